Context: an optimization exercise on an open-source flow, tuned for small area, a short achievable clock period and few clock cycles per item. The choices shown serve that exercise and are no tape-out recipe.
Where RTL was checked, it was by simulation tests only, not by an equivalence proof against the original.
Runs are listed by start time; runs that overlapped did not see each other's results, and the first one shown may already differ from the original design.
Not every run is shown, and edits may drop behaviour that the tests do not exercise.
Only the layout flow was run in runs 3 to 6 and 11 to 13; the RTL was not checked for function there.

`design/flow/run.sh`:
```
#!/bin/bash
# synth_recipe.tcl (not shown) runs the flow's synth.tcl, then flattens the netlist and writes it again
# the make line also repeats each setting of config.mk as NAME=value (left out here)
make -C /OpenROAD-flow-scripts/flow DESIGN_CONFIG=/design/flow/config.mk WORK_HOME=/design/flow/orfs CLKGATE_MAP_FILE= SYNTH_SCRIPT=/design/flow/synth_recipe.tcl finish
```
`design/flow/config.mk`:
```
export PLATFORM = sky130hd
export DESIGN_NAME = sw_top
export DESIGN_NICKNAME = sw_top
export VERILOG_FILES = /design/flow/design.v
export SDC_FILE = /design/flow/constraint.sdc
export NUM_CORES = 4
export LEC_CHECK = 0
export CAP_MARGIN = 20
export CORE_MARGIN = 2
export CORE_UTILIZATION = 40
export SLEW_MARGIN = 20
```
`design/flow/constraint.sdc`:
```
create_clock -name core_clock -period 11.0 [get_ports {clk}]
set_input_delay 2.2000 -clock core_clock [delete_from_list [all_inputs] [get_ports {clk}]]
set_output_delay 2.2000 -clock core_clock [all_outputs]
set_load 0.01 [all_outputs]
```
`design/flow/design.v`:
```
`default_nettype none
package sw_pkg;
    localparam int REF_LEN      = 64;
    localparam int QUERY_LEN    = 48;
    localparam int PE_COUNT     = 4;
    localparam int STRIP_COUNT  = QUERY_LEN / PE_COUNT;
    localparam int SWEEP_CYCLES = REF_LEN + PE_COUNT - 1;
    localparam logic signed [7:0] MATCH_SCORE    = 8'sd2;
    localparam logic signed [7:0] MISMATCH_SCORE = -8'sd1;
    localparam logic signed [7:0] GAP_OPEN       = 8'sd2;
    localparam logic signed [7:0] GAP_EXTEND     = 8'sd1;
    localparam logic signed [7:0] NEG_INF        = -8'sd32;
endpackage
`default_nettype wire
`timescale 1ns/1ps
`default_nettype none
module sw_ctrl (
    input  logic clk,
    input  logic reset,
    input  logic valid_i,
    input  logic load_done_i,
    input  logic sweep_done_i,
    output logic load_en_o,
    output logic sweep_en_o,
    output logic finish_o
);
    typedef enum logic [1:0] {
        ST_IDLE,
        ST_LOAD,
        ST_SWEEP,
        ST_DONE
    } state_t;
    state_t state_q;
    state_t state_d;
    logic   finish_q;
    always_comb begin
        state_d = state_q;
        case (state_q)
            ST_IDLE:  if (valid_i) state_d = ST_LOAD;
            ST_LOAD:  if (load_done_i) state_d = ST_SWEEP;
            ST_SWEEP: if (sweep_done_i) state_d = ST_DONE;
            default:  state_d = ST_IDLE;
        endcase
    end
    always_ff @(posedge clk or posedge reset) begin
        if (reset) begin
            state_q  <= ST_IDLE;
            finish_q <= 1'b0;
        end else begin
            state_q  <= state_d;
            finish_q <= (state_q == ST_DONE);
        end
    end
    assign load_en_o  = (state_q == ST_LOAD) || ((state_q == ST_IDLE) && valid_i);
    assign sweep_en_o = (state_q == ST_SWEEP);
    assign finish_o   = finish_q;
endmodule
`default_nettype wire
`timescale 1ns/1ps
`default_nettype none
module sw_sweep_counter (
    input  logic       clk,
    input  logic       reset,
    input  logic       valid_i,
    input  logic       load_en_i,
    input  logic       sweep_en_i,
    output logic [6:0]   beat_o,
    output logic [6:0] tick_o,
    output logic [3:0] strip_o,
    output logic       load_done_o,
    output logic       strip_start_o,
    output logic       sweep_done_o
);
    logic [6:0]   beat_q;
    logic [6:0] tick_q;
    logic [3:0] strip_q;
    logic       last_tick;
    assign last_tick     = (tick_q == 7'(sw_pkg::SWEEP_CYCLES - 1));
    assign load_done_o   = load_en_i && valid_i && (beat_q == 7'(sw_pkg::REF_LEN - 1));
    assign strip_start_o = sweep_en_i && (tick_q == '0);
    assign sweep_done_o  = sweep_en_i && last_tick && (strip_q == 4'(sw_pkg::STRIP_COUNT - 1));
    always_ff @(posedge clk or posedge reset) begin
        if (reset) begin
            beat_q  <= '0;
            tick_q  <= '0;
            strip_q <= '0;
        end else if (load_en_i) begin
            if (valid_i) begin
                beat_q <= load_done_o ? '0 : beat_q + 1'b1;
            end
            tick_q  <= '0;
            strip_q <= '0;
        end else if (sweep_en_i) begin
            if (last_tick) begin
                tick_q  <= '0;
                strip_q <= sweep_done_o ? '0 : strip_q + 1'b1;
            end else begin
                tick_q <= tick_q + 1'b1;
            end
        end else begin
            beat_q  <= '0;
            tick_q  <= '0;
            strip_q <= '0;
        end
    end
    assign beat_o  = beat_q;
    assign tick_o  = tick_q;
    assign strip_o = strip_q;
endmodule
`default_nettype wire
`timescale 1ns/1ps
`default_nettype none
module sw_seq_store #(
    parameter int W     = 2,
    parameter int DEPTH = 64
) (
    input  logic         clk,
    input  logic         wr_en_i,
    input  logic [6:0]   wr_addr_i,
    input  logic [W-1:0] wr_data_i,
    input  logic [6:0]   rd_addr_i,
    output logic [W-1:0] rd_data_o
);
    localparam int AW = $clog2(DEPTH);
    logic [W-1:0] mem [DEPTH];
    always_ff @(posedge clk) begin
        if (wr_en_i && (wr_addr_i < DEPTH)) begin
            mem[wr_addr_i[AW-1:0]] <= wr_data_i;
        end
    end
    assign rd_data_o = (rd_addr_i < DEPTH) ? mem[rd_addr_i[AW-1:0]] : '0;
endmodule
`default_nettype wire
`timescale 1ns/1ps
`default_nettype none
module sw_pe (
    input  logic              clk,
    input  logic              reset,
    input  logic              valid_i,
    input  logic              first_i,    
    input  logic [1:0]        base_i,     
    input  logic signed [7:0] h_i,        
    input  logic signed [7:0] i_i,        
    input  logic [1:0]        query_base_i,
    input  logic [5:0]        query_pos_i,
    output logic              valid_o,
    output logic              first_o,
    output logic [1:0]        base_o,
    output logic signed [7:0] h_o,
    output logic signed [7:0] i_o,
    output logic signed [7:0] score_o,
    output logic [6:0]        ref_pos_o,
    output logic [5:0]        query_pos_o
);
    logic signed [7:0] diag_q;
    logic signed [7:0] left_h_q;
    logic signed [7:0] left_d_q;
    logic [6:0]        col_q;
    logic signed [7:0] diag;
    logic signed [7:0] left_h;
    logic signed [7:0] left_d;
    logic signed [7:0] sub;
    logic signed [7:0] diag_sum;
    logic signed [7:0] i_new;
    logic signed [7:0] d_new;
    logic signed [7:0] h_new;
    logic [6:0]        col;
    always_comb begin
        diag   = first_i ? 8'sd0 : diag_q;
        left_h = first_i ? 8'sd0 : left_h_q;
        left_d = first_i ? sw_pkg::NEG_INF : left_d_q;
        col    = first_i ? 7'd1 : col_q + 7'd1;
        sub = (base_i == query_base_i) ? sw_pkg::MATCH_SCORE : sw_pkg::MISMATCH_SCORE;
        if (h_i - sw_pkg::GAP_OPEN > i_i - sw_pkg::GAP_EXTEND)
            i_new = h_i - sw_pkg::GAP_OPEN;
        else
            i_new = i_i - sw_pkg::GAP_EXTEND;
        if (left_h - sw_pkg::GAP_OPEN > left_d - sw_pkg::GAP_EXTEND)
            d_new = left_h - sw_pkg::GAP_OPEN;
        else
            d_new = left_d - sw_pkg::GAP_EXTEND;
        diag_sum = diag + sub;
        h_new    = 8'sd0;
        if (diag_sum > h_new) h_new = diag_sum;
        if (i_new > h_new) h_new = i_new;
        if (d_new > h_new) h_new = d_new;
    end
    always_ff @(posedge clk or posedge reset) begin
        if (reset) begin
            valid_o     <= 1'b0;
            first_o     <= 1'b0;
            base_o      <= '0;
            h_o         <= '0;
            i_o         <= '0;
            score_o     <= '0;
            ref_pos_o   <= '0;
            query_pos_o <= '0;
            col_q       <= '0;
        end else begin
            valid_o     <= valid_i;
            first_o     <= first_i;
            base_o      <= base_i;
            h_o         <= h_new;
            i_o         <= i_new;
            score_o     <= '0;
            ref_pos_o   <= '0;
            query_pos_o <= '0;
            if (valid_i) begin
                col_q       <= col;
                score_o     <= h_new;
                ref_pos_o   <= col;
                query_pos_o <= query_pos_i;
            end
        end
    end
    always_ff @(posedge clk) begin
        if (valid_i) begin
            diag_q   <= h_i;
            left_h_q <= h_new;
            left_d_q <= d_new;
        end
    end
endmodule
`default_nettype wire
`timescale 1ns/1ps
`default_nettype none
module sw_pe_array #(
    parameter int P = sw_pkg::PE_COUNT
) (
    input  logic            clk,
    input  logic            reset,
    input  logic            sweep_en_i,
    input  logic            strip_start_i,
    input  logic [6:0]      tick_i,
    input  logic [3:0]      strip_i,
    input  logic [1:0]      ref_base_i,
    input  logic [1:0]      query_base_i,
    output logic [6:0]      ref_addr_o,
    output logic [6:0]      query_addr_o,
    output logic [21*P-1:0] result_o
);
    logic              l_valid [P+1];
    logic              l_first [P+1];
    logic [1:0]        l_base  [P+1];
    logic signed [7:0] l_h     [P+1];
    logic signed [7:0] l_i     [P+1];
    logic [1:0]        q_base_q [P];
    logic [15:0]       row_rd;
    logic [15:0]       row_wr;
    logic [6:0]        row_wr_addr;
    assign ref_addr_o   = tick_i;
    assign query_addr_o = 7'(strip_i * P + tick_i % P);
    always_ff @(posedge clk) begin
        for (int k = 0; k < P; k++) begin
            if (sweep_en_i && (tick_i == 7'(k))) begin
                q_base_q[k] <= query_base_i;
            end
        end
    end
    assign l_valid[0] = sweep_en_i && (tick_i < sw_pkg::REF_LEN);
    assign l_first[0] = strip_start_i;
    assign l_base[0]  = ref_base_i;
    assign l_h[0]     = (strip_i == '0) ? 8'sd0 : row_rd[15:8];
    assign l_i[0]     = (strip_i == '0) ? sw_pkg::NEG_INF : row_rd[7:0];
    for (genvar k = 0; k < P; k++) begin : g_pe
        logic [1:0] qbase;
        logic [5:0] qpos;
        assign qbase = (tick_i == 7'(k)) ? query_base_i : q_base_q[k];
        assign qpos  = 6'(strip_i * P + k + 1);
        sw_pe u_pe (
            .clk          (clk),
            .reset        (reset),
            .valid_i      (l_valid[k]),
            .first_i      (l_first[k]),
            .base_i       (l_base[k]),
            .h_i          (l_h[k]),
            .i_i          (l_i[k]),
            .query_base_i (qbase),
            .query_pos_i  (qpos),
            .valid_o      (l_valid[k+1]),
            .first_o      (l_first[k+1]),
            .base_o       (l_base[k+1]),
            .h_o          (l_h[k+1]),
            .i_o          (l_i[k+1]),
            .score_o      (result_o[21*k+13 +: 8]),
            .ref_pos_o    (result_o[21*k+6 +: 7]),
            .query_pos_o  (result_o[21*k +: 6])
        );
    end
    assign row_wr      = {l_h[P], l_i[P]};
    assign row_wr_addr = result_o[21*(P-1)+6 +: 7] - 7'd1;
    sw_seq_store #(
        .W     (16),
        .DEPTH (sw_pkg::REF_LEN)
    ) u_row_store (
        .clk       (clk),
        .wr_en_i   (l_valid[P]),
        .wr_addr_i (row_wr_addr),
        .wr_data_i (row_wr),
        .rd_addr_i (tick_i),
        .rd_data_o (row_rd)
    );
endmodule
`default_nettype wire
`timescale 1ns/1ps
`default_nettype none
module sw_max_tracker #(
    parameter int P = sw_pkg::PE_COUNT
) (
    input  logic            clk,
    input  logic            reset,
    input  logic            clear_i,
    input  logic [21*P-1:0] cand_i,
    output logic [20:0]     best_o
);
    logic [20:0] best_q;
    logic [20:0] pick;
    function automatic logic better(input logic [20:0] a, input logic [20:0] b);
        logic signed [7:0] sa;
        logic signed [7:0] sb;
        sa = a[20:13];
        sb = b[20:13];
        if (sa != sb) better = sa > sb;
        else if (a[5:0] != b[5:0]) better = a[5:0] < b[5:0];
        else better = a[12:6] < b[12:6];
    endfunction
    always_comb begin
        pick = best_q;
        for (int k = 0; k < P; k++) begin
            if ((cand_i[21*k +: 6] != '0) && better(cand_i[21*k +: 21], pick)) begin
                pick = cand_i[21*k +: 21];
            end
        end
    end
    always_ff @(posedge clk or posedge reset) begin
        if (reset) begin
            best_q <= '0;
        end else if (clear_i) begin
            best_q <= '0;
        end else begin
            best_q <= pick;
        end
    end
    assign best_o = best_q;
endmodule
`default_nettype wire
`timescale 1ns/1ps
`default_nettype none
module sw_top (
    input  logic        clk,
    input  logic        reset,
    input  logic        valid_i,
    input  logic [1:0]  ref_base_i,
    input  logic [1:0]  query_base_i,
    output logic        finish_o,
    output logic [20:0] result_o
);
    localparam int P = sw_pkg::PE_COUNT;
    logic             load_en;
    logic             sweep_en;
    logic             load_done;
    logic             sweep_done;
    logic             strip_start;
    logic             load_wr;
    logic             tracker_clear;
    logic [6:0]       beat;
    logic [6:0]       tick;
    logic [3:0]       strip;
    logic [6:0]       ref_addr;
    logic [6:0]       query_addr;
    logic [1:0]       ref_rd;
    logic [1:0]       query_rd;
    logic [21*P-1:0]  pe_res;
    assign load_wr       = valid_i && load_en;
    assign tracker_clear = strip_start && (strip == '0);
    sw_ctrl u_ctrl (
        .clk (clk), .reset (reset), .valid_i (valid_i),
        .load_done_i (load_done), .sweep_done_i (sweep_done),
        .load_en_o (load_en), .sweep_en_o (sweep_en), .finish_o (finish_o)
    );
    sw_sweep_counter u_counter (
        .clk (clk), .reset (reset), .valid_i (valid_i),
        .load_en_i (load_en), .sweep_en_i (sweep_en),
        .beat_o (beat), .tick_o (tick), .strip_o (strip),
        .load_done_o (load_done), .strip_start_o (strip_start),
        .sweep_done_o (sweep_done)
    );
    sw_seq_store #(.W (2), .DEPTH (sw_pkg::REF_LEN)) u_ref_store (
        .clk (clk), .wr_en_i (load_wr), .wr_addr_i (beat), .wr_data_i (ref_base_i),
        .rd_addr_i (ref_addr), .rd_data_o (ref_rd)
    );
    sw_seq_store #(.W (2), .DEPTH (sw_pkg::QUERY_LEN)) u_query_store (
        .clk (clk), .wr_en_i (load_wr), .wr_addr_i (beat), .wr_data_i (query_base_i),
        .rd_addr_i (query_addr), .rd_data_o (query_rd)
    );
    sw_pe_array #(.P (P)) u_array (
        .clk (clk), .reset (reset), .sweep_en_i (sweep_en), .strip_start_i (strip_start),
        .tick_i (tick), .strip_i (strip), .ref_base_i (ref_rd), .query_base_i (query_rd),
        .ref_addr_o (ref_addr), .query_addr_o (query_addr), .result_o (pe_res)
    );
    sw_max_tracker #(.P (P)) u_tracker (
        .clk (clk), .reset (reset), .clear_i (tracker_clear),
        .cand_i (pe_res), .best_o (result_o)
    );
endmodule
`default_nettype wire
```
==> results.yml, run 1 <==
status:
  status: "complete, no violations"
placement:
  place_hpwl_mm: 106
  place_inst: 6578
  place_congestion: 0.893
  port_buffers: 28
  dpl_worst_slack_ns: 0.649
synth:
  synth.yosys.seq_area_share_pct: 65.7
  ys_async_sr_fraction_pct: 14.2
  yosysTopAreaCellShare_pct: 57.7
  syn_inst: 4262
  yosysTopAreaCell: "edfxtp_1"
  ys_top_cells_by_area: "edfxtp_1 (58%), mux4_2 (12%), dfrtp_1 (7.9%)"
  synth-edff-count: 1352
  yosysUniqueCellTypes: 87
  synth_area_sq_um: 70300
  synth-seq-cells: 1575
  synth_warnings: 20
  syn_avg_cell_area_sq_um: 16.5
  synth_flop_cell: "edfxtp_1"
run:
  maxCapViolCount: 0
floorplanning:
  fp.dieArea_sq_um: 179000
  row_count: 153
  fp.dieH_um: 423
  start_util_pct: 40.4
  coreArea_sq_um: 174000
  ios: 29
  die_w_um: 423
detailed_routing:
  drt-vias-per-instance: 5.49
  drc_errors: 0
  ant_nets: 0
  routed_wirelength_mm: 167
  wire_per_inst_um: 24.2
  vias: 37800
  firstDrtPassIters: 6
  drtIter0Drc: 3378
timing:
  fmax_mhz: 99.1
  slew_headroom_pct: 26.5
  finalHoldViolCount: 0
  finalCriticalPeriod_ns: 10.09
  tightestPinTransition_ns: 1.10
  post-route-period-util_pct: 91.7
  setup_slack_ns: 0.908
  tns_ns: 0
  finalMaxSlewViolations: 0
  setup_violations: 0
  finalClockSkew_ns: 0.0294
  rsz0062_at_grt: "false"
cts:
  cts_sinks: 1575
  cts_buffer_depth: 3
  cts_setup_buffers: 0
  path_clk_slew_ns: 0.06
  cts_tree: "built"
  cts.repair.resized: 0
  worstSkewPairLatency_ns: 0.80
  hold_buffers: 0
  ctsHtreeMaxLevel: 4
  cts-root-buf: "clkbuf_16"
  cts_buffers: 164
critical_path:
  end_kind: "flop"
  critical-path-max-stage-delay_ns: 0.75
  crit_required_ns: 11.52
  start_kind: "flop"
  critPathMaxFanout: 34
  r2r_slack_ns: 0.91
  crit_path_top_delay_cell: "dfrtp_4"
  worstSetupPathType: "flop to flop"
  cp.arrival_ns: 10.61
  crit_top_cell: "o21a_1"
finish:
  area_growth_pct: 12.7
  final_cell_count_no_fill: 6879
  fin_nets: 4689
  drive_gt1_share_pct: 19.1
min_path:
  hold_class: "flop to flop"
grt:
  antenna_found_initial: 3
  grt_pass1_vias: 38500
  grt_remaining_overflow: 0
  grt_max_degree: 115
  grt_pass1_wl_mm: 251
  grt_usage_pct: 18.7
==> critical path: cells and delay by family, from the launching register on <==
kind            cells  cell delay (ns)
flops               1             0.75
fa+ha+maj           3             0.89
simple gates       10             1.20
compound gates     20             4.00
xor+xnor            2             0.58
mux                 4             1.65
buf+inv             4             0.72
==> per-stage QoR <==
step | utilization, % | area [sq um] | hold slack (ns)
2_1_floorplan | - | 70300 | 0.352
3_3_place_gp | 42.4 | 73900 | 0.378
3_5_place_dp | 42.4 | 73900 | 0.385
4_1_cts | 45.5 | 79200 | 0.397
5_1_grt | 45.5 | 79300 | 0.418
6_report | 45.5 | 79300 | 0.397
==> cell usage after synthesis, types with 49 or more instances <==
| cell type | n |
|---|---|
| a21o_1 | 49 |
| a21oi_1 | 127 |
| and2_1 | 49 |
| clkbuf_1 | 93 |
| dfrtp_1 | 223 |
| edfxtp_1 | 1352 |
| ha_1 | 263 |
| inv_1 | 181 |
| mux2i_1 | 104 |
| mux4_2 | 380 |
| nand2_1 | 151 |
| nand3_1 | 61 |
| nor2_1 | 393 |
| nor2b_1 | 78 |
| nor3_1 | 52 |
| o21a_1 | 52 |
| o21ai_0 | 82 |
| xnor2_1 | 66 |
| xor2_1 | 60 |
==> final cells by class <==
cell class / count / area (sq um)
diodes: 1 / 2.50
clock buffers: 214 / 4460
clock inverters: 86 / 861
fillers: 15100 / 94900
inverters: 183 / 694
multi-input cells: 2337 / 22700
flip-flops and latches: 1575 / 46200
well taps: 2325 / 2910
repair buffers: 158 / 1440
==> kinds of logic after synthesis <==
kind of cell,share of synthesized area [%]
flip-flops,65.7
AND/OR/NAND/NOR,6.31
multiplexers,15.0
AO/OA/AOI/OAI,4.35
buffers and inverters,2.27
adder cells (fa/ha/maj),4.68
XOR/XNOR,1.71
other,0.00533
==> registers in the layout, summed over array words and instances, names as in the netlist, 2 cells and up <==
register and count:
u_array.q_base_q 8, u_counter.tick_q 7, u_array.g_pe.u_pe.base_o 6, u_array.g_pe.u_pe.left_d_q 32
u_query_store.mem 96, u_array.u_row_store.mem 1024, u_counter.beat_q 7, u_ref_store.mem 128
u_array.g_pe.u_pe.score_o 32, u_counter.strip_q 4, u_array.g_pe.u_pe.left_h_q 32, u_array.g_pe.u_pe.h_o 32
u_array.g_pe.u_pe.i_o 32, u_array.g_pe.u_pe.ref_pos_o 28, u_array.g_pe.u_pe.diag_q 32, u_ctrl.state_q 2
u_tracker.best_q 21, u_array.g_pe.u_pe.col_q 28, u_array.g_pe.u_pe.first_o 3, u_array.g_pe.u_pe.query_pos_o 19
==> layer usage <==
layer | global-route usage (%) | part of all wire [%] | vias to the layer above
met5 | 0 | 0 | -
met4 | 4.54 | 1.9 | 0
met3 | 2.82 | 5.2 | 194
met2 | 30.1 | 48 | 1016
met1 | 26.7 | 45 | 19700
li1 | - | - | 16900
==> worst paths after layout <==
kind,startpoint,to,depth (start not counted)
max in group asynchronous,reset,u_array.g_pe[3].u_pe.h_o[0]$_DFF_PP0_,3
setup / recovery,u_counter.tick_q[0]$_DFF_PP0_,u_array.g_pe[1].u_pe.left_h_q[5]$_DFFE_PP_,43
min in group asynchronous,reset,u_array.g_pe[1].u_pe.col_q[4]$_DFFE_PP0P_,2
setup reg to reg,u_counter.tick_q[0]$_DFF_PP0_,u_array.g_pe[1].u_pe.left_h_q[5]$_DFFE_PP_,43
hold / removal,u_array.g_pe[1].u_pe.base_o[0]$_DFF_PP0_,u_array.g_pe[2].u_pe.base_o[0]$_DFF_PP0_,0
hold reg to reg,u_array.g_pe[1].u_pe.base_o[0]$_DFF_PP0_,u_array.g_pe[2].u_pe.base_o[0]$_DFF_PP0_,0
==> cell usage in the layout (no fill, tap or decap), drive strengths merged, types with 52 or more instances in the layout <==
| cell | instances |
|---|---|
| o21a | 53 |
| buf | 132 |
| inv | 197 |
| clkinv | 59 |
| nor2b | 78 |
| mux2i | 104 |
| clkbuf | 214 |
| xnor2 | 67 |
| xor2 | 61 |
| mux4 | 400 |
| a21oi | 128 |
| nand3 | 61 |
| dfrtp | 223 |
| nor2 | 393 |
| ha | 263 |
| nor3 | 52 |
| nand2 | 151 |
| edfxtp | 1352 |
| o21ai | 83 |
Testbench counts, summed over its fixed seeds: cycles 111,240, alignments 128.
Power of run 1 is not shown: the default activity estimate is doubtful for this run.
==> inputs of run 2 (changes only) <==
==> design/flow/design.v (replaced) <==
`default_nettype none
package sw_pkg;
    localparam int REF_LEN   = 64;
    localparam int QUERY_LEN = 48;
    localparam int PE_COUNT  = QUERY_LEN;
    localparam int HW = 7;
endpackage
`default_nettype wire
`timescale 1ns/1ps
`default_nettype none
module sw_ctrl #(
    parameter int P = sw_pkg::PE_COUNT
) (
    input  logic         clk,
    input  logic         reset,
    input  logic         valid_i,
    input  logic [1:0]   ref_base_i,
    input  logic [1:0]   query_base_i,
    input  logic         replay_i,       
    input  logic         replay_f_i,     
    input  logic [1:0]   replay_rb_i,
    output logic         shift_o,        
    output logic [1:0]   beat_rb_o,      
    output logic         replay_start_o,
    output logic         kill_o,
    output logic         f_o,            
    output logic [1:0]   rb_o,
    output logic [P-1:0] cap_o,
    output logic [1:0]   bq_o
);
    logic       v_q;
    logic [1:0] r_q;
    logic [1:0] q_q;
    logic [5:0] beat_q;    
    logic       gap_q;
    always_ff @(posedge clk or posedge reset) begin
        if (reset) begin
            v_q    <= 1'b0;
            beat_q <= '0;
            gap_q  <= 1'b0;
        end else begin
            v_q <= valid_i;
            if (v_q) beat_q <= beat_q + 6'd1;
            if (kill_o) gap_q <= 1'b1;
            else if (v_q && (beat_q == '0)) gap_q <= 1'b0;
        end
    end
    always_ff @(posedge clk) begin
        r_q <= ref_base_i;
        q_q <= query_base_i;
    end
    assign kill_o         = !v_q && (beat_q != '0);
    assign replay_start_o = v_q && (beat_q == 6'(sw_pkg::REF_LEN - 1)) && gap_q;
    assign shift_o        = v_q || replay_i;
    assign beat_rb_o      = r_q;
    assign f_o  = (v_q && (beat_q == '0)) || replay_f_i;
    assign rb_o = replay_i ? replay_rb_i : r_q;
    assign bq_o = q_q;
    for (genvar k = 0; k < P; k++) begin : g_cap
        assign cap_o[k] = v_q && (beat_q == 6'(k));
    end
endmodule
`default_nettype wire
`timescale 1ns/1ps
`default_nettype none
module sw_sweep_counter (
    input  logic clk,
    input  logic reset,
    input  logic start_i,
    output logic active_o,
    output logic first_o
);
    logic       act_q;
    logic [5:0] cnt_q;
    always_ff @(posedge clk or posedge reset) begin
        if (reset) begin
            act_q <= 1'b0;
            cnt_q <= '0;
        end else if (start_i) begin
            act_q <= 1'b1;
            cnt_q <= '0;
        end else if (act_q) begin
            cnt_q <= cnt_q + 6'd1;
            if (cnt_q == 6'(sw_pkg::REF_LEN - 1)) act_q <= 1'b0;
        end
    end
    assign active_o = act_q;
    assign first_o  = act_q && (cnt_q == '0);
endmodule
`default_nettype wire
`timescale 1ns/1ps
`default_nettype none
module sw_seq_store #(
    parameter int W     = 2,
    parameter int DEPTH = 64
) (
    input  logic         clk,
    input  logic         shift_i,
    input  logic [W-1:0] data_i,
    output logic [W-1:0] tail_o
);
    logic [W-1:0] mem [DEPTH];
    always_ff @(posedge clk) begin
        if (shift_i) begin
            mem[0] <= data_i;
            for (int k = 1; k < DEPTH; k++) mem[k] <= mem[k-1];
        end
    end
    assign tail_o = mem[DEPTH-1];
endmodule
`default_nettype wire
`timescale 1ns/1ps
`default_nettype none
module sw_pe #(
    parameter int ROW = 1
) (
    input  logic                  clk,
    input  logic                  reset,
    input  logic                  kill_i,      
    input  logic                  f_i,         
    input  logic [1:0]            rb_i,        
    input  logic [1:0]            rb_pk_i,     
    input  logic [sw_pkg::HW-1:0] hu_i,        
    input  logic                  eiu_i,       
    input  logic [sw_pkg::HW-1:0] cbs_i,       
    input  logic [5:0]            cbi_i,       
    input  logic                  cap_i,
    input  logic [1:0]            bq_i,
    output logic                  f_o,
    output logic [1:0]            rb_o,
    output logic [sw_pkg::HW-1:0] h_o,         
    output logic                  ei_o,
    output logic [sw_pkg::HW-1:0] cbs_o,       
    output logic [5:0]            cbi_o
);
    localparam int W = sw_pkg::HW;
    logic [1:0]   q_q;
    logic [W-1:0] x_q;     
    logic         ed_q;    
    logic [1:0]   q;
    logic [W-1:0] iv, dv, xv, hv, xn;
    logic         i_ge_x, i_ge_d, d_ge_i, d_ge_x, i_max, d_max;
    assign q = cap_i ? bq_i : q_q;
    always_comb begin
        if (ROW == 1)      iv = '0;
        else if (eiu_i)    iv = (hu_i == '0) ? '0 : hu_i - W'(1);
        else               iv = (hu_i <= W'(1)) ? '0 : hu_i - W'(2);
        if (f_i)           dv = '0;
        else if (ed_q)     dv = (h_o == '0) ? '0 : h_o - W'(1);
        else               dv = (h_o <= W'(1)) ? '0 : h_o - W'(2);
        if (ROW == 1 || f_i) xv = (rb_i == q) ? W'(2) : '0;
        else                 xv = x_q;
        i_ge_x = iv >= xv;
        i_ge_d = iv >= dv;
        d_ge_i = dv >= iv;
        d_ge_x = dv >= xv;
        i_max  = i_ge_x && i_ge_d;
        d_max  = d_ge_x && d_ge_i;
        hv     = i_max ? iv : (d_max ? dv : xv);
        xn = (rb_pk_i == q) ? hu_i + W'(2) : ((hu_i == '0) ? '0 : hu_i - W'(1));
    end
    always_ff @(posedge clk or posedge reset) begin
        if (reset) f_o <= 1'b0;
        else       f_o <= f_i && !kill_i;
    end
    always_ff @(posedge clk) begin
        rb_o <= rb_i;
        h_o  <= hv;
        ei_o <= i_max;
        ed_q <= d_max;
        x_q  <= xn;
        if (cap_i) q_q <= bq_i;
    end
    if (ROW == 1) begin : g_no_best
        assign cbs_o = '0;
        assign cbi_o = '0;
    end else begin : g_best
        always_ff @(posedge clk) begin
            if (hu_i > cbs_i) begin
                cbs_o <= hu_i;
                cbi_o <= 6'(ROW - 1);
            end else begin
                cbs_o <= cbs_i;
                cbi_o <= cbi_i;
            end
        end
    end
endmodule
`default_nettype wire
`timescale 1ns/1ps
`default_nettype none
module sw_pe_array #(
    parameter int P = sw_pkg::PE_COUNT
) (
    input  logic                  clk,
    input  logic                  reset,
    input  logic                  kill_i,
    input  logic                  f_i,
    input  logic [1:0]            rb_i,
    input  logic [P-1:0]          cap_i,
    input  logic [1:0]            bq_i,
    output logic                  f_o,
    output logic [sw_pkg::HW-1:0] h_o,
    output logic [sw_pkg::HW-1:0] cbs_o,
    output logic [5:0]            cbi_o
);
    localparam int W = sw_pkg::HW;
    logic         l_f   [P+1];
    logic [1:0]   l_rb  [P+1];
    logic [W-1:0] l_h   [P+1];
    logic         l_ei  [P+1];
    logic [W-1:0] l_cbs [P+1];
    logic [5:0]   l_cbi [P+1];
    assign l_f[0]   = f_i;
    assign l_rb[0]  = rb_i;
    assign l_h[0]   = '0;
    assign l_ei[0]  = 1'b0;
    assign l_cbs[0] = '0;
    assign l_cbi[0] = '0;
    for (genvar k = 0; k < P; k++) begin : g_pe
        logic [1:0] pk;
        if (k == 0) begin : g_pk0
            assign pk = rb_i;
        end else begin : g_pkn
            assign pk = l_rb[k-1];
        end
        sw_pe #(.ROW (k + 1)) u_pe (
            .clk     (clk),
            .reset   (reset),
            .kill_i  (kill_i),
            .f_i     (l_f[k]),
            .rb_i    (l_rb[k]),
            .rb_pk_i (pk),
            .hu_i    (l_h[k]),
            .eiu_i   (l_ei[k]),
            .cbs_i   (l_cbs[k]),
            .cbi_i   (l_cbi[k]),
            .cap_i   (cap_i[k]),
            .bq_i    (bq_i),
            .f_o     (l_f[k+1]),
            .rb_o    (l_rb[k+1]),
            .h_o     (l_h[k+1]),
            .ei_o    (l_ei[k+1]),
            .cbs_o   (l_cbs[k+1]),
            .cbi_o   (l_cbi[k+1])
        );
    end
    assign f_o   = l_f[P];
    assign h_o   = l_h[P];
    assign cbs_o = l_cbs[P];
    assign cbi_o = l_cbi[P];
endmodule
`default_nettype wire
`timescale 1ns/1ps
`default_nettype none
module sw_max_tracker #(
    parameter int P = sw_pkg::PE_COUNT
) (
    input  logic                  clk,
    input  logic                  reset,
    input  logic                  kill_i,
    input  logic                  f_i,       
    input  logic [sw_pkg::HW-1:0] h_i,       
    input  logic [sw_pkg::HW-1:0] cbs_i,     
    input  logic [5:0]            cbi_i,
    output logic                  finish_o,
    output logic [20:0]           best_o
);
    localparam int W = sw_pkg::HW;
    logic         act_q;
    logic [6:0]   j_q;
    logic         fin_q;
    logic [W-1:0] bs_q;
    logic [6:0]   bj_q;
    logic [5:0]   bi_q;
    logic         act;
    logic [6:0]   j;
    logic [W-1:0] cs;
    logic [5:0]   ci;
    logic [W-1:0] ps;
    logic [5:0]   pi;
    logic         take;
    always_comb begin
        act = f_i || act_q;
        j   = f_i ? 7'd1 : j_q;
        if (h_i > cbs_i) begin
            cs = h_i;
            ci = 6'(P);
        end else begin
            cs = cbs_i;
            ci = cbi_i;
        end
        ps   = f_i ? '0 : bs_q;
        pi   = f_i ? '0 : bi_q;
        take = (cs > ps) || ((cs == ps) && (ci < pi));
    end
    always_ff @(posedge clk or posedge reset) begin
        if (reset) begin
            act_q <= 1'b0;
            fin_q <= 1'b0;
        end else begin
            act_q <= act && (j != 7'(sw_pkg::REF_LEN)) && !kill_i;
            fin_q <= act && (j == 7'(sw_pkg::REF_LEN)) && !kill_i;
        end
    end
    always_ff @(posedge clk) begin
        j_q <= j + 7'd1;
        if (act) begin
            if (f_i) begin
                bs_q <= '0;
                bj_q <= '0;
                bi_q <= '0;
            end
            if (take) begin
                bs_q <= cs;
                bj_q <= j;
                bi_q <= ci;
            end
        end
    end
    assign finish_o = fin_q;
    assign best_o   = {{(8 - W){1'b0}}, bs_q, bj_q, bi_q};
endmodule
`default_nettype wire
`timescale 1ns/1ps
`default_nettype none
module sw_top (
    input  logic        clk,
    input  logic        reset,
    input  logic        valid_i,
    input  logic [1:0]  ref_base_i,
    input  logic [1:0]  query_base_i,
    output logic        finish_o,
    output logic [20:0] result_o
);
    localparam int P = sw_pkg::PE_COUNT;
    localparam int W = sw_pkg::HW;
    logic         shift;
    logic [1:0]   beat_rb;
    logic         replay_start;
    logic         replay;
    logic         replay_f;
    logic [1:0]   replay_rb;
    logic         kill;
    logic         s_f;
    logic [1:0]   s_rb;
    logic [P-1:0] cap;
    logic [1:0]   bq;
    logic         a_f;
    logic [W-1:0] a_h;
    logic [W-1:0] a_cbs;
    logic [5:0]   a_cbi;
    sw_ctrl #(.P (P)) u_ctrl (
        .clk (clk), .reset (reset), .valid_i (valid_i),
        .ref_base_i (ref_base_i), .query_base_i (query_base_i),
        .replay_i (replay), .replay_f_i (replay_f), .replay_rb_i (replay_rb),
        .shift_o (shift), .beat_rb_o (beat_rb), .replay_start_o (replay_start),
        .kill_o (kill), .f_o (s_f), .rb_o (s_rb), .cap_o (cap), .bq_o (bq)
    );
    sw_seq_store #(.W (2), .DEPTH (sw_pkg::REF_LEN)) u_ref_store (
        .clk (clk), .shift_i (shift), .data_i (beat_rb), .tail_o (replay_rb)
    );
    sw_sweep_counter u_replay (
        .clk (clk), .reset (reset), .start_i (replay_start),
        .active_o (replay), .first_o (replay_f)
    );
    sw_pe_array #(.P (P)) u_array (
        .clk (clk), .reset (reset), .kill_i (kill), .f_i (s_f), .rb_i (s_rb),
        .cap_i (cap), .bq_i (bq),
        .f_o (a_f), .h_o (a_h), .cbs_o (a_cbs), .cbi_o (a_cbi)
    );
    sw_max_tracker #(.P (P)) u_tracker (
        .clk (clk), .reset (reset), .kill_i (kill), .f_i (a_f), .h_i (a_h),
        .cbs_i (a_cbs), .cbi_i (a_cbi), .finish_o (finish_o), .best_o (result_o)
    );
endmodule
`default_nettype wire
==> results.yml, run 2 <==
timing:
  setup_violations: 0
  setup_slack_ns: 5.60
  slew_headroom_pct: 25.8
  fmax_mhz: 185
  rsz0062_at_grt: "false"
  finalHoldViolCount: 0
  tightestPinTransition_ns: 1.11
  tns_ns: 0
  finalCriticalPeriod_ns: 5.40
  whs_ns: 0.382
  post-route-period-util_pct: 49.1
  finalClockSkew_ns: 0.0918
  finalMaxSlewViolations: 0
synth:
  synth-edff-count: 148
  synthMuxAreaShare_pct: 10.4
  synth_comb_area_leader: "adder cells"
  syn_inst: 13400
  synth_area_sq_um: 116000
  synthXorXnorAreaFrac_pct: 3.70
  synth.yosys.seq_area_share_pct: 31.4
  yosysTopAreaCellShare_pct: 26.2
  synth_warnings: 66
  synth_compound_area_share_pct: 15.1
  ys_top_cells_by_area: "dfxtp_1 (26%), ha_1 (17%), mux2i_1 (6.7%)"
  yosysUniqueCellTypes: 85
  syn_avg_cell_area_sq_um: 8.67
  synth.most_common_cell: "ha_1"
  synth-seq-cells: 1728
  synth_flop_cell: "dfxtp_1"
  synthSimpleGateAreaFrac_pct: 15.9
  yosysTopAreaCell: "dfxtp_1"
  ys_async_sr_fraction_pct: 3.76
  synth_fa_ha_area_share_pct: 17.0
  ys_top_cells_by_count: "ha_1 (1578), dfxtp_1 (1515), inv_1 (1500), a21oi_1 (959), nor2_1 (913)"
floorplanning:
  fp.dieH_um: 542
  start_util_pct: 40.3
  die_w_um: 542
  row_count: 197
  ios: 29
  coreArea_sq_um: 288000
  fp.dieArea_sq_um: 294000
grt:
  grt_pass1_wl_mm: 462
  grt_usage_pct: 18.7
  grt_remaining_overflow: 0
  grt_pass1_vias: 88000
  grt_max_degree: 77
  antenna_found_initial: 3
critical_path:
  crit-reg2reg-launch: "u_ctrl.beat_q[3]$_DFFE_PP0P_"
  cp.arrival_ns: 6.15
  crit_start: "u_ctrl.beat_q[3]$_DFFE_PP0P_"
  crit_required_ns: 11.76
  critPathMaxFanout: 33
  worstSetupPathType: "flop to flop"
  end_kind: "flop"
  start_kind: "flop"
detailed_routing:
  drtIter0Drc: 5516
  vias: 90700
  drt-vias-per-instance: 5.30
  routed_wirelength_mm: 282
  ant_nets: 0
  firstDrtPassIters: 6
  drc_errors: 0
  wire_per_inst_um: 16.5
cts:
  cts.repair.resized: 0
  cts_buffer_depth: 4
  hold_buffers: 0
  cts_buffers: 198
  cts_sinks: 1728
  cts_setup_buffers: 0
  path_clk_slew_ns: 0.06
  worstSkewPairLatency_ns: 0.91
  ctsHtreeMaxLevel: 4
  cts_tree: "built"
  cts-root-buf: "clkbuf_16"
finish:
  final_cell_area_sq_um: 126000
  final_common_cell: "ha_1"
  n_fill_cell: 28500
  fin_nets: 14800
  drive_gt1_share_pct: 7.50
  area_growth_pct: 8.99
  final_cell_mix: "ha_1 (1577), dfxtp_1 (1513), inv_1 (1499)"
  largest_reg_flops: 336
run:
  maxCapViolCount: 0
status:
  status: "complete, no violations"
min_path:
  hp-start: "u_array.g_pe[37].u_pe.cbi_o[5]$_SDFF_PP1_"
  hold_class: "flop to flop"
placement:
  dpl_worst_slack_ns: 5.68
  place_hpwl_mm: 212
  place_congestion: 0.868
  dpl_cell_area_sq_um: 120000
  port_buffers: 27
==> run 2: changes by cell type after synthesis, sizes merged, moves of 361 or more <==
cell	delta
nand2	+484
nor2	+523
dfxtp	+1515
mux2i	+670
edfxtp	-1204
a21oi	+831
ha	+1315
inv	+1319
nor2b	+361
mux4	-397
o21ai	+592
==> run 2: routing by layer <==
layer	vias up	GRT usage, %	wire [um]
met5	-	0	0
met4	0	4.32	5720
met3	360	1.91	10100
met2	1558	32.5	134000
met1	42300	24.9	131000
li1	46500	-	-
==> run 2: cell type report <==
| cell class | instances | area, sq um | area share (%) |
|---|---|---|---|
| Timing Repair Buffer | 89 | 736 | 0.582 |
| Multi-Input combinational cell | 9661 | 72200 | 57.1 |
| Inverter | 1500 | 5640 | 4.46 |
| Tap cell | 3781 | 4730 | 3.74 |
| Clock buffer | 270 | 5640 | 4.46 |
| Sequential cell | 1728 | 36400 | 28.8 |
| Antenna cell | 2 | 5.00 | 0.00396 |
| Clock inverter | 88 | 1020 | 0.804 |
==> run 2: worst paths after layout <==
kind / depth (start not counted) / slack (ns) / endpoint
setup reg to reg: 13 / 5.60 / u_array.g_pe[41].u_pe.h_o[4]$_DFF_P_
min in group asynchronous: 2 / 1.80 / u_tracker.act_q$_DFF_PP0_
hold / removal: 1 / 0.38 / u_array.g_pe[38].u_pe.cbi_o[5]$_SDFF_PP1_
setup / recovery: 13 / 5.60 / u_array.g_pe[41].u_pe.h_o[4]$_DFF_P_
hold reg to reg: 1 / 0.38 / u_array.g_pe[38].u_pe.cbi_o[5]$_SDFF_PP1_
max in group asynchronous: 3 / 7.84 / u_array.g_pe[27].u_pe.f_o$_DFF_PP0_
==> run 2: cells by family (layout without fill, tap and decap cells) <==
family,after synthesis,after routing
simple gates,3606,3606
compound gates,2829,2829
buf+inv,1981,1947
flops,1728,1728
fa+ha+maj,1578,1578
mux,1157,1157
xor+xnor,490,490
other cells,1,3
==> run 2: critical path, cell delays in order, from the launching register on <==
cell and delay [ns]:
dfrtp_1 1.07, nand3b_1 0.71, nor2_1 0.40, mux2i_1 0.39, xnor2_1 0.10, o31ai_1 0.43
inv_1 0.14, ha_1 0.29, o21ai_0 0.07, a21oi_1 0.09, a2111oi_0 0.38, nor2_1 0.10
o22ai_1 0.77, mux2i_1 0.30
==> run 2: per-stage QoR <==
| step | util (%) | std cells |
|---|---|---|
| final | 43.9 | 17100 |
| after global placement | 41.5 | 16800 |
| after detailed placement | 41.5 | 16800 |
| after floorplan | - | 13400 |
| after CTS | 43.8 | 17100 |
| after global routing | 43.9 | 17100 |
Testbench counts for the RTL of run 2, summed over its fixed seeds: cycles 14,472, alignments 128.
Power of run 2 is left out: the tool's default activity adds up to more than one toggle a clock period on the data nets, which glitch-free logic cannot reach.
==> inputs of run 3 (changes only) <==
--- a/design/flow/design.v
+++ b/design/flow/design.v
@@ -5,4 +5,16 @@
     localparam int PE_COUNT  = QUERY_LEN;
     localparam int HW = 7;
+    function automatic logic gt7(input logic [HW-1:0] a, input logic [HW-1:0] b);
+        logic g;
+        g = 1'b0;
+        for (int k = 0; k < HW; k++) g = (a[k] & ~b[k]) | ((a[k] | ~b[k]) & g);
+        gt7 = g;
+    endfunction
+    function automatic logic gt3(input logic [2:0] a, input logic [2:0] b);
+        logic g;
+        g = 1'b0;
+        for (int k = 0; k < 3; k++) g = (a[k] & ~b[k]) | ((a[k] | ~b[k]) & g);
+        gt3 = g;
+    endfunction
 endpackage
 `default_nettype wire
@@ -31,32 +43,30 @@
     logic       v_q;
     logic [1:0] r_q;
-    logic [1:0] q_q;
-    logic [5:0] beat_q;    
+    logic [5:0] cnt_q;     
     logic       gap_q;
     always_ff @(posedge clk or posedge reset) begin
         if (reset) begin
-            v_q    <= 1'b0;
-            beat_q <= '0;
-            gap_q  <= 1'b0;
+            v_q   <= 1'b0;
+            cnt_q <= '0;
+            gap_q <= 1'b0;
         end else begin
             v_q <= valid_i;
-            if (v_q) beat_q <= beat_q + 6'd1;
+            if (valid_i) cnt_q <= cnt_q + 6'd1;
             if (kill_o) gap_q <= 1'b1;
-            else if (v_q && (beat_q == '0)) gap_q <= 1'b0;
+            else if (f_o) gap_q <= 1'b0;
         end
     end
     always_ff @(posedge clk) begin
         r_q <= ref_base_i;
-        q_q <= query_base_i;
     end
-    assign kill_o         = !v_q && (beat_q != '0);
-    assign replay_start_o = v_q && (beat_q == 6'(sw_pkg::REF_LEN - 1)) && gap_q;
+    assign kill_o         = !v_q && (cnt_q != '0);
+    assign replay_start_o = v_q && (cnt_q == '0) && gap_q;
     assign shift_o        = v_q || replay_i;
     assign beat_rb_o      = r_q;
-    assign f_o  = (v_q && (beat_q == '0)) || replay_f_i;
+    assign f_o  = (v_q && (cnt_q == 6'd1)) || replay_f_i;
     assign rb_o = replay_i ? replay_rb_i : r_q;
-    assign bq_o = q_q;
+    assign bq_o = query_base_i;
     for (genvar k = 0; k < P; k++) begin : g_cap
-        assign cap_o[k] = v_q && (beat_q == 6'(k));
+        assign cap_o[k] = valid_i && (cnt_q == 6'(k));
     end
 endmodule
@@ -120,8 +130,10 @@
     input  logic                  f_i,         
     input  logic [1:0]            rb_i,        
-    input  logic [1:0]            rb_pk_i,     
+    input  logic                  f_pk_i,      
     input  logic [sw_pkg::HW-1:0] hu_i,        
-    input  logic                  eiu_i,       
-    input  logic [sw_pkg::HW-1:0] cbs_i,       
+    input  logic [2:0]            uu_i,        
+    input  logic                  eu_i,        
+    input  logic [2:0]            vu_i,        
+    input  logic [sw_pkg::HW-1:0] cbf_i,       
     input  logic [5:0]            cbi_i,       
     input  logic                  cap_i,
@@ -130,33 +142,42 @@
     output logic [1:0]            rb_o,
     output logic [sw_pkg::HW-1:0] h_o,         
-    output logic                  ei_o,
-    output logic [sw_pkg::HW-1:0] cbs_o,       
+    output logic [2:0]            u_o,         
+    output logic                  e_o,         
+    output logic [2:0]            v_o,         
+    output logic [sw_pkg::HW-1:0] cbf_o,       
     output logic [5:0]            cbi_o
 );
     localparam int W = sw_pkg::HW;
     logic [1:0]   q_q;
-    logic [W-1:0] x_q;     
+    logic [W-1:0] d0_q;    
+    logic         z0_q;    
+    logic [2:0]   v_q;     
     logic         ed_q;    
-    logic [1:0]   q;
-    logic [W-1:0] iv, dv, xv, hv, xn;
-    logic         i_ge_x, i_ge_d, d_ge_i, d_ge_x, i_max, d_max;
-    assign q = cap_i ? bq_i : q_q;
+    logic [2:0]   a, b, s, c, m1, m2, tt;
+    logic [2:0]   vl;
+    logic [1:0]   t3;      
+    logic [W-1:0] hv;
+    logic [2:0]   un, vn;
+    logic         en, edn;
     always_comb begin
-        if (ROW == 1)      iv = '0;
-        else if (eiu_i)    iv = (hu_i == '0) ? '0 : hu_i - W'(1);
-        else               iv = (hu_i <= W'(1)) ? '0 : hu_i - W'(2);
-        if (f_i)           dv = '0;
-        else if (ed_q)     dv = (h_o == '0) ? '0 : h_o - W'(1);
-        else               dv = (h_o <= W'(1)) ? '0 : h_o - W'(2);
-        if (ROW == 1 || f_i) xv = (rb_i == q) ? W'(2) : '0;
-        else                 xv = x_q;
-        i_ge_x = iv >= xv;
-        i_ge_d = iv >= dv;
-        d_ge_i = dv >= iv;
-        d_ge_x = dv >= xv;
-        i_max  = i_ge_x && i_ge_d;
-        d_max  = d_ge_x && d_ge_i;
-        hv     = i_max ? iv : (d_max ? dv : xv);
-        xn = (rb_pk_i == q) ? hu_i + W'(2) : ((hu_i == '0) ? '0 : hu_i - W'(1));
+        a = uu_i + {2'b00, eu_i};
+        if (ROW == 1 && f_i) begin
+            b  = 3'd0;
+            vl = 3'd2;
+        end else begin
+            b  = v_q + {2'b00, ed_q};
+            vl = v_q;
+        end
+        s = (rb_i == q_q) ? 3'd6 : 3'd3;
+        c = (ROW == 1 || z0_q) ? 3'd4 : 3'd3;
+        m1 = sw_pkg::gt3(a, b) ? a : b;
+        m2 = sw_pkg::gt3(s, c) ? s : c;
+        tt = sw_pkg::gt3(m1, m2) ? m1 : m2;      
+        t3 = 2'(tt - 3'd3);
+        hv = ((ROW == 1) ? '0 : d0_q) + W'(t3) - W'(1);
+        un  = tt - vl;                 
+        vn  = tt - uu_i;               
+        en  = (a == tt);
+        edn = (b == tt);
     end
     always_ff @(posedge clk or posedge reset) begin
@@ -167,21 +188,36 @@
         rb_o <= rb_i;
         h_o  <= hv;
-        ei_o <= i_max;
-        ed_q <= d_max;
-        x_q  <= xn;
+        u_o  <= un;
+        e_o  <= en;
         if (cap_i) q_q <= bq_i;
+        if (ROW != 1 && f_pk_i) begin
+            d0_q <= '0;
+            z0_q <= 1'b1;
+            v_q  <= 3'd2;
+            ed_q <= 1'b0;
+        end else begin
+            d0_q <= hu_i;
+            z0_q <= (hu_i == '0);
+            v_q  <= vn;
+            ed_q <= edn;
+        end
+    end
+    assign v_o = v_q;
+    logic [W:0]   cbd;     
+    logic [W-1:0] cbn;
+    logic         cbu;
+    always_comb begin
+        cbd = {1'b0, cbf_i} + (W + 1)'(2) - {{(W - 2){1'b0}}, vu_i};
+        cbu = cbd[W];
+        cbn = cbu ? '0 : cbd[W-1:0];
+        if (ROW == sw_pkg::PE_COUNT) cbn = hu_i + cbn;
     end
     if (ROW == 1) begin : g_no_best
-        assign cbs_o = '0;
+        assign cbf_o = '0;
         assign cbi_o = '0;
     end else begin : g_best
         always_ff @(posedge clk) begin
-            if (hu_i > cbs_i) begin
-                cbs_o <= hu_i;
-                cbi_o <= 6'(ROW - 1);
-            end else begin
-                cbs_o <= cbs_i;
-                cbi_o <= cbi_i;
-            end
+            cbf_o <= cbn;
+            cbi_o <= cbu ? 6'(ROW - 1) : cbi_i;
         end
     end
@@ -209,19 +245,23 @@
     logic [1:0]   l_rb  [P+1];
     logic [W-1:0] l_h   [P+1];
-    logic         l_ei  [P+1];
-    logic [W-1:0] l_cbs [P+1];
+    logic [2:0]   l_u   [P+1];
+    logic         l_e   [P+1];
+    logic [2:0]   l_v   [P+1];
+    logic [W-1:0] l_cbf [P+1];
     logic [5:0]   l_cbi [P+1];
     assign l_f[0]   = f_i;
     assign l_rb[0]  = rb_i;
     assign l_h[0]   = '0;
-    assign l_ei[0]  = 1'b0;
-    assign l_cbs[0] = '0;
+    assign l_u[0]   = 3'd2;
+    assign l_e[0]   = 1'b0;
+    assign l_v[0]   = 3'd2;
+    assign l_cbf[0] = '0;
     assign l_cbi[0] = '0;
     for (genvar k = 0; k < P; k++) begin : g_pe
-        logic [1:0] pk;
+        logic pk;
         if (k == 0) begin : g_pk0
-            assign pk = rb_i;
+            assign pk = 1'b0;
         end else begin : g_pkn
-            assign pk = l_rb[k-1];
+            assign pk = l_f[k-1];
         end
         sw_pe #(.ROW (k + 1)) u_pe (
@@ -231,8 +271,10 @@
             .f_i     (l_f[k]),
             .rb_i    (l_rb[k]),
-            .rb_pk_i (pk),
+            .f_pk_i  (pk),
             .hu_i    (l_h[k]),
-            .eiu_i   (l_ei[k]),
-            .cbs_i   (l_cbs[k]),
+            .uu_i    (l_u[k]),
+            .eu_i    (l_e[k]),
+            .vu_i    (l_v[k]),
+            .cbf_i   (l_cbf[k]),
             .cbi_i   (l_cbi[k]),
             .cap_i   (cap_i[k]),
@@ -241,6 +283,8 @@
             .rb_o    (l_rb[k+1]),
             .h_o     (l_h[k+1]),
-            .ei_o    (l_ei[k+1]),
-            .cbs_o   (l_cbs[k+1]),
+            .u_o     (l_u[k+1]),
+            .e_o     (l_e[k+1]),
+            .v_o     (l_v[k+1]),
+            .cbf_o   (l_cbf[k+1]),
             .cbi_o   (l_cbi[k+1])
         );
@@ -248,5 +292,5 @@
     assign f_o   = l_f[P];
     assign h_o   = l_h[P];
-    assign cbs_o = l_cbs[P];
+    assign cbs_o = l_cbf[P];
     assign cbi_o = l_cbi[P];
 endmodule
==> results.yml, run 3 <==
status:
  status: "complete, no violations"
placement:
  dpl_worst_slack_ns: 6.70
  place_hpwl_mm: 134
  port_buffers: 27
  place_congestion: 0.826
finish:
  final_common_cell: "dfxtp_1"
  area_growth_pct: 11.5
  largest_reg_flops: 329
  fin_nets: 11200
  final_cell_mix: "dfxtp_1 (1730), inv_1 (1598), ha_1 (1092)"
  antenna_cells: 0
  drive_gt1_share_pct: 4.85
grt:
  grt_max_degree: 69
  grt_remaining_overflow: 0
  grt_pass1_vias: 63800
  antenna_found_initial: 3
  grt_pass1_wl_mm: 302
  grt_usage_pct: 14.3
cts:
  cts_setup_buffers: 0
  cts-root-buf: "clkbuf_16"
  ctsHtreeMaxLevel: 4
  cts_buffers: 211
  hold_buffers: 0
  cts.repair.resized: 0
  worstSkewPairLatency_ns: 0.84
  cts_buffer_depth: 3
  cts_tree: "built"
  cts_sinks: 2039
  path_clk_slew_ns: 0.06
synth:
  synth_warnings: 70
  ys_async_sr_fraction_pct: 3.19
  synth-seq-cells: 2039
  synth-edff-count: 244
  synth_area_sq_um: 98200
  syn_avg_cell_area_sq_um: 10.1
  yosysUniqueCellTypes: 100
  synth.yosys.seq_area_share_pct: 44.4
  syn_inst: 9754
  yosysTopAreaCellShare_pct: 35.3
  yosysTopAreaCell: "dfxtp_1"
  synth.most_common_cell: "dfxtp_1"
  ys_top_cells_by_count: "dfxtp_1 (1730), inv_1 (1599), ha_1 (1092), xnor2_1 (703), nor2_1 (666)"
  synth_flop_cell: "dfxtp_1"
  ys_top_cells_by_area: "dfxtp_1 (35%), ha_1 (14%), edfxtp_1 (7.5%)"
critical_path:
  crit_top_cell: "ha_1"
  worstSetupPathType: "flop to flop"
  r2r_slack_ns: 6.60
  worstPathBufferInverterCount: 1
  crit_family: "compound AO/OA/AOI/OAI gates"
  start_kind: "flop"
  cp_cell_sequence: "ha_1 > ha_1 > xor2_1 > nand2_1 > a31oi_1 > o22a_1 > nor2_1 > o21ai_1 > xnor2_1 > ha_1 > inv_1 > ha_1 > fa_1 > a21o_1 > a21oi_1 > xnor2_1"
  critPathMaxFanout: 11
  critical-path-max-stage-delay_ns: 0.62
  end_kind: "flop"
  crit_required_ns: 11.78
  crit_path_top_delay_cell: "xor2_1"
  cp.arrival_ns: 5.18
floorplanning:
  start_util_pct: 40.3
  fp.dieH_um: 499
  fp.dieArea_sq_um: 249000
  row_count: 181
  coreArea_sq_um: 244000
  die_w_um: 499
  ios: 29
detailed_routing:
  ant_nets: 0
  wire_per_inst_um: 13.4
  drc_errors: 0
  vias: 62600
  routed_wirelength_mm: 178
  drt-vias-per-instance: 4.71
  drtIter0Drc: 2680
  firstDrtPassIters: 7
min_path:
  hold_class: "flop to flop"
timing:
  slew_headroom_pct: 21.5
  tightestPinTransition_ns: 1.17
  finalClockSkew_ns: 0.0485
  fmax_mhz: 227
  post-route-period-util_pct: 40.0
  finalCriticalPeriod_ns: 4.40
  setup_violations: 0
  tns_ns: 0
  rsz0062_at_grt: "false"
  finalHoldViolCount: 0
  setup_slack_ns: 6.60
  finalMaxSlewViolations: 0
run:
  maxCapViolCount: 0
run 3: cell types whose count changed in the layout (fill, tap and decap cells not counted), sizes merged, moves of 211 or more:
cell	previous run	this run
nand3	273	48
mux2i	774	16
xnor2	354	704
a21oi	959	382
xor2	136	347
mux2	380	10
o21ai	675	193
nand2	635	178
ha	1578	1092
nor2	916	666
dfxtp	1515	1730
run 3: cell type report:
type | instances | area [sq um]
repair buffers | 36 | 328
multi-input cells | 5998 | 48200
fillers | 22900 | 134000
clock inverters | 109 | 1320
inverters | 1612 | 6050
well taps | 3202 | 4010
flip-flops and latches | 2039 | 43600
clock buffers | 292 | 6000
run 3: cells by family (layout without fill, tap and decap cells):
family | count (synthesis) | after routing | synth area share [%]
mux | 26 | 26 | 0.290
fa+ha+maj | 1320 | 1320 | 18.2
buf+inv | 1719 | 2049 | 6.58
flops | 2039 | 2039 | 44.4
xor+xnor | 1051 | 1051 | 9.38
compound gates | 1364 | 1364 | 9.30
other cells | 1 | 3 | 0.00382
simple gates | 2234 | 2234 | 11.9
run 3: path summary, 6_finish.rpt:
kind,start,endpoint,cells past startpoint
max in group asynchronous,reset,u_array.g_pe[22].u_pe.f_o$_DFF_PP0_,3
worst min register to register,u_array.g_pe[23].u_pe.rb_o[1]$_DFF_P_,u_array.g_pe[24].u_pe.rb_o[1]$_DFF_P_,0
worst max register to register,u_array.g_pe[2].u_pe.u_o[0]$_DFF_P_,u_array.g_pe[3].u_pe.h_o[5]$_DFF_P_,16
worst min-delay path,u_array.g_pe[23].u_pe.rb_o[1]$_DFF_P_,u_array.g_pe[24].u_pe.rb_o[1]$_DFF_P_,0
worst max-delay path,u_array.g_pe[2].u_pe.u_o[0]$_DFF_P_,u_array.g_pe[3].u_pe.h_o[5]$_DFF_P_,16
min in group asynchronous,reset,u_tracker.act_q$_DFF_PP0_,2
run 3: through the flow:
step                cell area (sq um)  cells  util [%]  hold slack (ns)
floorplan                       98200   9756         -            0.349
global placement               102000  12900      41.9            0.351
detailed placement             102000  12900      41.9            0.354
CTS                            109000  13300      44.9            0.359
global route                   109000  13300      44.9            0.365
finish                         109000  13300      44.9            0.358
run 3: per-layer routing:
layer	wire length (um)	up-vias	GRT usage [%]	part of all wire (%)
met5	22	-	0	0.012
met4	3710	4	3.67	2.1
met3	5980	298	2.32	3.4
met2	87900	842	25.8	50
met1	79900	29400	17.5	45
li1	-	32000	-	-
Power of run 3 is left out for the same reason.
==> inputs of run 4 (changes only) <==
--- a/design/flow/design.v
+++ b/design/flow/design.v
@@ -131,7 +131,7 @@
     input  logic [1:0]            rb_i,        
     input  logic                  f_pk_i,      
-    input  logic [sw_pkg::HW-1:0] hu_i,        
     input  logic [2:0]            uu_i,        
     input  logic                  eu_i,        
+    input  logic [sw_pkg::HW-1:0] au_i,        
     input  logic [2:0]            vu_i,        
     input  logic [sw_pkg::HW-1:0] cbf_i,       
@@ -141,7 +141,7 @@
     output logic                  f_o,
     output logic [1:0]            rb_o,
-    output logic [sw_pkg::HW-1:0] h_o,         
     output logic [2:0]            u_o,         
     output logic                  e_o,         
+    output logic [sw_pkg::HW-1:0] a_o,         
     output logic [2:0]            v_o,         
     output logic [sw_pkg::HW-1:0] cbf_o,       
@@ -150,15 +150,13 @@
     localparam int W = sw_pkg::HW;
     logic [1:0]   q_q;
-    logic [W-1:0] d0_q;    
-    logic         z0_q;    
     logic [2:0]   v_q;     
     logic         ed_q;    
+    logic [W-1:0] a_q;     
     logic [2:0]   a, b, s, c, m1, m2, tt;
     logic [2:0]   vl;
-    logic [1:0]   t3;      
-    logic [W-1:0] hv;
     logic [2:0]   un, vn;
-    logic         en, edn;
+    logic         z0, en, edn;
     always_comb begin
+        z0 = (ROW == 1) || f_i || (au_i == '0);
         a = uu_i + {2'b00, eu_i};
         if (ROW == 1 && f_i) begin
@@ -170,10 +168,8 @@
         end
         s = (rb_i == q_q) ? 3'd6 : 3'd3;
-        c = (ROW == 1 || z0_q) ? 3'd4 : 3'd3;
-        m1 = sw_pkg::gt3(a, b) ? a : b;
-        m2 = sw_pkg::gt3(s, c) ? s : c;
-        tt = sw_pkg::gt3(m1, m2) ? m1 : m2;      
-        t3 = 2'(tt - 3'd3);
-        hv = ((ROW == 1) ? '0 : d0_q) + W'(t3) - W'(1);
+        c = z0 ? 3'd4 : 3'd3;
+        m1 = (a > b) ? a : b;
+        m2 = (s > c) ? s : c;
+        tt = (m1 > m2) ? m1 : m2;      
         un  = tt - vl;                 
         vn  = tt - uu_i;               
@@ -187,29 +183,23 @@
     always_ff @(posedge clk) begin
         rb_o <= rb_i;
-        h_o  <= hv;
         u_o  <= un;
         e_o  <= en;
         if (cap_i) q_q <= bq_i;
         if (ROW != 1 && f_pk_i) begin
-            d0_q <= '0;
-            z0_q <= 1'b1;
             v_q  <= 3'd2;
             ed_q <= 1'b0;
         end else begin
-            d0_q <= hu_i;
-            z0_q <= (hu_i == '0);
             v_q  <= vn;
             ed_q <= edn;
         end
+        a_q <= (f_o ? '0 : a_q) + W'(u_o) - W'(2);
     end
+    assign a_o = a_q;
     assign v_o = v_q;
     logic [W:0]   cbd;     
-    logic [W-1:0] cbn;
     logic         cbu;
     always_comb begin
         cbd = {1'b0, cbf_i} + (W + 1)'(2) - {{(W - 2){1'b0}}, vu_i};
         cbu = cbd[W];
-        cbn = cbu ? '0 : cbd[W-1:0];
-        if (ROW == sw_pkg::PE_COUNT) cbn = hu_i + cbn;
     end
     if (ROW == 1) begin : g_no_best
@@ -218,5 +208,5 @@
     end else begin : g_best
         always_ff @(posedge clk) begin
-            cbf_o <= cbn;
+            cbf_o <= cbu ? '0 : cbd[W-1:0];
             cbi_o <= cbu ? 6'(ROW - 1) : cbi_i;
         end
@@ -236,15 +226,16 @@
     input  logic [P-1:0]          cap_i,
     input  logic [1:0]            bq_i,
-    output logic                  f_o,
-    output logic [sw_pkg::HW-1:0] h_o,
-    output logic [sw_pkg::HW-1:0] cbs_o,
-    output logic [5:0]            cbi_o
+    output logic                  f_o,         
+    output logic [2:0]            v_o,         
+    output logic [sw_pkg::HW-1:0] cbf_o,       
+    output logic [5:0]            cbi_o,
+    output logic [sw_pkg::HW-1:0] a_o          
 );
     localparam int W = sw_pkg::HW;
     logic         l_f   [P+1];
     logic [1:0]   l_rb  [P+1];
-    logic [W-1:0] l_h   [P+1];
     logic [2:0]   l_u   [P+1];
     logic         l_e   [P+1];
+    logic [W-1:0] l_a   [P+1];
     logic [2:0]   l_v   [P+1];
     logic [W-1:0] l_cbf [P+1];
@@ -252,7 +243,7 @@
     assign l_f[0]   = f_i;
     assign l_rb[0]  = rb_i;
-    assign l_h[0]   = '0;
     assign l_u[0]   = 3'd2;
     assign l_e[0]   = 1'b0;
+    assign l_a[0]   = '0;
     assign l_v[0]   = 3'd2;
     assign l_cbf[0] = '0;
@@ -272,7 +263,7 @@
             .rb_i    (l_rb[k]),
             .f_pk_i  (pk),
-            .hu_i    (l_h[k]),
             .uu_i    (l_u[k]),
             .eu_i    (l_e[k]),
+            .au_i    (l_a[k]),
             .vu_i    (l_v[k]),
             .cbf_i   (l_cbf[k]),
@@ -282,7 +273,7 @@
             .f_o     (l_f[k+1]),
             .rb_o    (l_rb[k+1]),
-            .h_o     (l_h[k+1]),
             .u_o     (l_u[k+1]),
             .e_o     (l_e[k+1]),
+            .a_o     (l_a[k+1]),
             .v_o     (l_v[k+1]),
             .cbf_o   (l_cbf[k+1]),
@@ -291,7 +282,8 @@
     end
     assign f_o   = l_f[P];
-    assign h_o   = l_h[P];
-    assign cbs_o = l_cbf[P];
+    assign v_o   = l_v[P];
+    assign cbf_o = l_cbf[P];
     assign cbi_o = l_cbi[P];
+    assign a_o   = l_a[P];
 endmodule
 `default_nettype wire
@@ -305,11 +297,29 @@
     input  logic                  kill_i,
     input  logic                  f_i,       
-    input  logic [sw_pkg::HW-1:0] h_i,       
-    input  logic [sw_pkg::HW-1:0] cbs_i,     
+    input  logic [2:0]            v_i,       
+    input  logic [sw_pkg::HW-1:0] cbf_i,     
     input  logic [5:0]            cbi_i,
+    input  logic [sw_pkg::HW-1:0] a_i,       
     output logic                  finish_o,
     output logic [20:0]           best_o
 );
     localparam int W = sw_pkg::HW;
+    logic         f1_q;
+    logic [W-1:0] cf_q;
+    logic [5:0]   ci_q;
+    logic [W:0]   cbd;
+    logic         cbu;
+    always_comb begin
+        cbd = {1'b0, cbf_i} + (W + 1)'(2) - {{(W - 2){1'b0}}, v_i};
+        cbu = cbd[W];
+    end
+    always_ff @(posedge clk or posedge reset) begin
+        if (reset) f1_q <= 1'b0;
+        else       f1_q <= f_i && !kill_i;
+    end
+    always_ff @(posedge clk) begin
+        cf_q <= cbu ? '0 : cbd[W-1:0];
+        ci_q <= cbu ? 6'(P) : cbi_i;
+    end
     logic         act_q;
     logic [6:0]   j_q;
@@ -321,21 +331,14 @@
     logic [6:0]   j;
     logic [W-1:0] cs;
-    logic [5:0]   ci;
     logic [W-1:0] ps;
     logic [5:0]   pi;
     logic         take;
     always_comb begin
-        act = f_i || act_q;
-        j   = f_i ? 7'd1 : j_q;
-        if (h_i > cbs_i) begin
-            cs = h_i;
-            ci = 6'(P);
-        end else begin
-            cs = cbs_i;
-            ci = cbi_i;
-        end
-        ps   = f_i ? '0 : bs_q;
-        pi   = f_i ? '0 : bi_q;
-        take = (cs > ps) || ((cs == ps) && (ci < pi));
+        act = f1_q || act_q;
+        j   = f1_q ? 7'd1 : j_q;
+        cs  = a_i + cf_q;
+        ps   = f1_q ? '0 : bs_q;
+        pi   = f1_q ? '0 : bi_q;
+        take = (cs > ps) || ((cs == ps) && (ci_q < pi));
     end
     always_ff @(posedge clk or posedge reset) begin
@@ -351,5 +354,5 @@
         j_q <= j + 7'd1;
         if (act) begin
-            if (f_i) begin
+            if (f1_q) begin
                 bs_q <= '0;
                 bj_q <= '0;
@@ -359,5 +362,5 @@
                 bs_q <= cs;
                 bj_q <= j;
-                bi_q <= ci;
+                bi_q <= ci_q;
             end
         end
@@ -392,7 +395,8 @@
     logic [1:0]   bq;
     logic         a_f;
-    logic [W-1:0] a_h;
-    logic [W-1:0] a_cbs;
+    logic [2:0]   a_v;
+    logic [W-1:0] a_cbf;
     logic [5:0]   a_cbi;
+    logic [W-1:0] a_a;
     sw_ctrl #(.P (P)) u_ctrl (
         .clk (clk), .reset (reset), .valid_i (valid_i),
@@ -412,9 +416,9 @@
         .clk (clk), .reset (reset), .kill_i (kill), .f_i (s_f), .rb_i (s_rb),
         .cap_i (cap), .bq_i (bq),
-        .f_o (a_f), .h_o (a_h), .cbs_o (a_cbs), .cbi_o (a_cbi)
+        .f_o (a_f), .v_o (a_v), .cbf_o (a_cbf), .cbi_o (a_cbi), .a_o (a_a)
     );
     sw_max_tracker #(.P (P)) u_tracker (
-        .clk (clk), .reset (reset), .kill_i (kill), .f_i (a_f), .h_i (a_h),
-        .cbs_i (a_cbs), .cbi_i (a_cbi), .finish_o (finish_o), .best_o (result_o)
+        .clk (clk), .reset (reset), .kill_i (kill), .f_i (a_f), .v_i (a_v),
+        .cbf_i (a_cbf), .cbi_i (a_cbi), .a_i (a_a), .finish_o (finish_o), .best_o (result_o)
     );
 endmodule
==> results.yml, run 4 <==
critical_path:
  end_kind: "flop"
  crit_required_ns: 11.72
  critPathMaxFanout: 13
  crit_path_top_delay_cell: "a32oi_1"
  crit_top_cell: "ha_1"
  start_kind: "flop"
  rr_endpoint: "u_array.g_pe[33].u_pe.v_q[2]$_SDFF_PP0_"
  r2r_slack_ns: 5.54
  worstSetupPathType: "flop to flop"
  cp_cell_sequence: "ha_1 > ha_1 > xnor2_1 > inv_1 > ha_1 > o21a_1 > o21ai_1 > mux2i_1 > inv_1 > ha_1 > nor2b_1 > o21ai_0 > a32oi_1 > a21boi_0 > fa_1 > xor2_1 > a2111o_1 > o21ai_0"
  cp.arrival_ns: 6.19
  critical-path-max-stage-delay_ns: 0.75
  crit-reg2reg-launch: "u_array.g_pe[32].u_pe.u_o[0]$_DFF_P_"
  crit_start: "u_array.g_pe[32].u_pe.u_o[0]$_DFF_P_"
  reg2reg_depth: 18
cts:
  path_clk_slew_ns: 0.06
  cts_sinks: 1695
  cts_buffers: 189
  cts_tree: "built"
  cts_buffer_depth: 3
  ctsHtreeMaxLevel: 4
  cts.repair.resized: 0
  cts-root-buf: "clkbuf_16"
  worstSkewPairLatency_ns: 0.86
  hold_buffers: 0
  cts_setup_buffers: 0
status:
  status: "complete, no violations"
synth:
  synth_flop_cell: "dfxtp_1"
  syn_avg_cell_area_sq_um: 9.77
  synth-seq-cells: 1695
  yosysTopAreaCellShare_pct: 28.2
  ys_async_sr_fraction_pct: 3.89
  synth_warnings: 70
  yosysUniqueCellTypes: 83
  synth-edff-count: 244
  ys_top_cells_by_area: "dfxtp_1 (28%), ha_1 (18%), edfxtp_1 (7.5%)"
  ys_top_cells_by_count: "inv_1 (1739), ha_1 (1399), dfxtp_1 (1385), xnor2_1 (709), nor2_1 (499)"
  yosysTopAreaCell: "dfxtp_1"
  synth_area_sq_um: 98200
  syn_inst: 10100
  synth.yosys.seq_area_share_pct: 37.4
  synth.most_common_cell: "inv_1"
floorplanning:
  fp.dieArea_sq_um: 249000
  row_count: 181
  ios: 29
  coreArea_sq_um: 244000
  fp.dieH_um: 499
  die_w_um: 499
  start_util_pct: 40.3
placement:
  place_hpwl_mm: 146
  port_buffers: 27
  place_congestion: 0.823
  dpl_cell_area_sq_um: 102000
timing:
  post-route-period-util_pct: 49.7
  finalMaxSlewViolations: 0
  setup_violations: 0
  finalClockSkew_ns: 0.0722
  finalHoldViolCount: 0
  finalCriticalPeriod_ns: 5.46
  slew_headroom_pct: 32.4
  tightestPinTransition_ns: 1.01
  tns_ns: 0
  fmax_mhz: 183
  rsz0062_at_grt: "false"
finish:
  final_cell_mix: "inv_1 (1738), ha_1 (1399), dfxtp_1 (1385)"
  largest_reg_flops: 336
  area_growth_pct: 10.9
  final_common_cell: "inv_1"
  final_core_util_pct: 44.7
  final_cell_area_sq_um: 109000
  drive_gt1_share_pct: 5.59
  fin_nets: 11800
grt:
  grt_usage_pct: 15.5
  grt_pass1_vias: 67700
  grt_pass1_wl_mm: 327
  grt_max_degree: 79
  grt_remaining_overflow: 0
  antenna_found_initial: 7
detailed_routing:
  highest_layer: "met5"
  wire_per_inst_um: 14.2
  firstDrtPassIters: 7
  drc_errors: 0
  met1_length_mm: 89.6
  vias: 65900
  wl_met3_mm: 5.67
  routed_wirelength_mm: 192
  ant_nets: 0
  drtIter0Drc: 2748
  drt-vias-per-instance: 4.86
  met2WireLength_mm: 90.9
min_path:
  min_to: "u_array.g_pe[40].u_pe.rb_o[0]$_DFF_P_"
  hold_class: "flop to flop"
  hp-start: "u_array.g_pe[39].u_pe.rb_o[0]$_DFF_P_"
  whs_path_depth: 0
run:
  maxCapViolCount: 0
run 4: cell count changes in the layout (fill, tap and decap cells not counted), moves of 163 or more:
cell      before   now
nor2b_1      535   274
ha_1        1092  1399
xor2_1       347   184
nor2_1       665   498
dfxtp_1     1730  1385
nand2b_1     182   396
run 4: how the worst max path moves through the flow:
stage | depth (start not counted) | slack [ns] | endpoint
floorplan | 21 | 6.39 | u_array.g_pe[31].u_pe.v_q[2]$_SDFF_PP0_
global placement | 17 | 5.62 | u_array.g_pe[34].u_pe.v_q[2]$_SDFF_PP0_
detailed placement | 18 | 5.63 | u_array.g_pe[24].u_pe.v_q[2]$_SDFF_PP0_
CTS | 18 | 5.60 | u_array.g_pe[33].u_pe.v_q[2]$_SDFF_PP0_
global route | 18 | 5.10 | u_array.g_pe[33].u_pe.v_q[2]$_SDFF_PP0_
finish | 18 | 5.54 | u_array.g_pe[33].u_pe.v_q[2]$_SDFF_PP0_
run 4: final cells by class:
type	count	area, sq um
tap	3202	4010
inverter	1742	6540
clock buffer	255	5240
sequential	1695	36700
clock inverter	102	1480
fill	23000	135000
timing repair buffer	38	343
antenna	3	7.51
multi-input combinational	6515	54500
run 4: routing by layer:
layer / GRT usage (%) / up-vias
met5: 0 / -
met3: 2.28 / 322
li1: - / 33900
met4: 4.90 / 4
met1: 19.8 / 30900
met2: 26.9 / 741
run 4: cells by family (layout without fill, tap and decap cells):
family / after synthesis / in the layout / synth area share [%]
mux: 213 / 213 / 2.44
fa+ha+maj: 1591 / 1591 / 21.7
xor+xnor: 893 / 893 / 7.97
simple gates: 2352 / 2352 / 13.1
flops: 1695 / 1695 / 37.4
compound gates: 1463 / 1463 / 10.2
other cells: 1 / 6 / 0.00382
buf+inv: 1845 / 2137 / 7.14
run 4: per-stage QoR:
| step | std cells | hold WS (ns) | worst slack (ns) |
|---|---|---|---|
| after global placement | 13200 | 0.357 | 5.62 |
| after global routing | 13600 | 0.322 | 5.10 |
| final | 13600 | 0.315 | 5.54 |
| after detailed placement | 13200 | 0.356 | 5.63 |
| after floorplan | 10100 | 0.349 | 6.39 |
| after CTS | 13500 | 0.310 | 5.60 |
run 4: critical path, delay by kind of cell (launching register included):
kind / cells / cell delay (ns)
compound gates: 7 / 2.27
xor+xnor: 2 / 0.58
fa+ha+maj: 5 / 1.57
buf+inv: 2 / 0.18
flops: 1 / 0.34
mux: 1 / 0.29
simple gates: 1 / 0.14
Power of run 4 is left out for the same reason.
==> inputs of run 5 (changes only) <==
--- a/design/flow/design.v
+++ b/design/flow/design.v
@@ -134,6 +134,6 @@
     input  logic                  eu_i,        
     input  logic [sw_pkg::HW-1:0] au_i,        
-    input  logic [2:0]            vu_i,        
-    input  logic [sw_pkg::HW-1:0] cbf_i,       
+    input  logic [sw_pkg::HW-1:0] a2_i,        
+    input  logic [sw_pkg::HW-1:0] cbs_i,       
     input  logic [5:0]            cbi_i,       
     input  logic                  cap_i,
@@ -144,6 +144,5 @@
     output logic                  e_o,         
     output logic [sw_pkg::HW-1:0] a_o,         
-    output logic [2:0]            v_o,         
-    output logic [sw_pkg::HW-1:0] cbf_o,       
+    output logic [sw_pkg::HW-1:0] cbs_o,       
     output logic [5:0]            cbi_o
 );
@@ -196,18 +195,13 @@
     end
     assign a_o = a_q;
-    assign v_o = v_q;
-    logic [W:0]   cbd;     
-    logic         cbu;
-    always_comb begin
-        cbd = {1'b0, cbf_i} + (W + 1)'(2) - {{(W - 2){1'b0}}, vu_i};
-        cbu = cbd[W];
-    end
-    if (ROW == 1) begin : g_no_best
-        assign cbf_o = '0;
+    if (ROW <= 2) begin : g_no_best
+        assign cbs_o = '0;
         assign cbi_o = '0;
     end else begin : g_best
+        logic take;
+        assign take = sw_pkg::gt7(a2_i, cbs_i);
         always_ff @(posedge clk) begin
-            cbf_o <= cbu ? '0 : cbd[W-1:0];
-            cbi_o <= cbu ? 6'(ROW - 1) : cbi_i;
+            cbs_o <= take ? a2_i : cbs_i;
+            cbi_o <= take ? 6'(ROW - 2) : cbi_i;
         end
     end
@@ -227,7 +221,7 @@
     input  logic [1:0]            bq_i,
     output logic                  f_o,         
-    output logic [2:0]            v_o,         
-    output logic [sw_pkg::HW-1:0] cbf_o,       
+    output logic [sw_pkg::HW-1:0] cbs_o,       
     output logic [5:0]            cbi_o,
+    output logic [sw_pkg::HW-1:0] a1_o,        
     output logic [sw_pkg::HW-1:0] a_o          
 );
@@ -238,6 +232,5 @@
     logic         l_e   [P+1];
     logic [W-1:0] l_a   [P+1];
-    logic [2:0]   l_v   [P+1];
-    logic [W-1:0] l_cbf [P+1];
+    logic [W-1:0] l_cbs [P+1];
     logic [5:0]   l_cbi [P+1];
     assign l_f[0]   = f_i;
@@ -246,13 +239,15 @@
     assign l_e[0]   = 1'b0;
     assign l_a[0]   = '0;
-    assign l_v[0]   = 3'd2;
-    assign l_cbf[0] = '0;
+    assign l_cbs[0] = '0;
     assign l_cbi[0] = '0;
     for (genvar k = 0; k < P; k++) begin : g_pe
-        logic pk;
+        logic         pk;
+        logic [W-1:0] a2;
         if (k == 0) begin : g_pk0
             assign pk = 1'b0;
+            assign a2 = '0;
         end else begin : g_pkn
             assign pk = l_f[k-1];
+            assign a2 = l_a[k-1];
         end
         sw_pe #(.ROW (k + 1)) u_pe (
@@ -266,6 +261,6 @@
             .eu_i    (l_e[k]),
             .au_i    (l_a[k]),
-            .vu_i    (l_v[k]),
-            .cbf_i   (l_cbf[k]),
+            .a2_i    (a2),
+            .cbs_i   (l_cbs[k]),
             .cbi_i   (l_cbi[k]),
             .cap_i   (cap_i[k]),
@@ -276,12 +271,11 @@
             .e_o     (l_e[k+1]),
             .a_o     (l_a[k+1]),
-            .v_o     (l_v[k+1]),
-            .cbf_o   (l_cbf[k+1]),
+            .cbs_o   (l_cbs[k+1]),
             .cbi_o   (l_cbi[k+1])
         );
     end
     assign f_o   = l_f[P];
-    assign v_o   = l_v[P];
-    assign cbf_o = l_cbf[P];
+    assign cbs_o = l_cbs[P];
+    assign a1_o  = l_a[P-1];
     assign cbi_o = l_cbi[P];
     assign a_o   = l_a[P];
@@ -297,7 +291,7 @@
     input  logic                  kill_i,
     input  logic                  f_i,       
-    input  logic [2:0]            v_i,       
-    input  logic [sw_pkg::HW-1:0] cbf_i,     
+    input  logic [sw_pkg::HW-1:0] cbs_i,     
     input  logic [5:0]            cbi_i,
+    input  logic [sw_pkg::HW-1:0] a1_i,      
     input  logic [sw_pkg::HW-1:0] a_i,       
     output logic                  finish_o,
@@ -306,12 +300,8 @@
     localparam int W = sw_pkg::HW;
     logic         f1_q;
-    logic [W-1:0] cf_q;
-    logic [5:0]   ci_q;
-    logic [W:0]   cbd;
-    logic         cbu;
-    always_comb begin
-        cbd = {1'b0, cbf_i} + (W + 1)'(2) - {{(W - 2){1'b0}}, v_i};
-        cbu = cbd[W];
-    end
+    logic [W-1:0] c1s_q;
+    logic [5:0]   c1i_q;
+    logic         t1;
+    assign t1 = sw_pkg::gt7(a1_i, cbs_i);
     always_ff @(posedge clk or posedge reset) begin
         if (reset) f1_q <= 1'b0;
@@ -319,6 +309,6 @@
     end
     always_ff @(posedge clk) begin
-        cf_q <= cbu ? '0 : cbd[W-1:0];
-        ci_q <= cbu ? 6'(P) : cbi_i;
+        c1s_q <= t1 ? a1_i : cbs_i;
+        c1i_q <= t1 ? 6'(P - 1) : cbi_i;
     end
     logic         act_q;
@@ -331,4 +321,5 @@
     logic [6:0]   j;
     logic [W-1:0] cs;
+    logic [5:0]   ci;
     logic [W-1:0] ps;
     logic [5:0]   pi;
@@ -337,8 +328,14 @@
         act = f1_q || act_q;
         j   = f1_q ? 7'd1 : j_q;
-        cs  = a_i + cf_q;
+        if (sw_pkg::gt7(a_i, c1s_q)) begin
+            cs = a_i;
+            ci = 6'(P);
+        end else begin
+            cs = c1s_q;
+            ci = c1i_q;
+        end
         ps   = f1_q ? '0 : bs_q;
         pi   = f1_q ? '0 : bi_q;
-        take = (cs > ps) || ((cs == ps) && (ci_q < pi));
+        take = (cs > ps) || ((cs == ps) && (ci < pi));
     end
     always_ff @(posedge clk or posedge reset) begin
@@ -362,5 +359,5 @@
                 bs_q <= cs;
                 bj_q <= j;
-                bi_q <= ci_q;
+                bi_q <= ci;
             end
         end
@@ -395,7 +392,7 @@
     logic [1:0]   bq;
     logic         a_f;
-    logic [2:0]   a_v;
-    logic [W-1:0] a_cbf;
+    logic [W-1:0] a_cbs;
     logic [5:0]   a_cbi;
+    logic [W-1:0] a_a1;
     logic [W-1:0] a_a;
     sw_ctrl #(.P (P)) u_ctrl (
@@ -416,9 +413,9 @@
         .clk (clk), .reset (reset), .kill_i (kill), .f_i (s_f), .rb_i (s_rb),
         .cap_i (cap), .bq_i (bq),
-        .f_o (a_f), .v_o (a_v), .cbf_o (a_cbf), .cbi_o (a_cbi), .a_o (a_a)
+        .f_o (a_f), .cbs_o (a_cbs), .cbi_o (a_cbi), .a1_o (a_a1), .a_o (a_a)
     );
     sw_max_tracker #(.P (P)) u_tracker (
-        .clk (clk), .reset (reset), .kill_i (kill), .f_i (a_f), .v_i (a_v),
-        .cbf_i (a_cbf), .cbi_i (a_cbi), .a_i (a_a), .finish_o (finish_o), .best_o (result_o)
+        .clk (clk), .reset (reset), .kill_i (kill), .f_i (a_f), .cbs_i (a_cbs),
+        .cbi_i (a_cbi), .a1_i (a_a1), .a_i (a_a), .finish_o (finish_o), .best_o (result_o)
     );
 endmodule
==> results.yml, run 5 <==
detailed_routing:
  firstDrtPassIters: 8
  ant_nets: 0
  drt-vias-per-instance: 4.93
  routed_wirelength_mm: 183
  drc_errors: 0
  drtIter0Drc: 2710
  vias: 61300
  wire_per_inst_um: 14.7
cts:
  path_clk_slew_ns: 0.06
  cts_tree: "built"
  cts_buffer_depth: 3
  worstSkewPairLatency_ns: 0.81
  cts-root-buf: "clkbuf_16"
  cts_buffers: 179
  hold_buffers: 0
  cts_setup_buffers: 0
  cts.repair.resized: 0
  ctsHtreeMaxLevel: 4
  cts_sinks: 1686
grt:
  grt_usage_pct: 15.8
  grt_max_degree: 98
  grt_remaining_overflow: 0
  antenna_found_initial: 5
  grt_pass1_wl_mm: 305
  grt_pass1_vias: 62600
finish:
  n_fill_cell: 21300
  fin_nets: 10400
  final_common_cell: "dfxtp_1"
  final_cell_mix: "dfxtp_1 (1376), inv_1 (1339), ha_1 (972)"
  seq_area_sq_um: 36500
  drive_gt1_share_pct: 7.89
  area_growth_pct: 10.7
  multi_input_area_sq_um: 48800
  largest_reg_flops: 336
floorplanning:
  row_count: 175
  die_w_um: 481
  fp.dieH_um: 481
  start_util_pct: 40.1
  ios: 29
  fp.dieArea_sq_um: 231000
  coreArea_sq_um: 227000
critical_path:
  crit_top_cell: "ha_1"
  r2r_slack_ns: 5.74
  crit-reg2reg-launch: "u_array.g_pe[4].u_pe.u_o[0]$_DFF_P_"
  cp_cell_sequence: "ha_1 > ha_1 > xnor2_1 > inv_1 > ha_1 > o21ai_0 > nand2b_1 > inv_1 > a31oi_1 > mux2_2 > ha_1 > nor2b_1 > o21ai_0 > a32oi_1 > nor2_1 > a21o_1 > ha_1 > inv_1 > fa_1 > or2_2"
  start_kind: "flop"
  cp.arrival_ns: 5.96
  critPathMaxFanout: 10
  critical-path-max-stage-delay_ns: 0.60
  crit_path_top_delay_cell: "a32oi_1"
  crit_start: "u_array.g_pe[4].u_pe.u_o[0]$_DFF_P_"
  end_kind: "flop"
  crit_required_ns: 11.70
  reg2reg_depth: 20
  rr_endpoint: "u_array.g_pe[5].u_pe.v_q[1]$_SDFF_PP1_"
  worstSetupPathType: "flop to flop"
synth:
  syn_inst: 9187
  ys_async_sr_fraction_pct: 3.91
  yosysTopAreaCellShare_pct: 30.3
  synth-seq-cells: 1686
  synth_flop_cell: "dfxtp_1"
  syn_avg_cell_area_sq_um: 9.90
  ys_top_cells_by_count: "dfxtp_1 (1376), inv_1 (1340), ha_1 (972), xnor2_1 (580), a21oi_1 (481)"
  synth.most_common_cell: "dfxtp_1"
  synth_warnings: 68
  synth-edff-count: 244
  ys_top_cells_by_area: "dfxtp_1 (30%), ha_1 (13%), edfxtp_1 (8.1%)"
  yosysTopAreaCell: "dfxtp_1"
  synth_area_sq_um: 90900
  yosysUniqueCellTypes: 86
  synth.yosys.seq_area_share_pct: 40.2
timing:
  setup_violations: 0
  finalHoldViolCount: 0
  tightestPinTransition_ns: 1.08
  fmax_mhz: 190
  slew_headroom_pct: 28.1
  tns_ns: 0
  rsz0062_at_grt: "false"
  finalMaxSlewViolations: 0
  finalCriticalPeriod_ns: 5.26
  post-route-period-util_pct: 47.9
  finalClockSkew_ns: 0.0298
min_path:
  hold_class: "flop to flop"
  hp-start: "u_array.g_pe[45].u_pe.rb_o[1]$_DFF_P_"
  min_to: "u_array.g_pe[46].u_pe.rb_o[1]$_DFF_P_"
  whs_path_depth: 0
placement:
  port_buffers: 27
  place_congestion: 0.826
  place_hpwl_mm: 137
status:
  status: "complete, no violations"
run:
  maxCapViolCount: 0
[run 5: cell families after synthesis]
| group | Yosys count | share of synthesized area, % |
|---|---|---|
| compound gates | 1517 | 11.1 |
| xor+xnor | 831 | 8.00 |
| fa+ha+maj | 1262 | 18.2 |
| buf+inv | 1481 | 6.24 |
| flops | 1686 | 40.2 |
| mux | 346 | 4.17 |
| other cells | 1 | 0.00412 |
| simple gates | 2063 | 12.2 |
[run 5: area by class of cell]
type / count / area share (%)
well taps: 3009 / 3.74
inverters: 1340 / 5.00
clock inverters: 81 / 1.05
multi-input cells: 6021 / 48.4
repair buffers: 40 / 0.359
flip-flops and latches: 1686 / 36.3
clock buffers: 252 / 5.16
diodes: 3 / 0.00746
[run 5: through the flow]
step | utilization [%] | setup WS, ns | instances | hold slack, ns | instance area, sq um
final | 44.4 | 5.74 | 12400 | 0.350 | 101000
after global routing | 44.4 | 5.40 | 12400 | 0.353 | 101000
after CTS | 44.4 | 5.79 | 12400 | 0.348 | 101000
after detailed placement | 41.7 | 5.80 | 12100 | 0.355 | 94400
after global placement | 41.7 | 5.77 | 12100 | 0.354 | 94400
after floorplan | - | 6.40 | 9188 | 0.349 | 90900
[run 5: per-layer routing]
layer / global-route usage (%) / routed length (um) / vias to the layer above
met5: 0 / 0 / -
met4: 4.72 / 4330 / 0
met3: 2.09 / 5020 / 298
met2: 28.8 / 91700 / 810
met1: 19.1 / 81700 / 29100
li1: - / - / 31100
[run 5: critical path, delay by kind of cell (launching register included)]
| kind | cells | cell delay (ns) |
|---|---|---|
| mux | 1 | 0.42 |
| flops | 1 | 0.34 |
| compound gates | 5 | 1.41 |
| simple gates | 4 | 0.71 |
| xor+xnor | 1 | 0.36 |
| buf+inv | 3 | 0.25 |
| fa+ha+maj | 6 | 1.63 |
[run 5: how the worst max path moves through the flow]
stage                                                   to  cells after the start
finish              u_array.g_pe[5].u_pe.v_q[1]$_SDFF_PP1_                     20
global route             u_array.g_pe[23].u_pe.e_o$_DFF_P_                     16
CTS                 u_array.g_pe[5].u_pe.v_q[1]$_SDFF_PP1_                     20
detailed placement  u_array.g_pe[5].u_pe.v_q[1]$_SDFF_PP1_                     20
global placement         u_array.g_pe[23].u_pe.e_o$_DFF_P_                     16
floorplan           u_array.g_pe[5].u_pe.v_q[1]$_SDFF_PP1_                     20
Power of run 5 is left out for the same reason.
==> inputs of run 6 (changes only) <==
--- a/design/flow/design.v
+++ b/design/flow/design.v
@@ -17,4 +17,64 @@
         gt3 = g;
     endfunction
+    function automatic logic [2:0] tsub(input logic [1:0] t, input logic [2:0] v);
+        case ({t, v})
+            5'b00000: tsub = 3'd3;
+            5'b00001: tsub = 3'd2;
+            5'b00010: tsub = 3'd1;
+            5'b00011: tsub = 3'd0;
+            5'b01000: tsub = 3'd4;
+            5'b01001: tsub = 3'd3;
+            5'b01010: tsub = 3'd2;
+            5'b01011: tsub = 3'd1;
+            5'b01100: tsub = 3'd0;
+            5'b10000: tsub = 3'd5;
+            5'b10001: tsub = 3'd4;
+            5'b10010: tsub = 3'd3;
+            5'b10011: tsub = 3'd2;
+            5'b10100: tsub = 3'd1;
+            5'b10101: tsub = 3'd0;
+            5'b11000: tsub = 3'd6;
+            5'b11001: tsub = 3'd5;
+            5'b11010: tsub = 3'd4;
+            5'b11011: tsub = 3'd3;
+            5'b11100: tsub = 3'd2;
+            5'b11101: tsub = 3'd1;
+            5'b11110: tsub = 3'd0;
+            default: tsub = 3'd0;
+        endcase
+    endfunction
+    function automatic logic [3:0] accl(input logic [1:0] lo, input logic [2:0] u);
+        case ({lo, u})
+            5'b00000: accl = 4'b0110;
+            5'b00001: accl = 4'b0111;
+            5'b00010: accl = 4'b0000;
+            5'b00011: accl = 4'b0001;
+            5'b00100: accl = 4'b0010;
+            5'b00101: accl = 4'b0011;
+            5'b00110: accl = 4'b1000;
+            5'b01000: accl = 4'b0111;
+            5'b01001: accl = 4'b0000;
+            5'b01010: accl = 4'b0001;
+            5'b01011: accl = 4'b0010;
+            5'b01100: accl = 4'b0011;
+            5'b01101: accl = 4'b1000;
+            5'b01110: accl = 4'b1001;
+            5'b10000: accl = 4'b0000;
+            5'b10001: accl = 4'b0001;
+            5'b10010: accl = 4'b0010;
+            5'b10011: accl = 4'b0011;
+            5'b10100: accl = 4'b1000;
+            5'b10101: accl = 4'b1001;
+            5'b10110: accl = 4'b1010;
+            5'b11000: accl = 4'b0001;
+            5'b11001: accl = 4'b0010;
+            5'b11010: accl = 4'b0011;
+            5'b11011: accl = 4'b1000;
+            5'b11100: accl = 4'b1001;
+            5'b11101: accl = 4'b1010;
+            5'b11110: accl = 4'b1011;
+            default: accl = 4'b0000;
+        endcase
+    endfunction
 endpackage
 `default_nettype wire
@@ -152,27 +212,49 @@
     logic         ed_q;    
     logic [W-1:0] a_q;     
-    logic [2:0]   a, b, s, c, m1, m2, tt;
+    logic         a3, a4, a5, a6;      
+    logic         b3, b4, b5, b6;      
+    logic         m;                   
+    logic         z0;                  
+    logic         t1, t2, t3;          
+    logic [1:0]   tb;                  
     logic [2:0]   vl;
     logic [2:0]   un, vn;
-    logic         z0, en, edn;
+    logic         en, edn;
     always_comb begin
         z0 = (ROW == 1) || f_i || (au_i == '0);
-        a = uu_i + {2'b00, eu_i};
+        m  = (rb_i == q_q);
+        a3 = uu_i[2] | (uu_i[1] & (uu_i[0] | eu_i));
+        a4 = uu_i[2] | (uu_i[1] & uu_i[0] & eu_i);
+        a5 = uu_i[2] & (uu_i[1] | uu_i[0] | eu_i);
+        a6 = uu_i[2] & (uu_i[1] | (uu_i[0] & eu_i));
         if (ROW == 1 && f_i) begin
-            b  = 3'd0;
+            {b3, b4, b5, b6} = 4'b0000;
             vl = 3'd2;
         end else begin
-            b  = v_q + {2'b00, ed_q};
+            b3 = v_q[2] | (v_q[1] & (v_q[0] | ed_q));
+            b4 = v_q[2] | (v_q[1] & v_q[0] & ed_q);
+            b5 = v_q[2] & (v_q[1] | v_q[0] | ed_q);
+            b6 = v_q[2] & (v_q[1] | (v_q[0] & ed_q));
             vl = v_q;
         end
-        s = (rb_i == q_q) ? 3'd6 : 3'd3;
-        c = z0 ? 3'd4 : 3'd3;
-        m1 = (a > b) ? a : b;
-        m2 = (s > c) ? s : c;
-        tt = (m1 > m2) ? m1 : m2;      
-        un  = tt - vl;                 
-        vn  = tt - uu_i;               
-        en  = (a == tt);
-        edn = (b == tt);
+        t3 = m | a6 | b6;
+        t2 = m | a5 | b5;
+        t1 = m | a4 | b4 | z0;
+        tb = {t2, (t1 & ~t2) | t3};
+        un  = sw_pkg::tsub(tb, vl);    
+        vn  = sw_pkg::tsub(tb, uu_i);  
+        en  = a3 & (~t1 | a4) & (~t2 | a5) & (~t3 | a6);
+        edn = b3 & (~t1 | b4) & (~t2 | b5) & (~t3 | b6);
+    end
+    logic [W-1:0] ab;
+    logic [3:0]   al;
+    logic [W-3:0] tg;
+    always_comb begin
+        ab = f_o ? '0 : a_q;
+        al = sw_pkg::accl(ab[1:0], u_o);
+        for (int k = 0; k < W - 2; k++) begin
+            tg[k] = (al[3] & ((k == 0) | (&(ab[W-1:2] | ~((W-2)'((1 << k) - 1)))))) |
+                    (al[2] & ((k == 0) | ~(|(ab[W-1:2] & (W-2)'((1 << k) - 1)))));
+        end
     end
     always_ff @(posedge clk or posedge reset) begin
@@ -192,5 +274,5 @@
             ed_q <= edn;
         end
-        a_q <= (f_o ? '0 : a_q) + W'(u_o) - W'(2);
+        a_q <= {ab[W-1:2] ^ tg, al[1:0]};
     end
     assign a_o = a_q;
==> results.yml, run 6 <==
cts:
  ctsHtreeMaxLevel: 4
  cts_buffer_depth: 3
  cts_setup_buffers: 0
  cts-root-buf: "clkbuf_16"
  cts.repair.resized: 0
  path_clk_slew_ns: 0.06
  worstSkewPairLatency_ns: 0.84
  cts_sinks: 1685
  cts_buffers: 178
  hold_buffers: 0
  cts_tree: "built"
grt:
  grt_usage_pct: 17.4
  grt_remaining_overflow: 0
  grt_pass1_wl_mm: 341
  grt_max_degree: 69
  antenna_found_initial: 4
  grt_pass1_vias: 67400
critical_path:
  start_kind: "flop"
  end_kind: "flop"
  r2r_slack_ns: 6.58
  rr_endpoint: "u_tracker.bj_q[4]$_SDFFCE_PN0P_"
  crit_required_ns: 11.50
  cp.arrival_ns: 4.92
  crit-reg2reg-launch: "u_array.g_pe[47].u_pe.a_q[2]$_DFF_P_"
  setup.worst_path.end: "u_tracker.bj_q[4]$_SDFFCE_PN0P_"
  crit_start: "u_array.g_pe[47].u_pe.a_q[2]$_DFF_P_"
  critPathMaxFanout: 21
  reg2reg_depth: 15
  worstSetupPathType: "flop to flop"
floorplanning:
  start_util_pct: 40.2
  coreArea_sq_um: 225000
  ios: 29
  die_w_um: 479
  fp.dieArea_sq_um: 230000
  fp.dieH_um: 479
  row_count: 174
finish:
  final_common_cell: "dfxtp_1"
  fin_nets: 10400
  final_cell_mix: "dfxtp_1 (1375), nand2_1 (888), inv_1 (762)"
  area_growth_pct: 9.33
  drive_gt1_share_pct: 6.71
  largest_reg_flops: 336
synth:
  ys_top_cells_by_count: "dfxtp_1 (1375), nand2_1 (888), inv_1 (763), nor2_1 (740), a21oi_1 (637)"
  synth-seq-cells: 1685
  syn_inst: 10300
  syn_avg_cell_area_sq_um: 8.82
  ys_top_cells_by_area: "dfxtp_1 (30%), edfxtp_1 (8.1%), ha_1 (6.2%)"
  synth-edff-count: 244
  yosysTopAreaCellShare_pct: 30.4
  synth.yosys.seq_area_share_pct: 40.4
  synth_flop_cell: "dfxtp_1"
  synth_area_sq_um: 90400
  synth_warnings: 68
  yosysTopAreaCell: "dfxtp_1"
  ys_async_sr_fraction_pct: 3.92
  yosysUniqueCellTypes: 105
  synth.most_common_cell: "dfxtp_1"
detailed_routing:
  drc_errors: 0
  drtIter0Drc: 5117
  routed_wirelength_mm: 208
  firstDrtPassIters: 7
  drt-vias-per-instance: 5.42
  ant_nets: 0
  wire_per_inst_um: 15.8
  vias: 71300
timing:
  post-route-period-util_pct: 40.1
  finalCriticalPeriod_ns: 4.42
  rsz0062_at_grt: "false"
  setup_violations: 0
  finalHoldViolCount: 0
  finalMaxSlewViolations: 0
  slew_headroom_pct: 26.3
  tightestPinTransition_ns: 1.10
  fmax_mhz: 226
  tns_ns: 0
  finalClockSkew_ns: 0.0380
placement:
  place_congestion: 0.858
  port_buffers: 27
  place_hpwl_mm: 147
status:
  status: "complete, no violations"
min_path:
  hold_class: "flop to flop"
run:
  maxCapViolCount: 0
[run 6: cell count changes after synthesis, moves of 156 or more]
| cell | change |
|---|---|
| xnor2_1 | -308 |
| nor2_1 | +264 |
| a21oi_1 | +156 |
| clkbuf_1 | +292 |
| nand2b_1 | -162 |
| o21ai_0 | +358 |
| inv_1 | -577 |
| ha_1 | -522 |
| xor2_1 | -210 |
| o22ai_1 | +159 |
| nand2_1 | +693 |
| mux2i_1 | +226 |
[run 6: logic make-up (layout without fill, tap and decap cells)]
kind of cell	Yosys count	count (layout)	synth area share [%]
AO/OA/AOI/OAI	2621	2621	18.8
XOR/XNOR	313	313	3.03
adder cells (fa/ha/maj)	623	623	8.22
buffers and inverters	1255	1150	5.40
flip-flops	1685	1685	40.4
multiplexers	572	572	6.75
other	1	2	0.00415
AND/OR/NAND/NOR	3182	3182	17.4
[run 6: routing by layer]
layer,share of wire [%],global-route usage [%]
met1,46,22.8
met4,2.1,4.84
met3,3.5,2.31
met2,48,29.8
met5,0,0
[run 6: area by class of cell]
type	count	area (sq um)
flip-flops and latches	1685	36500
fillers	21600	126000
clock buffers	239	5050
well taps	2992	3740
inverters	773	2900
diodes	1	2.50
multi-input cells	7312	49000
repair buffers	39	350
clock inverters	99	1240
[run 6: how the worst min path moves through the flow]
stage,depth (start not counted),endpoint,start,slack (ns)
after floorplan,0,u_array.g_pe[12].u_pe.rb_o[0]$_DFF_P_,u_array.g_pe[11].u_pe.rb_o[0]$_DFF_P_,0.35
after global placement,0,u_array.g_pe[46].u_pe.rb_o[1]$_DFF_P_,u_array.g_pe[45].u_pe.rb_o[1]$_DFF_P_,0.35
after detailed placement,0,u_array.g_pe[21].u_pe.rb_o[1]$_DFF_P_,u_array.g_pe[20].u_pe.rb_o[1]$_DFF_P_,0.36
after CTS,0,u_array.g_pe[19].u_pe.rb_o[0]$_DFF_P_,u_array.g_pe[18].u_pe.rb_o[0]$_DFF_P_,0.36
after global routing,0,u_array.g_pe[23].u_pe.rb_o[0]$_DFF_P_,u_array.g_pe[22].u_pe.rb_o[0]$_DFF_P_,0.37
final,0,u_array.g_pe[19].u_pe.rb_o[0]$_DFF_P_,u_array.g_pe[18].u_pe.rb_o[0]$_DFF_P_,0.36
[run 6: through the flow]
step | setup WS [ns] | cell area [sq um] | utilization, % | std cells | hold slack, ns
3_3_place_gp | 6.36 | 92500 | 41.2 | 12800 | 0.352
6_report | 6.58 | 98800 | 44.0 | 13100 | 0.362
4_1_cts | 6.57 | 98800 | 44.0 | 13100 | 0.365
2_1_floorplan | 7.15 | 90400 | - | 10300 | 0.349
3_5_place_dp | 6.28 | 92500 | 41.2 | 12800 | 0.359
5_1_grt | 6.21 | 98800 | 44.0 | 13100 | 0.366
[run 6: worst max-delay path, cell delays in order (launching register included)]
cell and delay (ns):
dfxtp_1 0.49, nor2b_1 0.21, o311ai_0 0.11, o21ai_0 0.30, o211ai_1 0.15, maj3_1 0.55
nand2_1 0.16, inv_1 0.06, ha_1 0.31, a21oi_1 0.15, nor2b_1 0.06, o21ai_0 0.15
nand3b_1 0.10, a41oi_1 0.19, o21a_1 0.71, a21o_1 0.38
Power of run 6 is not shown: the default activity estimate is doubtful for this run.
==> inputs of run 7 (changes only) <==
--- a/design/flow/design.v
+++ b/design/flow/design.v
@@ -402,22 +402,12 @@
     logic         act;
     logic [6:0]   j;
-    logic [W-1:0] cs;
-    logic [5:0]   ci;
-    logic [W-1:0] ps;
-    logic [5:0]   pi;
-    logic         take;
+    logic         g, ta, tb, take;
     always_comb begin
         act = f1_q || act_q;
         j   = f1_q ? 7'd1 : j_q;
-        if (sw_pkg::gt7(a_i, c1s_q)) begin
-            cs = a_i;
-            ci = 6'(P);
-        end else begin
-            cs = c1s_q;
-            ci = c1i_q;
-        end
-        ps   = f1_q ? '0 : bs_q;
-        pi   = f1_q ? '0 : bi_q;
-        take = (cs > ps) || ((cs == ps) && (ci < pi));
+        g   = sw_pkg::gt7(a_i, c1s_q);
+        ta  = sw_pkg::gt7(a_i, bs_q);
+        tb  = sw_pkg::gt7(c1s_q, bs_q) || ((c1s_q == bs_q) && (c1i_q < bi_q));
+        take = g ? ta : tb;
     end
     always_ff @(posedge clk or posedge reset) begin
@@ -432,15 +422,12 @@
     always_ff @(posedge clk) begin
         j_q <= j + 7'd1;
-        if (act) begin
-            if (f1_q) begin
-                bs_q <= '0;
-                bj_q <= '0;
-                bi_q <= '0;
-            end
-            if (take) begin
-                bs_q <= cs;
-                bj_q <= j;
-                bi_q <= ci;
-            end
+        if (f_i) begin
+            bs_q <= '0;
+            bj_q <= '0;
+            bi_q <= '0;
+        end else if (act && take) begin
+            bs_q <= g ? a_i : c1s_q;
+            bj_q <= j;
+            bi_q <= g ? 6'(P) : c1i_q;
         end
     end
==> results.yml, run 7 <==
timing:
  finalHoldViolCount: 0
  setup_slack_ns: 6.99
  finalCriticalPeriod_ns: 4.01
  tns_ns: 0
  finalMaxSlewViolations: 0
  setup_violations: 0
  post-route-period-util_pct: 36.4
  finalClockSkew_ns: 0.0607
  rsz0062_at_grt: "false"
  fmax_mhz: 250
  slew_headroom_pct: 25.9
  tightestPinTransition_ns: 1.10
critical_path:
  crit_path_top_delay_cell: "clkdlybuf4s50_1"
  worstPathBufferInverterCount: 1
  cp_cell_sequence: "clkdlybuf4s50_1"
  end_kind: "primary output"
  r2r_slack_ns: 7.70
  rr_endpoint: "u_array.g_pe[36].u_pe.v_q[1]$_SDFF_PP1_"
  crit-reg2reg-launch: "u_array.g_pe[35].u_pe.u_o[1]$_DFF_P_"
  critPathMaxFanout: 5
  reg2reg_depth: 9
  crit_start: "u_tracker.bs_q[5]$_SDFFE_PP0P_"
  worstSetupPathType: "flop to primary output"
  crit_required_ns: 8.80
  crit_family: "buffers and inverters"
  critical-path-max-stage-delay_ns: 0.57
  start_kind: "flop"
  cp.arrival_ns: 1.81
status:
  status: "complete, no violations"
synth:
  yosysTopAreaCell: "dfxtp_1"
  synthSimpleGateAreaFrac_pct: 17.5
  synth.most_common_cell: "dfxtp_1"
  synthMuxAreaShare_pct: 6.22
  synth.yosys.seq_area_share_pct: 40.0
  yosysUniqueCellTypes: 105
  synth-edff-count: 224
  yosysTopAreaCellShare_pct: 30.8
  synthXorXnorAreaFrac_pct: 3.34
  ys_async_sr_fraction_pct: 3.92
  synth-seq-cells: 1685
  ys_top_cells_by_count: "dfxtp_1 (1395), nand2_1 (834), nor2_1 (779), inv_1 (759), a21oi_1 (707)"
  synth_comb_area_leader: "compound AO/OA/AOI/OAI gates"
  synth_compound_area_share_pct: 20.3
  synth_area_sq_um: 90700
  ys_top_cells_by_area: "dfxtp_1 (31%), edfxtp_1 (7.4%), ha_1 (6.3%)"
  syn_avg_cell_area_sq_um: 8.74
  synth_fa_ha_area_share_pct: 7.26
  synth_warnings: 68
  synth_flop_cell: "dfxtp_1"
  syn_inst: 10400
detailed_routing:
  ant_nets: 0
  drt-vias-per-instance: 5.48
  vias: 72700
  drc_errors: 0
  firstDrtPassIters: 6
  wire_per_inst_um: 15.9
  routed_wirelength_mm: 211
  drtIter0Drc: 4765
floorplanning:
  coreArea_sq_um: 225000
  fp.dieH_um: 480
  ios: 29
  die_w_um: 480
  start_util_pct: 40.3
  fp.dieArea_sq_um: 231000
  row_count: 174
cts:
  cts-root-buf: "clkbuf_16"
  hold_buffers: 0
  cts_setup_buffers: 0
  cts.repair.resized: 0
  worstSkewPairLatency_ns: 0.84
  cts_tree: "built"
  path_clk_slew_ns: 0.06
  ctsHtreeMaxLevel: 4
  cts_sinks: 1685
  cts_buffers: 180
  cts_buffer_depth: 3
finish:
  final_common_cell: "dfxtp_1"
  final_cell_mix: "dfxtp_1 (1395), nand2_1 (834), nor2_1 (778)"
  fin_nets: 10600
  drive_gt1_share_pct: 7.29
  largest_reg_flops: 336
  area_growth_pct: 9.58
  antenna_cells: 0
  final_cell_area_sq_um: 99400
min_path:
  whs_path_depth: 0
  hold_class: "flop to flop"
  min_to: "u_array.g_pe[8].u_pe.rb_o[0]$_DFF_P_"
  hp-start: "u_array.g_pe[7].u_pe.rb_o[0]$_DFF_P_"
grt:
  grt_usage_pct: 17.6
  grt_pass1_wl_mm: 346
  antenna_found_initial: 1
  grt_pass1_vias: 68900
  grt_remaining_overflow: 0
  grt_max_degree: 84
placement:
  dpl_cell_area_sq_um: 93000
  port_buffers: 27
  place_congestion: 0.840
  place_hpwl_mm: 151
  dpl_worst_slack_ns: 6.65
run:
  maxCapViolCount: 0
## run 7: logic make-up after synthesis
logic type               Yosys count
other                              1
AO/OA/AOI/OAI                   2811
XOR/XNOR                         346
adder cells (fa/ha/maj)          541
buffers and inverters           1265
multiplexers                     533
AND/OR/NAND/NOR                 3200
flip-flops                      1685
## run 7: worst max path at each step
stage | slack [ns] | depth (start not counted) | endpoint
6_report | 6.99 | 1 | result_o[18]
2_1_floorplan | 7.15 | 1 | u_array.g_pe[0].u_pe.f_o$_DFF_PP0_
4_1_cts | 6.93 | 1 | result_o[18]
3_3_place_gp | 6.60 | 3 | u_array.g_pe[20].u_pe.q_q[0]$_DFFE_PP_
3_5_place_dp | 6.65 | 3 | u_array.g_pe[18].u_pe.q_q[0]$_DFFE_PP_
5_1_grt | 6.92 | 1 | result_o[18]
## run 7: layout make-up
cell class,count,area (sq um)
clock inverter,107,1320
multi-input combinational,7432,49600
inverter,765,2880
fill,21400,126000
sequential,1685,36300
tap,2992,3740
timing repair buffer,62,523
clock buffer,232,4970
## run 7: metal layers
metal	global-route usage [%]	part of all wire [%]	vias to the layer above
li1	-	-	36300
met1	22.0	44	34600
met2	30.9	49	1421
met3	2.32	3.4	398
met4	6.32	3.3	0
met5	0	0	-
## run 7: through the flow
step	utilization, %	cells	hold slack, ns
after floorplan	-	10400	0.349
after global placement	41.3	12900	0.352
after detailed placement	41.3	12900	0.355
after CTS	44.1	13300	0.351
after global routing	44.1	13300	0.369
final	44.1	13300	0.347
Testbench counts for the RTL of run 7, summed over its fixed seeds: cycles 14,600, alignments 128.
Power of run 7 is not shown: the default activity estimate is doubtful for this run.
==> inputs of run 8 (changes only) <==
--- a/design/flow/config.mk
+++ b/design/flow/config.mk
@@ -8,4 +8,5 @@
 export CAP_MARGIN = 20
 export CORE_MARGIN = 2
-export CORE_UTILIZATION = 40
+export CORE_UTILIZATION = 60
+export CTS_BUF_LIST = sky130_fd_sc_hd__clkbuf_4 sky130_fd_sc_hd__clkbuf_8
 export SLEW_MARGIN = 20
==> results.yml, run 8 <==
timing:
  setup_violations: 0
  finalCriticalPeriod_ns: 4.19
  finalClockSkew_ns: 0.0400
  post-route-period-util_pct: 38.1
  setup_slack_ns: 6.81
  finalMaxSlewViolations: 0
  finalHoldViolCount: 0
  tns_ns: 0
  fmax_mhz: 238
  whs_ns: 0.352
  tightestPinTransition_ns: 1.05
  slew_headroom_pct: 29.7
  rsz0062_at_grt: "false"
critical_path:
  worstPathBufferInverterCount: 1
  critPathMaxFanout: 4
  crit_family: "buffers and inverters"
  end_kind: "primary output"
  start_kind: "flop"
  worstSetupPathType: "flop to primary output"
  cp.arrival_ns: 1.99
  crit_required_ns: 8.80
  critical-path-max-stage-delay_ns: 0.66
  cp_cell_sequence: "clkdlybuf4s50_1"
  crit_path_top_delay_cell: "clkdlybuf4s50_1"
cts:
  cts_buffers: 303
  path_clk_slew_ns: 0.06
  cts_buffer_depth: 4
  worstSkewPairLatency_ns: 0.98
  cts_tree: "built"
  cts.repair.resized: 0
  cts_setup_buffers: 0
  ctsHtreeMaxLevel: 5
  hold_buffers: 0
  cts-root-buf: "clkbuf_8"
  cts_sinks: 1685
finish:
  area_growth_pct: 7.99
  fin_nets: 10700
  final_cell_area_sq_um: 97900
  largest_reg_flops: 336
  drive_gt1_share_pct: 8.94
  final_cell_mix: "dfxtp_1 (1395), nand2_1 (834), nor2_1 (778)"
  final_common_cell: "dfxtp_1"
synth:
  synth.most_common_cell: "dfxtp_1"
  synth_flop_cell: "dfxtp_1"
  yosysTopAreaCellShare_pct: 30.8
  yosysTopAreaCell: "dfxtp_1"
  synth-edff-count: 224
  synth_warnings: 68
  synth.yosys.seq_area_share_pct: 40.0
  ys_async_sr_fraction_pct: 3.92
  syn_inst: 10400
  ys_top_cells_by_area: "dfxtp_1 (31%), edfxtp_1 (7.4%), ha_1 (6.3%)"
  synth_area_sq_um: 90700
  synth_comb_area_leader: "compound AO/OA/AOI/OAI gates"
  synth-seq-cells: 1685
  synthMuxAreaShare_pct: 6.22
  ys_top_cells_by_count: "dfxtp_1 (1395), nand2_1 (834), nor2_1 (779), inv_1 (759), a21oi_1 (707)"
  synth_compound_area_share_pct: 20.3
  syn_avg_cell_area_sq_um: 8.74
  synthSimpleGateAreaFrac_pct: 17.5
  synthXorXnorAreaFrac_pct: 3.34
  yosysUniqueCellTypes: 105
  synth_fa_ha_area_share_pct: 7.26
placement:
  port_buffers: 27
  place_congestion: 0.878
  dpl_worst_slack_ns: 6.57
  place_hpwl_mm: 144
  dpl_cell_area_sq_um: 91800
grt:
  grt_pass1_wl_mm: 340
  grt_remaining_overflow: 0
  grt_max_degree: 89
  grt_pass1_vias: 68700
  grt_usage_pct: 25.9
  antenna_found_initial: 3
detailed_routing:
  drt-vias-per-instance: 5.87
  vias: 73300
  drc_errors: 0
  drtIter0Drc: 5010
  routed_wirelength_mm: 206
  firstDrtPassIters: 6
  ant_nets: 0
  wire_per_inst_um: 16.5
floorplanning:
  row_count: 142
  fp.dieH_um: 393
  die_w_um: 393
  start_util_pct: 60.5
  ios: 29
  coreArea_sq_um: 150000
  fp.dieArea_sq_um: 154000
status:
  status: "complete, no violations"
min_path:
  hold_class: "flop to flop"
run:
  maxCapViolCount: 0
run 8: per-layer routing:
layer	track usage, %	routed length, um
met1	35.0	95700
met2	42.6	95200
met3	3.73	9010
met4	8.62	5590
met5	0	22
run 8: worst register-to-register path, stage by stage, from the launching register on:
cell,delay (ns)
dfxtp_1,0.37
inv_1,0.15
a2111oi_0,0.42
o21ai_0,0.19
a31oi_1,0.83
or3b_1,0.50
nand2_2,0.36
o221a_2,0.35
run 8: layout make-up:
| type | count | area, sq um |
|---|---|---|
| diodes | 2 | 5.00 |
| clock buffers | 448 | 5540 |
| clock inverters | 73 | 567 |
| fillers | 12700 | 52000 |
| inverters | 765 | 2870 |
| multi-input cells | 7432 | 49600 |
| flip-flops and latches | 1685 | 36300 |
| well taps | 2016 | 2520 |
| repair buffers | 63 | 531 |
run 8: logic make-up after synthesis:
| kind of cell | count (synthesis) |
|---|---|
| fa+ha+maj | 541 |
| flops | 1685 |
| simple gates | 3200 |
| xor+xnor | 346 |
| mux | 533 |
| buf+inv | 1265 |
| compound gates | 2811 |
| other cells | 1 |
run 8: worst paths after layout:
| check | start | endpoint | slack [ns] | cells past startpoint |
|---|---|---|---|---|
| setup / recovery | u_tracker.bs_q[1]$_SDFFE_PP0P_ | result_o[14] | 6.81 | 1 |
| hold / removal | u_array.g_pe[16].u_pe.rb_o[0]$_DFF_P_ | u_array.g_pe[17].u_pe.rb_o[0]$_DFF_P_ | 0.35 | 0 |
| setup reg to reg | u_array.g_pe[47].u_pe.a_q[1]$_DFF_P_ | u_tracker.bi_q[5]$_SDFFE_PP0P_ | 7.74 | 7 |
| hold reg to reg | u_array.g_pe[16].u_pe.rb_o[0]$_DFF_P_ | u_array.g_pe[17].u_pe.rb_o[0]$_DFF_P_ | 0.35 | 0 |
| max in group asynchronous | reset | u_ctrl.cnt_q[0]$_DFFE_PP0P_ | 8.05 | 3 |
| min in group asynchronous | reset | u_array.g_pe[33].u_pe.f_o$_DFF_PP0_ | 1.61 | 2 |
run 8: metrics by stage:
step / std cells / utilization, %
6_report: 12500 / 65.3
4_1_cts: 12500 / 65.3
3_5_place_dp: 12000 / 61.2
2_1_floorplan: 10400 / -
5_1_grt: 12500 / 65.3
3_3_place_gp: 12000 / 61.2
Power of run 8 is not shown: the default activity estimate is doubtful for this run.
==> inputs of run 9 (changes only) <==
--- a/design/flow/design.v
+++ b/design/flow/design.v
@@ -11,69 +11,19 @@
         gt7 = g;
     endfunction
-    function automatic logic gt3(input logic [2:0] a, input logic [2:0] b);
-        logic g;
-        g = 1'b0;
-        for (int k = 0; k < 3; k++) g = (a[k] & ~b[k]) | ((a[k] | ~b[k]) & g);
-        gt3 = g;
-    endfunction
     function automatic logic [2:0] tsub(input logic [1:0] t, input logic [2:0] v);
-        case ({t, v})
-            5'b00000: tsub = 3'd3;
-            5'b00001: tsub = 3'd2;
-            5'b00010: tsub = 3'd1;
-            5'b00011: tsub = 3'd0;
-            5'b01000: tsub = 3'd4;
-            5'b01001: tsub = 3'd3;
-            5'b01010: tsub = 3'd2;
-            5'b01011: tsub = 3'd1;
-            5'b01100: tsub = 3'd0;
-            5'b10000: tsub = 3'd5;
-            5'b10001: tsub = 3'd4;
-            5'b10010: tsub = 3'd3;
-            5'b10011: tsub = 3'd2;
-            5'b10100: tsub = 3'd1;
-            5'b10101: tsub = 3'd0;
-            5'b11000: tsub = 3'd6;
-            5'b11001: tsub = 3'd5;
-            5'b11010: tsub = 3'd4;
-            5'b11011: tsub = 3'd3;
-            5'b11100: tsub = 3'd2;
-            5'b11101: tsub = 3'd1;
-            5'b11110: tsub = 3'd0;
-            default: tsub = 3'd0;
-        endcase
+        logic c1, c2;
+        c1 = ~v[0] & t[0];
+        c2 = (~v[1] & t[1]) | (c1 & (~v[1] | t[1]));
+        tsub = {v[2] ^ c2, ~v[1] ^ t[1] ^ c1, ~(v[0] ^ t[0])};
     endfunction
     function automatic logic [3:0] accl(input logic [1:0] lo, input logic [2:0] u);
-        case ({lo, u})
-            5'b00000: accl = 4'b0110;
-            5'b00001: accl = 4'b0111;
-            5'b00010: accl = 4'b0000;
-            5'b00011: accl = 4'b0001;
-            5'b00100: accl = 4'b0010;
-            5'b00101: accl = 4'b0011;
-            5'b00110: accl = 4'b1000;
-            5'b01000: accl = 4'b0111;
-            5'b01001: accl = 4'b0000;
-            5'b01010: accl = 4'b0001;
-            5'b01011: accl = 4'b0010;
-            5'b01100: accl = 4'b0011;
-            5'b01101: accl = 4'b1000;
-            5'b01110: accl = 4'b1001;
-            5'b10000: accl = 4'b0000;
-            5'b10001: accl = 4'b0001;
-            5'b10010: accl = 4'b0010;
-            5'b10011: accl = 4'b0011;
-            5'b10100: accl = 4'b1000;
-            5'b10101: accl = 4'b1001;
-            5'b10110: accl = 4'b1010;
-            5'b11000: accl = 4'b0001;
-            5'b11001: accl = 4'b0010;
-            5'b11010: accl = 4'b0011;
-            5'b11011: accl = 4'b1000;
-            5'b11100: accl = 4'b1001;
-            5'b11101: accl = 4'b1010;
-            5'b11110: accl = 4'b1011;
-            default: accl = 4'b0000;
-        endcase
+        logic x0, x1, x2, x3, c1, c2;
+        x0 = lo[0] ^ u[0];
+        c1 = lo[0] & u[0];
+        x1 = lo[1] ^ u[1] ^ c1;
+        c2 = (lo[1] & u[1]) | (c1 & (lo[1] | u[1]));
+        x2 = u[2] ^ c2;
+        x3 = u[2] & c2;
+        accl = {x3 | (x2 & x1), ~x3 & ~x2 & ~x1, ~x1, x0};
     endfunction
 endpackage
@@ -92,6 +42,4 @@
     input  logic         replay_f_i,     
     input  logic [1:0]   replay_rb_i,
-    output logic         shift_o,        
-    output logic [1:0]   beat_rb_o,      
     output logic         replay_start_o,
     output logic         kill_o,
@@ -122,6 +70,4 @@
     assign kill_o         = !v_q && (cnt_q != '0);
     assign replay_start_o = v_q && (cnt_q == '0) && gap_q;
-    assign shift_o        = v_q || replay_i;
-    assign beat_rb_o      = r_q;
     assign f_o  = (v_q && (cnt_q == 6'd1)) || replay_f_i;
     assign rb_o = replay_i ? replay_rb_i : r_q;
@@ -263,5 +209,5 @@
     end
     always_ff @(posedge clk) begin
-        rb_o <= rb_i;
+        if (!kill_i) rb_o <= rb_i;
         u_o  <= un;
         e_o  <= en;
@@ -302,4 +248,5 @@
     input  logic [P-1:0]          cap_i,
     input  logic [1:0]            bq_i,
+    output logic [1:0]            rb_o,        
     output logic                  f_o,         
     output logic [sw_pkg::HW-1:0] cbs_o,       
@@ -357,4 +304,5 @@
         );
     end
+    assign rb_o  = l_rb[P];
     assign f_o   = l_f[P];
     assign cbs_o = l_cbs[P];
@@ -449,6 +397,5 @@
     localparam int P = sw_pkg::PE_COUNT;
     localparam int W = sw_pkg::HW;
-    logic         shift;
-    logic [1:0]   beat_rb;
+    logic [1:0]   a_rb;
     logic         replay_start;
     logic         replay;
@@ -469,9 +416,9 @@
         .ref_base_i (ref_base_i), .query_base_i (query_base_i),
         .replay_i (replay), .replay_f_i (replay_f), .replay_rb_i (replay_rb),
-        .shift_o (shift), .beat_rb_o (beat_rb), .replay_start_o (replay_start),
+        .replay_start_o (replay_start),
         .kill_o (kill), .f_o (s_f), .rb_o (s_rb), .cap_o (cap), .bq_o (bq)
     );
-    sw_seq_store #(.W (2), .DEPTH (sw_pkg::REF_LEN)) u_ref_store (
-        .clk (clk), .shift_i (shift), .data_i (beat_rb), .tail_o (replay_rb)
+    sw_seq_store #(.W (2), .DEPTH (sw_pkg::REF_LEN - P)) u_ref_store (
+        .clk (clk), .shift_i (!kill), .data_i (a_rb), .tail_o (replay_rb)
     );
     sw_sweep_counter u_replay (
@@ -482,5 +429,5 @@
         .clk (clk), .reset (reset), .kill_i (kill), .f_i (s_f), .rb_i (s_rb),
         .cap_i (cap), .bq_i (bq),
-        .f_o (a_f), .cbs_o (a_cbs), .cbi_o (a_cbi), .a1_o (a_a1), .a_o (a_a)
+        .rb_o (a_rb), .f_o (a_f), .cbs_o (a_cbs), .cbi_o (a_cbi), .a1_o (a_a1), .a_o (a_a)
     );
     sw_max_tracker #(.P (P)) u_tracker (
--- a/design/flow/config.mk
+++ b/design/flow/config.mk
@@ -8,5 +8,4 @@
 export CAP_MARGIN = 20
 export CORE_MARGIN = 2
-export CORE_UTILIZATION = 60
-export CTS_BUF_LIST = sky130_fd_sc_hd__clkbuf_4 sky130_fd_sc_hd__clkbuf_8
+export CORE_UTILIZATION = 40
 export SLEW_MARGIN = 20
==> results.yml, run 9 <==
grt:
  grt_use_met2_pct: 28.2
  grt_pass1_vias: 51800
  grt_usage_pct: 16.6
  grt_use_met3_pct: 2.45
  grt_remaining_overflow: 0
  antenna_found_initial: 3
  grt_pass1_wl_mm: 261
  grt_busiest_layer: "met2"
  use_met1_pct: 22.0
  grt_max_degree: 130
floorplanning:
  coreArea_sq_um: 183000
  fp.dieH_um: 434
  fp.dieArea_sq_um: 188000
  die_w_um: 434
  ios: 29
  start_util_pct: 40.3
  row_count: 157
timing:
  fmax_mhz: 251
  finalMaxSlewViolations: 0
  slew_headroom_pct: 28.4
  finalClockSkew_ns: 0.0280
  whs_ns: 0.381
  finalCriticalPeriod_ns: 3.99
  post-route-period-util_pct: 36.3
  setup_violations: 0
  rsz0062_at_grt: "false"
  finalHoldViolCount: 0
  tightestPinTransition_ns: 1.07
  tns_ns: 0
critical_path:
  start_kind: "flop"
  cp_cell_sequence: "clkdlybuf4s50_1"
  end_kind: "primary output"
  crit_required_ns: 8.80
  crit_path_top_delay_cell: "clkdlybuf4s50_1"
  cp.arrival_ns: 1.79
  worstPathBufferInverterCount: 1
  critPathMaxFanout: 5
  critical-path-max-stage-delay_ns: 0.57
  worstSetupPathType: "flop to primary output"
  worstSetupPathDepth: 1
  reg2reg_depth: 7
  crit_family: "buffers and inverters"
detailed_routing:
  ant_nets: 0
  firstDrtPassIters: 5
  wire_per_inst_um: 15.1
  drt-vias-per-instance: 5.12
  drtIter0Drc: 3245
  vias: 53300
  drc_errors: 0
  routed_wirelength_mm: 157
finish:
  largest_reg_flops: 336
  area_growth_pct: 11.5
  final_cell_mix: "dfxtp_1 (1301), inv_1 (723), nand2_1 (620)"
  n_fill_cell: 17100
  drive_gt1_share_pct: 7.05
  multi_input_area_sq_um: 35900
  fin_nets: 8212
  final_common_cell: "dfxtp_1"
  seq_area_sq_um: 34400
  antenna_cells: 0
min_path:
  whs_path_depth: 0
  hold_class: "flop to flop"
synth:
  ys_top_cells_by_count: "dfxtp_1 (1301), inv_1 (725), nand2_1 (620), nor2_1 (604), a21oi_1 (476)"
  synth_area_sq_um: 73900
  syn_avg_cell_area_sq_um: 9.47
  synth.yosys.seq_area_share_pct: 46.6
  synthSimpleGateAreaFrac_pct: 16.5
  ys_async_sr_fraction_pct: 4.15
  ys_top_cells_by_area: "dfxtp_1 (35%), edfxtp_1 (9.1%), ha_1 (4.5%)"
  syn_inst: 7804
  synthMuxAreaShare_pct: 3.30
  yosysUniqueCellTypes: 91
  synth_comb_area_leader: "simple AND/OR/NAND/NOR gates"
  synth-edff-count: 224
  synth_fa_ha_area_share_pct: 10.4
  synthXorXnorAreaFrac_pct: 4.04
  synth_compound_area_share_pct: 14.3
  synth.most_common_cell: "dfxtp_1"
  yosysTopAreaCell: "dfxtp_1"
  yosysTopAreaCellShare_pct: 35.2
  synth_flop_cell: "dfxtp_1"
  synth_warnings: 68
  synth-seq-cells: 1591
cts:
  worstSkewPairLatency_ns: 0.81
  cts-root-buf: "clkbuf_16"
  cts_buffer_depth: 3
  cts.repair.resized: 0
  path_clk_slew_ns: 0.06
  ctsHtreeMaxLevel: 4
  cts_tree: "built"
  cts_setup_buffers: 0
  cts_sinks: 1591
  cts_buffers: 169
  hold_buffers: 0
placement:
  place_congestion: 0.843
  place_hpwl_mm: 113
  port_buffers: 27
run:
  maxCapViolCount: 0
status:
  status: "complete, no violations"
run 9: cell types whose count changed after synthesis, sizes merged, moves of 102 or more:
cell	previous run	this run
o21ai	626	452
clkbuf	425	201
a211oi	124	22
ha	456	265
mux2i	346	20
nor2	780	604
a21oi	714	476
nor3	212	106
fa	0	143
nand2	835	620
xnor2	285	158
xor2	61	183
run 9: layer usage:
layer  part of all wire, %  vias up  wire length (um)
li1                      -    26800                 -
met1                    47    25400             73400
met2                    48      848             74500
met3                   3.5      227              5470
met4                   2.1        0              3310
met5                     0        -                 0
run 9: path summary, 6_finish.rpt:
kind	slack (ns)	from	to
max in group asynchronous	7.92	reset	u_array.g_pe[1].u_pe.f_o$_DFF_PP0_
hold reg to reg	0.38	u_array.g_pe[0].u_pe.a_q[0]$_DFF_P_	u_array.g_pe[2].u_pe.cbs_o[0]$_SDFF_PN0_
min in group asynchronous	1.84	reset	u_array.g_pe[42].u_pe.f_o$_DFF_PP0_
setup reg to reg	7.73	u_array.g_pe[47].u_pe.a_q[2]$_DFF_P_	u_tracker.bs_q[5]$_SDFFE_PP0P_
hold / removal	0.38	u_array.g_pe[0].u_pe.a_q[0]$_DFF_P_	u_array.g_pe[2].u_pe.cbs_o[0]$_SDFF_PN0_
setup / recovery	7.01	u_tracker.bs_q[4]$_SDFFE_PP0P_	result_o[17]
run 9: cells by family (layout without fill, tap and decap cells):
family,Yosys count,after routing
buffers and inverters,940,1080
and+or+nand+nor,2483,2483
DFF,1591,1591
muxes,217,217
adders and majority gates,561,561
AOI/OAI and AO/OA,1670,1670
other,1,1
xor gates and xnor gates,341,341
run 9: final cells by class:
type	count	share of cell area [%]
tap	2464	3.74
timing repair buffer	35	0.389
clock buffer	233	5.78
clock inverter	85	1.39
multi-input combinational	5273	43.6
inverter	727	3.32
sequential	1591	41.8
run 9: through the flow:
stage / worst slack (ns) / std cells / instance area [sq um] / utilization (%)
finish: 7.01 / 10400 / 82400 / 45.0
global route: 6.92 / 10400 / 82400 / 45.0
CTS: 6.94 / 10400 / 82400 / 45.0
floorplan: 6.67 / 7804 / 73900 / -
detailed placement: 6.79 / 10100 / 76500 / 41.7
global placement: 6.83 / 10100 / 76500 / 41.7
Testbench counts for the RTL of run 9, summed over its fixed seeds: cycles 14,600, alignments 128.
Power of run 9 is not shown: the default activity estimate is doubtful for this run.
==> inputs of run 10 (changes only) <==
==> design/flow/flow/run.sh (new file) <==
#!/bin/bash
# The standard layout, with a faster buffer on each input and output port
# (buffer_ports otherwise picks a slow delay buffer that sets the period).
set -euo pipefail
export BUFFER_PORTS_ARGS="-buffer_cell sky130_fd_sc_hd__buf_4"
bash standard.sh > standard.log 2>&1
==> design/flow/standard.sh (new file) <==
#!/bin/bash
# synth_recipe.tcl (not shown) runs the flow's synth.tcl, then flattens the netlist and writes it again
# the make line also repeats each setting of config.mk as NAME=value (left out here)
make -C /OpenROAD-flow-scripts/flow DESIGN_CONFIG=/design/flow/config.mk WORK_HOME=/design/flow/orfs CLKGATE_MAP_FILE= SYNTH_SCRIPT=/design/flow/synth_recipe.tcl "${@:-finish}"
--- a/design/flow/config.mk
+++ b/design/flow/config.mk
@@ -6,4 +6,5 @@
 export NUM_CORES = 4
 export LEC_CHECK = 0
+export ABC_AREA = 1
 export CAP_MARGIN = 20
 export CORE_MARGIN = 2
removed: design/flow/run.sh
==> results.yml, run 10 <==
status:
  status: "complete, no violations"
detailed_routing:
  drc_errors: 0
  firstDrtPassIters: 7
  wire_per_inst_um: 13.1
  routed_wirelength_mm: 140
  ant_nets: 0
  drt-vias-per-instance: 4.80
  vias: 51300
  drtIter0Drc: 3189
timing:
  fmax_mhz: 280
  tns_ns: 0
  slew_headroom_pct: 30.5
  tightestPinTransition_ns: 1.04
  finalMaxSlewViolations: 0
  setup_violations: 0
  finalHoldViolCount: 0
  finalCriticalPeriod_ns: 3.57
  rsz0062_at_grt: "false"
  finalClockSkew_ns: 0.0244
  post-route-period-util_pct: 32.4
  setup_slack_ns: 7.43
cts:
  path_clk_slew_ns: 0.06
  cts_sinks: 1591
  cts_buffers: 167
  cts_tree: "built"
  cts_setup_buffers: 0
  worstSkewPairLatency_ns: 0.77
  cts-root-buf: "clkbuf_16"
  ctsHtreeMaxLevel: 4
  cts_buffer_depth: 3
  cts.repair.resized: 0
  hold_buffers: 0
synth:
  ys_top_cells_by_count: "nand2_1 (1539), dfxtp_1 (1301), inv_1 (1256), nor2_1 (779), o21ai_0 (639)"
  synth_area_sq_um: 70000
  syn_avg_cell_area_sq_um: 8.59
  synth.yosys.seq_area_share_pct: 49.2
  synth-edff-count: 224
  yosysTopAreaCellShare_pct: 37.2
  synth-seq-cells: 1591
  yosysTopAreaCell: "dfxtp_1"
  yosysUniqueCellTypes: 42
  ys_top_cells_by_area: "dfxtp_1 (37%), edfxtp_1 (9.6%), nand2_1 (8.3%)"
  syn_inst: 8143
  synth.most_common_cell: "nand2_1"
  synth_warnings: 68
  synth_flop_cell: "dfxtp_1"
  ys_async_sr_fraction_pct: 4.15
floorplanning:
  fp.dieArea_sq_um: 178000
  die_w_um: 422
  row_count: 153
  coreArea_sq_um: 174000
  ios: 29
  start_util_pct: 40.2
  fp.dieH_um: 422
finish:
  area_growth_pct: 11.9
  n_fill_cell: 16900
  largest_reg_flops: 336
  final_cell_mix: "nand2_1 (1538), dfxtp_1 (1301), inv_1 (1255)"
  final_common_cell: "nand2_1"
  fin_nets: 8639
  drive_gt1_share_pct: 5.00
grt:
  grt_usage_pct: 15.7
  grt_pass1_wl_mm: 237
  grt_max_degree: 83
  grt_pass1_vias: 49500
  grt_remaining_overflow: 0
  antenna_found_initial: 1
run:
  maxCapViolCount: 0
critical_path:
  cp_cell_sequence: "buf_4"
  end_kind: "primary output"
  critPathMaxFanout: 6
  worstPathBufferInverterCount: 1
  crit_path_top_delay_cell: "dfxtp_1"
  crit_start: "u_tracker.bs_q[2]$_SDFFE_PP0P_"
  critical-path-max-stage-delay_ns: 0.44
  crit_required_ns: 8.80
  start_kind: "flop"
  cp.arrival_ns: 1.37
  crit-reg2reg-launch: "u_ctrl.cnt_q[3]$_DFFE_PP0P_"
  worstSetupPathType: "flop to primary output"
  crit_family: "flip-flops"
min_path:
  hold_class: "flop to flop"
  hp-start: "u_array.g_pe[0].u_pe.a_q[0]$_DFF_P_"
placement:
  place_congestion: 0.864
  port_buffers: 27
  dpl_worst_slack_ns: 7.43
  place_hpwl_mm: 103
[run 10: cell count changes in the layout (fill, tap and decap cells not counted), moves of 63 or more]
cell / before / now
and2_1: 143 / 0
inv_1: 723 / 1255
nand2_1: 620 / 1538
nand4_1: 19 / 125
nor2_1: 603 / 779
nand2b_1: 334 / 0
nor2b_1: 226 / 0
o21ai_0: 447 / 639
a21oi_1: 476 / 326
o22ai_1: 104 / 188
mux2_2: 182 / 0
nor3_1: 106 / 43
xor2_1: 183 / 340
maj3_1: 144 / 0
[run 10: area by class of cell]
cell class,instances,area [sq um],area share (%)
diodes,2,5.00,0.00639
clock buffers,230,4860,6.20
clock inverters,79,875,1.12
inverters,1263,4740,6.06
multi-input cells,5171,30300,38.6
flip-flops and latches,1591,34400,44.0
well taps,2325,2910,3.72
repair buffers,30,225,0.288
[run 10: cells by family (layout without fill, tap and decap cells)]
family | count (synthesis) | after routing | share of synthesized area [%]
simple gates | 2885 | 2885 | 17.2
fa+ha+maj | 408 | 408 | 8.83
other cells | 1 | 3 | 0.00536
xor+xnor | 440 | 440 | 5.51
compound gates | 1437 | 1437 | 11.7
flops | 1591 | 1591 | 49.2
buf+inv | 1381 | 1602 | 7.56
[run 10: path summary, 6_finish.rpt]
kind	end	slack [ns]	depth (start not counted)
setup / recovery	result_o[15]	7.43	1
hold / removal	u_array.g_pe[2].u_pe.cbs_o[0]$_SDFF_PN0_	0.35	0
setup reg to reg	u_tracker.fin_q$_DFF_PP0_	7.73	8
hold reg to reg	u_array.g_pe[2].u_pe.cbs_o[0]$_SDFF_PN0_	0.35	0
max in group asynchronous	u_array.g_pe[47].u_pe.f_o$_DFF_PP0_	8.40	3
min in group asynchronous	u_array.g_pe[4].u_pe.f_o$_DFF_PP0_	1.38	2
[run 10: routing by layer]
metal  wire [um]  global-route usage (%)
met5           0                       0
met4        2580                    3.98
met3        4910                    2.52
met1       66300                    20.6
met2       66100                    26.8
[run 10: per-stage QoR]
stage	cell area, sq um	hold WS (ns)	util, %	std cells
CTS	78300	0.352	45.0	10700
global placement	72600	0.345	41.7	10400
global route	78300	0.372	45.0	10700
floorplan	70000	0.388	-	8143
finish	78300	0.350	45.0	10700
detailed placement	72600	0.339	41.7	10400
Power of run 10 is not shown: the default activity estimate is doubtful for this run.
==> inputs of run 11 (changes only) <==
--- a/design/flow/design.v
+++ b/design/flow/design.v
@@ -136,5 +136,4 @@
     input  logic                  f_i,         
     input  logic [1:0]            rb_i,        
-    input  logic                  f_pk_i,      
     input  logic [2:0]            uu_i,        
     input  logic                  eu_i,        
@@ -174,5 +173,5 @@
         a5 = uu_i[2] & (uu_i[1] | uu_i[0] | eu_i);
         a6 = uu_i[2] & (uu_i[1] | (uu_i[0] & eu_i));
-        if (ROW == 1 && f_i) begin
+        if (f_i) begin
             {b3, b4, b5, b6} = 4'b0000;
             vl = 3'd2;
@@ -213,11 +212,6 @@
         e_o  <= en;
         if (cap_i) q_q <= bq_i;
-        if (ROW != 1 && f_pk_i) begin
-            v_q  <= 3'd2;
-            ed_q <= 1'b0;
-        end else begin
-            v_q  <= vn;
-            ed_q <= edn;
-        end
+        v_q  <= vn;
+        ed_q <= edn;
         a_q <= {ab[W-1:2] ^ tg, al[1:0]};
     end
@@ -271,11 +265,8 @@
     assign l_cbi[0] = '0;
     for (genvar k = 0; k < P; k++) begin : g_pe
-        logic         pk;
         logic [W-1:0] a2;
-        if (k == 0) begin : g_pk0
-            assign pk = 1'b0;
+        if (k == 0) begin : g_a20
             assign a2 = '0;
-        end else begin : g_pkn
-            assign pk = l_f[k-1];
+        end else begin : g_a2n
             assign a2 = l_a[k-1];
         end
@@ -286,5 +277,4 @@
             .f_i     (l_f[k]),
             .rb_i    (l_rb[k]),
-            .f_pk_i  (pk),
             .uu_i    (l_u[k]),
             .eu_i    (l_e[k]),
@@ -348,4 +338,7 @@
     logic [6:0]   bj_q;
     logic [5:0]   bi_q;
+    logic [W-1:0] os_q;
+    logic [6:0]   oj_q;
+    logic [5:0]   oi_q;
     logic         act;
     logic [6:0]   j;
@@ -380,6 +373,17 @@
         end
     end
+    always_ff @(posedge clk) begin
+        if (act && take) begin
+            os_q <= g ? a_i : c1s_q;
+            oj_q <= j;
+            oi_q <= g ? 6'(P) : c1i_q;
+        end else if (f1_q) begin
+            os_q <= '0;
+            oj_q <= '0;
+            oi_q <= '0;
+        end
+    end
     assign finish_o = fin_q;
-    assign best_o   = {{(8 - W){1'b0}}, bs_q, bj_q, bi_q};
+    assign best_o   = {{(8 - W){1'b0}}, os_q, oj_q, oi_q};
 endmodule
 `default_nettype wire
==> design/flow/flow/run.sh (replaced) <==
#!/bin/bash
# The standard layout, with a faster buffer on each input and output port
# (buffer_ports otherwise picks a slow delay buffer that sets the period), and
# timing repair that aims at a shorter period than the 11 ns the constraints
# give, since the period reached counts. The constraints are unchanged.
set -euo pipefail
export BUFFER_PORTS_ARGS="-buffer_cell sky130_fd_sc_hd__buf_4"
bash standard.sh SETUP_SLACK_MARGIN=7.6 finish > standard.log 2>&1
==> results.yml, run 11 <==
status:
  status: "complete, no violations"
timing:
  setup_slack_ns: 7.48
  finalMaxSlewViolations: 0
  fmax_mhz: 284
  finalCriticalPeriod_ns: 3.52
  setup_violations: 0
  finalClockSkew_ns: 0.0347
  post-route-period-util_pct: 32.0
  finalHoldViolCount: 0
  rsz0062_at_grt: "true"
  slew_headroom_pct: 28.4
  tightestPinTransition_ns: 1.07
  tns_ns: 0
  whs_ns: 0.359
grt:
  grt_remaining_overflow: 0
  grt_pass1_wl_mm: 244
  grt_max_degree: 75
  antenna_found_initial: 4
  grt_pass1_vias: 51300
  grt_usage_pct: 16.0
cts:
  cts_setup_buffers: 0
  cts_sinks: 1604
  path_clk_slew_ns: 0.06
  worstSkewPairLatency_ns: 0.80
  cts_tree: "built"
  cts_buffer_depth: 3
  cts-root-buf: "clkbuf_16"
  ctsHtreeMaxLevel: 4
  cts_buffers: 172
synth:
  synth-seq-cells: 1604
  ys_top_cells_by_area: "dfxtp_1 (36%), edfxtp_1 (10%), nand2_1 (9.8%)"
  ys_top_cells_by_count: "nand2_1 (1863), dfxtp_1 (1294), inv_1 (1276), nor2_1 (703), o21ai_0 (394)"
  synth_area_sq_um: 71400
  syn_inst: 8390
  ys_async_sr_fraction_pct: 4.11
  yosysTopAreaCell: "dfxtp_1"
  yosysUniqueCellTypes: 55
  synth.yosys.seq_area_share_pct: 48.8
  synth.most_common_cell: "nand2_1"
  synth-edff-count: 244
  synth_warnings: 68
  syn_avg_cell_area_sq_um: 8.51
  synth_flop_cell: "dfxtp_1"
  yosysTopAreaCellShare_pct: 36.3
critical_path:
  start_kind: "flop"
  crit_path_top_delay_cell: "edfxtp_1"
  crit_family: "flip-flops"
  critPathMaxFanout: 1
  end_kind: "primary output"
  cp.arrival_ns: 1.32
  critical-path-max-stage-delay_ns: 0.39
  crit_required_ns: 8.80
  cp_cell_sequence: "buf_6"
  worstPathBufferInverterCount: 1
  worstSetupPathType: "flop to primary output"
finish:
  final_common_cell: "nand2_1"
  drive_gt1_share_pct: 5.29
  largest_reg_flops: 336
  n_fill_cell: 17100
  seq_area_sq_um: 34900
  multi_input_area_sq_um: 31200
  final_cell_mix: "nand2_1 (1862), dfxtp_1 (1294), inv_1 (1275)"
  area_growth_pct: 11.8
  fin_nets: 8906
placement:
  port_buffers: 27
  place_hpwl_mm: 107
  place_congestion: 0.840
  dpl_worst_slack_ns: 7.20
floorplanning:
  fp.dieH_um: 427
  row_count: 155
  coreArea_sq_um: 178000
  fp.dieArea_sq_um: 182000
  ios: 29
  die_w_um: 427
  start_util_pct: 40.2
detailed_routing:
  routed_wirelength_mm: 145
  met2WireLength_mm: 68.3
  wl_met3_mm: 5.57
  met1_length_mm: 68.0
  drtIter0Drc: 3429
  drc_errors: 0
  vias: 53000
  wire_per_inst_um: 13.2
  firstDrtPassIters: 6
  ant_nets: 0
  drt-vias-per-instance: 4.83
  highest_layer: "met5"
run:
  maxCapViolCount: 0
min_path:
  hold_class: "flop to flop"
## run 11: final timing paths
check,slack (ns),cells past startpoint,from,endpoint
max,7.48,1,u_tracker.oj_q[1]$_SDFFCE_PN0P_,result_o[7]
min,0.36,0,u_array.g_pe[0].u_pe.a_q[1]$_DFF_P_,u_array.g_pe[2].u_pe.cbs_o[1]$_SDFF_PN0_
max reg2reg,8.00,9,u_ctrl.cnt_q[0]$_DFFE_PP0P_,u_tracker.act_q$_DFF_PP0_
min reg2reg,0.36,0,u_array.g_pe[0].u_pe.a_q[1]$_DFF_P_,u_array.g_pe[2].u_pe.cbs_o[1]$_SDFF_PN0_
max in group asynchronous,8.11,3,reset,u_array.g_pe[10].u_pe.f_o$_DFF_PP0_
min in group asynchronous,1.48,2,reset,u_array.g_pe[38].u_pe.f_o$_DFF_PP0_
## run 11: repair_timing
item | 4_1_cts | 5_1_grt
gates resized for setup | 8 | 12
pin swaps | 0 | 0
hold buffers | 0 | 0
endpoints found under the setup margin | 21 | 21
## run 11: logic make-up after synthesis
kind of cell             Yosys count  share of synthesized area, %
AO/OA/AOI/OAI                   1159                          9.59
AND/OR/NAND/NOR                 3396                          20.0
other                              1                       0.00525
flip-flops                      1604                          48.8
buffers and inverters           1388                          7.53
XOR/XNOR                         434                          5.32
adder cells (fa/ha/maj)          408                          8.65
## run 11: area by class of cell
class,instances,share of cell area [%]
sequential,1604,43.7
multi-input combinational,5398,39.0
clock buffer,245,6.20
inverter,1283,6.04
tap,2355,3.69
clock inverter,69,0.950
timing repair buffer,32,0.395
antenna,1,0.00313
## run 11: layer usage
layer / GRT usage (%) / up-vias
met2: 27.0 / 862
met3: 2.67 / 243
met1: 20.7 / 24600
li1: - / 27300
met4: 5.10 / 4
met5: 0 / -
## run 11: worst register-to-register path: stages (launching register included)
cell and delay (ns):
dfrtp_1 0.44, inv_1 0.10, ha_1 0.21, nand2_1 0.15
nor3_1 0.16, inv_1 0.14, nand2_8 0.45, clkinv_2 0.51
buf_4 0.50, nor3_1 0.24
## run 11: through the flow
step	cells	cell area [sq um]	util (%)
2_1_floorplan	8390	71400	-
3_5_place_dp	10700	74100	41.6
3_3_place_gp	10700	74100	41.6
6_report	11000	79900	44.9
5_1_grt	11000	79900	44.9
4_1_cts	11000	79800	44.9
Power of run 11 is not shown: the default activity estimate is doubtful for this run.
==> inputs of run 12 (changes only) <==
==> design/flow/flow/run.sh (replaced) <==
#!/bin/bash
# The standard layout, with a faster buffer on each input and output port
# (buffer_ports otherwise picks a slow delay buffer that sets the period).
set -euo pipefail
export BUFFER_PORTS_ARGS="-buffer_cell sky130_fd_sc_hd__buf_4"
bash standard.sh > standard.log 2>&1
==> results.yml, run 12 <==
cts:
  cts_sinks: 1604
  hold_buffers: 0
  path_clk_slew_ns: 0.06
  cts.repair.resized: 0
  cts_buffers: 170
  ctsHtreeMaxLevel: 4
  worstSkewPairLatency_ns: 0.78
  cts_buffer_depth: 3
  cts-root-buf: "clkbuf_16"
  cts_setup_buffers: 0
  cts_tree: "built"
synth:
  synth.most_common_cell: "nand2_1"
  synth_area_sq_um: 71400
  synth.yosys.seq_area_share_pct: 48.8
  ys_top_cells_by_area: "dfxtp_1 (36%), edfxtp_1 (10%), nand2_1 (9.8%)"
  syn_avg_cell_area_sq_um: 8.51
  synth_flop_cell: "dfxtp_1"
  synth_warnings: 68
  ys_async_sr_fraction_pct: 4.11
  synth-seq-cells: 1604
  yosysUniqueCellTypes: 55
  yosysTopAreaCell: "dfxtp_1"
  ys_top_cells_by_count: "nand2_1 (1863), dfxtp_1 (1294), inv_1 (1276), nor2_1 (703), o21ai_0 (394)"
  syn_inst: 8390
  synth-edff-count: 244
  yosysTopAreaCellShare_pct: 36.3
critical_path:
  rr_endpoint: "u_array.g_pe[47].u_pe.a_q[6]$_DFF_P_"
  critPathMaxFanout: 1
  cp.arrival_ns: 1.31
  start_kind: "flop"
  reg2reg_depth: 10
  crit_family: "flip-flops"
  crit-reg2reg-launch: "u_array.g_pe[47].u_pe.f_o$_DFF_PP0_"
  critical-path-max-stage-delay_ns: 0.38
  crit_path_top_delay_cell: "edfxtp_1"
  worstSetupPathType: "flop to primary output"
  end_kind: "primary output"
  r2r_slack_ns: 7.85
  worstPathBufferInverterCount: 1
  cp_cell_sequence: "buf_4"
  crit_required_ns: 8.80
floorplanning:
  fp.dieH_um: 427
  row_count: 155
  die_w_um: 427
  coreArea_sq_um: 178000
  ios: 29
  fp.dieArea_sq_um: 182000
  start_util_pct: 40.2
timing:
  setup_violations: 0
  finalMaxSlewViolations: 0
  fmax_mhz: 285
  finalClockSkew_ns: 0.0207
  rsz0062_at_grt: "false"
  whs_ns: 0.344
  finalCriticalPeriod_ns: 3.51
  post-route-period-util_pct: 31.9
  slew_headroom_pct: 30.5
  tns_ns: 0
  tightestPinTransition_ns: 1.04
  finalHoldViolCount: 0
  setup_slack_ns: 7.49
grt:
  antenna_found_initial: 5
  grt_usage_pct: 16.0
  grt_pass1_wl_mm: 244
  grt_max_degree: 51
  grt_pass1_vias: 51100
  grt_remaining_overflow: 0
detailed_routing:
  firstDrtPassIters: 6
  vias: 53200
  ant_nets: 0
  routed_wirelength_mm: 146
  highest_layer: "met5"
  drtIter0Drc: 3359
  drt-vias-per-instance: 4.84
  met1_length_mm: 68.9
  wl_met3_mm: 5.53
  drc_errors: 0
  wire_per_inst_um: 13.3
  met2WireLength_mm: 67.7
finish:
  multi_input_area_sq_um: 31200
  final_cell_mix: "nand2_1 (1862), dfxtp_1 (1294), inv_1 (1275)"
  final_common_cell: "nand2_1"
  drive_gt1_share_pct: 5.23
  final_cell_count_no_fill: 11000
  fin_nets: 8904
  largest_reg_flops: 336
  area_growth_pct: 11.7
  seq_area_sq_um: 34900
  n_fill_cell: 17000
min_path:
  min_to: "u_array.g_pe[2].u_pe.cbs_o[3]$_SDFF_PN0_"
  hold_class: "flop to flop"
  hp-start: "u_array.g_pe[0].u_pe.a_q[3]$_DFF_P_"
  whs_path_depth: 0
placement:
  port_buffers: 27
  dpl_worst_slack_ns: 7.33
  place_inst: 10700
  place_congestion: 0.849
  place_hpwl_mm: 107
status:
  status: "complete, no violations"
run:
  maxCapViolCount: 0
## run 12: cell counts after synthesis
No cell type changed its count.
## run 12: cells by family (layout without fill, tap and decap cells)
family | count (synthesis) | count (layout) | share of synthesized area [%]
adders and majority gates | 408 | 408 | 8.65
other | 1 | 3 | 0.00525
AOI/OAI and AO/OA | 1159 | 1159 | 9.59
buffers and inverters | 1388 | 1626 | 7.53
DFF | 1604 | 1604 | 48.8
and+or+nand+nor | 3396 | 3396 | 20.0
xor gates and xnor gates | 434 | 434 | 5.32
## run 12: through the flow
stage               utilization, %  area [sq um]
floorplan                        -         71400
global placement              41.6         74100
detailed placement            41.6         74100
CTS                           44.9         79800
global route                  44.9         79800
finish                        44.9         79800
## run 12: final cells by class
| cell class | count | share of cell area [%] |
|---|---|---|
| Multi-Input combinational cell | 5398 | 39.1 |
| Clock inverter | 65 | 1.01 |
| Antenna cell | 2 | 0.00627 |
| Inverter | 1283 | 6.04 |
| Sequential cell | 1604 | 43.7 |
| Tap cell | 2355 | 3.69 |
| Timing Repair Buffer | 32 | 0.301 |
| Clock buffer | 246 | 6.17 |
## run 12: worst max path at each step
stage	startpoint	to	slack, ns	depth (start not counted)
after floorplan	u_ctrl.cnt_q[0]$_DFFE_PP0P_	u_tracker.act_q$_DFF_PP0_	6.57	9
after global placement	reset	u_array.g_pe[2].u_pe.f_o$_DFF_PP0_	7.36	3
after detailed placement	valid_i	u_array.g_pe[36].u_pe.q_q[0]$_DFFE_PP_	7.33	3
after CTS	u_tracker.oi_q[0]$_SDFFCE_PN0P_	result_o[0]	7.41	1
after global routing	u_tracker.oj_q[5]$_SDFFCE_PN0P_	result_o[11]	7.42	1
final	u_tracker.oi_q[0]$_SDFFCE_PN0P_	result_o[0]	7.49	1
## run 12: routing by layer
layer	vias to the layer above	GRT usage, %
met5	-	0
met4	4	4.86
met3	259	2.57
met2	885	26.7
met1	24700	21.1
li1	27300	-
Power of run 12 is not shown: the default activity estimate is doubtful for this run.
==> inputs of run 13 (changes only) <==
--- a/design/flow/design.v
+++ b/design/flow/design.v
@@ -53,4 +53,5 @@
     logic [5:0] cnt_q;     
     logic       gap_q;
+    logic       kill_q;    
     always_ff @(posedge clk or posedge reset) begin
         if (reset) begin
@@ -58,5 +59,7 @@
             cnt_q <= '0;
             gap_q <= 1'b0;
+            kill_q <= 1'b0;
         end else begin
+            kill_q <= !valid_i && (cnt_q != '0);
             v_q <= valid_i;
             if (valid_i) cnt_q <= cnt_q + 6'd1;
@@ -68,5 +71,5 @@
         r_q <= ref_base_i;
     end
-    assign kill_o         = !v_q && (cnt_q != '0);
+    assign kill_o         = kill_q;
     assign replay_start_o = v_q && (cnt_q == '0) && gap_q;
     assign f_o  = (v_q && (cnt_q == 6'd1)) || replay_f_i;
@@ -149,4 +152,5 @@
     output logic                  e_o,         
     output logic [sw_pkg::HW-1:0] a_o,         
+    output logic [sw_pkg::HW-1:0] an_o,        
     output logic [sw_pkg::HW-1:0] cbs_o,       
     output logic [5:0]            cbi_o
@@ -214,7 +218,8 @@
         v_q  <= vn;
         ed_q <= edn;
-        a_q <= {ab[W-1:2] ^ tg, al[1:0]};
+        a_q <= an_o;
     end
-    assign a_o = a_q;
+    assign an_o = {ab[W-1:2] ^ tg, al[1:0]};
+    assign a_o  = a_q;
     if (ROW <= 2) begin : g_no_best
         assign cbs_o = '0;
@@ -243,9 +248,10 @@
     input  logic [1:0]            bq_i,
     output logic [1:0]            rb_o,        
+    output logic                  fp_o,        
     output logic                  f_o,         
     output logic [sw_pkg::HW-1:0] cbs_o,       
     output logic [5:0]            cbi_o,
     output logic [sw_pkg::HW-1:0] a1_o,        
-    output logic [sw_pkg::HW-1:0] a_o          
+    output logic [sw_pkg::HW-1:0] an_o         
 );
     localparam int W = sw_pkg::HW;
@@ -255,4 +261,5 @@
     logic         l_e   [P+1];
     logic [W-1:0] l_a   [P+1];
+    logic [W-1:0] l_an  [P+1];
     logic [W-1:0] l_cbs [P+1];
     logic [5:0]   l_cbi [P+1];
@@ -290,4 +297,5 @@
             .e_o     (l_e[k+1]),
             .a_o     (l_a[k+1]),
+            .an_o    (l_an[k+1]),
             .cbs_o   (l_cbs[k+1]),
             .cbi_o   (l_cbi[k+1])
@@ -299,5 +307,6 @@
     assign a1_o  = l_a[P-1];
     assign cbi_o = l_cbi[P];
-    assign a_o   = l_a[P];
+    assign an_o  = l_an[P];
+    assign fp_o  = l_f[P-1];
 endmodule
 `default_nettype wire
@@ -310,4 +319,5 @@
     input  logic                  reset,
     input  logic                  kill_i,
+    input  logic                  fp_i,      
     input  logic                  f_i,       
     input  logic [sw_pkg::HW-1:0] cbs_i,     
@@ -319,17 +329,4 @@
 );
     localparam int W = sw_pkg::HW;
-    logic         f1_q;
-    logic [W-1:0] c1s_q;
-    logic [5:0]   c1i_q;
-    logic         t1;
-    assign t1 = sw_pkg::gt7(a1_i, cbs_i);
-    always_ff @(posedge clk or posedge reset) begin
-        if (reset) f1_q <= 1'b0;
-        else       f1_q <= f_i && !kill_i;
-    end
-    always_ff @(posedge clk) begin
-        c1s_q <= t1 ? a1_i : cbs_i;
-        c1i_q <= t1 ? 6'(P - 1) : cbi_i;
-    end
     logic         act_q;
     logic [6:0]   j_q;
@@ -343,12 +340,22 @@
     logic         act;
     logic [6:0]   j;
-    logic         g, ta, tb, take;
+    logic         g1, g2, g3, w1, w0;
+    logic         tc, t1, t0, take;
+    logic [W-1:0] ns;
+    logic [5:0]   ni;
     always_comb begin
-        act = f1_q || act_q;
-        j   = f1_q ? 7'd1 : j_q;
-        g   = sw_pkg::gt7(a_i, c1s_q);
-        ta  = sw_pkg::gt7(a_i, bs_q);
-        tb  = sw_pkg::gt7(c1s_q, bs_q) || ((c1s_q == bs_q) && (c1i_q < bi_q));
-        take = g ? ta : tb;
+        act = f_i || act_q;
+        j   = f_i ? 7'd1 : j_q;
+        g1 = sw_pkg::gt7(a1_i, cbs_i);
+        g2 = sw_pkg::gt7(a_i, cbs_i);
+        g3 = sw_pkg::gt7(a_i, a1_i);
+        w0 = g2 & g3;               
+        w1 = g1 & ~g3;              
+        tc = sw_pkg::gt7(cbs_i, bs_q) || ((cbs_i == bs_q) && (cbi_i < bi_q));
+        t1 = sw_pkg::gt7(a1_i, bs_q) || ((a1_i == bs_q) && (bi_q == 6'(P)));
+        t0 = sw_pkg::gt7(a_i, bs_q);
+        take = w0 ? t0 : (w1 ? t1 : tc);
+        ns   = w0 ? a_i : (w1 ? a1_i : cbs_i);
+        ni   = w0 ? 6'(P) : (w1 ? 6'(P - 1) : cbi_i);
     end
     always_ff @(posedge clk or posedge reset) begin
@@ -363,23 +370,23 @@
     always_ff @(posedge clk) begin
         j_q <= j + 7'd1;
-        if (f_i) begin
+        if (fp_i) begin
             bs_q <= '0;
             bj_q <= '0;
             bi_q <= '0;
         end else if (act && take) begin
-            bs_q <= g ? a_i : c1s_q;
+            bs_q <= ns;
             bj_q <= j;
-            bi_q <= g ? 6'(P) : c1i_q;
+            bi_q <= ni;
         end
     end
     always_ff @(posedge clk) begin
         if (act && take) begin
-            os_q <= g ? a_i : c1s_q;
+            os_q <= ns;
             oj_q <= j;
-            oi_q <= g ? 6'(P) : c1i_q;
-        end else if (f1_q) begin
-            os_q <= '0;
-            oj_q <= '0;
-            oi_q <= '0;
+            oi_q <= ni;
+        end else begin
+            os_q <= bs_q;
+            oj_q <= bj_q;
+            oi_q <= bi_q;
         end
     end
@@ -411,4 +418,5 @@
     logic [P-1:0] cap;
     logic [1:0]   bq;
+    logic         a_fp;
     logic         a_f;
     logic [W-1:0] a_cbs;
@@ -433,8 +441,8 @@
         .clk (clk), .reset (reset), .kill_i (kill), .f_i (s_f), .rb_i (s_rb),
         .cap_i (cap), .bq_i (bq),
-        .rb_o (a_rb), .f_o (a_f), .cbs_o (a_cbs), .cbi_o (a_cbi), .a1_o (a_a1), .a_o (a_a)
+        .rb_o (a_rb), .fp_o (a_fp), .f_o (a_f), .cbs_o (a_cbs), .cbi_o (a_cbi), .a1_o (a_a1), .an_o (a_a)
     );
     sw_max_tracker #(.P (P)) u_tracker (
-        .clk (clk), .reset (reset), .kill_i (kill), .f_i (a_f), .cbs_i (a_cbs),
+        .clk (clk), .reset (reset), .kill_i (kill), .fp_i (a_fp), .f_i (a_f), .cbs_i (a_cbs),
         .cbi_i (a_cbi), .a1_i (a_a1), .a_i (a_a), .finish_o (finish_o), .best_o (result_o)
     );
--- a/design/flow/config.mk
+++ b/design/flow/config.mk
@@ -9,4 +9,4 @@
 export CAP_MARGIN = 20
 export CORE_MARGIN = 2
-export CORE_UTILIZATION = 40
+export CORE_UTILIZATION = 65
 export SLEW_MARGIN = 20
==> results.yml, run 13 <==
timing:
  tns_ns: 0
  finalClockSkew_ns: 0.0189
  whs_ns: 0.360
  post-route-period-util_pct: 36.8
  slew_headroom_pct: 30.9
  fmax_mhz: 247
  finalCriticalPeriod_ns: 4.05
  finalMaxSlewViolations: 0
  tightestPinTransition_ns: 1.03
  setup_violations: 0
  finalHoldViolCount: 0
  rsz0062_at_grt: "false"
detailed_routing:
  drt-vias-per-instance: 5.31
  firstDrtPassIters: 6
  wire_per_inst_um: 14.2
  drc_errors: 0
  vias: 51500
  drtIter0Drc: 3653
  routed_wirelength_mm: 138
  ant_nets: 0
floorplanning:
  fp.dieArea_sq_um: 110000
  start_util_pct: 65.4
  ios: 29
  die_w_um: 332
  row_count: 120
  coreArea_sq_um: 107000
  fp.dieH_um: 332
synth:
  ys_top_cells_by_area: "dfxtp_1 (37%), edfxtp_1 (9.6%), nand2_1 (7.3%)"
  syn_avg_cell_area_sq_um: 8.66
  synth.yosys.seq_area_share_pct: 49.5
  synth.most_common_cell: "nand2_1"
  yosysTopAreaCellShare_pct: 37.5
  synth_warnings: 69
  yosysUniqueCellTypes: 51
  synth-seq-cells: 1598
  synth_area_sq_um: 69900
  syn_inst: 8068
  synth-edff-count: 224
  synth_flop_cell: "dfxtp_1"
  yosysTopAreaCell: "dfxtp_1"
  ys_top_cells_by_count: "nand2_1 (1365), dfxtp_1 (1308), inv_1 (1299), nor2_1 (823), o21ai_0 (627)"
  ys_async_sr_fraction_pct: 4.13
cts:
  hold_buffers: 0
  cts_buffers: 162
  cts_setup_buffers: 0
  ctsHtreeMaxLevel: 4
  cts.repair.resized: 0
  worstSkewPairLatency_ns: 0.76
  cts_sinks: 1598
  cts_buffer_depth: 3
  path_clk_slew_ns: 0.06
  cts-root-buf: "clkbuf_16"
  cts_tree: "built"
critical_path:
  crit_top_cell: "nand2_1"
  worstSetupPathType: "flop to flop"
  cp.arrival_ns: 4.73
  critical-path-max-stage-delay_ns: 0.58
  end_kind: "flop"
  crit_required_ns: 11.68
  crit_path_top_delay_cell: "dfrtp_1"
  cp_cell_sequence: "nor2_1 > ha_1 > fa_1 > inv_1 > ha_1 > inv_1 > nor2_1 > nand3_1 > nor2_1 > nand2_1 > nand2_1 > nand2_1 > nand2_2 > nand2_1 > nand3_2 > nand3_1 > nand2_1 > nand3_2 > nand2_4 > inv_2 > nand2_1 > nand2_1 > nor2_1"
  start_kind: "flop"
  critPathMaxFanout: 34
grt:
  grt_pass1_vias: 49200
  grt_max_degree: 129
  grt_remaining_overflow: 0
  grt_usage_pct: 25.2
  antenna_found_initial: 0
  grt_pass1_wl_mm: 233
finish:
  fin_nets: 8589
  largest_reg_flops: 336
  area_growth_pct: 10.2
  antenna_cells: 0
  drive_gt1_share_pct: 5.85
  final_cell_mix: "nand2_1 (1365), dfxtp_1 (1308), inv_1 (1297)"
  final_common_cell: "nand2_1"
min_path:
  hold_class: "flop to flop"
placement:
  place_hpwl_mm: 100
  place_congestion: 0.901
  port_buffers: 27
status:
  status: "complete, no violations"
run:
  maxCapViolCount: 0
run 13: stage by stage:
step,worst slack [ns],cell area [sq um],std cells,util (%)
2_1_floorplan,7.15,69900,8068,-
3_3_place_gp,7.06,71500,9400,66.9
3_5_place_dp,6.93,71500,9400,66.9
4_1_cts,6.93,77000,9695,72.1
5_1_grt,6.51,77100,9695,72.1
6_report,6.95,77100,9695,72.1
run 13: kinds of logic after synthesis:
kind of cell | count (synthesis) | synth area share [%]
other cells | 1 | 0.00537
simple gates | 2769 | 16.6
compound gates | 1430 | 11.9
fa+ha+maj | 422 | 9.09
flops | 1598 | 49.5
xor+xnor | 422 | 5.29
buf+inv | 1426 | 7.70
run 13: cell type report:
type | instances | area (sq um)
clock buffer | 234 | 4830
fill | 8307 | 29800
tap | 1403 | 1760
inverter | 1307 | 4920
timing repair buffer | 48 | 360
multi-input combinational | 5044 | 30000
sequential | 1598 | 34600
clock inverter | 61 | 664
run 13: final timing paths:
path,cells after the start,from,to,slack (ns)
min reg2reg,0,u_array.g_pe[0].u_pe.a_q[5]$_DFF_P_,u_array.g_pe[2].u_pe.cbs_o[5]$_SDFF_PN0_,0.36
min in group asynchronous,2,reset,u_array.g_pe[32].u_pe.f_o$_DFF_PP0_,1.50
max,23,u_array.g_pe[47].u_pe.f_o$_DFF_PP0_,u_tracker.bs_q[4]$_SDFF_PP0_,6.95
min,0,u_array.g_pe[0].u_pe.a_q[5]$_DFF_P_,u_array.g_pe[2].u_pe.cbs_o[5]$_SDFF_PN0_,0.36
max in group asynchronous,3,reset,u_ctrl.kill_q$_DFF_PP0_,8.18
max reg2reg,23,u_array.g_pe[47].u_pe.f_o$_DFF_PP0_,u_tracker.bs_q[4]$_SDFF_PP0_,6.95
run 13: routing by layer:
layer | up-vias | GRT usage [%] | routed length [um]
met2 | 976 | 42.1 | 64200
li1 | 26400 | - | -
met4 | 0 | 7.37 | 3120
met5 | - | 0 | 0
met3 | 225 | 3.75 | 5960
met1 | 23900 | 34.2 | 64700
run 13: critical path, delay by kind of cell (launching register included):
kind / cells / cell delay, ns
adders and majority gates: 3 / 0.75
and+or+nand+nor: 17 / 2.38
DFF: 1 / 0.58
buffers and inverters: 3 / 0.26
Power of run 13 is not shown: the default activity estimate is doubtful for this run.
==> inputs of run 14 (changes only) <==
--- a/design/flow/design.v
+++ b/design/flow/design.v
@@ -153,4 +153,5 @@
     output logic [sw_pkg::HW-1:0] a_o,         
     output logic [sw_pkg::HW-1:0] an_o,        
+    output logic [sw_pkg::HW-1:0] h_o,         
     output logic [sw_pkg::HW-1:0] cbs_o,       
     output logic [5:0]            cbi_o
@@ -222,4 +223,11 @@
     assign an_o = {ab[W-1:2] ^ tg, al[1:0]};
     assign a_o  = a_q;
+    if (ROW == sw_pkg::PE_COUNT) begin : g_h
+        always_ff @(posedge clk) begin
+            h_o <= (f_i ? '0 : au_i) + W'(tb) - W'(1);
+        end
+    end else begin : g_no_h
+        assign h_o = '0;
+    end
     if (ROW <= 2) begin : g_no_best
         assign cbs_o = '0;
@@ -253,5 +261,5 @@
     output logic [5:0]            cbi_o,
     output logic [sw_pkg::HW-1:0] a1_o,        
-    output logic [sw_pkg::HW-1:0] an_o         
+    output logic [sw_pkg::HW-1:0] h_o          
 );
     localparam int W = sw_pkg::HW;
@@ -261,5 +269,5 @@
     logic         l_e   [P+1];
     logic [W-1:0] l_a   [P+1];
-    logic [W-1:0] l_an  [P+1];
+    logic [W-1:0] l_h   [P+1];
     logic [W-1:0] l_cbs [P+1];
     logic [5:0]   l_cbi [P+1];
@@ -297,5 +305,6 @@
             .e_o     (l_e[k+1]),
             .a_o     (l_a[k+1]),
-            .an_o    (l_an[k+1]),
+            .an_o    (),
+            .h_o     (l_h[k+1]),
             .cbs_o   (l_cbs[k+1]),
             .cbi_o   (l_cbi[k+1])
@@ -307,5 +316,5 @@
     assign a1_o  = l_a[P-1];
     assign cbi_o = l_cbi[P];
-    assign an_o  = l_an[P];
+    assign h_o   = l_h[P];
     assign fp_o  = l_f[P-1];
 endmodule
@@ -441,5 +450,5 @@
         .clk (clk), .reset (reset), .kill_i (kill), .f_i (s_f), .rb_i (s_rb),
         .cap_i (cap), .bq_i (bq),
-        .rb_o (a_rb), .fp_o (a_fp), .f_o (a_f), .cbs_o (a_cbs), .cbi_o (a_cbi), .a1_o (a_a1), .an_o (a_a)
+        .rb_o (a_rb), .fp_o (a_fp), .f_o (a_f), .cbs_o (a_cbs), .cbi_o (a_cbi), .a1_o (a_a1), .h_o (a_a)
     );
     sw_max_tracker #(.P (P)) u_tracker (
--- a/design/flow/config.mk
+++ b/design/flow/config.mk
@@ -10,3 +10,4 @@
 export CORE_MARGIN = 2
 export CORE_UTILIZATION = 65
+export CTS_CLUSTER_SIZE = 24
 export SLEW_MARGIN = 20
==> results.yml, run 14 <==
status:
  status: "complete, no violations"
floorplanning:
  fp.dieArea_sq_um: 111000
  fp.dieH_um: 333
  row_count: 120
  coreArea_sq_um: 107000
  start_util_pct: 65.6
  die_w_um: 333
  ios: 29
finish:
  antenna_cells: 0
  final_cell_mix: "nand2_1 (1612), inv_1 (1315), dfxtp_1 (1305)"
  largest_reg_flops: 329
  final_common_cell: "nand2_1"
  drive_gt1_share_pct: 4.89
  final_cell_count_no_fill: 9833
  n_fill_cell: 8275
  fin_nets: 8732
  area_growth_pct: 10.2
synth:
  yosysUniqueCellTypes: 50
  synth-seq-cells: 1595
  synth_flop_cell: "dfxtp_1"
  synth-edff-count: 224
  ys_async_sr_fraction_pct: 4.14
  syn_inst: 8219
  ys_top_cells_by_area: "dfxtp_1 (37%), edfxtp_1 (9.6%), nand2_1 (8.6%)"
  syn_avg_cell_area_sq_um: 8.56
  synth_area_sq_um: 70300
  synth_warnings: 69
  yosysTopAreaCell: "dfxtp_1"
  synth.most_common_cell: "nand2_1"
  yosysTopAreaCellShare_pct: 37.1
  ys_top_cells_by_count: "nand2_1 (1612), inv_1 (1317), dfxtp_1 (1305), nor2_1 (759), o21ai_0 (581)"
  synth.yosys.seq_area_share_pct: 49.1
placement:
  place_hpwl_mm: 103
  dpl_worst_slack_ns: 7.37
  port_buffers: 27
  place_congestion: 0.878
  place_inst: 9537
detailed_routing:
  firstDrtPassIters: 8
  drtIter0Drc: 3227
  routed_wirelength_mm: 142
  vias: 52200
  drt-vias-per-instance: 5.30
  drc_errors: 0
  wire_per_inst_um: 14.4
  ant_nets: 0
cts:
  cts_buffer_depth: 3
  path_clk_slew_ns: 0.06
  cts_tree: "built"
  cts-root-buf: "clkbuf_16"
  cts_buffers: 162
  cts_setup_buffers: 0
  worstSkewPairLatency_ns: 0.75
  hold_buffers: 0
  cts.repair.resized: 0
  ctsHtreeMaxLevel: 4
  cts_sinks: 1595
grt:
  grt_remaining_overflow: 0
  grt_usage_pct: 25.7
  antenna_found_initial: 3
  grt_pass1_vias: 50300
  grt_max_degree: 87
  grt_pass1_wl_mm: 238
run:
  maxCapViolCount: 0
critical_path:
  critical-path-max-stage-delay_ns: 0.39
  crit_path_top_delay_cell: "dfrtp_1"
  crit_family: "flip-flops"
  worstPathBufferInverterCount: 1
  r2r_slack_ns: 7.83
  cp_cell_sequence: "buf_4"
  crit_required_ns: 8.80
  end_kind: "primary output"
  worstSetupPathType: "flop to primary output"
  cp.arrival_ns: 1.29
  start_kind: "flop"
  critPathMaxFanout: 1
timing:
  rsz0062_at_grt: "false"
  post-route-period-util_pct: 31.7
  finalHoldViolCount: 0
  setup_slack_ns: 7.51
  finalMaxSlewViolations: 0
  fmax_mhz: 286
  whs_ns: 0.355
  finalCriticalPeriod_ns: 3.49
  setup_violations: 0
  finalClockSkew_ns: 0.0134
  slew_headroom_pct: 37.8
  tns_ns: 0
  tightestPinTransition_ns: 0.933
min_path:
  hold_class: "flop to flop"
## run 14: path summary, 6_finish.rpt
kind | startpoint | to | depth (start not counted)
max | u_tracker.fin_q$_DFF_PP0_ | finish_o | 1
min | u_array.g_pe[0].u_pe.a_q[4]$_DFF_P_ | u_array.g_pe[2].u_pe.cbs_o[4]$_SDFF_PN0_ | 0
max reg2reg | u_array.g_pe[47].u_pe.q_q[1]$_DFFE_PP_ | u_array.g_pe[47].u_pe.h_o[5]$_DFF_P_ | 12
min reg2reg | u_array.g_pe[0].u_pe.a_q[4]$_DFF_P_ | u_array.g_pe[2].u_pe.cbs_o[4]$_SDFF_PN0_ | 0
max in group asynchronous | reset | u_ctrl.kill_q$_DFF_PP0_ | 3
min in group asynchronous | reset | u_array.g_pe[1].u_pe.f_o$_DFF_PP0_ | 2
## run 14: worst register-to-register path, stage by stage, from the launching register on
cell and delay [ns]:
edfxtp_1 0.39, xor2_1 0.18, nor3b_1 0.56, inv_1 0.19
o21ai_0 0.16, nor2_1 0.13, ha_1 0.29, inv_1 0.06
ha_1 0.17, inv_1 0.06, fa_1 0.40, o31ai_1 0.36
xor2_1 0.17
## run 14: logic make-up (layout without fill, tap and decap cells)
family	count (synthesis)	after routing	synth area share (%)
DFF	1595	1595	49.1
AOI/OAI and AO/OA	1373	1373	11.3
xor gates and xnor gates	426	426	5.30
other	1	1	0.00533
buffers and inverters	1439	1650	7.76
and+or+nand+nor	2958	2958	17.4
adders and majority gates	427	427	9.11
## run 14: metrics by stage
step / util [%] / area (sq um)
finish: 72.3 / 77500
global route: 72.3 / 77500
CTS: 72.3 / 77500
detailed placement: 67.0 / 71900
global placement: 67.0 / 71900
floorplan: - / 70300
## run 14: area by class of cell
class	count	area, sq um	share of cell area (%)
Sequential cell	1595	34500	44.5
Tap cell	1403	1760	2.26
Clock inverter	69	870	1.12
Inverter	1321	4960	6.40
Clock buffer	227	4810	6.21
Timing Repair Buffer	33	251	0.324
Multi-Input combinational cell	5185	30400	39.2
## run 14: routing by layer
layer  vias to the layer above  share of wire [%]  track usage [%]  routed length [um]
met1                     24100                 45             33.4               64400
li1                      26700                  -                -                   -
met2                      1041                 47             43.9               67300
met5                         -              0.026                0                  37
met3                       280                3.9             3.54                5530
met4                         6                3.1             9.12                4450
Testbench counts for the RTL of run 14, summed over its fixed seeds: cycles 14,472, alignments 128.
Power of run 14 is not shown: the default activity estimate is doubtful for this run.
==> inputs of run 15 (changes only) <==
--- a/design/flow/config.mk
+++ b/design/flow/config.mk
@@ -10,4 +10,3 @@
 export CORE_MARGIN = 2
 export CORE_UTILIZATION = 65
-export CTS_CLUSTER_SIZE = 24
 export SLEW_MARGIN = 20
==> results.yml, run 15 <==
detailed_routing:
  wl_met3_mm: 5.34
  vias: 52100
  met1_length_mm: 64.4
  routed_wirelength_mm: 142
  drt-vias-per-instance: 5.30
  highest_layer: "met5"
  firstDrtPassIters: 9
  drtIter0Drc: 3284
  met2WireLength_mm: 67.7
  wire_per_inst_um: 14.4
  drc_errors: 0
  ant_nets: 0
grt:
  grt_max_degree: 87
  grt_pass1_wl_mm: 238
  grt_remaining_overflow: 0
  grt_usage_pct: 25.7
  antenna_found_initial: 3
  grt_pass1_vias: 50400
synth:
  yosysUniqueCellTypes: 50
  synth_flop_cell: "dfxtp_1"
  ys_top_cells_by_count: "nand2_1 (1612), inv_1 (1317), dfxtp_1 (1305), nor2_1 (759), o21ai_0 (581)"
  ys_top_cells_by_area: "dfxtp_1 (37%), edfxtp_1 (9.6%), nand2_1 (8.6%)"
  synth.yosys.seq_area_share_pct: 49.1
  synth.most_common_cell: "nand2_1"
  synth_warnings: 69
  synth-seq-cells: 1595
  yosysTopAreaCell: "dfxtp_1"
  synth-edff-count: 224
  ys_async_sr_fraction_pct: 4.14
  yosysTopAreaCellShare_pct: 37.1
  syn_avg_cell_area_sq_um: 8.56
  synth_area_sq_um: 70300
  syn_inst: 8219
floorplanning:
  fp.dieArea_sq_um: 111000
  fp.dieH_um: 333
  start_util_pct: 65.6
  die_w_um: 333
  ios: 29
  row_count: 120
  coreArea_sq_um: 107000
timing:
  finalClockSkew_ns: 0.0148
  fmax_mhz: 286
  finalHoldViolCount: 0
  setup_violations: 0
  slew_headroom_pct: 38.3
  tns_ns: 0
  finalCriticalPeriod_ns: 3.50
  rsz0062_at_grt: "false"
  post-route-period-util_pct: 31.8
  tightestPinTransition_ns: 0.926
  finalMaxSlewViolations: 0
cts:
  cts_setup_buffers: 0
  cts_sinks: 1595
  cts.repair.resized: 0
  worstSkewPairLatency_ns: 0.76
  hold_buffers: 0
  path_clk_slew_ns: 0.06
  cts-root-buf: "clkbuf_16"
  cts_tree: "built"
  cts_buffers: 162
  ctsHtreeMaxLevel: 4
  cts_buffer_depth: 3
finish:
  final_common_cell: "nand2_1"
  drive_gt1_share_pct: 4.88
  final_core_util_pct: 72.3
  final_cell_area_sq_um: 77500
  antenna_cells: 0
  largest_reg_flops: 329
  area_growth_pct: 10.1
  final_cell_mix: "nand2_1 (1612), inv_1 (1315), dfxtp_1 (1305)"
  fin_nets: 8732
run:
  maxCapViolCount: 0
min_path:
  hp-start: "u_array.g_pe[0].u_pe.a_q[4]$_DFF_P_"
  whs_path_depth: 0
  min_to: "u_array.g_pe[2].u_pe.cbs_o[4]$_SDFF_PN0_"
  hold_class: "flop to flop"
placement:
  port_buffers: 27
  dpl_cell_area_sq_um: 71900
  place_hpwl_mm: 103
  place_congestion: 0.878
critical_path:
  critPathMaxFanout: 1
  crit_required_ns: 8.80
  crit-reg2reg-launch: "u_array.g_pe[47].u_pe.q_q[1]$_DFFE_PP_"
  rr_endpoint: "u_array.g_pe[47].u_pe.h_o[5]$_DFF_P_"
  r2r_slack_ns: 7.81
  end_kind: "primary output"
  worstPathBufferInverterCount: 1
  start_kind: "flop"
  crit_path_top_delay_cell: "dfrtp_1"
  worstSetupPathType: "flop to primary output"
  reg2reg_depth: 12
  cp_cell_sequence: "buf_4"
  critical-path-max-stage-delay_ns: 0.39
  crit_family: "flip-flops"
  cp.arrival_ns: 1.30
status:
  status: "complete, no violations"
[run 15: how the worst max path moves through the flow]
stage | slack [ns] | end | from | cells past startpoint
after floorplan | 7.15 | u_array.g_pe[0].u_pe.f_o$_DFF_PP0_ | reset | 1
after global placement | 7.35 | u_ctrl.kill_q$_DFF_PP0_ | reset | 3
after detailed placement | 7.37 | u_ctrl.kill_q$_DFF_PP0_ | reset | 3
after CTS | 7.45 | finish_o | u_tracker.fin_q$_DFF_PP0_ | 1
after global routing | 7.45 | finish_o | u_tracker.fin_q$_DFF_PP0_ | 1
final | 7.50 | finish_o | u_tracker.fin_q$_DFF_PP0_ | 1
[run 15: final cells by class]
class | count | area, sq um
Clock buffer | 224 | 4750
Clock inverter | 71 | 858
Fill cell | 8292 | 29700
Inverter | 1321 | 4960
Multi-Input combinational cell | 5185 | 30400
Sequential cell | 1595 | 34500
Tap cell | 1403 | 1760
Timing Repair Buffer | 33 | 251
[run 15: cell families after synthesis]
family | Yosys count | synth area share [%]
flip-flops | 1595 | 49.1
AO/OA/AOI/OAI | 1373 | 11.3
other | 1 | 0.00533
XOR/XNOR | 426 | 5.30
buffers and inverters | 1439 | 7.76
AND/OR/NAND/NOR | 2958 | 17.4
adder cells (fa/ha/maj) | 427 | 9.11
[run 15: routing by layer]
metal | track usage, % | up-vias
li1 | - | 26700
met1 | 33.4 | 24200
met2 | 44.1 | 991
met3 | 3.48 | 276
met4 | 9.01 | 6
met5 | 0 | -
[run 15: through the flow]
stage / hold WS [ns] / setup slack (ns) / cells
6_report: 0.355 / 7.50 / 9832
5_1_grt: 0.366 / 7.45 / 9832
4_1_cts: 0.355 / 7.45 / 9832
3_5_place_dp: 0.337 / 7.37 / 9537
3_3_place_gp: 0.339 / 7.35 / 9537
2_1_floorplan: 0.388 / 7.15 / 8219
Power of run 15 is not shown: the default activity estimate is doubtful for this run.
==> inputs of run 16 (changes only) <==
--- a/design/flow/config.mk
+++ b/design/flow/config.mk
@@ -10,3 +10,5 @@
 export CORE_MARGIN = 2
 export CORE_UTILIZATION = 65
+export CTS_CLUSTER_DIAMETER = 150
+export CTS_CLUSTER_SIZE = 24
 export SLEW_MARGIN = 20
==> results.yml, run 16 <==
status:
  status: "complete, no violations"
critical_path:
  crit_required_ns: 8.80
  rr_endpoint: "u_array.g_pe[47].u_pe.h_o[5]$_DFF_P_"
  cp_cell_sequence: "buf_4"
  critical-path-max-stage-delay_ns: 0.40
  reg2reg_depth: 12
  critPathMaxFanout: 1
  r2r_slack_ns: 7.79
  worstPathBufferInverterCount: 1
  start_kind: "flop"
  crit-reg2reg-launch: "u_array.g_pe[47].u_pe.q_q[1]$_DFFE_PP_"
  worstSetupPathType: "flop to primary output"
  cp.arrival_ns: 1.21
  crit_family: "flip-flops"
  end_kind: "primary output"
  crit_path_top_delay_cell: "dfrtp_1"
timing:
  rsz0062_at_grt: "false"
  slew_headroom_pct: 37.0
  tightestPinTransition_ns: 0.945
  finalClockSkew_ns: 0.0195
  tns_ns: 0
  finalHoldViolCount: 0
  setup_violations: 0
  finalMaxSlewViolations: 0
  setup_slack_ns: 7.59
  whs_ns: 0.359
  finalCriticalPeriod_ns: 3.41
  post-route-period-util_pct: 31.0
  fmax_mhz: 293
grt:
  grt_max_degree: 87
  antenna_found_initial: 2
  grt_pass1_vias: 48600
  grt_remaining_overflow: 0
  grt_usage_pct: 24.8
  grt_pass1_wl_mm: 231
floorplanning:
  fp.dieH_um: 333
  fp.dieArea_sq_um: 111000
  start_util_pct: 65.6
  coreArea_sq_um: 107000
  ios: 29
  die_w_um: 333
  row_count: 120
detailed_routing:
  drc_errors: 0
  routed_wirelength_mm: 137
  wire_per_inst_um: 14.2
  vias: 51100
  ant_nets: 0
  drtIter0Drc: 3285
  firstDrtPassIters: 6
  drt-vias-per-instance: 5.29
synth:
  synth-seq-cells: 1595
  synth.most_common_cell: "nand2_1"
  syn_inst: 8219
  yosysUniqueCellTypes: 50
  synth-edff-count: 224
  syn_avg_cell_area_sq_um: 8.56
  yosysTopAreaCellShare_pct: 37.1
  synth_flop_cell: "dfxtp_1"
  yosysTopAreaCell: "dfxtp_1"
  ys_top_cells_by_count: "nand2_1 (1612), inv_1 (1317), dfxtp_1 (1305), nor2_1 (759), o21ai_0 (581)"
  ys_async_sr_fraction_pct: 4.14
  synth_warnings: 69
  synth_area_sq_um: 70300
  synth.yosys.seq_area_share_pct: 49.1
  ys_top_cells_by_area: "dfxtp_1 (37%), edfxtp_1 (9.6%), nand2_1 (8.6%)"
cts:
  cts_buffers: 76
  cts-root-buf: "clkbuf_16"
  worstSkewPairLatency_ns: 0.68
  cts_setup_buffers: 0
  cts_sinks: 1595
  cts_buffer_depth: 3
  hold_buffers: 0
  cts_tree: "built"
  ctsHtreeMaxLevel: 3
  cts.repair.resized: 0
  path_clk_slew_ns: 0.09
finish:
  final_common_cell: "nand2_1"
  fin_nets: 8646
  final_cell_mix: "nand2_1 (1612), inv_1 (1315), dfxtp_1 (1305)"
  n_fill_cell: 8769
  largest_reg_flops: 329
  drive_gt1_share_pct: 2.83
  antenna_cells: 0
  final_cell_area_sq_um: 74000
  area_growth_pct: 5.23
min_path:
  hp-start: "u_array.g_pe[0].u_pe.a_q[4]$_DFF_P_"
  min_to: "u_array.g_pe[2].u_pe.cbs_o[4]$_SDFF_PN0_"
  hold_class: "flop to flop"
  whs_path_depth: 0
placement:
  place_hpwl_mm: 103
  place_congestion: 0.878
  port_buffers: 27
  dpl_cell_area_sq_um: 71900
  dpl_worst_slack_ns: 7.37
run:
  maxCapViolCount: 0
==> run 16: cell count changes in the layout (fill, tap and decap cells not counted), sizes merged <==
cell	delta
clkinvlp	-5
inv	+1
bufinv	-19
clkinv	-42
clkbuf	-107
==> run 16: cell type report <==
cell class	count	area, sq um	area share, %
Clock buffer	117	2100	2.83
Clock inverter	6	67.6	0.0913
Inverter	1321	4960	6.71
Multi-Input combinational cell	5185	30400	41.0
Sequential cell	1595	34500	46.6
Tap cell	1403	1760	2.37
Timing Repair Buffer	33	251	0.340
==> run 16: how the worst max path moves through the flow <==
stage	end	start	cells after the start	slack, ns
floorplan	u_array.g_pe[0].u_pe.f_o$_DFF_PP0_	reset	1	7.15
global placement	u_ctrl.kill_q$_DFF_PP0_	reset	3	7.35
detailed placement	u_ctrl.kill_q$_DFF_PP0_	reset	3	7.37
CTS	finish_o	u_tracker.fin_q$_DFF_PP0_	1	7.54
global route	finish_o	u_tracker.fin_q$_DFF_PP0_	1	7.52
finish	finish_o	u_tracker.fin_q$_DFF_PP0_	1	7.59
==> run 16: logic make-up after synthesis <==
family                     synth area share (%)
other                                   0.00533
AOI/OAI and AO/OA                          11.3
xor gates and xnor gates                   5.30
adders and majority gates                  9.11
and+or+nand+nor                            17.4
buffers and inverters                      7.76
DFF                                        49.1
==> run 16: layer usage <==
layer / routed length (um) / global-route usage (%) / vias to the layer above
met5: 24 / 0 / -
li1: - / - / 26400
met2: 65300 / 42.6 / 843
met3: 4400 / 2.73 / 199
met1: 63900 / 33.3 / 23700
met4: 3830 / 7.00 / 4
==> run 16: through the flow <==
step | utilization, % | instances
3_3_place_gp | 67.0 | 9537
3_5_place_dp | 67.0 | 9537
5_1_grt | 69.0 | 9660
4_1_cts | 69.0 | 9660
6_report | 69.0 | 9660
2_1_floorplan | - | 8219
Power of run 16 is not shown: the default activity estimate is doubtful for this run.
==> inputs of run 17 (changes only) <==
--- a/design/flow/config.mk
+++ b/design/flow/config.mk
@@ -9,6 +9,6 @@
 export CAP_MARGIN = 20
 export CORE_MARGIN = 2
-export CORE_UTILIZATION = 65
+export CORE_UTILIZATION = 75
 export CTS_CLUSTER_DIAMETER = 150
-export CTS_CLUSTER_SIZE = 24
+export CTS_CLUSTER_SIZE = 28
 export SLEW_MARGIN = 20
==> results.yml, run 17 <==
status:
  status: "complete, no violations"
critical_path:
  crit_family: "flip-flops"
  worstSetupPathType: "flop to primary output"
  start_kind: "flop"
  crit_start: "u_tracker.fin_q$_DFF_PP0_"
  crit_path_top_delay_cell: "dfrtp_1"
  critical-path-max-stage-delay_ns: 0.40
  worstPathBufferInverterCount: 1
  critPathMaxFanout: 1
  end_kind: "primary output"
  cp_cell_sequence: "buf_4"
  crit_required_ns: 8.80
  cp.arrival_ns: 1.22
  crit-reg2reg-launch: "u_array.g_pe[46].u_pe.rb_o[1]$_DFFE_PN_"
floorplanning:
  coreArea_sq_um: 93200
  die_w_um: 310
  ios: 29
  fp.dieH_um: 310
  start_util_pct: 75.5
  fp.dieArea_sq_um: 96300
  row_count: 112
detailed_routing:
  drc_errors: 0
  drtIter0Drc: 4078
  vias: 52200
  wire_per_inst_um: 14.6
  drt-vias-per-instance: 5.50
  routed_wirelength_mm: 139
  firstDrtPassIters: 6
  ant_nets: 0
timing:
  tns_ns: 0
  finalHoldViolCount: 0
  tightestPinTransition_ns: 0.968
  rsz0062_at_grt: "false"
  setup_violations: 0
  slew_headroom_pct: 35.5
  finalMaxSlewViolations: 0
  fmax_mhz: 293
  finalCriticalPeriod_ns: 3.42
  setup_slack_ns: 7.58
  post-route-period-util_pct: 31.0
  finalClockSkew_ns: 0.0217
synth:
  synth.most_common_cell: "nand2_1"
  synth_compound_area_share_pct: 11.3
  synth_comb_area_leader: "simple AND/OR/NAND/NOR gates"
  synthSimpleGateAreaFrac_pct: 17.4
  synth_flop_cell: "dfxtp_1"
  ys_async_sr_fraction_pct: 4.14
  yosysTopAreaCellShare_pct: 37.1
  ys_top_cells_by_count: "nand2_1 (1612), inv_1 (1317), dfxtp_1 (1305), nor2_1 (759), o21ai_0 (581)"
  synth-seq-cells: 1595
  syn_avg_cell_area_sq_um: 8.56
  synthMuxAreaShare_pct: 0
  ys_top_cells_by_area: "dfxtp_1 (37%), edfxtp_1 (9.6%), nand2_1 (8.6%)"
  synth_warnings: 69
  synth_fa_ha_area_share_pct: 9.11
  synth-edff-count: 224
  synth_area_sq_um: 70300
  syn_inst: 8219
  yosysTopAreaCell: "dfxtp_1"
  synth.yosys.seq_area_share_pct: 49.1
  yosysUniqueCellTypes: 50
  synthXorXnorAreaFrac_pct: 5.30
grt:
  grt_usage_pct: 28.8
  grt_remaining_overflow: 0
  grt_max_degree: 73
  grt_pass1_vias: 49900
  antenna_found_initial: 4
  grt_pass1_wl_mm: 230
cts:
  cts_sinks: 1595
  ctsHtreeMaxLevel: 3
  cts_buffers: 66
  worstSkewPairLatency_ns: 0.67
  hold_buffers: 0
  cts_setup_buffers: 0
  cts_tree: "built"
  cts_buffer_depth: 3
  cts.repair.resized: 0
  path_clk_slew_ns: 0.11
  cts-root-buf: "clkbuf_16"
placement:
  place_hpwl_mm: 103
  dpl_worst_slack_ns: 7.32
  place_congestion: 0.891
  port_buffers: 27
finish:
  final_cell_mix: "nand2_1 (1612), inv_1 (1315), dfxtp_1 (1305)"
  final_common_cell: "nand2_1"
  drive_gt1_share_pct: 2.71
  antenna_cells: 0
  final_core_util_pct: 79.0
  largest_reg_flops: 329
  area_growth_pct: 4.62
  fin_nets: 8637
min_path:
  hp-start: "u_array.g_pe[0].u_pe.a_q[6]$_DFF_P_"
  hold_class: "flop to flop"
run:
  maxCapViolCount: 0
## run 17: cell counts after synthesis
No cell type changed its count.
## run 17: layout make-up
type	count	area, sq um
Clock buffer	107	1910
Multi-Input combinational cell	5185	30400
Timing Repair Buffer	34	253
Clock inverter	1	8.76
Tap cell	1254	1570
Fill cell	6469	19600
Inverter	1321	4960
Sequential cell	1595	34500
## run 17: final timing paths
check                      cells past startpoint  slack [ns]                                        to
max                                            1        7.58                                  finish_o
min                                            0        0.36  u_array.g_pe[2].u_pe.cbs_o[6]$_SDFF_PN0_
max reg2reg                                   12        7.86      u_array.g_pe[47].u_pe.h_o[5]$_DFF_P_
min reg2reg                                    0        0.36  u_array.g_pe[2].u_pe.cbs_o[6]$_SDFF_PN0_
max in group asynchronous                      3        8.06                   u_ctrl.kill_q$_DFF_PP0_
min in group asynchronous                      2        1.52       u_array.g_pe[43].u_pe.f_o$_DFF_PP0_
## run 17: per-stage QoR
stage	hold slack [ns]	instances	cell area [sq um]
after global placement	0.341	9388	71700
after CTS	0.363	9497	73600
after detailed placement	0.345	9389	71700
after global routing	0.376	9497	73600
final	0.362	9497	73600
after floorplan	0.388	8219	70300
## run 17: logic make-up (layout without fill, tap and decap cells)
group	after synthesis	count (layout)
xor gates and xnor gates	426	426
other	1	1
and+or+nand+nor	2958	2958
adders and majority gates	427	427
AOI/OAI and AO/OA	1373	1373
DFF	1595	1595
buffers and inverters	1439	1463
## run 17: metal layers
metal  share of wire [%]  global-route usage, %
met1                  44                   36.9
met3                 4.1                   3.53
met4                 2.6                   8.18
met2                  49                   51.4
met5               0.015                      0
Power of run 17 is not shown: the default activity estimate is doubtful for this run.
==> inputs of run 18 (changes only) <==
==> design/flow/flow/run.sh (replaced) <==
#!/bin/bash
# The standard layout, with a faster buffer on each input and output port
# (buffer_ports otherwise picks a slow delay buffer that sets the period).
set -euo pipefail
export BUFFER_PORTS_ARGS="-buffer_cell sky130_fd_sc_hd__buf_2"
bash standard.sh > standard.log 2>&1
--- a/design/flow/config.mk
+++ b/design/flow/config.mk
@@ -9,6 +9,6 @@
 export CAP_MARGIN = 20
 export CORE_MARGIN = 2
-export CORE_UTILIZATION = 75
+export CORE_UTILIZATION = 65
 export CTS_CLUSTER_DIAMETER = 150
-export CTS_CLUSTER_SIZE = 28
+export CTS_CLUSTER_SIZE = 24
 export SLEW_MARGIN = 20
==> results.yml, run 18 <==
synth:
  synth_warnings: 69
  synth.yosys.seq_area_share_pct: 49.1
  ys_top_cells_by_area: "dfxtp_1 (37%), edfxtp_1 (9.6%), nand2_1 (8.6%)"
  syn_inst: 8219
  ys_async_sr_fraction_pct: 4.14
  synth-seq-cells: 1595
  yosysTopAreaCell: "dfxtp_1"
  yosysUniqueCellTypes: 50
  synth_flop_cell: "dfxtp_1"
  synth.most_common_cell: "nand2_1"
  synth-edff-count: 224
  syn_avg_cell_area_sq_um: 8.56
  synth_area_sq_um: 70300
  yosysTopAreaCellShare_pct: 37.1
  ys_top_cells_by_count: "nand2_1 (1612), inv_1 (1317), dfxtp_1 (1305), nor2_1 (759), o21ai_0 (581)"
placement:
  place_congestion: 0.894
  place_inst: 9537
  port_buffers: 27
  place_hpwl_mm: 102
finish:
  area_growth_pct: 5.11
  final_core_util_pct: 69.0
  fin_nets: 8646
  final_cell_mix: "nand2_1 (1612), inv_1 (1315), dfxtp_1 (1305)"
  largest_reg_flops: 329
  drive_gt1_share_pct: 2.80
  final_cell_count_no_fill: 9659
  final_common_cell: "nand2_1"
  n_fill_cell: 8806
critical_path:
  cp_cell_sequence: "buf_2"
  cp.arrival_ns: 1.20
  worstPathBufferInverterCount: 1
  crit_family: "flip-flops"
  crit_path_top_delay_cell: "dfrtp_1"
  critPathMaxFanout: 1
  crit_required_ns: 8.80
  r2r_slack_ns: 7.85
  end_kind: "primary output"
  start_kind: "flop"
  critical-path-max-stage-delay_ns: 0.39
  worstSetupPathType: "flop to primary output"
detailed_routing:
  ant_nets: 0
  drtIter0Drc: 3220
  routed_wirelength_mm: 137
  vias: 50900
  wire_per_inst_um: 14.1
  firstDrtPassIters: 6
  drc_errors: 0
  drt-vias-per-instance: 5.27
cts:
  cts_buffer_depth: 3
  cts_tree: "built"
  path_clk_slew_ns: 0.10
  ctsHtreeMaxLevel: 3
  cts-root-buf: "clkbuf_16"
  cts_sinks: 1595
  cts_buffers: 76
  cts_setup_buffers: 0
  worstSkewPairLatency_ns: 0.68
  hold_buffers: 0
  cts.repair.resized: 0
min_path:
  hold_class: "flop to flop"
timing:
  slew_headroom_pct: 35.8
  finalClockSkew_ns: 0.0280
  tightestPinTransition_ns: 0.963
  tns_ns: 0
  fmax_mhz: 294
  finalMaxSlewViolations: 0
  whs_ns: 0.357
  setup_violations: 0
  finalCriticalPeriod_ns: 3.40
  finalHoldViolCount: 0
  rsz0062_at_grt: "false"
  post-route-period-util_pct: 30.9
grt:
  grt_pass1_vias: 48700
  grt_max_degree: 79
  grt_remaining_overflow: 0
  grt_usage_pct: 24.8
  antenna_found_initial: 5
  grt_pass1_wl_mm: 231
floorplanning:
  coreArea_sq_um: 107000
  row_count: 120
  die_w_um: 333
  fp.dieArea_sq_um: 111000
  start_util_pct: 65.6
  fp.dieH_um: 333
  ios: 29
run:
  maxCapViolCount: 0
status:
  status: "complete, no violations"
==> run 18: cell types whose count changed in the layout (fill, tap and decap cells not counted) <==
cell	before	now
clkinv_8	0	1
buf_4	33	6
buf_2	1	27
diode_2	0	1
o21ai_0	581	580
clkbuf_1	36	40
clkbuf_16	71	79
o21ai_1	2	3
==> run 18: layer usage <==
layer	track usage, %	vias up	wire (um)
met5	0	-	23
met4	5.91	4	3120
met3	2.79	192	4680
met2	42.7	806	65100
met1	33.4	23500	63800
li1	-	26400	-
==> run 18: cell families (layout without fill, tap and decap cells) <==
family	count (synthesis)	after routing	share of synthesized area [%]
adders and majority gates	427	427	9.11
AOI/OAI and AO/OA	1373	1373	11.3
xor gates and xnor gates	426	426	5.30
other	1	2	0.00533
DFF	1595	1595	49.1
buffers and inverters	1439	1475	7.76
and+or+nand+nor	2958	2958	17.4
==> run 18: final timing paths <==
kind                                                         startpoint                                  endpoint  depth (start not counted)
worst min register to register      u_array.g_pe[0].u_pe.a_q[4]$_DFF_P_  u_array.g_pe[2].u_pe.cbs_o[4]$_SDFF_PN0_                          0
worst min-delay path                u_array.g_pe[0].u_pe.a_q[4]$_DFF_P_  u_array.g_pe[2].u_pe.cbs_o[4]$_SDFF_PN0_                          0
max in group asynchronous                                         reset                   u_ctrl.kill_q$_DFF_PP0_                          3
min in group asynchronous                                         reset       u_array.g_pe[39].u_pe.f_o$_DFF_PP0_                          2
worst max register to register  u_array.g_pe[46].u_pe.rb_o[1]$_DFFE_PN_      u_array.g_pe[47].u_pe.h_o[5]$_DFF_P_                         12
worst max-delay path                          u_tracker.fin_q$_DFF_PP0_                                  finish_o                          1
==> run 18: metrics by stage <==
step           setup WS, ns  cell area, sq um
2_1_floorplan          7.15             70300
3_3_place_gp           7.35             71800
3_5_place_dp           7.35             71800
4_1_cts                7.55             73900
5_1_grt                7.53             73900
6_report               7.60             73900
==> run 18: layout make-up <==
class                      count  area [sq um]  area share (%)
antenna                        1          2.50         0.00338
inverter                    1321          4960            6.71
clock inverter                 2          25.0          0.0338
sequential                  1595         34500            46.7
multi-input combinational   5185         30400            41.1
tap                         1403          1760            2.37
clock buffer                 119          2130            2.88
timing repair buffer          33           180           0.244
Power of run 18 is not shown: the default activity estimate is doubtful for this run.

## separate check: timing with driven ports
The flow's constraints put no driver on any port. The routed layouts listed below were extracted and timed again, unchanged, in two steps. Step 1, drivers: a clkbuf_16 drives clk and a buf_2 each remaining input, both assumed. Step 2 adds t to the input delays and takes it off the output delays; t is the mean of the earliest and latest rising clock arrival at the registers after step 1. Input paths then give back, and output paths get back, about the clock's delay inside the block. Three values: no drivers, after step 1, after step 2; two values: the first two.
run | t (ns) | slack for setup (ns) | clock arrival spread, ns
run 1 | 0.871 | 0.908 / 0.908 / 0.908 | 0.033 / 0.033
run 2 | 0.946 | 5.604 / 5.604 / 5.604 | 0.117 / 0.117
run 3 | 0.901 | 6.600 / 6.600 / 6.600 | 0.054 / 0.055
run 4 | 0.910 | 5.538 / 5.538 / 5.538 | 0.085 / 0.085
run 5 | 0.887 | 5.736 / 5.736 / 5.736 | 0.038 / 0.039
run 6 | 0.903 | 6.584 / 6.584 / 6.225 | 0.040 / 0.041
run 7 | 0.897 | 6.993 / 6.906 / 6.536 | 0.063 / 0.063
run 8 | 1.034 | 6.807 / 6.731 / 6.500 | 0.055 / 0.055
run 9 | 0.883 | 7.010 / 6.927 / 6.678 | 0.029 / 0.029
run 10 | 0.841 | 7.435 / 7.355 / 7.322 | 0.027 / 0.027
run 11 | 0.874 | 7.477 / 7.390 / 7.279 | 0.038 / 0.038
run 12 | 0.864 | 7.490 / 7.398 / 7.250 | 0.025 / 0.024
run 13 | 0.820 | 6.950 / 6.950 / 6.950 | 0.020 / 0.020
run 14 | 0.815 | 7.509 / 7.439 / 7.311 | 0.019 / 0.019
run 15 | 0.821 | 7.502 / 7.431 / 7.306 | 0.025 / 0.024
run 16 | 0.748 | 7.592 / 7.513 / 7.343 | 0.034 / 0.033
run 17 | 0.732 | 7.585 / 7.514 / 7.302 | 0.025 / 0.025
run 18 | 0.738 | 7.602 / 7.533 / 7.235 | 0.034 / 0.034
After both steps setup and hold are still met in every run listed. For run 7, which loses most, drivers alone change the setup slack by -0.087 ns; drivers and shift together by -0.457 ns.
